What follows belongs to an exercise in optimizing a design on an open flow for small area; a production flow would make more cautious choices. RTL that was checked went through simulation tests only; none was proved equivalent to the original. Runs are listed by start time; runs that overlapped did not see each other's results, and the first one shown may already differ from the original design. Not every run is shown, and edits may drop behaviour that the tests do not exercise. The RTL of runs 7 and 16 was laid out without a check of its function.

File: design/flow/config.mk
export PLATFORM = sky130hd
export DESIGN_NAME = stream_convolver
export DESIGN_NICKNAME = stream_convolver
export VERILOG_FILES = /design/flow/design.v
export SDC_FILE = /design/flow/constraint.sdc
export NUM_CORES = 4
export LEC_CHECK = 0
export CAP_MARGIN = 20
export CORE_MARGIN = 2
export CORE_UTILIZATION = 40
export SLEW_MARGIN = 20
File: design/flow/constraint.sdc
create_clock -name core_clock -period 10.0 [get_ports {clk_i}]
set_input_delay 2.0000 -clock core_clock [delete_from_list [all_inputs] [get_ports {clk_i}]]
set_output_delay 2.0000 -clock core_clock [all_outputs]
set_load 0.01 [all_outputs]
File: design/flow/design.v
`default_nettype none
module conv_mac #(
    parameter int N            = 16,
    parameter int RESULT_SCALE = 2
) (
    input  logic                             clk_i,
    input  logic                             rst_ni,
    input  logic                             en_i,
    input  logic signed [N-1:0]              value_i,
    input  logic signed [N-1:0]              mult_i,
    input  logic signed [RESULT_SCALE*N-1:0] add_i,
    output logic signed [RESULT_SCALE*N-1:0] mac_o
);
    localparam int c_RW = RESULT_SCALE * N;
    logic signed [c_RW-1:0] w_value;
    logic signed [c_RW-1:0] w_mult;
    logic signed [c_RW-1:0] w_prod;
    logic signed [c_RW-1:0] r_mac;
    assign w_value = $signed({{(c_RW-N){value_i[N-1]}}, value_i});
    assign w_mult  = $signed({{(c_RW-N){mult_i[N-1]}}, mult_i});
    assign w_prod  = w_value * w_mult;
    always_ff @(posedge clk_i or negedge rst_ni) begin
        if (!rst_ni) begin
            r_mac <= '0;
        end else if (en_i) begin
            r_mac <= w_prod + add_i;
        end
    end
    assign mac_o = r_mac;
endmodule
`default_nettype wire
`default_nettype none
module stream_convolver #(
    parameter int MaxMatrixSize = 16,
    parameter int KernelSize    = 3,
    parameter int N             = 16
) (
    input  logic                             clk_i,
    input  logic                             rst_ni,
    input  logic                             en_i,
    input  logic signed [N-1:0]              data_i,
    input  logic        [5:0]                stride_i,
    input  logic        [13:0]               matrix_size_i,
    input  logic [KernelSize*KernelSize*N-1:0] weights_i,   
    output logic signed [2*N-1:0]            conv_o,
    output logic                             valid_conv_o,
    output logic                             end_conv_o
);
    localparam int RESULT_SCALE = 2;    
    localparam int MSIZE_W      = 14;
    localparam int STRIDE_W     = 6;
    localparam int c_TAPS  = KernelSize * KernelSize;
    localparam int c_RW    = RESULT_SCALE * N;
    localparam int c_DEPTH = MaxMatrixSize - KernelSize;
    localparam int c_SW    = (MaxMatrixSize - KernelSize + 1 > 1)
                             ? $clog2(MaxMatrixSize - KernelSize + 1) : 1;
    localparam logic [MSIZE_W-1:0] c_KM1 = MSIZE_W'(KernelSize - 1);
    localparam logic [MSIZE_W-1:0] c_K   = MSIZE_W'(KernelSize);
    logic                   r_started;
    logic [MSIZE_W-1:0]     r_msize;
    logic [STRIDE_W-1:0]    r_stride;
    logic [MSIZE_W-1:0]     r_row;
    logic [MSIZE_W-1:0]     r_col;
    logic [STRIDE_W-1:0]    r_row_ph;
    logic [STRIDE_W-1:0]    r_col_ph;
    logic                   r_valid;
    logic                   r_end;
    logic                   w_acc;
    logic [MSIZE_W-1:0]     w_msize;
    logic [STRIDE_W-1:0]    w_stride;
    logic [STRIDE_W-1:0]    w_stride_m1;
    logic                   w_last_col;
    logic                   w_last_row;
    logic                   w_row_in;
    logic                   w_col_in;
    logic                   w_win;
    logic [c_SW-1:0]        w_dsel;
    logic signed [c_RW-1:0] w_tap_in  [c_TAPS];
    logic signed [c_RW-1:0] w_tap_out [c_TAPS];
    logic signed [c_RW-1:0] w_dly_out [KernelSize-1];
    assign w_acc = en_i & ~r_end;
    assign w_msize     = r_started ? r_msize : matrix_size_i;
    assign w_stride    = r_started ? r_stride
                                   : ((stride_i == '0) ? STRIDE_W'(1) : stride_i);
    assign w_stride_m1 = w_stride - STRIDE_W'(1);
    always_ff @(posedge clk_i or negedge rst_ni) begin
        if (!rst_ni) begin
            r_started <= 1'b0;
            r_msize   <= '0;
            r_stride  <= '0;
        end else if (w_acc && !r_started) begin
            r_started <= 1'b1;
            r_msize   <= w_msize;
            r_stride  <= w_stride;
        end
    end
    assign w_last_col = (r_col == w_msize - MSIZE_W'(1));
    assign w_last_row = (r_row == w_msize - MSIZE_W'(1));
    assign w_row_in   = (r_row >= c_KM1);
    assign w_col_in   = (r_col >= c_KM1);
    assign w_win      = w_row_in & w_col_in & (r_row_ph == '0) & (r_col_ph == '0);
    always_ff @(posedge clk_i or negedge rst_ni) begin
        if (!rst_ni) begin
            r_row    <= '0;
            r_col    <= '0;
            r_row_ph <= '0;
            r_col_ph <= '0;
            r_valid  <= 1'b0;
            r_end    <= 1'b0;
        end else begin
            r_valid <= w_acc & w_win;
            if (w_acc) begin
                if (w_last_row && w_last_col) begin
                    r_end <= 1'b1;
                end
                if (w_last_col) begin
                    r_col    <= '0;
                    r_col_ph <= '0;
                    r_row    <= r_row + MSIZE_W'(1);
                    if (!w_row_in || (r_row_ph == w_stride_m1)) begin
                        r_row_ph <= '0;
                    end else begin
                        r_row_ph <= r_row_ph + STRIDE_W'(1);
                    end
                end else begin
                    r_col <= r_col + MSIZE_W'(1);
                    if (!w_col_in || (r_col_ph == w_stride_m1)) begin
                        r_col_ph <= '0;
                    end else begin
                        r_col_ph <= r_col_ph + STRIDE_W'(1);
                    end
                end
            end
        end
    end
    for (genvar k = 0; k < c_TAPS; k++) begin : g_tap
        if (k == 0) begin : g_head
            assign w_tap_in[k] = '0;
        end else if ((k % KernelSize) == 0) begin : g_row_start
            assign w_tap_in[k] = w_dly_out[(k / KernelSize) - 1];
        end else begin : g_inner
            assign w_tap_in[k] = w_tap_out[k-1];
        end
        conv_mac #(
            .N            (N),
            .RESULT_SCALE (RESULT_SCALE)
        ) u_mac (
            .clk_i   (clk_i),
            .rst_ni  (rst_ni),
            .en_i    (w_acc),
            .value_i (data_i),
            .mult_i  (weights_i[k*N +: N]),
            .add_i   (w_tap_in[k]),
            .mac_o   (w_tap_out[k])
        );
    end
    assign w_dsel = c_SW'(w_msize - c_K);
    for (genvar r = 0; r < KernelSize - 1; r++) begin : g_row_dly
        if (c_DEPTH > 0) begin : g_line
            logic signed [c_RW-1:0] r_line [c_DEPTH];
            logic signed [c_RW-1:0] w_sel;
            always_ff @(posedge clk_i or negedge rst_ni) begin
                if (!rst_ni) begin
                    for (int i = 0; i < c_DEPTH; i++) begin
                        r_line[i] <= '0;
                    end
                end else if (w_acc) begin
                    r_line[0] <= w_tap_out[r*KernelSize + KernelSize - 1];
                    for (int i = 1; i < c_DEPTH; i++) begin
                        r_line[i] <= r_line[i-1];
                    end
                end
            end
            always_comb begin
                w_sel = w_tap_out[r*KernelSize + KernelSize - 1];
                for (int i = 0; i < c_DEPTH; i++) begin
                    if (w_dsel == c_SW'(i + 1)) begin
                        w_sel = r_line[i];
                    end
                end
            end
            assign w_dly_out[r] = w_sel;
        end else begin : g_direct
            assign w_dly_out[r] = w_tap_out[r*KernelSize + KernelSize - 1];
        end
    end
    assign conv_o       = w_tap_out[c_TAPS-1];
    assign valid_conv_o = r_valid;
    assign end_conv_o   = r_end;
endmodule
`default_nettype wire
File: design/flow/run.sh
#!/bin/bash
# synth_recipe.tcl (not shown) runs the flow's synth.tcl, then flattens the netlist and writes it again
# the make line also repeats each setting of config.mk as NAME=value (left out here)
make -C /OpenROAD-flow-scripts/flow DESIGN_CONFIG=/design/flow/config.mk WORK_HOME=/design/flow/orfs CLKGATE_MAP_FILE= SYNTH_SCRIPT=/design/flow/synth_recipe.tcl finish
==> run_results.csv, run 1 <==
group,metric,value,unit
drt,ant_nets,0,
status,outcome,"finished clean",
logic_synthesis,postSynthAreaPerCell,9.15,µm²
timing,worst_pin_slew,1.06,ns
floorplan,core,363000,µm²
drt,first_pass_iters,6,
floorplan,io_pins,217,
timing,clock_skew,0.0555,ns
clock_tree,worstSkewPairLatency,0.83,ns
place,dpl.hpwl,318000,µm
global_routing,grt_pass1_vias,111000,
min_path,hp-class,"register to register",
layout,fin_util,0.444,
place,routabilityCongestion,0.894,
drt,drtIter0Drc,7381,
global_routing,grt-ovfl-total,0,
timing,setup_violations,0,
clock_tree,cts_root_buf,"clkbuf_16",
layout,synthToLayoutAreaGrowth,10.5,%
global_routing,grt_max_degree,219,
timing,fmaxAchievable,106,MHz
clock_tree,cts_setup_buffers,0,
global_routing,track_usage,0.225,
logic_synthesis,synth_edf_count,0,
layout,drive_gt1_frac,0.0563,
place,numPortBuffers,216,
floorplan,die_h,608,µm
global_routing,grt_first_pass_wirelength,655000,µm
drt,vias_per_cell,5.08,
floorplan,rows,221,
logic_synthesis,netlist_area,146000,µm²
clock_tree,cts_buffers,147,
floorplan,die_w,608,µm
logic_synthesis,synth_cell_type_count,88,
critical_path,end_kind,"register",
logic_synthesis,syn_inst,15900,
floorplan,start_util,0.402,
timing,worst_slew_margin_rel,0.292,
clock_tree,htreeDepth,4,
logic_synthesis,ys_ff_latch,1183,
timing,timing.final.crit_period,9.42,ns
drt,wl_per_cell,19.4,µm
clock_tree,holdBufCountCts,0,
global_routing,grt_antenna_before_repair,36,
drt,routed_wl,408000,µm
critical_path,critPathSlowestCell,"a211oi_1",
run,cap_violations,0,
timing,rsz0062_at_grt,"false",
critical_path,worst_ep_required_time,10.75,ns
critical_path,max_stage_delay,0.52,ns
critical_path,ff2ff_path_depth,31,
logic_synthesis,synth-warning-count,11,
critical_path,worst-path-max-fanout,14,
timing,fin_crit_sh,0.942,
logic_synthesis,seq_area_frac_synth,0.203,
layout,finalNetCount,19700,
clock_tree,post_cts_resized,0,
min_path,min_path_cells,2,
logic_synthesis,synth-main-ff-cell,"dfrtp_1",
timing,maxSlewViolCount,0,
clock_tree,clk_pin_slew_worst_paths,0.06,ns
drt,vias,107000,
clock_tree,clock_sinks,1183,
drt,drc,0,
clock_tree,cts_tree,"done",
clock_tree,clock_path_buffers,4,
critical_path,startpoint_type,"input pin",
timing,hold_viol,0,
floorplan,fp.dieArea,370000,µm²
critical_path,arrival,10.17,ns
critical_path,criticalPathCategory,"input pin to register",
logic_synthesis,async_flop_share,1.00,
-- path summary, 6_finish.rpt --
path	from	endpoint	slack (ns)
max	matrix_size_i[1]	g_tap[3].u_mac.r_mac[28]	0.58
max reg2reg	r_started	g_tap[3].u_mac.r_mac[28]	1.53
min reg2reg	g_row_dly[0].g_line.r_line[0][21]	g_row_dly[0].g_line.r_line[1][21]	0.45
max in group asynchronous	rst_ni	g_tap[1].u_mac.r_mac[31]	6.51
min	g_row_dly[0].g_line.r_line[0][21]	g_row_dly[0].g_line.r_line[1][21]	0.45
min in group asynchronous	rst_ni	g_tap[8].u_mac.r_mac[4]	1.08
-- worst max-delay path: cells and delay by family --
family | cells | cell delay, ns
AO/OA/AOI/OAI | 15 | 3.48
multiplexers | 2 | 0.29
buffers and inverters | 8 | 1.27
AND/OR/NAND/NOR | 1 | 0.12
XOR/XNOR | 1 | 0.15
adder cells (fa/ha/maj) | 7 | 2.84
-- registers in the layout, indices dropped and copies added, names as in the netlist, 6 cells and up --
signal and flops:
r_row 14, r_col 14, g_tap.u_mac.r_mac 288, r_col_ph 6, r_stride 6, r_row_ph 6, g_row_dly.g_line.r_line 832, r_msize 14
-- final cells by class --
| type | count | area [µm²] |
|---|---|---|
| Tap cell | 4794 | 6000 |
| Sequential cell | 1183 | 29600 |
| Timing Repair Buffer | 789 | 7260 |
| Antenna cell | 22 | 55.1 |
| Clock inverter | 67 | 840 |
| Fill cell | 35100 | 202000 |
| Inverter | 2565 | 9630 |
| Multi-Input combinational cell | 11400 | 104000 |
| Clock buffer | 195 | 4130 |
-- cells by family (layout without fill, tap and decap cells) --
group                      count (synthesis)  count (layout)  share of synthesized area
DFF                                     1183            1183                      0.203
xor gates and xnor gates                 429             429                     0.0258
AOI/OAI and AO/OA                       1458            1458                     0.0685
adders and majority gates               3477            3477                      0.432
other                                      0              22                          0
muxes                                    109             109                    0.00771
and+or+nand+nor                         5920            5920                      0.176
buffers and inverters                   3362            3616                     0.0868
-- layout by cell type (no fill, tap or decap), types with 152 or more instances in the layout --
cell	count
a21oi_1	240
nand2_1	4192
dfrtp_1	1182
inv_1	2565
and2_1	916
a221o_1	185
a211oi_1	218
nor2_1	270
o21ai_0	359
nand2b_1	176
ha_1	879
xnor2_1	276
xor2_1	152
fa_1	2598
buf_4	513
clkdlybuf4s50_1	199
-- synthesized netlist by cell type (120+ instances only) --
library cell / number / area share
ha_1: 879 / 0.075
xnor2_1: 276 / 0.017
fa_1: 2598 / 0.36
a21oi_1: 240 / 0.0082
a211oi_1: 218 / 0.011
inv_1: 2565 / 0.066
nor3_1: 120 / 0.0041
nor2_1: 274 / 0.0070
xor2_1: 152 / 0.0091
a21o_1: 123 / 0.0063
clkbuf_1: 748 / 0.019
nand2_1: 4194 / 0.11
and2_1: 916 / 0.039
dfrtp_1: 1183 / 0.20
o21ai_0: 359 / 0.012
a221o_1: 185 / 0.013
nand2b_1: 177 / 0.0076
-- through the flow --
stage	hold WS [ns]	setup WS (ns)	cell area, µm²	setup TNS [ns]	std cells
after detailed placement	0.463	-0.236	156000	-2.19	20700
after global routing	0.480	0.0677	161000	0	21000
after CTS	0.462	0.643	161000	0	21000
after floorplan	0.445	0.387	146000	0	15900
final	0.453	0.579	161000	0	21000
after global placement	0.457	-0.189	156000	-1.56	20700
-- per-layer routing --
layer | track usage | vias up | part of all wire
met5 | 0 | - | 0.0010
met4 | 0.0647 | 18 | 0.031
met3 | 0.0292 | 537 | 0.052
met2 | 0.371 | 2533 | 0.48
met1 | 0.311 | 54800 | 0.44
li1 | - | 48900 | -
Power of run 1 is not shown: default switching activity piles up to over one toggle a cycle in this logic, so the estimate is an artifact.
## Run 2: large edit since run 1, in outline
design/flow/design.v: 191 -> 8146 lines; modules unchanged: 1
  stream_convolver: edited, 158 -> 8113 lines, shown in part
==> module stream_convolver, changes in run 2, first 40 of 8213 lines <==
@@ -1,54 +1,34 @@
-module stream_convolver #(
-    parameter int MaxMatrixSize = 16,
-    parameter int KernelSize    = 3,
-    parameter int N             = 16
-) (
-    input  logic                             clk_i,
-    input  logic                             rst_ni,
-    input  logic                             en_i,
-    input  logic signed [N-1:0]              data_i,
-    input  logic        [5:0]                stride_i,
-    input  logic        [13:0]               matrix_size_i,
-    input  logic [KernelSize*KernelSize*N-1:0] weights_i,   
-    output logic signed [2*N-1:0]            conv_o,
-    output logic                             valid_conv_o,
-    output logic                             end_conv_o
+module stream_convolver (
+    input  logic           clk_i,
+    input  logic           rst_ni,
+    input  logic           en_i,
+    input  logic [15:0]    data_i,
+    input  logic [5:0]     stride_i,
+    input  logic [13:0]    matrix_size_i,
+    input  logic [143:0]   weights_i,
+    output logic [31:0]    conv_o,
+    output logic           valid_conv_o,
+    output logic           end_conv_o
 );
-    localparam int RESULT_SCALE = 2;    
-    localparam int MSIZE_W      = 14;
-    localparam int STRIDE_W     = 6;
-    localparam int c_TAPS  = KernelSize * KernelSize;
-    localparam int c_RW    = RESULT_SCALE * N;
-    localparam int c_DEPTH = MaxMatrixSize - KernelSize;
-    localparam int c_SW    = (MaxMatrixSize - KernelSize + 1 > 1)
-                             ? $clog2(MaxMatrixSize - KernelSize + 1) : 1;
-    localparam logic [MSIZE_W-1:0] c_KM1 = MSIZE_W'(KernelSize - 1);
-    localparam logic [MSIZE_W-1:0] c_K   = MSIZE_W'(KernelSize);
-    logic                   r_started;
-    logic [MSIZE_W-1:0]     r_msize;
==> run 2 against run 1 <==
Hold slack got worse by 0.062 ns. Clock skew rose by 0.048 ns. Synthesized cell count fell by 30%. Critical path depth fell by 5. Utilization rose by 3.0 points. Count of clock-buffer cells in the layout fell by 107. Cell count fell by 30%. Register-to-register slack got worse by 0.86 ns. Fmax fell by 4.2%. Largest cell class unchanged. Non-clock buffer count rose by 834. First-iteration DRC count rose by 77%. Cell area fell by 33%.
==> run_results.csv, run 2 <==
group,metric,value,unit
status,outcome,"finished clean",
layout,fillers,22000,
timing,maxSlewViolCount,0,
min_path,min_path_cells,0,
timing,setup_ws,0.166,ns
global_routing,grt_max_degree,169,
layout,finalNetCount,13000,
critical_path,cp_common_cell,"fa_1",
critical_path,end_kind,"register",
layout,final_cell_area,108000,µm²
place,routabilityCongestion,1.07,
timing,worst_pin_slew,1.14,ns
floorplan,io_pins,217,
drt,vias,89600,
floorplan,start_util,0.403,
timing,setup_violations,0,
layout,layout.cells.non_filler,14700,
logic_synthesis,syn_inst,11200,
critical_path,worst-path-max-fanout,5,
clock_tree,cts_root_buf,"clkbuf_16",
logic_synthesis,postSynthAreaPerCell,8.17,µm²
run,cap_violations,0,
clock_tree,clock_path_buffers,3,
clock_tree,clock_sinks,603,
min_path,whs_endpoint,"r_l2s0[3][13]",
global_routing,grt_antenna_before_repair,4,
drt,dr_wl_met3,39000,µm
critical_path,arrival,10.48,ns
min_path,hold_start,"r_l2s0[2][13]",
layout,layout_common_cells,"1,416 x nand2_1, 1,292 x buf_4, 1,194 x inv_1, 1,110 x fa_1, 1,049 x a21oi_1",
logic_synthesis,synth_top_area_share,0.258,
drt,highest_layer,"met4",
logic_synthesis,async_flop_share,0.0448,
timing,worst_slew_margin_rel,0.235,
critical_path,startpoint_type,"input pin",
logic_synthesis,synth_cell_type_count,73,
layout,final_common_cell,"nand2_1",
drt,wl_per_cell,28.5,µm
drt,m1WireLength,169000,µm
critical_path,reg2reg_from,"r_c1[6]",
logic_synthesis,netlist_top_cells_count,"1,418 x nand2_1, 1,235 x inv_1, 1,180 x fa_1",
floorplan,fp.dieArea,233000,µm²
timing,hold_viol,0,
place,place_ws,-1.10,ns
floorplan,die_h,483,µm
drt,ant_nets,0,
timing,clock_skew,0.104,ns
global_routing,grt-ovfl-total,0,
critical_path,max_stage_delay,0.54,ns
critical_path,cp_top_family,"adder cells",
clock_tree,clk_pin_slew_worst_paths,0.06,ns
timing,fmaxAchievable,102,MHz
timing,timing.final.crit_period,9.83,ns
critical_path,criticalPathCategory,"input pin to register",
place,numPortBuffers,204,
drt,drtIter0Drc,13100,
place,dpl.hpwl,337000,µm
global_routing,track_usage,0.352,
critical_path,worst_ep_required_time,10.64,ns
timing,fin_crit_sh,0.983,
layout,synthToLayoutAreaGrowth,17.8,%
place,dp.cells,14500,
logic_synthesis,synth-main-ff-cell,"edfxtp_1",
logic_synthesis,netlist_area,91600,µm²
clock_tree,cts_tree,"done",
critical_path,r2r_setup_slack,0.67,ns
clock_tree,htreeDepth,3,
global_routing,grt_first_pass_wirelength,596000,µm
logic_synthesis,synth_top_cell_by_area,"fa_1",
critical_path,cp.depth,29,
floorplan,rows,175,
logic_synthesis,synth_edf_count,544,
global_routing,grt_pass1_vias,82800,
critical_path,critPathSlowestCell,"fa_1",
drt,drc,0,
logic_synthesis,synth-warning-count,9,
layout,reg_top3,"r_l1s0 x96, r_l2s0 x96",
clock_tree,cts_buffers,71,
floorplan,core,227000,µm²
layout,fin_util,0.474,
drt,dr_wl_met2,183000,µm
min_path,hp-class,"register to register",
floorplan,die_w,483,µm
logic_synthesis,ys_ff_latch,603,
place,place_area,104000,µm²
logic_synthesis,yosys.cell_count.top_type,"nand2_1",
drt,vias_per_cell,6.10,
logic_synthesis,netlist_top_cells_area,"fa_1 26%, edfxtp_1 18%, a21oi_1 5.9%",
logic_synthesis,seq_area_frac_synth,0.193,
drt,routed_wl,418000,µm
drt,first_pass_iters,12,
layout,drive_gt1_frac,0.160,
critical_path,cp.buffers_inverters,8,
clock_tree,worstSkewPairLatency,0.79,ns
critical_path,ff2ff_path_depth,29,
critical_path,r2r_end,"r_res[28]",
[run 2: final cells by class]
type | count | area (µm²) | share of cell area
Antenna cell | 2 | 5.00 | 0.0000464
Clock buffer | 88 | 1930 | 0.0179
Clock inverter | 42 | 462 | 0.00428
Inverter | 1246 | 4680 | 0.0434
Multi-Input combinational cell | 8074 | 65400 | 0.606
Sequential cell | 603 | 17700 | 0.164
Tap cell | 3009 | 3760 | 0.0349
Timing Repair Buffer | 1623 | 14000 | 0.130
[run 2: layer usage]
layer  track usage  vias to the layer above
met5             0                        -
met4         0.180                        0
met3        0.0560                      783
met2         0.533                     5231
met1         0.485                    44600
li1              -                    39000
[run 2: timing repair]
action / CTS / global route
resized for setup: 81 / 283
cloned: 0 / 2
endpoints found under the hold margin: 0 / 0
hold buffers: 0 / 0
setup buffers: 2 / 26
pin swaps: 26 / 142
endpoints found under the setup margin: 11 / 16
[run 2: how the worst max path moves through the flow]
stage | from | endpoint | slack, ns
after floorplan | weights_i[10] | r_res[28] | 0.0007
after global placement | weights_i[24] | r_res[31] | -1.05
after detailed placement | weights_i[26] | r_res[28] | -1.10
after CTS | weights_i[5] | r_res[28] | 0.002
after global routing | weights_i[1] | r_res[28] | -0.02
final | weights_i[13] | r_res[28] | 0.17
[run 2: metrics by stage]
step | hold WS (ns) | TNS (ns)
floorplan | 0.400 | 0
global placement | 0.400 | -16.31
detailed placement | 0.405 | -17.08
CTS | 0.376 | 0
global route | 0.384 | -0.0441
finish | 0.391 | 0
[run 2: cell families (layout without fill, tap and decap cells)]
kind of cell	after synthesis	count (layout)	synth area share
other	0	2	0
muxes	145	145	0.0170
DFF	603	603	0.193
and+or+nand+nor	2665	2665	0.122
adders and majority gates	1554	1554	0.301
buffers and inverters	2533	2999	0.104
xor gates and xnor gates	326	326	0.0312
AOI/OAI and AO/OA	3384	3384	0.232
[run 2: worst register-to-register path: cells and delay by family (launching register included)]
family / cells / cell delay (ns)
AOI/OAI and AO/OA: 4 / 0.71
adders and majority gates: 11 / 5.28
buffers and inverters: 7 / 0.91
DFF: 1 / 0.60
xor gates and xnor gates: 1 / 0.19
and+or+nand+nor: 6 / 1.54
Power of run 2 is left out for the same reason.
==> run 3, diff against run 2 <==
--- a/design/flow/design.v
+++ b/design/flow/design.v
@@ -8135,11 +8135,11 @@
     assign w_c3949 = (w_c3883 & w_s3884) | (w_c3883 & w_s3820) | (w_s3884 & w_s3820);
-    logic [31:0] w_ra, w_rb, w_sum;
+    logic [31:0] w_ra, w_rb;
     assign w_ra = {w_c3947, w_c3945, w_c3943, w_c3941, w_c3939, w_c3937, w_c3935, w_c3933, w_c3931, w_c3929, w_c3927, w_c3925, w_c3923, w_c3921, w_c3919, w_c3917, w_c3915, w_c3913, w_c3911, w_c3909, w_c3907, w_c3905, w_c3903, w_c3901, w_c3899, w_c3897, w_c3895, w_c3893, w_c3891, w_c3889, w_c3887, w_s3886};
     assign w_rb = {w_s3948, w_s3946, w_s3944, w_s3942, w_s3940, w_s3938, w_s3936, w_s3934, w_s3932, w_s3930, w_s3928, w_s3926, w_s3924, w_s3922, w_s3920, w_s3918, w_s3916, w_s3914, w_s3912, w_s3910, w_s3908, w_s3906, w_s3904, w_s3902, w_s3900, w_s3898, w_s3896, w_s3894, w_s3892, w_s3890, w_s3888, w_neg8_0};
-    assign w_sum = w_ra + w_rb;
-    logic [31:0] r_res;
+    logic [31:0] r_ra, r_rb;
     always_ff @(posedge clk_i) begin
-        r_res <= w_sum;
+        r_ra <= w_ra;
+        r_rb <= w_rb;
     end
-    assign conv_o = r_res;
+    assign conv_o = r_ra + r_rb;
 endmodule
==> design/flow/flow/run.sh (new file) <==
#!/bin/bash
# Standard ORFS layout; the only change is that Yosys's generic pre-mapping
# ABC pass is skipped (SYNTH_ARGS=-noabc), so that extract_fa finds the
# design's full adders in their written polarity.
set -euo pipefail
bash standard.sh SYNTH_ARGS=-noabc finish > flow_make.log 2>&1
==> design/flow/standard.sh (new file) <==
#!/bin/bash
# synth_recipe.tcl (not shown) runs the flow's synth.tcl, then flattens the netlist and writes it again
# the make line also repeats each setting of config.mk as NAME=value (left out here)
make -C /OpenROAD-flow-scripts/flow DESIGN_CONFIG=/design/flow/config.mk WORK_HOME=/design/flow/orfs CLKGATE_MAP_FILE= SYNTH_SCRIPT=/design/flow/synth_recipe.tcl "${@:-finish}"
--- a/design/flow/config.mk
+++ b/design/flow/config.mk
@@ -7,2 +7,3 @@
 export LEC_CHECK = 0
+export ABC_AREA = 1
 export CAP_MARGIN = 20
@@ -10,2 +11,3 @@
 export CORE_UTILIZATION = 40
+export GPL_TIMING_DRIVEN = 0
 export SLEW_MARGIN = 20
removed: design/flow/run.sh
==> run 3 against run 2 <==
Setup slack better by 0.60 ns. Register-to-register slack better by 1.1 ns. Sequential share of layout area is 6.7 points higher. Synthesized cell count is 44% lower. Cell area is 27% lower. Global-route usage is 3.8 points higher. Clock skew is 0.042 ns lower. Hold slack hardly changed. First-iteration DRC count is 46% lower. Critical path depth is 15 lower. Flip-flop and latch count is 32 higher.
==> run_results.csv, run 3 <==
group,metric,value,unit
logic_synthesis,async_flop_share,0.0425,
global_routing,grt-ovfl-total,0,
timing,fmaxAchievable,108,MHz
critical_path,cp_common_cell,"fa_1",
critical_path,worstPathCellList,"clkdlybuf4s50_1 > clkinv_1 > o22ai_1 > xor2_1 > fa_1 > fa_1 > fa_1 > fa_1 > fa_1 > fa_1 > fa_1 > fa_1 > fa_1 > fa_1",
logic_synthesis,netlist_top_cells_count,"1,236 x xor2_1, 1,225 x fa_1, 1,081 x o22ai_1",
floorplan,die_h,427,µm
logic_synthesis,synth_cell_type_count,46,
drt,routed_wl,356000,µm
drt,ant_nets,0,
clock_tree,cts_root_buf,"clkbuf_16",
logic_synthesis,synth-main-ff-cell,"edfxtp_1",
clock_tree,cts_buffers,76,
critical_path,startpoint_type,"input pin",
global_routing,grt_max_degree,108,
drt,wl_per_cell,39.4,µm
global_routing,track_usage,0.390,
floorplan,die_w,427,µm
global_routing,grt_pass1_vias,54000,
timing,setup_violations,0,
layout,final_cell_area,79300,µm²
critical_path,worst-path-max-fanout,10,
min_path,hp-class,"register to register",
global_routing,grt_first_pass_wirelength,474000,µm
critical_path,worst_ep_required_time,10.57,ns
logic_synthesis,ys_ff_latch,635,
clock_tree,post_cts_resized,0,
critical_path,max_stage_delay,0.92,ns
critical_path,critPathSlowestCell,"clkdlybuf4s50_1",
status,outcome,"finished clean",
critical_path,cp_top_family,"adder cells",
timing,rsz0062_at_grt,"false",
floorplan,fp.dieArea,182000,µm²
floorplan,core,178000,µm²
logic_synthesis,synth_edf_count,544,
logic_synthesis,yosys.cell_count.top_type,"xor2_1",
critical_path,cp.buffers_inverters,2,
logic_synthesis,seq_area_frac_synth,0.255,
clock_tree,holdBufCountCts,0,
clock_tree,cts_tree,"done",
drt,first_pass_iters,6,
clock_tree,clk_pin_slew_worst_paths,0.06,ns
logic_synthesis,netlist_area,71600,µm²
timing,worst_pin_slew,1.24,ns
clock_tree,worstSkewPairLatency,0.76,ns
logic_synthesis,postSynthAreaPerCell,11.3,µm²
layout,reg_top3,"r_l1s0 x96, r_l2s0 x96",
drt,drtIter0Drc,7126,
floorplan,start_util,0.402,
timing,maxSlewViolCount,0,
timing,hold_viol,0,
floorplan,rows,155,
run,cap_violations,0,
critical_path,end_kind,"register",
logic_synthesis,synth-warning-count,9,
timing,clock_skew,0.0618,ns
timing,fin_crit_sh,0.923,
clock_tree,clock_sinks,635,
layout,layout_common_cells,"1,236 x xor2_1, 1,225 x fa_1, 1,081 x o22ai_1, 544 x edfxtp_1, 537 x inv_1",
drt,vias,54700,
clock_tree,clock_path_buffers,3,
layout,final_common_cell,"xor2_1",
drt,vias_per_cell,6.06,
layout,drive_gt1_frac,0.0554,
place,numPortBuffers,201,
logic_synthesis,synth_top_area_share,0.342,
global_routing,grt_antenna_before_repair,17,
drt,drc,0,
logic_synthesis,netlist_top_cells_area,"fa_1 34%, edfxtp_1 23%, xor2_1 15%",
place,routabilityCongestion,1.06,
critical_path,criticalPathCategory,"input pin to register",
place,dpl.hpwl,303000,µm
timing,worst_slew_margin_rel,0.167,
clock_tree,cts_setup_buffers,0,
critical_path,arrival,9.80,ns
logic_synthesis,synth_top_cell_by_area,"fa_1",
clock_tree,htreeDepth,3,
floorplan,io_pins,217,
layout,finalNetCount,8148,
timing,timing.final.crit_period,9.23,ns
place,place_area,76700,µm²
layout,synthToLayoutAreaGrowth,10.7,%
logic_synthesis,syn_inst,6329,
run 3: changes by cell type in the layout (fill, tap and decap cells not counted), moves of 233 or more:
cell / delta
o22ai_1: +724
buf_4: -1212
maj3_1: -306
nor2_1: -578
clkbuf_1: +233
xor2_1: +1000
o21ai_0: -505
inv_1: -657
a22oi_1: -474
nand2_1: -1004
a21oi_1: -984
run 3: layout make-up:
type | instances | area (µm²)
sequential | 635 | 18300
inverter | 555 | 2080
fill | 17000 | 99000
timing repair buffer | 208 | 2160
buffer | 452 | 2140
clock buffer | 89 | 1970
multi-input combinational | 4687 | 49100
tap | 2355 | 2950
antenna | 2 | 5.00
clock inverter | 48 | 562
run 3: logic make-up after synthesis:
kind of cell             after synthesis  share of synthesized area
AO/OA/AOI/OAI                       1364                      0.116
adder cells (fa/ha/maj)             1350                      0.364
XOR/XNOR                            1300                      0.164
buffers and inverters               1007                     0.0590
AND/OR/NAND/NOR                      641                     0.0363
flip-flops                           635                      0.255
multiplexers                          32                    0.00503
run 3: path summary, 6_finish.rpt:
| path | slack (ns) | from | to | cells past startpoint |
|---|---|---|---|---|
| max reg2reg | 1.75 | r_b2[7] | r_rb[16] | 18 |
| min in group asynchronous | 1.31 | rst_ni | r_col[0] | 1 |
| min reg2reg | 0.39 | r_l2s2[0][14] | r_l2s2[1][14] | 0 |
| min | 0.39 | r_l2s2[0][14] | r_l2s2[1][14] | 0 |
| max | 0.77 | weights_i[31] | r_rb[16] | 14 |
| max in group asynchronous | 8.25 | rst_ni | r_row[1] | 1 |
run 3: stage by stage:
stage	utilization	worst slack, ns	instances	setup TNS, ns	hold WS, ns
6_report	0.445	0.771	9031	0	0.391
2_1_floorplan	-	2.36	6329	0	0.400
5_1_grt	0.445	0.838	9029	0	0.395
3_3_place_gp	0.430	-17.63	8885	-7036.46	0.401
3_5_place_dp	0.430	0.258	8892	0	0.405
4_1_cts	0.445	1.01	9029	0	0.394
run 3: worst reg2reg max path: cells and delay by family (launching register included):
family	cells	cell delay, ns
buffers and inverters	3	0.85
adders and majority gates	10	5.52
DFF	1	0.69
xor gates and xnor gates	1	0.20
and+or+nand+nor	3	0.71
AOI/OAI and AO/OA	1	0.12
run 3: metal layers:
layer | share of wire | global-route usage | routed length, µm
met5 | 0.00035 | 0 | 124
met4 | 0.058 | 0.185 | 20700
met3 | 0.088 | 0.0811 | 31300
met2 | 0.44 | 0.586 | 157000
met1 | 0.41 | 0.538 | 147000
Power of run 3 is left out for the same reason.
==> run 4, diff against run 3 <==
==> design/flow/flow/run.sh (replaced) <==
#!/bin/bash
# Standard ORFS layout (standard.sh) with these changes:
#  - Yosys's generic pre-mapping ABC pass is skipped (SYNTH_ARGS=-noabc), so
#    extract_fa finds the design's full adders in their written polarity;
#  - the buffers ABC inserted are removed at floorplan (repair_design adds
#    back what slew and capacitance need);
#  - the port buffers are the smallest buffer cell;
#  - clock tree: smaller clock buffers, no dummy loads.
set -euo pipefail
bash standard.sh \
  SYNTH_ARGS=-noabc \
  REMOVE_ABC_BUFFERS=1 \
  "BUFFER_PORTS_ARGS=-buffer_cell sky130_fd_sc_hd__buf_1" \
  "CTS_ARGS=-sink_clustering_enable -repair_clock_nets -dont_use_dummy_load -buf_list {sky130_fd_sc_hd__clkbuf_4 sky130_fd_sc_hd__clkbuf_8}" \
  finish > flow_make.log 2>&1
==> run 4 against run 3 <==
Still clean. Sequential share of layout area is 0.76 points higher. Clock skew up 0.033 ns. Count of clock-buffer cells in the layout rose by 25. Flip-flop and latch count unchanged. Cell count is 4.1% lower. Via count shrank 1.5%. Non-clock buffer count decreased by 353. Die area did not move. Utilization shrank 1.4 points. Setup slack better by 0.46 ns. Critical path type is now register to register.
==> run_results.csv, run 4 <==
group,metric,value,unit
timing,fin_crit_sh,0.877,
drt,wl_per_cell,37.6,µm
layout,reg_top3,"r_l1s0 x96, r_l2s0 x96",
clock_tree,clock_sinks,635,
floorplan,start_util,0.402,
critical_path,arrival,9.48,ns
timing,worst_slew_margin_rel,0.204,
layout,finalNetCount,7833,
floorplan,fp.dieArea,182000,µm²
critical_path,max_stage_delay,0.77,ns
layout,drive_gt1_frac,0.0514,
timing,hold_viol,0,
drt,ant_nets,0,
timing,fmaxAchievable,114,MHz
logic_synthesis,async_flop_share,0.0425,
critical_path,worst_ep_required_time,10.71,ns
drt,vias_per_cell,6.23,
logic_synthesis,seq_area_frac_synth,0.255,
logic_synthesis,netlist_top_cells_count,"1,236 x xor2_1, 1,225 x fa_1, 1,081 x o22ai_1",
place,dp.cells,8535,
critical_path,worst-path-max-fanout,16,
clock_tree,worstSkewPairLatency,0.89,ns
logic_synthesis,synth_cell_type_count,46,
logic_synthesis,synth_top_cell_by_area,"fa_1",
timing,fin_hold_ws,0.352,ns
drt,vias,53900,
drt,routed_wl,326000,µm
floorplan,die_w,427,µm
critical_path,criticalPathCategory,"register to register",
timing,maxSlewViolCount,0,
timing,clock_skew,0.0946,ns
logic_synthesis,yosys.cell_count.top_type,"xor2_1",
min_path,hp-class,"register to register",
logic_synthesis,netlist_top_cells_area,"fa_1 34%, edfxtp_1 23%, xor2_1 15%",
clock_tree,cts_setup_buffers,0,
critical_path,end_kind,"register",
clock_tree,cts_tree,"done",
timing,finalSetupTns,0,ns
clock_tree,clock_path_buffers,3,
timing,worst_pin_slew,1.19,ns
logic_synthesis,synth_top_area_share,0.342,
logic_synthesis,syn_inst,6329,
logic_synthesis,netlist_area,71600,µm²
timing,timing.final.crit_period,8.77,ns
drt,first_pass_iters,6,
place,dpl.hpwl,261000,µm
global_routing,grt_antenna_before_repair,7,
status,outcome,"finished clean",
critical_path,worstPathCellList,"buf_16 > xor2_1 > inv_1 > nand2_1 > o22ai_1 > xor2_1 > fa_1 > fa_1 > fa_1 > fa_1 > fa_1 > fa_1 > fa_1 > fa_1 > fa_1 > fa_1",
logic_synthesis,ys_ff_latch,635,
place,numPortBuffers,204,
layout,final_common_cell,"xor2_1",
floorplan,core,178000,µm²
global_routing,track_usage,0.355,
clock_tree,htreeDepth,3,
floorplan,io_pins,217,
critical_path,r2r_setup_slack,1.23,ns
global_routing,grt_max_degree,39,
clock_tree,holdBufCountCts,0,
clock_tree,cts_root_buf,"clkbuf_8",
critical_path,cp.buffers_inverters,2,
clock_tree,clk_pin_slew_worst_paths,0.06,ns
timing,setup_violations,0,
critical_path,startpoint_type,"register",
layout,synthToLayoutAreaGrowth,7.18,%
drt,drc,0,
run,cap_violations,0,
logic_synthesis,synth_edf_count,544,
timing,rsz0062_at_grt,"false",
logic_synthesis,synth-main-ff-cell,"edfxtp_1",
clock_tree,post_cts_resized,0,
place,routabilityCongestion,1.04,
layout,layout.cells.non_filler,8657,
floorplan,rows,155,
critical_path,cp_top_family,"adder cells",
drt,drtIter0Drc,8047,
global_routing,grt_pass1_vias,53200,
critical_path,cp_common_cell,"fa_1",
logic_synthesis,synth-warning-count,9,
global_routing,grt_first_pass_wirelength,444000,µm
logic_synthesis,postSynthAreaPerCell,11.3,µm²
clock_tree,cts_buffers,114,
global_routing,grt-ovfl-total,0,
floorplan,die_h,427,µm
critical_path,critPathSlowestCell,"fa_1",
layout,layout_common_cells,"1,236 x xor2_1, 1,225 x fa_1, 1,081 x o22ai_1, 544 x edfxtp_1, 537 x inv_1",
## run 4: cells by family after synthesis
kind of cell / share of synthesized area
AO/OA/AOI/OAI: 0.116
adder cells (fa/ha/maj): 0.364
XOR/XNOR: 0.164
buffers and inverters: 0.0590
AND/OR/NAND/NOR: 0.0363
flip-flops: 0.255
multiplexers: 0.00503
## run 4: worst paths after layout
kind	from	cells after the start	endpoint
max in group asynchronous	rst_ni	1	r_mm1[3]
min in group asynchronous	rst_ni	1	r_valid
worst min register to register	r_l2s1[1][8]	0	r_l2s1[2][8]
worst min-delay path	r_l2s1[1][8]	0	r_l2s1[2][8]
worst max-delay path	r_c1[7]	16	r_rb[17]
worst max register to register	r_c1[7]	16	r_rb[17]
## run 4: layout make-up
| type | instances | area [µm²] |
|---|---|---|
| multi-input combinational | 4687 | 49100 |
| inverter | 555 | 2080 |
| clock buffer | 114 | 1570 |
| timing repair buffer | 307 | 2720 |
| fill | 16900 | 101000 |
| tap | 2355 | 2950 |
| sequential | 635 | 18300 |
| antenna | 4 | 10.0 |
## run 4: through the flow
stage | cell area [µm²] | utilization | worst slack [ns]
floorplan | 69500 | - | 2.50
global placement | 73200 | 0.411 | -20.45
detailed placement | 75100 | 0.421 | 0.749
CTS | 76700 | 0.430 | 1.37
global route | 76700 | 0.431 | 1.16
finish | 76800 | 0.431 | 1.23
## run 4: layer usage
layer / GRT usage / routed length, µm / vias to the layer above
met5: 0 / 39 / -
met3: 0.0800 / 33100 / 623
met1: 0.492 / 131000 / 28400
met4: 0.172 / 19600 / 6
met2: 0.524 / 142000 / 3563
li1: - / - / 21300
Power of run 4 is left out for the same reason.
==> run 5, diff against run 4 <==
--- a/design/flow/config.mk
+++ b/design/flow/config.mk
@@ -10,3 +10,3 @@
 export CORE_MARGIN = 2
-export CORE_UTILIZATION = 40
+export CORE_UTILIZATION = 65
 export GPL_TIMING_DRIVEN = 0
==> run 5 against run 4 <==
Cell count fell by 11%. Via count rose by 4.2%. Flip-flop and latch count did not move. Global-route usage rose by 17 points. Hold slack improved by 0.011 ns. Die area fell by 38%. Highest routed layer unchanged. Utilization rose by 26 points. Critical path depth did not move. Synthesized cell count did not move. Count of clock-buffer cells in the layout fell by 11.
==> run_results.csv, run 5 <==
group,metric,value,unit
drt,drc,0,
timing,timing.final.crit_period,8.82,ns
logic_synthesis,synth-main-ff-cell,"edfxtp_1",
logic_synthesis,synth_top_area_share,0.342,
critical_path,r2r_end,"r_rb[17]",
run,cap_violations,0,
floorplan,die_h,336,µm
global_routing,grt_pass1_vias,55200,
logic_synthesis,syn_inst,6329,
layout,layout_common_cells,"1,236 x xor2_1, 1,225 x fa_1, 1,081 x o22ai_1, 544 x edfxtp_1, 537 x inv_1",
critical_path,ff2ff_path_depth,16,
global_routing,grt_first_pass_wirelength,409000,µm
logic_synthesis,seq_area_frac_synth,0.255,
critical_path,r2r_setup_slack,1.18,ns
layout,synthToLayoutAreaGrowth,5.16,%
layout,finalNetCount,7813,
place,routabilityCongestion,1.11,
clock_tree,cts_setup_buffers,0,
timing,clock_skew,0.0907,ns
critical_path,reg2reg_from,"r_c2[1]",
clock_tree,clock_sinks,635,
status,outcome,"finished clean",
logic_synthesis,synth_top_cell_by_area,"fa_1",
critical_path,criticalPathCategory,"register to register",
timing,worst_pin_slew,1.18,ns
global_routing,grt_max_degree,68,
timing,worst_slew_margin_rel,0.216,
global_routing,grt_antenna_before_repair,13,
clock_tree,worstSkewPairLatency,0.78,ns
layout,seq_area,18300,µm²
clock_tree,clk_pin_slew_worst_paths,0.07,ns
drt,drtIter0Drc,10100,
critical_path,worst_ep_required_time,10.59,ns
timing,fin_crit_sh,0.882,
timing,hold_viol,0,
critical_path,end_kind,"register",
drt,first_pass_iters,10,
drt,routed_wl,294000,µm
clock_tree,cts_tree,"done",
global_routing,track_usage,0.524,
critical_path,worst-path-max-fanout,20,
logic_synthesis,synth-warning-count,9,
timing,rsz0062_at_grt,"false",
clock_tree,cts_root_buf,"clkbuf_8",
critical_path,cp-startpoint,"r_c2[1]",
timing,maxSlewViolCount,0,
logic_synthesis,ys_ff_latch,635,
floorplan,start_util,0.657,
timing,fmaxAchievable,113,MHz
critical_path,arrival,9.42,ns
layout,fillers,7993,
logic_synthesis,netlist_top_cells_area,"fa_1 34%, edfxtp_1 23%, xor2_1 15%",
clock_tree,clock_path_buffers,3,
logic_synthesis,synth_edf_count,544,
layout,final_common_cell,"xor2_1",
drt,vias_per_cell,7.30,
floorplan,io_pins,217,
place,numPortBuffers,204,
logic_synthesis,postSynthAreaPerCell,11.3,µm²
logic_synthesis,netlist_top_cells_count,"1,236 x xor2_1, 1,225 x fa_1, 1,081 x o22ai_1",
layout,drive_gt1_frac,0.0484,
global_routing,grt-ovfl-total,0,
clock_tree,cts_buffers,103,
global_routing,globalRouteMet3Util,0.225,
drt,ant_nets,0,
floorplan,fp.dieArea,113000,µm²
logic_synthesis,synth_cell_type_count,46,
layout,multiInputGateArea,49100,µm²
global_routing,top_usage_layer,"met2",
drt,wl_per_cell,38.2,µm
logic_synthesis,async_flop_share,0.0425,
clock_tree,holdBufCountCts,0,
global_routing,use_met2,0.725,
timing,setup_violations,0,
floorplan,die_w,336,µm
place,dpl.hpwl,227000,µm
critical_path,endpoint,"r_rb[17]",
floorplan,rows,121,
clock_tree,post_cts_resized,0,
global_routing,grtUsageMet1,0.650,
drt,vias,56200,
logic_synthesis,yosys.cell_count.top_type,"xor2_1",
logic_synthesis,netlist_area,71600,µm²
clock_tree,htreeDepth,3,
layout,reg_top3,"r_l1s0 x96, r_l2s0 x96",
floorplan,core,109000,µm²
critical_path,startpoint_type,"register",
layout,fin_util,0.691,
min_path,hp-class,"register to register",
run 5: through the flow:
| step | setup WS, ns | TNS (ns) | instances | cell area, µm² | hold WS [ns] |
|---|---|---|---|---|---|
| finish | 1.18 | 0 | 7696 | 75300 | 0.362 |
| detailed placement | 0.687 | 0 | 7581 | 73700 | 0.405 |
| CTS | 1.42 | 0 | 7684 | 75100 | 0.344 |
| global placement | -19.38 | -7583.81 | 7495 | 72000 | 0.400 |
| global route | 1.21 | 0 | 7693 | 75300 | 0.357 |
| floorplan | 2.50 | 0 | 5877 | 69500 | 0.400 |
run 5: metal layers:
layer,wire [µm],share of wire
met1,96300,0.33
met2,119000,0.40
met3,47700,0.16
met4,31100,0.11
met5,471,0.0016
run 5: worst min-delay path by stage:
| stage | slack [ns] | to | startpoint | depth (start not counted) |
|---|---|---|---|---|
| 2_1_floorplan | 0.40 | r_l1s0[1][0] | r_l1s0[0][0] | 0 |
| 3_3_place_gp | 0.40 | r_l1s1[2][10] | r_l1s1[1][10] | 0 |
| 3_5_place_dp | 0.40 | r_l1s0[1][2] | r_l1s0[0][2] | 0 |
| 4_1_cts | 0.34 | r_l2s0[4][5] | r_l2s0[3][5] | 0 |
| 5_1_grt | 0.36 | r_l2s0[4][5] | r_l2s0[3][5] | 0 |
| 6_report | 0.36 | r_l1s1[1][2] | r_l1s1[0][2] | 0 |
run 5: cell families after synthesis:
family,Yosys count,synth area share
compound gates,1364,0.116
xor+xnor,1300,0.164
fa+ha+maj,1350,0.364
buf+inv,1007,0.0590
flops,635,0.255
mux,32,0.00503
simple gates,641,0.0363
run 5: area by class of cell:
class,instances,share of cell area
multi-input combinational,4687,0.652
sequential,635,0.243
timing repair buffer,298,0.0345
inverter,555,0.0277
tap,1414,0.0235
clock buffer,103,0.0188
antenna,4,0.000133
run 5: worst max-delay path, cell delays in order (launching register included):
cell and delay, ns:
edfxtp_1 1.11, xor2_1 0.22, inv_1 0.52, nand2_1 0.58, o22ai_1 0.30, xnor2_1 0.13, fa_1 0.82, inv_1 0.11
fa_1 0.51, fa_1 0.79, fa_1 0.53, fa_1 0.49, fa_1 0.57, fa_1 0.45, fa_1 0.41, fa_1 0.58
fa_1 0.52
Power of run 5 is left out for the same reason.
==> run 6, diff against run 5 <==
--- a/design/flow/flow/run.sh
+++ b/design/flow/flow/run.sh
@@ -13,3 +13,3 @@
   "BUFFER_PORTS_ARGS=-buffer_cell sky130_fd_sc_hd__buf_1" \
-  "CTS_ARGS=-sink_clustering_enable -repair_clock_nets -dont_use_dummy_load -buf_list {sky130_fd_sc_hd__clkbuf_4 sky130_fd_sc_hd__clkbuf_8}" \
+  "CTS_ARGS=-sink_clustering_enable -repair_clock_nets -dont_use_dummy_load -sink_clustering_size 20 -sink_clustering_max_diameter 60 -buf_list {sky130_fd_sc_hd__clkbuf_8 sky130_fd_sc_hd__clkbuf_16}" \
   finish > flow_make.log 2>&1
--- a/design/flow/config.mk
+++ b/design/flow/config.mk
@@ -8,6 +8,6 @@
 export ABC_AREA = 1
-export CAP_MARGIN = 20
+export CAP_MARGIN = 10
 export CORE_MARGIN = 2
-export CORE_UTILIZATION = 65
+export CORE_UTILIZATION = 40
 export GPL_TIMING_DRIVEN = 0
-export SLEW_MARGIN = 20
+export SLEW_MARGIN = 10
==> run 6 against run 5 <==
Still clean on timing, DRC and antenna. Count of clock-buffer cells in the layout fell by 34. Global-route usage fell by 17 points. First-iteration DRC count fell by 25%. Cell area rose by 1.4%. Register-to-register slack got worse by 0.17 ns. Area after synthesis did not move.
==> run_results.csv, run 6 <==
group,metric,value,unit
clock_tree,clock_path_buffers,3,
logic_synthesis,netlist_top_cells_area,"fa_1 34%, edfxtp_1 23%, xor2_1 15%",
floorplan,rows,155,
global_routing,grt_max_degree,40,
floorplan,die_w,427,µm
logic_synthesis,synth-main-ff-cell,"edfxtp_1",
clock_tree,holdBufCountCts,0,
drt,drtIter0Drc,7640,
drt,routed_wl,325000,µm
global_routing,grt-ovfl-total,0,
clock_tree,worstSkewPairLatency,0.74,ns
place,routabilityCongestion,1.04,
timing,rsz0062_at_grt,"false",
floorplan,io_pins,217,
clock_tree,clk_pin_slew_worst_paths,0.08,ns
drt,vias,53500,
layout,final_common_cell,"xor2_1",
clock_tree,cts_setup_buffers,0,
run,cap_violations,0,
logic_synthesis,async_flop_share,0.0425,
global_routing,grt_pass1_vias,52900,
drt,ant_nets,0,
timing,setup_violations,0,
logic_synthesis,syn_inst,6329,
drt,drc,0,
floorplan,fp.dieArea,182000,µm²
global_routing,grt_antenna_before_repair,6,
layout,seq_area,18300,µm²
logic_synthesis,synth_top_area_share,0.342,
layout,multiInputGateArea,49100,µm²
logic_synthesis,yosys.cell_count.top_type,"xor2_1",
floorplan,die_h,427,µm
critical_path,reg2reg_from,"r_c1[1]",
logic_synthesis,seq_area_frac_synth,0.255,
logic_synthesis,synth_edf_count,544,
critical_path,worst-path-max-fanout,21,
drt,first_pass_iters,19,
floorplan,core,178000,µm²
timing,finalSetupTns,0,ns
logic_synthesis,synth-warning-count,9,
logic_synthesis,synth_cell_type_count,46,
min_path,hp-class,"register to register",
layout,fin_util,0.428,
logic_synthesis,synth_top_cell_by_area,"fa_1",
logic_synthesis,postSynthAreaPerCell,11.3,µm²
clock_tree,post_cts_resized,0,
place,dpl.hpwl,258000,µm
clock_tree,cts_root_buf,"clkbuf_16",
drt,wl_per_cell,37.9,µm
critical_path,criticalPathCategory,"register to register",
timing,timing.final.crit_period,8.99,ns
layout,synthToLayoutAreaGrowth,6.62,%
global_routing,grt_first_pass_wirelength,442000,µm
clock_tree,clock_sinks,635,
layout,finalNetCount,7752,
timing,fin_hold_ws,0.353,ns
drt,vias_per_cell,6.24,
critical_path,arrival,9.61,ns
min_path,hold_start,"r_l1s0[0][8]",
critical_path,end_kind,"register",
layout,layout_common_cells,"1,236 x xor2_1, 1,225 x fa_1, 1,081 x o22ai_1, 544 x edfxtp_1, 537 x inv_1",
logic_synthesis,netlist_top_cells_count,"1,236 x xor2_1, 1,225 x fa_1, 1,081 x o22ai_1",
place,numPortBuffers,204,
critical_path,worst_ep_required_time,10.62,ns
critical_path,cp-startpoint,"r_c1[1]",
floorplan,start_util,0.402,
layout,reg_top3,"r_l1s0 x96, r_l2s0 x96",
logic_synthesis,ys_ff_latch,635,
status,outcome,"finished clean",
layout,fillers,16900,
timing,worst_slew_margin_rel,0.0968,
critical_path,startpoint_type,"register",
clock_tree,cts_tree,"done",
clock_tree,htreeDepth,3,
timing,worst_pin_slew,1.35,ns
global_routing,track_usage,0.354,
timing,clock_skew,0.0861,ns
clock_tree,cts_buffers,69,
layout,final_cell_area,76400,µm²
timing,maxSlewViolCount,0,
timing,hold_viol,0,
timing,fin_crit_sh,0.899,
timing,fmaxAchievable,111,MHz
layout,drive_gt1_frac,0.0384,
logic_synthesis,netlist_area,71600,µm²
place,place_area,74400,µm²
[run 6: cell counts after synthesis]
Identical to the previous run, type by type.
[run 6: logic make-up (layout without fill, tap and decap cells)]
| family | count (synthesis) | in the layout | synth area share |
|---|---|---|---|
| xor gates and xnor gates | 1300 | 1300 | 0.164 |
| muxes | 32 | 32 | 0.00503 |
| other | 0 | 4 | 0 |
| buffers and inverters | 1007 | 895 | 0.0590 |
| adders and majority gates | 1350 | 1350 | 0.364 |
| and+or+nand+nor | 641 | 641 | 0.0363 |
| DFF | 635 | 635 | 0.255 |
| AOI/OAI and AO/OA | 1364 | 1364 | 0.116 |
[run 6: stage by stage]
stage / setup slack (ns) / cells
2_1_floorplan: 2.50 / 5877
3_3_place_gp: -20.45 / 8436
3_5_place_dp: 0.659 / 8493
4_1_cts: 1.17 / 8562
5_1_grt: 0.872 / 8573
6_report: 1.01 / 8576
[run 6: layer usage]
metal	vias up	wire [µm]	track usage
met1	28300	132000	0.494
met3	614	32000	0.0749
met2	3483	141000	0.521
met4	4	20700	0.177
met5	-	21	0
li1	21100	-	-
[run 6: worst paths after layout]
path	to	slack, ns	depth (start not counted)
worst max-delay path	r_rb[17]	1.01	15
worst min-delay path	r_l1s0[1][8]	0.35	0
worst min register to register	r_l1s0[1][8]	0.35	0
min in group asynchronous	r_row_ph[0]	1.30	1
worst max register to register	r_rb[17]	1.01	15
max in group asynchronous	r_mm1[3]	8.22	1
[run 6: final cells by class]
| class | instances | area share |
|---|---|---|
| tap | 2355 | 0.0386 |
| sequential | 635 | 0.240 |
| timing repair buffer | 271 | 0.0285 |
| multi-input combinational | 4687 | 0.643 |
| inverter | 555 | 0.0273 |
| antenna | 4 | 0.000131 |
| clock buffer | 69 | 0.0226 |
[run 6: critical path, stage by stage (launching register included)]
cell and delay (ns):
edfxtp_1 1.16, xor2_1 0.22, inv_1 0.54, nand2_1 0.59, o22ai_1 0.36, xor2_1 0.22
fa_1 0.49, fa_1 0.83, fa_1 0.62, fa_1 0.72, fa_1 0.52, fa_1 0.47
fa_1 0.53, fa_1 0.52, fa_1 0.64, fa_1 0.44
Power of run 6 is left out for the same reason.
--- run 7: outline of the changes from run 6 ---
design/flow/design.v: 8146 -> 8481 lines; modules unchanged: 1
  stream_convolver: edited, 8113 -> 8448 lines, shown in part
==> module stream_convolver, changes in run 7, first 79 of 6095 lines <==
@@ -36,8 +36,10 @@
             r_started <= 1'b0;
-            r_mm1     <= '0;
-            r_sm1     <= '0;
         end else if (w_acc && !r_started) begin
             r_started <= 1'b1;
-            r_mm1     <= w_mm1;
-            r_sm1     <= w_sm1;
+        end
+    end
+    always_ff @(posedge clk_i) begin
+        if (w_acc && !r_started) begin
+            r_mm1 <= w_mm1;
+            r_sm1 <= w_sm1;
         end
@@ -206,2 +208,3 @@
     logic w_two0_0;
+    logic w_neg0_0n;
     logic w_pp0_0_0;
@@ -226,2 +229,3 @@
     logic w_two0_1;
+    logic w_neg0_1n;
     logic w_pp0_1_0;
@@ -246,2 +250,3 @@
     logic w_two0_2;
+    logic w_neg0_2n;
     logic w_pp0_2_0;
@@ -266,2 +271,3 @@
     logic w_two0_3;
+    logic w_neg0_3n;
     logic w_pp0_3_0;
@@ -286,2 +292,3 @@
     logic w_two0_4;
+    logic w_neg0_4n;
     logic w_pp0_4_0;
@@ -306,2 +313,3 @@
     logic w_two0_5;
+    logic w_neg0_5n;
     logic w_pp0_5_0;
@@ -326,2 +334,3 @@
     logic w_two0_6;
+    logic w_neg0_6n;
     logic w_pp0_6_0;
@@ -346,2 +355,3 @@
     logic w_two0_7;
+    logic w_neg0_7n;
     logic w_pp0_7_0;
@@ -366,2 +376,3 @@
     logic w_two1_0;
+    logic w_neg1_0n;
     logic w_pp1_0_0;
@@ -386,2 +397,3 @@
     logic w_two1_1;
+    logic w_neg1_1n;
     logic w_pp1_1_0;
@@ -406,2 +418,3 @@
     logic w_two1_2;
+    logic w_neg1_2n;
     logic w_pp1_2_0;
@@ -426,2 +439,3 @@
     logic w_two1_3;
+    logic w_neg1_3n;
     logic w_pp1_3_0;
@@ -446,2 +460,3 @@
     logic w_two1_4;
+    logic w_neg1_4n;
     logic w_pp1_4_0;
@@ -466,2 +481,3 @@
     logic w_two1_5;
+    logic w_neg1_5n;
     logic w_pp1_5_0;
@@ -486,2 +502,3 @@
     logic w_two1_6;
+    logic w_neg1_6n;
     logic w_pp1_6_0;
@@ -506,2 +523,3 @@
     logic w_two1_7;
+    logic w_neg1_7n;
     logic w_pp1_7_0;
--- a/design/flow/flow/run.sh
+++ b/design/flow/flow/run.sh
@@ -13,3 +13,3 @@
   "BUFFER_PORTS_ARGS=-buffer_cell sky130_fd_sc_hd__buf_1" \
-  "CTS_ARGS=-sink_clustering_enable -repair_clock_nets -dont_use_dummy_load -sink_clustering_size 20 -sink_clustering_max_diameter 60 -buf_list {sky130_fd_sc_hd__clkbuf_8 sky130_fd_sc_hd__clkbuf_16}" \
+  "CTS_ARGS=-sink_clustering_enable -repair_clock_nets -dont_use_dummy_load -buf_list {sky130_fd_sc_hd__clkbuf_4 sky130_fd_sc_hd__clkbuf_8}" \
   finish > flow_make.log 2>&1
==> run 7 against run 6 <==
Now fails the layout checks on negative setup slack. Global-route usage shrank 3.1 points. Sequential share of layout area is essentially flat. Critical endpoint is now conv_o[31]. Cell count shrank 4.1%. Via count down 4.5%. Fmax fell by 35%. Cell area grew 0.64%.
==> run_results.csv, run 7 <==
group,metric,value,unit
drt,first_pass_iters,6,
floorplan,start_util,0.401,
clock_tree,clock_sinks,639,
logic_synthesis,synth_edf_count,552,
drt,drc,0,
place,dpl.hpwl,238000,µm
place,place_area,74800,µm²
critical_path,startpoint_type,"register",
logic_synthesis,netlist_area,72300,µm²
clock_tree,htreeDepth,3,
logic_synthesis,async_flop_share,0.0297,
critical_path,worst-path-max-fanout,2,
critical_path,r2r_setup_slack,1.63,ns
critical_path,arrival,11.93,ns
critical_path,cp_top_family,"adder cells",
layout,layout.cells.non_filler,8222,
timing,setup_violations,13,
clock_tree,holdBufCountCts,0,
layout,drive_gt1_frac,0.118,
critical_path,criticalPathCategory,"register to output port",
clock_tree,cts_root_buf,"clkbuf_8",
timing,fin_crit_sh,1.39,
status,violations,"negative setup slack",
place,routabilityCongestion,1.15,
global_routing,grt-ovfl-total,0,
min_path,hold_start,"r_l2s0[0][2]",
clock_tree,clk_pin_slew_worst_paths,0.06,ns
logic_synthesis,ys_ff_latch,639,
logic_synthesis,synth_cell_type_count,40,
global_routing,grt_antenna_before_repair,6,
layout,layout_common_cells,"1,224 x fa_1, 1,216 x xor2_1, 845 x o22ai_1, 552 x edfxtp_1, 352 x nand2_1",
drt,wl_per_cell,36.5,µm
floorplan,die_w,429,µm
critical_path,cp.buffers_inverters,1,
global_routing,grt_max_degree,65,
clock_tree,cts_buffers,113,
layout,final_cell_area,76800,µm²
drt,vias,51100,
critical_path,max_stage_delay,0.42,ns
logic_synthesis,synth_top_cell_by_area,"fa_1",
clock_tree,worstSkewPairLatency,0.91,ns
status,outcome,"finished with violations",
critical_path,critPathSlowestCell,"fa_2",
clock_tree,clock_path_buffers,3,
logic_synthesis,netlist_top_cells_area,"fa_1 35%, edfxtp_1 23%, xor2_1 15%",
logic_synthesis,synth-main-ff-cell,"edfxtp_1",
critical_path,cp_common_cell,"fa_2",
critical_path,end_kind,"output port",
logic_synthesis,seq_area_frac_synth,0.255,
global_routing,grt_pass1_vias,51900,
min_path,hp-class,"register to register",
floorplan,fp.dieArea,184000,µm²
logic_synthesis,syn_inst,5916,
layout,synthToLayoutAreaGrowth,6.26,%
place,numPortBuffers,204,
drt,drtIter0Drc,6712,
clock_tree,cts_tree,"done",
layout,finalNetCount,7381,
drt,vias_per_cell,6.22,
run,cap_violations,0,
logic_synthesis,postSynthAreaPerCell,12.2,µm²
floorplan,rows,156,
timing,hold_viol,0,
place,place_ws,-5.76,ns
place,dp.cells,8088,
logic_synthesis,synth_top_area_share,0.347,
timing,maxSlewViolCount,0,
timing,worst_pin_slew,1.29,ns
layout,reg_top3,"r_l1s0 x96, r_l2s0 x96",
timing,timing.final.crit_period,13.93,ns
floorplan,core,180000,µm²
floorplan,die_h,429,µm
floorplan,io_pins,217,
critical_path,cp-startpoint,"r_rb[0]",
timing,rsz0062_at_grt,"true",
logic_synthesis,netlist_top_cells_count,"1,252 x fa_1, 1,216 x xor2_1, 845 x o22ai_1",
timing,setup_ws,-3.93,ns
timing,clock_skew,0.157,ns
layout,final_common_cell,"fa_1",
logic_synthesis,synth-warning-count,9,
global_routing,track_usage,0.323,
drt,ant_nets,0,
logic_synthesis,yosys.cell_count.top_type,"fa_1",
critical_path,reg2reg_from,"r_c2[3]",
critical_path,worst_ep_required_time,8.00,ns
drt,routed_wl,300000,µm
timing,fmaxAchievable,71.8,MHz
global_routing,grt_first_pass_wirelength,415000,µm
timing,worst_slew_margin_rel,0.137,
## run 7: changes by cell type in the layout (fill, tap and decap cells not counted), moves of 33 or more
cell / change
inv_1: -258
o22ai_1: -236
o22ai_2: +236
clkbuf_8: +113
o21ai_0: -84
clkbuf_16: -69
nand2_1: -60
nand2_2: +49
a21oi_1: -39
inv_2: +38
nand3_1: -38
xor2_2: +33
## run 7: cell type report
cell class / count / area, µm²
Clock buffer: 113 / 1560
Antenna cell: 7 / 17.5
Inverter: 334 / 1260
Multi-Input combinational cell: 4475 / 50100
Timing Repair Buffer: 284 / 2570
Sequential cell: 639 / 18400
Tap cell: 2370 / 2970
Fill cell: 16900 / 103000
## run 7: final timing paths
path | endpoint | depth (start not counted)
setup / recovery | conv_o[31] | 35
hold / removal | r_l2s0[1][2] | 0
setup reg to reg | r_rb[14] | 14
hold reg to reg | r_l2s0[1][2] | 0
max in group asynchronous | r_row[3] | 1
min in group asynchronous | r_started | 1
## run 7: logic make-up (layout without fill, tap and decap cells)
family,Yosys count,after routing,share of synthesized area
flops,639,639,0.255
simple gates,582,582,0.0347
fa+ha+maj,1351,1351,0.364
mux,2,2,0.000311
other cells,0,7,0
compound gates,1243,1243,0.127
buf+inv,802,731,0.0548
xor+xnor,1297,1297,0.165
## run 7: routing by layer
layer | global-route usage | vias to the layer above | routed length (µm) | share of wire
met3 | 0.0992 | 763 | 31700 | 0.11
met2 | 0.491 | 3305 | 133000 | 0.44
met1 | 0.403 | 27100 | 112000 | 0.37
met5 | 0 | - | 364 | 0.0012
li1 | - | 19900 | - | -
met4 | 0.197 | 10 | 23300 | 0.078
## run 7: metrics by stage
stage	TNS, ns	hold WS [ns]	utilization
floorplan	-34.11	0.400	-
global placement	-8326.98	0.400	0.407
detailed placement	-43.84	0.405	0.415
CTS	-32.13	0.294	0.425
global route	-32.89	0.325	0.426
finish	-28.56	0.308	0.427
## run 7: timing repair
action                                  4_1_cts  5_1_grt
resized for setup                            62        0
setup buffers                                 2        0
pin swaps                                    32        7
endpoints found under the setup margin       16       14
gates cloned                                  0        0
Power of run 7 is left out for the same reason.
==> run 8, diff against run 7 <==
--- a/design/flow/design.v
+++ b/design/flow/design.v
@@ -8289,192 +8289,166 @@
     end
-    logic w_ks0, w_kc0;
-    assign w_ks0 = r_ra[0] ^ r_rb[0];
-    assign w_kc0 = r_ra[0] & r_rb[0];
-    logic w_ks1, w_kc1;
-    assign w_ks1 = r_ra[1] ^ r_rb[1] ^ w_kc0;
-    assign w_kc1 = (r_ra[1] & r_rb[1]) | (w_kc0 & (r_ra[1] ^ r_rb[1]));
-    logic w_ks2, w_kc2;
-    assign w_ks2 = r_ra[2] ^ r_rb[2] ^ w_kc1;
-    assign w_kc2 = (r_ra[2] & r_rb[2]) | (w_kc1 & (r_ra[2] ^ r_rb[2]));
-    logic w_ks3, w_kc3;
-    assign w_ks3 = r_ra[3] ^ r_rb[3] ^ w_kc2;
-    assign w_kc3 = (r_ra[3] & r_rb[3]) | (w_kc2 & (r_ra[3] ^ r_rb[3]));
-    logic w_ks4, w_kc4;
-    assign w_ks4 = r_ra[4] ^ r_rb[4] ^ w_kc3;
-    assign w_kc4 = (r_ra[4] & r_rb[4]) | (w_kc3 & (r_ra[4] ^ r_rb[4]));
-    logic w_ks5, w_kc5;
-    assign w_ks5 = r_ra[5] ^ r_rb[5] ^ w_kc4;
-    assign w_kc5 = (r_ra[5] & r_rb[5]) | (w_kc4 & (r_ra[5] ^ r_rb[5]));
-    logic w_ks6, w_kc6;
-    assign w_ks6 = r_ra[6] ^ r_rb[6] ^ w_kc5;
-    assign w_kc6 = (r_ra[6] & r_rb[6]) | (w_kc5 & (r_ra[6] ^ r_rb[6]));
-    logic w_ks7, w_kc7;
-    assign w_ks7 = r_ra[7] ^ r_rb[7] ^ w_kc6;
-    assign w_kc7 = (r_ra[7] & r_rb[7]) | (w_kc6 & (r_ra[7] ^ r_rb[7]));
-    logic w_ks8, w_kc8;
-    assign w_ks8 = r_ra[8] ^ r_rb[8] ^ w_kc7;
-    assign w_kc8 = (r_ra[8] & r_rb[8]) | (w_kc7 & (r_ra[8] ^ r_rb[8]));
-    logic w_ks9, w_kc9;
-    assign w_ks9 = r_ra[9] ^ r_rb[9] ^ w_kc8;
-    assign w_kc9 = (r_ra[9] & r_rb[9]) | (w_kc8 & (r_ra[9] ^ r_rb[9]));
-    logic w_ks10, w_kc10;
-    assign w_ks10 = r_ra[10] ^ r_rb[10] ^ w_kc9;
-    assign w_kc10 = (r_ra[10] & r_rb[10]) | (w_kc9 & (r_ra[10] ^ r_rb[10]));
-    logic w_ks11, w_kc11;
-    assign w_ks11 = r_ra[11] ^ r_rb[11] ^ w_kc10;
-    assign w_kc11 = (r_ra[11] & r_rb[11]) | (w_kc10 & (r_ra[11] ^ r_rb[11]));
-    logic w_z1s12, w_z1c12;
-    assign w_z1s12 = r_ra[12] ^ r_rb[12];
-    assign w_z1c12 = r_ra[12] & r_rb[12];
-    logic w_z1s13, w_z1c13;
-    assign w_z1s13 = r_ra[13] ^ r_rb[13] ^ w_z1c12;
-    assign w_z1c13 = (r_ra[13] & r_rb[13]) | (w_z1c12 & (r_ra[13] ^ r_rb[13]));
-    logic w_z1s14, w_z1c14;
-    assign w_z1s14 = r_ra[14] ^ r_rb[14] ^ w_z1c13;
-    assign w_z1c14 = (r_ra[14] & r_rb[14]) | (w_z1c13 & (r_ra[14] ^ r_rb[14]));
-    logic w_z1s15, w_z1c15;
-    assign w_z1s15 = r_ra[15] ^ r_rb[15] ^ w_z1c14;
-    assign w_z1c15 = (r_ra[15] & r_rb[15]) | (w_z1c14 & (r_ra[15] ^ r_rb[15]));
-    logic w_z1s16, w_z1c16;
-    assign w_z1s16 = r_ra[16] ^ r_rb[16] ^ w_z1c15;
-    assign w_z1c16 = (r_ra[16] & r_rb[16]) | (w_z1c15 & (r_ra[16] ^ r_rb[16]));
-    logic w_z1s17, w_z1c17;
-    assign w_z1s17 = r_ra[17] ^ r_rb[17] ^ w_z1c16;
-    assign w_z1c17 = (r_ra[17] & r_rb[17]) | (w_z1c16 & (r_ra[17] ^ r_rb[17]));
-    logic w_z1s18, w_z1c18;
-    assign w_z1s18 = r_ra[18] ^ r_rb[18] ^ w_z1c17;
-    assign w_z1c18 = (r_ra[18] & r_rb[18]) | (w_z1c17 & (r_ra[18] ^ r_rb[18]));
-    logic w_z1s19, w_z1c19;
-    assign w_z1s19 = r_ra[19] ^ r_rb[19] ^ w_z1c18;
-    assign w_z1c19 = (r_ra[19] & r_rb[19]) | (w_z1c18 & (r_ra[19] ^ r_rb[19]));
-    logic w_z1s20, w_z1c20;
-    assign w_z1s20 = r_ra[20] ^ r_rb[20] ^ w_z1c19;
-    assign w_z1c20 = (r_ra[20] & r_rb[20]) | (w_z1c19 & (r_ra[20] ^ r_rb[20]));
-    logic w_z1s21, w_z1c21;
-    assign w_z1s21 = r_ra[21] ^ r_rb[21] ^ w_z1c20;
-    assign w_z1c21 = (r_ra[21] & r_rb[21]) | (w_z1c20 & (r_ra[21] ^ r_rb[21]));
-    logic w_o1s12, w_o1c12;
-    assign w_o1s12 = ~(r_ra[12] ^ r_rb[12]);
-    assign w_o1c12 = r_ra[12] | r_rb[12];
-    logic w_o1s13, w_o1c13;
-    assign w_o1s13 = r_ra[13] ^ r_rb[13] ^ w_o1c12;
-    assign w_o1c13 = (r_ra[13] & r_rb[13]) | (w_o1c12 & (r_ra[13] ^ r_rb[13]));
-    logic w_o1s14, w_o1c14;
-    assign w_o1s14 = r_ra[14] ^ r_rb[14] ^ w_o1c13;
-    assign w_o1c14 = (r_ra[14] & r_rb[14]) | (w_o1c13 & (r_ra[14] ^ r_rb[14]));
-    logic w_o1s15, w_o1c15;
-    assign w_o1s15 = r_ra[15] ^ r_rb[15] ^ w_o1c14;
-    assign w_o1c15 = (r_ra[15] & r_rb[15]) | (w_o1c14 & (r_ra[15] ^ r_rb[15]));
-    logic w_o1s16, w_o1c16;
-    assign w_o1s16 = r_ra[16] ^ r_rb[16] ^ w_o1c15;
-    assign w_o1c16 = (r_ra[16] & r_rb[16]) | (w_o1c15 & (r_ra[16] ^ r_rb[16]));
-    logic w_o1s17, w_o1c17;
-    assign w_o1s17 = r_ra[17] ^ r_rb[17] ^ w_o1c16;
-    assign w_o1c17 = (r_ra[17] & r_rb[17]) | (w_o1c16 & (r_ra[17] ^ r_rb[17]));
-    logic w_o1s18, w_o1c18;
-    assign w_o1s18 = r_ra[18] ^ r_rb[18] ^ w_o1c17;
-    assign w_o1c18 = (r_ra[18] & r_rb[18]) | (w_o1c17 & (r_ra[18] ^ r_rb[18]));
-    logic w_o1s19, w_o1c19;
-    assign w_o1s19 = r_ra[19] ^ r_rb[19] ^ w_o1c18;
-    assign w_o1c19 = (r_ra[19] & r_rb[19]) | (w_o1c18 & (r_ra[19] ^ r_rb[19]));
-    logic w_o1s20, w_o1c20;
-    assign w_o1s20 = r_ra[20] ^ r_rb[20] ^ w_o1c19;
-    assign w_o1c20 = (r_ra[20] & r_rb[20]) | (w_o1c19 & (r_ra[20] ^ r_rb[20]));
-    logic w_o1s21, w_o1c21;
-    assign w_o1s21 = r_ra[21] ^ r_rb[21] ^ w_o1c20;
-    assign w_o1c21 = (r_ra[21] & r_rb[21]) | (w_o1c20 & (r_ra[21] ^ r_rb[21]));
+    logic w_b0s0, w_b0c0;
+    assign w_b0s0 = r_ra[0] ^ r_rb[0];
+    assign w_b0c0 = r_ra[0] & r_rb[0];
+    logic w_b0s1, w_b0c1;
+    assign w_b0s1 = r_ra[1] ^ r_rb[1] ^ w_b0c0;
+    assign w_b0c1 = (r_ra[1] & r_rb[1]) | (w_b0c0 & (r_ra[1] ^ r_rb[1]));
+    logic w_b0s2, w_b0c2;
+    assign w_b0s2 = r_ra[2] ^ r_rb[2] ^ w_b0c1;
+    assign w_b0c2 = (r_ra[2] & r_rb[2]) | (w_b0c1 & (r_ra[2] ^ r_rb[2]));
+    logic w_b0s3, w_b0c3;
+    assign w_b0s3 = r_ra[3] ^ r_rb[3] ^ w_b0c2;
+    assign w_b0c3 = (r_ra[3] & r_rb[3]) | (w_b0c2 & (r_ra[3] ^ r_rb[3]));
+    logic w_b0s4, w_b0c4;
+    assign w_b0s4 = r_ra[4] ^ r_rb[4] ^ w_b0c3;
+    assign w_b0c4 = (r_ra[4] & r_rb[4]) | (w_b0c3 & (r_ra[4] ^ r_rb[4]));
+    logic w_b0s5, w_b0c5;
+    assign w_b0s5 = r_ra[5] ^ r_rb[5] ^ w_b0c4;
+    assign w_b0c5 = (r_ra[5] & r_rb[5]) | (w_b0c4 & (r_ra[5] ^ r_rb[5]));
+    logic w_b0s6, w_b0c6;
+    assign w_b0s6 = r_ra[6] ^ r_rb[6] ^ w_b0c5;
+    assign w_b0c6 = (r_ra[6] & r_rb[6]) | (w_b0c5 & (r_ra[6] ^ r_rb[6]));
+    logic w_b0s7, w_b0c7;
+    assign w_b0s7 = r_ra[7] ^ r_rb[7] ^ w_b0c6;
+    assign w_b0c7 = (r_ra[7] & r_rb[7]) | (w_b0c6 & (r_ra[7] ^ r_rb[7]));
+    logic w_b0s8, w_b0c8;
+    assign w_b0s8 = r_ra[8] ^ r_rb[8] ^ w_b0c7;
+    assign w_b0c8 = (r_ra[8] & r_rb[8]) | (w_b0c7 & (r_ra[8] ^ r_rb[8]));
+    logic w_b0s9, w_b0c9;
+    assign w_b0s9 = r_ra[9] ^ r_rb[9] ^ w_b0c8;
+    assign w_b0c9 = (r_ra[9] & r_rb[9]) | (w_b0c8 & (r_ra[9] ^ r_rb[9]));
+    logic w_b0s10, w_b0c10;
+    assign w_b0s10 = r_ra[10] ^ r_rb[10] ^ w_b0c9;
+    assign w_b0c10 = (r_ra[10] & r_rb[10]) | (w_b0c9 & (r_ra[10] ^ r_rb[10]));
+    logic w_b0s11, w_b0c11;
+    assign w_b0s11 = r_ra[11] ^ r_rb[11] ^ w_b0c10;
+    assign w_b0c11 = (r_ra[11] & r_rb[11]) | (w_b0c10 & (r_ra[11] ^ r_rb[11]));
+    logic w_b1s12, w_b1c12;
+    assign w_b1s12 = r_ra[12] ^ r_rb[12];
+    assign w_b1c12 = r_ra[12] & r_rb[12];
+    logic w_b1s13, w_b1c13;
+    assign w_b1s13 = r_ra[13] ^ r_rb[13] ^ w_b1c12;
+    assign w_b1c13 = (r_ra[13] & r_rb[13]) | (w_b1c12 & (r_ra[13] ^ r_rb[13]));
+    logic w_b1s14, w_b1c14;
+    assign w_b1s14 = r_ra[14] ^ r_rb[14] ^ w_b1c13;
+    assign w_b1c14 = (r_ra[14] & r_rb[14]) | (w_b1c13 & (r_ra[14] ^ r_rb[14]));
+    logic w_b1s15, w_b1c15;
+    assign w_b1s15 = r_ra[15] ^ r_rb[15] ^ w_b1c14;
+    assign w_b1c15 = (r_ra[15] & r_rb[15]) | (w_b1c14 & (r_ra[15] ^ r_rb[15]));
+    logic w_b1s16, w_b1c16;
+    assign w_b1s16 = r_ra[16] ^ r_rb[16] ^ w_b1c15;
+    assign w_b1c16 = (r_ra[16] & r_rb[16]) | (w_b1c15 & (r_ra[16] ^ r_rb[16]));
+    logic w_b1s17, w_b1c17;
+    assign w_b1s17 = r_ra[17] ^ r_rb[17] ^ w_b1c16;
+    assign w_b1c17 = (r_ra[17] & r_rb[17]) | (w_b1c16 & (r_ra[17] ^ r_rb[17]));
+    logic w_b1s18, w_b1c18;
+    assign w_b1s18 = r_ra[18] ^ r_rb[18] ^ w_b1c17;
+    assign w_b1c18 = (r_ra[18] & r_rb[18]) | (w_b1c17 & (r_ra[18] ^ r_rb[18]));
+    logic w_b1s19, w_b1c19;
+    assign w_b1s19 = r_ra[19] ^ r_rb[19] ^ w_b1c18;
+    assign w_b1c19 = (r_ra[19] & r_rb[19]) | (w_b1c18 & (r_ra[19] ^ r_rb[19]));
+    logic w_b1s20, w_b1c20;
+    assign w_b1s20 = r_ra[20] ^ r_rb[20] ^ w_b1c19;
+    assign w_b1c20 = (r_ra[20] & r_rb[20]) | (w_b1c19 & (r_ra[20] ^ r_rb[20]));
+    logic w_b1s21, w_b1c21;
+    assign w_b1s21 = r_ra[21] ^ r_rb[21] ^ w_b1c20;
+    assign w_b1c21 = (r_ra[21] & r_rb[21]) | (w_b1c20 & (r_ra[21] ^ r_rb[21]));
+    logic w_b1t13;
+    assign w_b1t13 = w_b1s12 & w_b1s13;
+    logic w_b1t14;
+    assign w_b1t14 = w_b1t13 & w_b1s14;
+    logic w_b1t15;
+    assign w_b1t15 = w_b1t14 & w_b1s15;
+    logic w_b1t16;
+    assign w_b1t16 = w_b1t15 & w_b1s16;
+    logic w_b1t17;
+    assign w_b1t17 = w_b1t16 & w_b1s17;
+    logic w_b1t18;
+    assign w_b1t18 = w_b1t17 & w_b1s18;
+    logic w_b1t19;
+    assign w_b1t19 = w_b1t18 & w_b1s19;
+    logic w_b1t20;
+    assign w_b1t20 = w_b1t19 & w_b1s20;
+    logic w_b1t21;
+    assign w_b1t21 = w_b1t20 & w_b1s21;
     logic w_blkc1;
-    assign w_blkc1 = w_kc11 ? w_o1c21 : w_z1c21;
-    logic w_z2s22, w_z2c22;
-    assign w_z2s22 = r_ra[22] ^ r_rb[22];
-    assign w_z2c22 = r_ra[22] & r_rb[22];
-    logic w_z2s23, w_z2c23;
-    assign w_z2s23 = r_ra[23] ^ r_rb[23] ^ w_z2c22;
-    assign w_z2c23 = (r_ra[23] & r_rb[23]) | (w_z2c22 & (r_ra[23] ^ r_rb[23]));
-    logic w_z2s24, w_z2c24;
-    assign w_z2s24 = r_ra[24] ^ r_rb[24] ^ w_z2c23;
-    assign w_z2c24 = (r_ra[24] & r_rb[24]) | (w_z2c23 & (r_ra[24] ^ r_rb[24]));
-    logic w_z2s25, w_z2c25;
-    assign w_z2s25 = r_ra[25] ^ r_rb[25] ^ w_z2c24;
-    assign w_z2c25 = (r_ra[25] & r_rb[25]) | (w_z2c24 & (r_ra[25] ^ r_rb[25]));
-    logic w_z2s26, w_z2c26;
-    assign w_z2s26 = r_ra[26] ^ r_rb[26] ^ w_z2c25;
-    assign w_z2c26 = (r_ra[26] & r_rb[26]) | (w_z2c25 & (r_ra[26] ^ r_rb[26]));
-    logic w_z2s27, w_z2c27;
-    assign w_z2s27 = r_ra[27] ^ r_rb[27] ^ w_z2c26;
-    assign w_z2c27 = (r_ra[27] & r_rb[27]) | (w_z2c26 & (r_ra[27] ^ r_rb[27]));
-    logic w_z2s28, w_z2c28;
-    assign w_z2s28 = r_ra[28] ^ r_rb[28] ^ w_z2c27;
-    assign w_z2c28 = (r_ra[28] & r_rb[28]) | (w_z2c27 & (r_ra[28] ^ r_rb[28]));
-    logic w_z2s29, w_z2c29;
-    assign w_z2s29 = r_ra[29] ^ r_rb[29] ^ w_z2c28;
-    assign w_z2c29 = (r_ra[29] & r_rb[29]) | (w_z2c28 & (r_ra[29] ^ r_rb[29]));
-    logic w_z2s30, w_z2c30;
-    assign w_z2s30 = r_ra[30] ^ r_rb[30] ^ w_z2c29;
-    assign w_z2c30 = (r_ra[30] & r_rb[30]) | (w_z2c29 & (r_ra[30] ^ r_rb[30]));
-    logic w_z2s31, w_z2c31;
-    assign w_z2s31 = r_ra[31] ^ r_rb[31] ^ w_z2c30;
-    assign w_z2c31 = (r_ra[31] & r_rb[31]) | (w_z2c30 & (r_ra[31] ^ r_rb[31]));
-    logic w_o2s22, w_o2c22;
-    assign w_o2s22 = ~(r_ra[22] ^ r_rb[22]);
-    assign w_o2c22 = r_ra[22] | r_rb[22];
-    logic w_o2s23, w_o2c23;
-    assign w_o2s23 = r_ra[23] ^ r_rb[23] ^ w_o2c22;
-    assign w_o2c23 = (r_ra[23] & r_rb[23]) | (w_o2c22 & (r_ra[23] ^ r_rb[23]));
-    logic w_o2s24, w_o2c24;
-    assign w_o2s24 = r_ra[24] ^ r_rb[24] ^ w_o2c23;
-    assign w_o2c24 = (r_ra[24] & r_rb[24]) | (w_o2c23 & (r_ra[24] ^ r_rb[24]));
-    logic w_o2s25, w_o2c25;
-    assign w_o2s25 = r_ra[25] ^ r_rb[25] ^ w_o2c24;
-    assign w_o2c25 = (r_ra[25] & r_rb[25]) | (w_o2c24 & (r_ra[25] ^ r_rb[25]));
-    logic w_o2s26, w_o2c26;
-    assign w_o2s26 = r_ra[26] ^ r_rb[26] ^ w_o2c25;
-    assign w_o2c26 = (r_ra[26] & r_rb[26]) | (w_o2c25 & (r_ra[26] ^ r_rb[26]));
-    logic w_o2s27, w_o2c27;
-    assign w_o2s27 = r_ra[27] ^ r_rb[27] ^ w_o2c26;
-    assign w_o2c27 = (r_ra[27] & r_rb[27]) | (w_o2c26 & (r_ra[27] ^ r_rb[27]));
-    logic w_o2s28, w_o2c28;
-    assign w_o2s28 = r_ra[28] ^ r_rb[28] ^ w_o2c27;
-    assign w_o2c28 = (r_ra[28] & r_rb[28]) | (w_o2c27 & (r_ra[28] ^ r_rb[28]));
-    logic w_o2s29, w_o2c29;
-    assign w_o2s29 = r_ra[29] ^ r_rb[29] ^ w_o2c28;
-    assign w_o2c29 = (r_ra[29] & r_rb[29]) | (w_o2c28 & (r_ra[29] ^ r_rb[29]));
-    logic w_o2s30, w_o2c30;
-    assign w_o2s30 = r_ra[30] ^ r_rb[30] ^ w_o2c29;
-    assign w_o2c30 = (r_ra[30] & r_rb[30]) | (w_o2c29 & (r_ra[30] ^ r_rb[30]));
-    logic w_o2s31, w_o2c31;
-    assign w_o2s31 = r_ra[31] ^ r_rb[31] ^ w_o2c30;
-    assign w_o2c31 = (r_ra[31] & r_rb[31]) | (w_o2c30 & (r_ra[31] ^ r_rb[31]));
-    assign conv_o[0] = w_ks0;
-    assign conv_o[1] = w_ks1;
-    assign conv_o[2] = w_ks2;
-    assign conv_o[3] = w_ks3;
-    assign conv_o[4] = w_ks4;
-    assign conv_o[5] = w_ks5;
-    assign conv_o[6] = w_ks6;
-    assign conv_o[7] = w_ks7;
-    assign conv_o[8] = w_ks8;
-    assign conv_o[9] = w_ks9;
-    assign conv_o[10] = w_ks10;
-    assign conv_o[11] = w_ks11;
-    assign conv_o[12] = (w_kc11 ? w_o1s12 : w_z1s12);
-    assign conv_o[13] = (w_kc11 ? w_o1s13 : w_z1s13);
-    assign conv_o[14] = (w_kc11 ? w_o1s14 : w_z1s14);
-    assign conv_o[15] = (w_kc11 ? w_o1s15 : w_z1s15);
-    assign conv_o[16] = (w_kc11 ? w_o1s16 : w_z1s16);
-    assign conv_o[17] = (w_kc11 ? w_o1s17 : w_z1s17);
-    assign conv_o[18] = (w_kc11 ? w_o1s18 : w_z1s18);
-    assign conv_o[19] = (w_kc11 ? w_o1s19 : w_z1s19);
-    assign conv_o[20] = (w_kc11 ? w_o1s20 : w_z1s20);
-    assign conv_o[21] = (w_kc11 ? w_o1s21 : w_z1s21);
-    assign conv_o[22] = (w_blkc1 ? w_o2s22 : w_z2s22);
-    assign conv_o[23] = (w_blkc1 ? w_o2s23 : w_z2s23);
-    assign conv_o[24] = (w_blkc1 ? w_o2s24 : w_z2s24);
-    assign conv_o[25] = (w_blkc1 ? w_o2s25 : w_z2s25);
-    assign conv_o[26] = (w_blkc1 ? w_o2s26 : w_z2s26);
-    assign conv_o[27] = (w_blkc1 ? w_o2s27 : w_z2s27);
-    assign conv_o[28] = (w_blkc1 ? w_o2s28 : w_z2s28);
-    assign conv_o[29] = (w_blkc1 ? w_o2s29 : w_z2s29);
-    assign conv_o[30] = (w_blkc1 ? w_o2s30 : w_z2s30);
-    assign conv_o[31] = (w_blkc1 ? w_o2s31 : w_z2s31);
+    assign w_blkc1 = w_b1c21 | (w_b0c11 & w_b1t21);
+    logic w_b2s22, w_b2c22;
+    assign w_b2s22 = r_ra[22] ^ r_rb[22];
+    assign w_b2c22 = r_ra[22] & r_rb[22];
+    logic w_b2s23, w_b2c23;
+    assign w_b2s23 = r_ra[23] ^ r_rb[23] ^ w_b2c22;
+    assign w_b2c23 = (r_ra[23] & r_rb[23]) | (w_b2c22 & (r_ra[23] ^ r_rb[23]));
+    logic w_b2s24, w_b2c24;
+    assign w_b2s24 = r_ra[24] ^ r_rb[24] ^ w_b2c23;
+    assign w_b2c24 = (r_ra[24] & r_rb[24]) | (w_b2c23 & (r_ra[24] ^ r_rb[24]));
+    logic w_b2s25, w_b2c25;
+    assign w_b2s25 = r_ra[25] ^ r_rb[25] ^ w_b2c24;
+    assign w_b2c25 = (r_ra[25] & r_rb[25]) | (w_b2c24 & (r_ra[25] ^ r_rb[25]));
+    logic w_b2s26, w_b2c26;
+    assign w_b2s26 = r_ra[26] ^ r_rb[26] ^ w_b2c25;
+    assign w_b2c26 = (r_ra[26] & r_rb[26]) | (w_b2c25 & (r_ra[26] ^ r_rb[26]));
+    logic w_b2s27, w_b2c27;
+    assign w_b2s27 = r_ra[27] ^ r_rb[27] ^ w_b2c26;
+    assign w_b2c27 = (r_ra[27] & r_rb[27]) | (w_b2c26 & (r_ra[27] ^ r_rb[27]));
+    logic w_b2s28, w_b2c28;
+    assign w_b2s28 = r_ra[28] ^ r_rb[28] ^ w_b2c27;
+    assign w_b2c28 = (r_ra[28] & r_rb[28]) | (w_b2c27 & (r_ra[28] ^ r_rb[28]));
+    logic w_b2s29, w_b2c29;
+    assign w_b2s29 = r_ra[29] ^ r_rb[29] ^ w_b2c28;
+    assign w_b2c29 = (r_ra[29] & r_rb[29]) | (w_b2c28 & (r_ra[29] ^ r_rb[29]));
+    logic w_b2s30, w_b2c30;
+    assign w_b2s30 = r_ra[30] ^ r_rb[30] ^ w_b2c29;
+    assign w_b2c30 = (r_ra[30] & r_rb[30]) | (w_b2c29 & (r_ra[30] ^ r_rb[30]));
+    logic w_b2s31, w_b2c31;
+    assign w_b2s31 = r_ra[31] ^ r_rb[31] ^ w_b2c30;
+    assign w_b2c31 = (r_ra[31] & r_rb[31]) | (w_b2c30 & (r_ra[31] ^ r_rb[31]));
+    logic w_b2t23;
+    assign w_b2t23 = w_b2s22 & w_b2s23;
+    logic w_b2t24;
+    assign w_b2t24 = w_b2t23 & w_b2s24;
+    logic w_b2t25;
+    assign w_b2t25 = w_b2t24 & w_b2s25;
+    logic w_b2t26;
+    assign w_b2t26 = w_b2t25 & w_b2s26;
+    logic w_b2t27;
+    assign w_b2t27 = w_b2t26 & w_b2s27;
+    logic w_b2t28;
+    assign w_b2t28 = w_b2t27 & w_b2s28;
+    logic w_b2t29;
+    assign w_b2t29 = w_b2t28 & w_b2s29;
+    logic w_b2t30;
+    assign w_b2t30 = w_b2t29 & w_b2s30;
+    assign conv_o[0] = w_b0s0;
+    assign conv_o[1] = w_b0s1;
+    assign conv_o[2] = w_b0s2;
+    assign conv_o[3] = w_b0s3;
+    assign conv_o[4] = w_b0s4;
+    assign conv_o[5] = w_b0s5;
+    assign conv_o[6] = w_b0s6;
+    assign conv_o[7] = w_b0s7;
+    assign conv_o[8] = w_b0s8;
+    assign conv_o[9] = w_b0s9;
+    assign conv_o[10] = w_b0s10;
+    assign conv_o[11] = w_b0s11;
+    assign conv_o[12] = (w_b1s12 ^ w_b0c11);
+    assign conv_o[13] = (w_b1s13 ^ (w_b0c11 & w_b1s12));
+    assign conv_o[14] = (w_b1s14 ^ (w_b0c11 & w_b1t13));
+    assign conv_o[15] = (w_b1s15 ^ (w_b0c11 & w_b1t14));
+    assign conv_o[16] = (w_b1s16 ^ (w_b0c11 & w_b1t15));
+    assign conv_o[17] = (w_b1s17 ^ (w_b0c11 & w_b1t16));
+    assign conv_o[18] = (w_b1s18 ^ (w_b0c11 & w_b1t17));
+    assign conv_o[19] = (w_b1s19 ^ (w_b0c11 & w_b1t18));
+    assign conv_o[20] = (w_b1s20 ^ (w_b0c11 & w_b1t19));
+    assign conv_o[21] = (w_b1s21 ^ (w_b0c11 & w_b1t20));
+    assign conv_o[22] = (w_b2s22 ^ w_blkc1);
+    assign conv_o[23] = (w_b2s23 ^ (w_blkc1 & w_b2s22));
+    assign conv_o[24] = (w_b2s24 ^ (w_blkc1 & w_b2t23));
+    assign conv_o[25] = (w_b2s25 ^ (w_blkc1 & w_b2t24));
+    assign conv_o[26] = (w_b2s26 ^ (w_blkc1 & w_b2t25));
+    assign conv_o[27] = (w_b2s27 ^ (w_blkc1 & w_b2t26));
+    assign conv_o[28] = (w_b2s28 ^ (w_blkc1 & w_b2t27));
+    assign conv_o[29] = (w_b2s29 ^ (w_blkc1 & w_b2t28));
+    assign conv_o[30] = (w_b2s30 ^ (w_blkc1 & w_b2t29));
+    assign conv_o[31] = (w_b2s31 ^ (w_blkc1 & w_b2t30));
 endmodule
--- a/design/flow/config.mk
+++ b/design/flow/config.mk
@@ -8,6 +8,6 @@
 export ABC_AREA = 1
-export CAP_MARGIN = 10
+export CAP_MARGIN = 20
 export CORE_MARGIN = 2
-export CORE_UTILIZATION = 40
+export CORE_UTILIZATION = 65
 export GPL_TIMING_DRIVEN = 0
-export SLEW_MARGIN = 10
+export SLEW_MARGIN = 20
==> run 8 against run 7 <==
The run now finishes clean. Non-clock buffer count is 16 higher. Setup slack better by 4.7 ns. Hold slack better by 0.037 ns. Synthesized cell count is 2.5% higher. Die area is 40% lower. Global-route usage is 19 points higher. Critical path type unchanged. Critical endpoint is now conv_o[23].
==> run_results.csv, run 8 <==
group,metric,value,unit
logic_synthesis,netlist_top_cells_area,"fa_1 36%, edfxtp_1 24%, xor2_1 15%",
logic_synthesis,seq_area_frac_synth,0.262,
global_routing,grt_antenna_before_repair,4,
status,outcome,"finished clean",
floorplan,io_pins,217,
timing,hold_viol,0,
floorplan,core,107000,µm²
floorplan,rows,120,
global_routing,grt-ovfl-total,0,
global_routing,grt_max_degree,65,
place,dpl.hpwl,218000,µm
floorplan,die_h,333,µm
timing,worst_slew_margin_rel,0.183,
timing,setup_violations,0,
logic_synthesis,postSynthAreaPerCell,11.6,µm²
place,routabilityCongestion,1.10,
drt,routed_wl,283000,µm
min_path,hp-class,"register to register",
global_routing,grt_pass1_vias,53800,
clock_tree,clock_path_buffers,3,
floorplan,die_w,333,µm
layout,reg_top3,"r_l1s0 x96, r_l2s0 x96",
timing,maxSlewViolCount,0,
clock_tree,cts_setup_buffers,0,
critical_path,criticalPathCategory,"register to output port",
run,cap_violations,0,
drt,drc,0,
drt,wl_per_cell,38.2,µm
timing,fmaxAchievable,109,MHz
critical_path,startpoint_type,"register",
drt,drtIter0Drc,8926,
timing,timing.final.crit_period,9.19,ns
timing,worst_pin_slew,1.22,ns
clock_tree,holdBufCountCts,0,
logic_synthesis,synth_top_area_share,0.357,
logic_synthesis,yosys.cell_count.top_type,"fa_1",
timing,fin_crit_sh,0.919,
layout,fillers,7777,
clock_tree,cts_root_buf,"clkbuf_8",
floorplan,fp.dieArea,111000,µm²
layout,final_cell_area,73900,µm²
clock_tree,clock_sinks,639,
layout,finalNetCount,7527,
logic_synthesis,syn_inst,6063,
logic_synthesis,synth_top_cell_by_area,"fa_1",
clock_tree,cts_buffers,103,
layout,drive_gt1_frac,0.0479,
drt,vias_per_cell,7.28,
global_routing,grt_first_pass_wirelength,397000,µm
layout,final_common_cell,"fa_1",
timing,finalSetupTns,0,ns
critical_path,worst_ep_required_time,8.00,ns
drt,first_pass_iters,9,
clock_tree,post_cts_resized,0,
logic_synthesis,netlist_top_cells_count,"1,252 x fa_1, 1,219 x xor2_1, 1,081 x o22ai_1",
drt,vias,53800,
place,place_area,72200,µm²
layout,synthToLayoutAreaGrowth,5.14,%
timing,rsz0062_at_grt,"false",
logic_synthesis,netlist_area,70300,µm²
logic_synthesis,synth-warning-count,9,
logic_synthesis,synth_cell_type_count,38,
logic_synthesis,synth-main-ff-cell,"edfxtp_1",
logic_synthesis,async_flop_share,0.0297,
critical_path,end_kind,"output port",
layout,layout_common_cells,"1,252 x fa_1, 1,219 x xor2_1, 1,081 x o22ai_1, 552 x edfxtp_1, 436 x nand2_1",
drt,ant_nets,0,
floorplan,start_util,0.655,
clock_tree,htreeDepth,3,
global_routing,track_usage,0.514,
critical_path,worst-path-max-fanout,9,
critical_path,arrival,7.19,ns
clock_tree,cts_tree,"done",
clock_tree,clk_pin_slew_worst_paths,0.06,ns
timing,clock_skew,0.124,ns
logic_synthesis,synth_edf_count,552,
clock_tree,worstSkewPairLatency,0.80,ns
place,numPortBuffers,204,
logic_synthesis,ys_ff_latch,639,
-- run 8: changes by cell type after synthesis, moves of 24 or more --
cell | previous run | this run
o22ai_1 | 845 | 1081
o22ai_2 | 236 | 0
inv_1 | 281 | 366
nand2_1 | 352 | 436
clkbuf_1 | 149 | 221
buf_6 | 68 | 8
nor2_1 | 101 | 149
inv_2 | 45 | 5
buf_2 | 94 | 128
xor2_2 | 33 | 0
a211oi_1 | 1 | 25
buf_4 | 86 | 62
-- run 8: stage by stage --
| step | setup slack, ns | cells | util | hold slack [ns] |
|---|---|---|---|---|
| floorplan | 2.44 | 5588 | - | 0.400 |
| global placement | -19.48 | 7195 | 0.658 | 0.400 |
| detailed placement | 1.08 | 7277 | 0.674 | 0.405 |
| CTS | 0.796 | 7380 | 0.687 | 0.325 |
| global route | 0.669 | 7395 | 0.689 | 0.320 |
| finish | 0.814 | 7398 | 0.689 | 0.344 |
-- run 8: cell type report --
cell class / count / area (µm²) / share of cell area
tap: 1403 / 1760 / 0.0238
sequential: 639 / 18400 / 0.249
inverter: 381 / 1430 / 0.0194
multi-input combinational: 4568 / 48200 / 0.653
antenna: 4 / 10.0 / 0.000135
timing repair buffer: 300 / 2620 / 0.0355
clock buffer: 103 / 1420 / 0.0192
-- run 8: routing by layer --
layer | share of wire | vias up | track usage | wire length, µm
li1 | - | 20400 | - | -
met1 | 0.33 | 26900 | 0.636 | 92200
met2 | 0.41 | 5189 | 0.716 | 115000
met3 | 0.16 | 1315 | 0.204 | 44000
met4 | 0.11 | 6 | 0.412 | 31000
met5 | 0.00086 | - | 0.0130 | 244
-- run 8: path summary, 6_finish.rpt --
| path | start | to | slack (ns) | depth (start not counted) |
|---|---|---|---|---|
| hold reg to reg | r_l2s1[1][11] | r_l2s1[2][11] | 0.34 | 0 |
| setup reg to reg | r_c1[5] | r_rb[15] | 1.57 | 15 |
| hold / removal | r_l2s1[1][11] | r_l2s1[2][11] | 0.34 | 0 |
| min in group asynchronous | rst_ni | r_row[2] | 1.15 | 1 |
| max in group asynchronous | rst_ni | r_col_ph[1] | 8.51 | 1 |
| setup / recovery | r_ra[0] | conv_o[23] | 0.81 | 21 |
-- run 8: cell families (layout without fill, tap and decap cells) --
kind of cell / Yosys count / after routing / synth area share
xor+xnor: 1263 / 1263 / 0.160
simple gates: 688 / 688 / 0.0397
buf+inv: 856 / 784 / 0.0522
fa+ha+maj: 1351 / 1351 / 0.374
compound gates: 1264 / 1264 / 0.111
flops: 639 / 639 / 0.262
mux: 2 / 2 / 0.000321
other cells: 0 / 4 / 0
-- run 8: critical path, stage by stage (launching register included) --
cell      delay (ns)
dfxtp_1         0.30
ha_1            0.20
fa_1            0.39
fa_1            0.52
fa_1            0.43
fa_1            0.42
fa_1            0.40
fa_1            0.39
fa_1            0.42
fa_1            0.41
fa_1            0.41
fa_1            0.40
fa_1            0.57
nand3_2         0.24
nor3_4          0.09
inv_2           0.07
nor2_4          0.04
nand2_2         0.09
o21bai_4        0.11
ha_1            0.23
xor2_1          0.12
buf_1           0.16
Power of run 8 is left out for the same reason.
==> run 9, diff against run 8 <==
--- a/design/flow/flow/run.sh
+++ b/design/flow/flow/run.sh
@@ -13,3 +13,3 @@
   "BUFFER_PORTS_ARGS=-buffer_cell sky130_fd_sc_hd__buf_1" \
-  "CTS_ARGS=-sink_clustering_enable -repair_clock_nets -dont_use_dummy_load -buf_list {sky130_fd_sc_hd__clkbuf_4 sky130_fd_sc_hd__clkbuf_8}" \
+  "CTS_ARGS=-sink_clustering_enable -repair_clock_nets -dont_use_dummy_load -buf_list {sky130_fd_sc_hd__clkbuf_4}" \
   finish > flow_make.log 2>&1
==> run 9 against run 8 <==
Still clean on timing, DRC and antenna. First-iteration DRC count is 2.9% higher. Register-to-register slack better by 0.09 ns. Clock skew hardly changed. Routed wire length is 0.63% higher. Area after synthesis stayed put. Hold slack worse by 0.0093 ns.
==> run_results.csv, run 9 <==
group,metric,value,unit
global_routing,grt_antenna_before_repair,5,
clock_tree,clock_path_buffers,3,
logic_synthesis,synth_top_area_share,0.357,
timing,fmaxAchievable,105,MHz
timing,fin_crit_sh,0.949,
clock_tree,cts_root_buf,"clkbuf_4",
logic_synthesis,synth-main-ff-cell,"edfxtp_1",
timing,worst_slew_margin_rel,0.144,
place,place_ws,1.08,ns
logic_synthesis,synth_cell_type_count,38,
layout,final_cell_area,73700,µm²
critical_path,endpoint,"conv_o[23]",
global_routing,grt_first_pass_wirelength,400000,µm
drt,routed_wl,284000,µm
place,routabilityCongestion,1.10,
layout,fin_util,0.687,
floorplan,fp.dieArea,111000,µm²
timing,worst_pin_slew,1.28,ns
logic_synthesis,synth_top_cell_by_area,"fa_1",
critical_path,arrival,7.49,ns
clock_tree,post_cts_resized,0,
min_path,min_path_cells,0,
clock_tree,holdBufCountCts,0,
min_path,hp-class,"register to register",
logic_synthesis,seq_area_frac_synth,0.262,
floorplan,io_pins,217,
drt,drtIter0Drc,9184,
clock_tree,cts_buffers,162,
logic_synthesis,syn_inst,6063,
logic_synthesis,synth_edf_count,552,
layout,synthToLayoutAreaGrowth,4.84,%
layout,drive_gt1_frac,0.0572,
critical_path,cp-startpoint,"r_ra[0]",
logic_synthesis,postSynthAreaPerCell,11.6,µm²
timing,rsz0062_at_grt,"false",
global_routing,track_usage,0.519,
place,numPortBuffers,204,
critical_path,ff2ff_path_depth,15,
global_routing,grt_max_degree,65,
critical_path,criticalPathCategory,"register to output port",
critical_path,startpoint_type,"register",
timing,hold_viol,0,
logic_synthesis,async_flop_share,0.0297,
clock_tree,htreeDepth,4,
place,place_area,72200,µm²
run,cap_violations,0,
drt,first_pass_iters,9,
timing,setup_ws,0.514,ns
floorplan,die_w,333,µm
floorplan,rows,120,
drt,drc,0,
logic_synthesis,ys_ff_latch,639,
layout,finalNetCount,7586,
timing,clock_skew,0.124,ns
drt,vias,54300,
critical_path,reg2reg_from,"r_c1[5]",
global_routing,grt-ovfl-total,0,
timing,timing.final.crit_period,9.49,ns
logic_synthesis,netlist_top_cells_count,"1,252 x fa_1, 1,219 x xor2_1, 1,081 x o22ai_1",
clock_tree,cts_tree,"done",
layout,fillers,7848,
clock_tree,cts_setup_buffers,0,
status,outcome,"finished clean",
logic_synthesis,netlist_area,70300,µm²
drt,ant_nets,0,
layout,final_common_cell,"fa_1",
floorplan,start_util,0.655,
layout,layout_common_cells,"1,252 x fa_1, 1,219 x xor2_1, 1,081 x o22ai_1, 552 x edfxtp_1, 436 x nand2_1",
place,dpl.hpwl,218000,µm
place,dp.cells,7277,
timing,maxSlewViolCount,0,
layout,reg_top3,"r_l1s0 x96, r_l2s0 x96",
floorplan,core,107000,µm²
logic_synthesis,synth-warning-count,9,
clock_tree,clock_sinks,639,
logic_synthesis,netlist_top_cells_area,"fa_1 36%, edfxtp_1 24%, xor2_1 15%",
clock_tree,worstSkewPairLatency,1.13,ns
critical_path,end_kind,"output port",
layout,layout.cells.non_filler,7458,
drt,wl_per_cell,38.1,µm
critical_path,r2r_end,"r_rb[15]",
critical_path,r2r_setup_slack,1.66,ns
critical_path,worst_ep_required_time,8.00,ns
floorplan,die_h,333,µm
global_routing,grt_pass1_vias,54200,
clock_tree,clk_pin_slew_worst_paths,0.06,ns
critical_path,worst-path-max-fanout,9,
logic_synthesis,yosys.cell_count.top_type,"fa_1",
drt,vias_per_cell,7.27,
timing,setup_violations,0,
run 9: cell types whose count changed in the layout (fill, tap and decap cells not counted):
cell / previous run / this run
clkbuf_4: 0 / 162
clkbuf_8: 103 / 0
buf_16: 25 / 24
buf_8: 48 / 49
diode_2: 4 / 5
run 9: metal layers:
layer	vias up	track usage	share of wire	wire [µm]
met4	10	0.424	0.11	31500
met2	5365	0.720	0.41	116000
met3	1326	0.206	0.16	44900
li1	20600	-	-	-
met5	-	0.00521	0.00057	163
met1	27000	0.642	0.32	92100
run 9: cells by family (layout without fill, tap and decap cells):
family,Yosys count,in the layout,share of synthesized area
AOI/OAI and AO/OA,1264,1264,0.111
xor gates and xnor gates,1263,1263,0.160
adders and majority gates,1351,1351,0.374
buffers and inverters,856,843,0.0522
DFF,639,639,0.262
muxes,2,2,0.000321
other,0,5,0
and+or+nand+nor,688,688,0.0397
run 9: final cells by class:
| type | count | area, µm² | share of cell area |
|---|---|---|---|
| inverters | 381 | 1430 | 0.0194 |
| well taps | 1403 | 1760 | 0.0238 |
| flip-flops and latches | 639 | 18400 | 0.250 |
| repair buffers | 300 | 2610 | 0.0354 |
| multi-input cells | 4568 | 48200 | 0.655 |
| clock buffers | 162 | 1220 | 0.0165 |
| diodes | 5 | 12.5 | 0.000170 |
run 9: worst max-delay path: stages (launching register included):
cell	delay, ns
dfxtp_1	0.30
ha_1	0.20
fa_1	0.38
fa_1	0.54
fa_1	0.44
fa_1	0.42
fa_1	0.40
fa_1	0.39
fa_1	0.42
fa_1	0.41
fa_1	0.40
fa_1	0.41
fa_1	0.56
nand3_2	0.22
nor3_4	0.09
inv_2	0.07
nor2_4	0.04
nand2_2	0.09
o21bai_4	0.11
ha_1	0.23
xor2_1	0.12
buf_1	0.16
run 9: worst min path at each step:
stage             startpoint  slack (ns)       endpoint
2_1_floorplan   r_l1s0[0][0]        0.40   r_l1s0[1][0]
5_1_grt         r_l1s0[4][0]        0.33   r_l1s0[5][0]
4_1_cts         r_l2s0[2][7]        0.33   r_l2s0[3][7]
6_report       r_l2s0[1][15]        0.33  r_l2s0[2][15]
3_5_place_dp   r_l1s0[3][15]        0.40  r_l1s0[4][15]
3_3_place_gp   r_l2s2[0][13]        0.40  r_l2s2[1][13]
run 9: per-stage QoR:
stage | setup TNS (ns) | hold slack [ns]
2_1_floorplan | 0 | 0.400
3_3_place_gp | -7972.11 | 0.400
3_5_place_dp | 0 | 0.405
4_1_cts | 0 | 0.333
5_1_grt | 0 | 0.328
6_report | 0 | 0.335
Power of run 9 is left out for the same reason.
==> run 10, diff against run 9 <==
--- a/design/flow/config.mk
+++ b/design/flow/config.mk
@@ -10,3 +10,3 @@
 export CORE_MARGIN = 2
-export CORE_UTILIZATION = 65
+export CORE_UTILIZATION = 80
 export GPL_TIMING_DRIVEN = 0
==> run 10 against run 9 <==
Area after synthesis unchanged. The run now fails in 5_1_grt. Synthesized cell count unchanged.
==> run_results.csv, run 10 <==
group,metric,value,unit
place,routabilityCongestion,1.18,
logic_synthesis,synth_top_cell_by_area,"fa_1",
logic_synthesis,netlist_top_cells_count,"1,252 x fa_1, 1,219 x xor2_1, 1,081 x o22ai_1",
clock_tree,cts_root_buf,"clkbuf_4",
floorplan,start_util,0.809,
place,place_area,71600,µm²
floorplan,rows,108,
logic_synthesis,synth_comb_area_leader,"adder cells",
logic_synthesis,synth_xor_area_frac,0.160,
clock_tree,htreeDepth,4,
logic_synthesis,synth-compound-area-share,0.111,
logic_synthesis,netlist_top_cells_area,"fa_1 36%, edfxtp_1 24%, xor2_1 15%",
logic_synthesis,synth_top_area_share,0.357,
logic_synthesis,netlist_area,70300,µm²
logic_synthesis,synthAdderAreaFrac,0.374,
place,numPortBuffers,204,
global_routing,grt_max_degree,65,
clock_tree,clock_sinks,639,
logic_synthesis,postSynthAreaPerCell,11.6,µm²
clock_tree,holdBufCountCts,0,
logic_synthesis,synth-simple-area-share,0.0397,
clock_tree,clock_path_buffers,3,
status,haltStage,"5_1_grt",
logic_synthesis,synth-main-ff-cell,"edfxtp_1",
logic_synthesis,synth_edf_count,552,
logic_synthesis,async_flop_share,0.0297,
status,first-error,"[ERROR GRT-0116] Global routing finished with congestion. Check the congestion regions in the DRC Viewer.",
logic_synthesis,synth_mux_area_frac,0.000321,
logic_synthesis,ys_ff_latch,639,
floorplan,die_w,300,µm
floorplan,io_pins,217,
logic_synthesis,seq_area_frac_synth,0.262,
logic_synthesis,syn_inst,6063,
logic_synthesis,synth_cell_type_count,38,
status,outcome,"did not finish",
clock_tree,post_cts_resized,0,
logic_synthesis,yosys.cell_count.top_type,"fa_1",
logic_synthesis,synth-warning-count,9,
floorplan,die_h,300,µm
place,dpl.hpwl,214000,µm
clock_tree,cts_setup_buffers,0,
clock_tree,cts_buffers,166,
## run 10: cell counts after synthesis
Identical to the previous run, type by type.
## run 10: through the flow
step | util | TNS [ns] | hold WS (ns) | instances | worst slack, ns
floorplan | - | 0 | 0.400 | 5588 | 2.44
detailed placement | 0.824 | 0 | 0.405 | 7019 | 1.15
CTS | 0.839 | 0 | 0.292 | 7185 | 0.252
global placement | 0.808 | -7649.86 | 0.400 | 6947 | -18.60
## run 10: worst max path at each step
stage / slack [ns] / endpoint
2_1_floorplan: 2.44 / conv_o[23]
3_3_place_gp: -18.60 / w_seg_use[3]
3_5_place_dp: 1.15 / r_rb[17]
4_1_cts: 0.25 / conv_o[23]
## run 10: cell families after synthesis
logic type / Yosys count
adder cells (fa/ha/maj): 1351
AND/OR/NAND/NOR: 688
XOR/XNOR: 1263
buffers and inverters: 856
flip-flops: 639
AO/OA/AOI/OAI: 1264
multiplexers: 2
==> run 11, diff against run 10 <==
--- a/design/flow/flow/run.sh
+++ b/design/flow/flow/run.sh
@@ -13,3 +13,3 @@
   "BUFFER_PORTS_ARGS=-buffer_cell sky130_fd_sc_hd__buf_1" \
-  "CTS_ARGS=-sink_clustering_enable -repair_clock_nets -dont_use_dummy_load -buf_list {sky130_fd_sc_hd__clkbuf_4}" \
+  "CTS_ARGS=-sink_clustering_enable -repair_clock_nets -dont_use_dummy_load -buf_list {sky130_fd_sc_hd__clkbuf_2 sky130_fd_sc_hd__clkbuf_4}" \
   finish > flow_make.log 2>&1
--- a/design/flow/config.mk
+++ b/design/flow/config.mk
@@ -10,3 +10,3 @@
 export CORE_MARGIN = 2
-export CORE_UTILIZATION = 80
+export CORE_UTILIZATION = 65
 export GPL_TIMING_DRIVEN = 0
==> run 11 against run 10 <==
Now clean on timing, DRC and antenna. Synthesized cell count unchanged. Area after synthesis unchanged.
==> run_results.csv, run 11 <==
group,metric,value,unit
logic_synthesis,netlist_top_cells_area,"fa_1 36%, edfxtp_1 24%, xor2_1 15%",
critical_path,cp_common_cell,"fa_1",
place,place_ws,1.08,ns
clock_tree,cts_buffers,162,
logic_synthesis,synth_top_cell_by_area,"fa_1",
logic_synthesis,syn_inst,6063,
critical_path,critPathSlowestCell,"fa_1",
global_routing,grt_max_degree,65,
timing,setup_violations,0,
drt,vias,54300,
drt,drc,0,
floorplan,core,107000,µm²
layout,drive_gt1_frac,0.0572,
global_routing,grt-ovfl-total,0,
logic_synthesis,netlist_top_cells_count,"1,252 x fa_1, 1,219 x xor2_1, 1,081 x o22ai_1",
clock_tree,clock_path_buffers,3,
timing,rsz0062_at_grt,"false",
clock_tree,htreeDepth,4,
timing,hold_viol,0,
critical_path,worst_ep_required_time,8.00,ns
drt,first_pass_iters,9,
drt,wl_per_cell,38.1,µm
floorplan,rows,120,
layout,reg_top3,"r_l1s0 x96, r_l2s0 x96",
clock_tree,post_cts_resized,0,
critical_path,startpoint_type,"register",
drt,routed_wl,284000,µm
critical_path,worstPathCellList,"ha_1 > fa_1 > fa_1 > fa_1 > fa_1 > fa_1 > fa_1 > fa_1 > fa_1 > fa_1 > fa_1 > fa_1 > nand3_2 > nor3_4 > inv_2 > nor2_4 > nand2_2 > o21bai_4 > ha_1 > xor2_1 > buf_1",
place,dpl.hpwl,218000,µm
timing,fmaxAchievable,105,MHz
clock_tree,worstSkewPairLatency,1.13,ns
floorplan,fp.dieArea,111000,µm²
critical_path,cp.buffers_inverters,2,
clock_tree,cts_tree,"done",
layout,layout_common_cells,"1,252 x fa_1, 1,219 x xor2_1, 1,081 x o22ai_1, 552 x edfxtp_1, 436 x nand2_1",
logic_synthesis,synth-main-ff-cell,"edfxtp_1",
timing,worst_slew_margin_rel,0.144,
logic_synthesis,postSynthAreaPerCell,11.6,µm²
timing,worst_pin_slew,1.28,ns
place,routabilityCongestion,1.10,
critical_path,max_stage_delay,0.56,ns
place,numPortBuffers,204,
critical_path,criticalPathCategory,"register to output port",
place,dp.cells,7277,
logic_synthesis,yosys.cell_count.top_type,"fa_1",
logic_synthesis,async_flop_share,0.0297,
global_routing,grt_first_pass_wirelength,400000,µm
min_path,hp-class,"register to register",
clock_tree,clock_sinks,639,
critical_path,cp-startpoint,"r_ra[0]",
critical_path,arrival,7.49,ns
logic_synthesis,ys_ff_latch,639,
critical_path,cp_top_family,"adder cells",
min_path,hold_start,"r_l2s0[1][15]",
layout,synthToLayoutAreaGrowth,4.84,%
timing,finalSetupTns,0,ns
logic_synthesis,synth-warning-count,9,
clock_tree,cts_root_buf,"clkbuf_4",
logic_synthesis,synth_top_area_share,0.357,
clock_tree,cts_setup_buffers,0,
floorplan,io_pins,217,
logic_synthesis,seq_area_frac_synth,0.262,
timing,setup_ws,0.514,ns
critical_path,end_kind,"output port",
timing,timing.final.crit_period,9.49,ns
global_routing,grt_antenna_before_repair,5,
clock_tree,holdBufCountCts,0,
drt,ant_nets,0,
layout,fin_util,0.687,
layout,final_common_cell,"fa_1",
logic_synthesis,netlist_area,70300,µm²
global_routing,track_usage,0.519,
logic_synthesis,synth_edf_count,552,
timing,clock_skew,0.124,ns
layout,finalNetCount,7586,
critical_path,worst-path-max-fanout,9,
floorplan,start_util,0.655,
drt,drtIter0Drc,9184,
layout,fillers,7848,
floorplan,die_h,333,µm
clock_tree,clk_pin_slew_worst_paths,0.06,ns
status,outcome,"finished clean",
logic_synthesis,synth_cell_type_count,38,
layout,layout.cells.non_filler,7458,
global_routing,grt_pass1_vias,54200,
timing,maxSlewViolCount,0,
timing,fin_crit_sh,0.949,
drt,vias_per_cell,7.27,
critical_path,reg2reg_from,"r_c1[5]",
run,cap_violations,0,
floorplan,die_w,333,µm
-- run 11: cell counts after synthesis --
Identical to the previous run, type by type.
-- run 11: kinds of logic after synthesis --
group | count (synthesis) | share of synthesized area
buffers and inverters | 856 | 0.0522
AND/OR/NAND/NOR | 688 | 0.0397
adder cells (fa/ha/maj) | 1351 | 0.374
flip-flops | 639 | 0.262
XOR/XNOR | 1263 | 0.160
multiplexers | 2 | 0.000321
AO/OA/AOI/OAI | 1264 | 0.111
-- run 11: per-layer routing --
layer	up-vias	GRT usage	wire length, µm
met5	-	0.00521	163
met4	10	0.424	31500
met3	1326	0.206	44900
met2	5365	0.720	116000
met1	27000	0.642	92100
li1	20600	-	-
-- run 11: metrics by stage --
stage	hold WS (ns)	cell area (µm²)
2_1_floorplan	0.400	68000
3_3_place_gp	0.400	70500
3_5_place_dp	0.405	72200
4_1_cts	0.333	73400
5_1_grt	0.328	73700
6_report	0.335	73700
-- run 11: worst paths after layout --
check	to	slack (ns)	cells after the start
worst max-delay path	conv_o[23]	0.51	21
worst min-delay path	r_l2s0[2][15]	0.33	0
worst max register to register	r_rb[15]	1.66	15
worst min register to register	r_l2s0[2][15]	0.33	0
max in group asynchronous	r_row[2]	8.78	1
min in group asynchronous	r_end	0.82	1
-- run 11: worst register-to-register path, stage by stage, from the launching register on --
cell	delay, ns
edfxtp_1	0.73
buf_8	0.31
xnor2_4	0.62
nand2_1	0.73
o22ai_1	0.37
xor2_1	0.25
fa_1	0.47
fa_1	0.62
fa_1	0.63
fa_1	0.63
fa_1	0.45
fa_1	0.57
fa_1	0.45
fa_1	0.40
fa_1	0.54
fa_1	0.50
-- run 11: cell type report --
cell class	count	area, µm²	area share
multi-input cells	4568	48200	0.655
flip-flops and latches	639	18400	0.250
repair buffers	300	2610	0.0354
well taps	1403	1760	0.0238
inverters	381	1430	0.0194
clock buffers	162	1220	0.0165
diodes	5	12.5	0.000170
Power of run 11 is left out for the same reason.
==> run 12, diff against run 11 <==
--- a/design/flow/flow/run.sh
+++ b/design/flow/flow/run.sh
@@ -13,3 +13,3 @@
   "BUFFER_PORTS_ARGS=-buffer_cell sky130_fd_sc_hd__buf_1" \
-  "CTS_ARGS=-sink_clustering_enable -repair_clock_nets -dont_use_dummy_load -buf_list {sky130_fd_sc_hd__clkbuf_2 sky130_fd_sc_hd__clkbuf_4}" \
+  "CTS_ARGS=-sink_clustering_enable -repair_clock_nets -dont_use_dummy_load -buf_list {sky130_fd_sc_hd__clkbuf_4}" \
   finish > flow_make.log 2>&1
--- a/design/flow/config.mk
+++ b/design/flow/config.mk
@@ -10,3 +10,3 @@
 export CORE_MARGIN = 2
-export CORE_UTILIZATION = 65
+export CORE_UTILIZATION = 70
 export GPL_TIMING_DRIVEN = 0
==> run 12 against run 11 <==
Still clean on timing, DRC and antenna. Utilization grew 4.8 points. Flip-flop and latch count is the same. Via count grew 2.5%. Clock skew grew 0.026 ns. First-iteration DRC count grew 18%. Sequential share of layout area grew 0.071 points.
==> run_results.csv, run 12 <==
group,metric,value,unit
drt,vias,55600,
logic_synthesis,ys_ff_latch,639,
clock_tree,clk_pin_slew_worst_paths,0.06,ns
layout,synthToLayoutAreaGrowth,4.55,%
layout,layout_common_cells,"1,252 x fa_1, 1,219 x xor2_1, 1,081 x o22ai_1, 552 x edfxtp_1, 436 x nand2_1",
global_routing,grt-ovfl-total,0,
floorplan,rows,116,
logic_synthesis,postSynthAreaPerCell,11.6,µm²
timing,setup_violations,0,
logic_synthesis,synth_edf_count,552,
min_path,whs_endpoint,"r_l2s1[3][0]",
logic_synthesis,synth_cell_type_count,38,
layout,finalNetCount,7583,
critical_path,criticalPathCategory,"register to output port",
logic_synthesis,seq_area_frac_synth,0.262,
global_routing,grt_antenna_before_repair,12,
global_routing,track_usage,0.555,
critical_path,reg2reg_from,"r_c2[7]",
timing,worst_slew_margin_rel,0.170,
critical_path,r2r_end,"r_rb[14]",
floorplan,start_util,0.704,
floorplan,core,99900,µm²
drt,first_pass_iters,9,
global_routing,grt_pass1_vias,55000,
floorplan,io_pins,217,
clock_tree,cts_buffers,164,
global_routing,grt_max_degree,65,
timing,clock_skew,0.151,ns
timing,fin_crit_sh,0.960,
timing,setup_ws,0.402,ns
layout,drive_gt1_frac,0.0566,
critical_path,startpoint_type,"register",
clock_tree,cts_root_buf,"clkbuf_4",
critical_path,critPathSlowestCell,"fa_1",
min_path,min_path_cells,0,
critical_path,end_kind,"output port",
logic_synthesis,synth-warning-count,9,
timing,worst_pin_slew,1.24,ns
min_path,hp-class,"register to register",
timing,fin_hold_ws,0.322,ns
critical_path,cp_common_cell,"fa_1",
logic_synthesis,netlist_top_cells_count,"1,252 x fa_1, 1,219 x xor2_1, 1,081 x o22ai_1",
clock_tree,clock_sinks,639,
drt,drc,0,
timing,rsz0062_at_grt,"false",
logic_synthesis,synth_top_cell_by_area,"fa_1",
place,numPortBuffers,204,
logic_synthesis,async_flop_share,0.0297,
place,routabilityCongestion,1.14,
logic_synthesis,synth-main-ff-cell,"edfxtp_1",
critical_path,worstPathCellList,"ha_1 > fa_1 > fa_1 > fa_1 > fa_1 > fa_1 > fa_1 > fa_1 > fa_1 > fa_1 > fa_1 > fa_1 > nand3_2 > nor3_4 > inv_2 > nor2_4 > nand2_2 > o21bai_4 > ha_1 > xor2_1 > buf_1",
drt,vias_per_cell,7.56,
drt,routed_wl,283000,µm
drt,wl_per_cell,38.4,µm
drt,ant_nets,0,
critical_path,ff2ff_path_depth,15,
status,outcome,"finished clean",
critical_path,r2r_setup_slack,1.50,ns
layout,fin_util,0.736,
logic_synthesis,yosys.cell_count.top_type,"fa_1",
floorplan,die_w,321,µm
clock_tree,clock_path_buffers,3,
clock_tree,cts_setup_buffers,0,
logic_synthesis,synth_top_area_share,0.357,
critical_path,max_stage_delay,0.60,ns
floorplan,die_h,321,µm
layout,final_common_cell,"fa_1",
floorplan,fp.dieArea,103000,µm²
critical_path,worst_ep_required_time,8.00,ns
clock_tree,htreeDepth,4,
global_routing,grt_first_pass_wirelength,395000,µm
clock_tree,holdBufCountCts,0,
logic_synthesis,netlist_area,70300,µm²
critical_path,arrival,7.60,ns
layout,reg_top3,"r_l1s0 x96, r_l2s0 x96",
timing,hold_viol,0,
logic_synthesis,netlist_top_cells_area,"fa_1 36%, edfxtp_1 24%, xor2_1 15%",
place,place_ws,0.950,ns
place,dpl.hpwl,213000,µm
min_path,hold_start,"r_l2s1[2][0]",
drt,drtIter0Drc,10800,
critical_path,worst-path-max-fanout,9,
timing,timing.final.crit_period,9.60,ns
timing,fmaxAchievable,104,MHz
clock_tree,cts_tree,"done",
logic_synthesis,syn_inst,6063,
clock_tree,post_cts_resized,0,
timing,maxSlewViolCount,0,
run,cap_violations,0,
clock_tree,worstSkewPairLatency,1.12,ns
run 12: layout make-up:
class,instances,area (µm²)
fillers,6734,26400
repair buffers,295,2520
clock buffers,164,1230
multi-input cells,4568,48200
inverters,381,1430
diodes,7,17.5
flip-flops and latches,639,18400
well taps,1298,1620
run 12: critical path: cells and delay by family, from the launching register on:
kind	cells	cell delay [ns]
AND/OR/NAND/NOR	4	0.44
flip-flops	1	0.31
adder cells (fa/ha/maj)	13	5.29
XOR/XNOR	1	0.13
AO/OA/AOI/OAI	1	0.12
buffers and inverters	2	0.23
run 12: worst max path at each step:
stage / start / end / slack, ns / cells past startpoint
CTS: r_ra[0] / conv_o[23] / 0.42 / 21
global route: r_ra[0] / conv_o[23] / 0.23 / 21
global placement: en_i / w_seg_use[3] / -18.76 / 9
detailed placement: data_i[5] / r_rb[17] / 0.95 / 15
floorplan: r_ra[0] / conv_o[23] / 2.44 / 20
finish: r_ra[0] / conv_o[23] / 0.40 / 21
run 12: metal layers:
metal | up-vias | track usage | routed length, µm
met2 | 6003 | 0.766 | 113000
met4 | 14 | 0.455 | 33400
met3 | 1706 | 0.262 | 48700
met5 | - | 0 | 311
li1 | 20600 | - | -
met1 | 27300 | 0.661 | 86900
run 12: through the flow:
step | setup TNS [ns] | instance area (µm²) | cells
after CTS | 0 | 73200 | 7334
after global routing | 0 | 73400 | 7349
after floorplan | 0 | 68000 | 5588
final | 0 | 73500 | 7352
after detailed placement | 0 | 72000 | 7170
after global placement | -7869.87 | 70400 | 7090
run 12: logic make-up (layout without fill, tap and decap cells):
kind of cell,count (synthesis),count (layout),share of synthesized area
fa+ha+maj,1351,1351,0.374
other cells,0,7,0
xor+xnor,1263,1263,0.160
simple gates,688,688,0.0397
buf+inv,856,840,0.0522
flops,639,639,0.262
compound gates,1264,1264,0.111
mux,2,2,0.000321
Power of run 12 is left out for the same reason.
==> run 13, diff against run 12 <==
--- a/design/flow/config.mk
+++ b/design/flow/config.mk
@@ -8,6 +8,6 @@
 export ABC_AREA = 1
-export CAP_MARGIN = 20
+export CAP_MARGIN = 15
 export CORE_MARGIN = 2
-export CORE_UTILIZATION = 70
+export CORE_UTILIZATION = 65
 export GPL_TIMING_DRIVEN = 0
-export SLEW_MARGIN = 20
+export SLEW_MARGIN = 15
==> run 13 against run 12 <==
First-iteration DRC count shrank 19%. Critical path depth is the same. Area after synthesis is the same. Via count shrank 3.1%. Register-to-register slack gained 0.02 ns. Sequential share of layout area is essentially flat. Cell count grew 1.3%. Critical path type unchanged. Largest cell class unchanged.
==> run_results.csv, run 13 <==
group,metric,value,unit
clock_tree,holdBufCountCts,0,
critical_path,end_kind,"output port",
logic_synthesis,netlist_top_cells_area,"fa_1 36%, edfxtp_1 24%, xor2_1 15%",
layout,layout.cells.non_filler,7450,
clock_tree,clock_path_buffers,3,
min_path,min_path_cells,0,
timing,maxSlewViolCount,0,
timing,setup_ws,0.406,ns
critical_path,worst-path-max-fanout,9,
timing,setup_violations,0,
drt,ant_nets,0,
drt,drtIter0Drc,8762,
layout,synthToLayoutAreaGrowth,4.64,%
clock_tree,htreeDepth,4,
logic_synthesis,yosys.cell_count.top_type,"fa_1",
drt,vias,53900,
timing,clock_skew,0.146,ns
floorplan,io_pins,217,
run,cap_violations,0,
floorplan,core,107000,µm²
logic_synthesis,synth-main-ff-cell,"edfxtp_1",
critical_path,criticalPathCategory,"register to output port",
layout,reg_top3,"r_l1s0 x96, r_l2s0 x96",
place,numPortBuffers,204,
clock_tree,cts_setup_buffers,0,
critical_path,arrival,7.59,ns
layout,drive_gt1_frac,0.0550,
min_path,hp-class,"register to register",
critical_path,worst_ep_required_time,8.00,ns
floorplan,die_h,333,µm
critical_path,r2r_setup_slack,1.52,ns
layout,finalNetCount,7575,
timing,hold_viol,0,
drt,wl_per_cell,38.0,µm
logic_synthesis,netlist_area,70300,µm²
clock_tree,worstSkewPairLatency,1.10,ns
clock_tree,cts_tree,"done",
global_routing,track_usage,0.516,
drt,routed_wl,283000,µm
timing,worst_slew_margin_rel,0.131,
logic_synthesis,synth_top_area_share,0.357,
global_routing,grt_antenna_before_repair,5,
layout,layout_common_cells,"1,252 x fa_1, 1,219 x xor2_1, 1,081 x o22ai_1, 552 x edfxtp_1, 436 x nand2_1",
min_path,whs_endpoint,"r_l2s0[1][14]",
logic_synthesis,postSynthAreaPerCell,11.6,µm²
global_routing,grt-ovfl-total,0,
logic_synthesis,synth_edf_count,552,
logic_synthesis,syn_inst,6063,
drt,drc,0,
timing,timing.final.crit_period,9.59,ns
layout,fillers,7915,
clock_tree,clk_pin_slew_worst_paths,0.06,ns
logic_synthesis,ys_ff_latch,639,
floorplan,fp.dieArea,111000,µm²
place,place_ws,1.02,ns
global_routing,grt_max_degree,65,
timing,rsz0062_at_grt,"false",
floorplan,start_util,0.655,
clock_tree,cts_root_buf,"clkbuf_4",
timing,worst_pin_slew,1.30,ns
critical_path,r2r_end,"r_rb[13]",
logic_synthesis,synth_cell_type_count,38,
layout,fin_util,0.686,
clock_tree,post_cts_resized,0,
min_path,hold_start,"r_l2s0[0][14]",
logic_synthesis,synth_top_cell_by_area,"fa_1",
floorplan,rows,120,
drt,first_pass_iters,9,
clock_tree,clock_sinks,639,
critical_path,startpoint_type,"register",
drt,vias_per_cell,7.23,
timing,fmaxAchievable,104,MHz
place,dp.cells,7260,
global_routing,grt_first_pass_wirelength,398000,µm
timing,fin_crit_sh,0.959,
global_routing,grt_pass1_vias,54100,
layout,final_common_cell,"fa_1",
clock_tree,cts_buffers,162,
critical_path,ff2ff_path_depth,17,
timing,fin_hold_ws,0.314,ns
floorplan,die_w,333,µm
logic_synthesis,async_flop_share,0.0297,
logic_synthesis,netlist_top_cells_count,"1,252 x fa_1, 1,219 x xor2_1, 1,081 x o22ai_1",
logic_synthesis,seq_area_frac_synth,0.262,
place,dpl.hpwl,217000,µm
logic_synthesis,synth-warning-count,9,
place,routabilityCongestion,1.10,
critical_path,reg2reg_from,"r_c2[1]",
status,outcome,"finished clean",
==> run 13: cell types whose count changed in the layout (fill, tap and decap cells not counted), moves of 2 or more <==
cell      change
buf_16        +4
buf_6         +3
buf_8        -14
clkbuf_4      -2
==> run 13: logic make-up (layout without fill, tap and decap cells) <==
group,after synthesis,after routing,synth area share
fa+ha+maj,1351,1351,0.374
compound gates,1264,1264,0.111
xor+xnor,1263,1263,0.160
buf+inv,856,832,0.0522
simple gates,688,688,0.0397
flops,639,639,0.262
mux,2,2,0.000321
other cells,0,8,0
==> run 13: layout make-up <==
cell class / count / area [µm²] / share of cell area
Multi-Input combinational cell: 4568 / 48200 / 0.656
Sequential cell: 639 / 18400 / 0.250
Tap cell: 1403 / 1760 / 0.0239
Clock buffer: 162 / 1220 / 0.0165
Timing Repair Buffer: 289 / 2470 / 0.0336
Inverter: 381 / 1430 / 0.0195
Antenna cell: 8 / 20.0 / 0.000272
==> run 13: how the worst max path moves through the flow <==
stage,start,end
final,r_ra[0],conv_o[23]
after floorplan,r_ra[0],conv_o[23]
after detailed placement,data_i[9],r_rb[17]
after global routing,r_ra[0],conv_o[23]
after CTS,r_ra[0],conv_o[23]
after global placement,en_i,w_seg_use[3]
==> run 13: through the flow <==
stage               TNS [ns]  instance area [µm²]
floorplan                  0                68000
CTS                        0                73100
finish                     0                73500
detailed placement         0                71900
global route               0                73500
global placement    -7972.11                70500
==> run 13: worst max-delay path: stages (launching register included) <==
cell      delay (ns)
dfxtp_1         0.30
ha_1            0.21
fa_1            0.39
fa_1            0.57
fa_1            0.46
fa_1            0.42
fa_1            0.40
fa_1            0.40
fa_1            0.42
fa_1            0.40
fa_1            0.40
fa_1            0.39
fa_1            0.61
nand3_2         0.25
nor3_4          0.09
inv_2           0.07
nor2_4          0.04
nand2_2         0.09
o21bai_4        0.11
ha_1            0.23
xor2_1          0.12
buf_1           0.16
==> run 13: routing by layer <==
layer	vias to the layer above	global-route usage	routed length [µm]
met2	5167	0.722	116000
met3	1313	0.212	43700
li1	20600	-	-
met4	8	0.411	31200
met1	26800	0.631	92000
met5	-	0.00912	374
Power of run 13 is left out for the same reason.
==> run 14, diff against run 13 <==
--- a/design/flow/flow/run.sh
+++ b/design/flow/flow/run.sh
@@ -13,3 +13,3 @@
   "BUFFER_PORTS_ARGS=-buffer_cell sky130_fd_sc_hd__buf_1" \
-  "CTS_ARGS=-sink_clustering_enable -repair_clock_nets -dont_use_dummy_load -buf_list {sky130_fd_sc_hd__clkbuf_4}" \
+  "CTS_ARGS=-sink_clustering_enable -repair_clock_nets -dont_use_dummy_load -sink_buffer_max_cap_derate 0.1 -buf_list {sky130_fd_sc_hd__clkbuf_4 sky130_fd_sc_hd__clkbuf_8}" \
   finish > flow_make.log 2>&1
==> run 14 against run 13 <==
Sequential share of layout area about the same. Routed wire length decreased by 0.14%. Largest cell class unchanged. Global-route usage decreased by 0.31 points. Setup slack improved by 0.17 ns. Area after synthesis unchanged. Fmax increased by 1.8%. Flip-flop and latch count unchanged. Non-clock buffer count decreased by 1. Die area unchanged. Still clean on timing, DRC and antenna. Critical path type unchanged. Register-to-register slack improved by 0.05 ns. Clock skew increased by 0.022 ns.
==> run_results.csv, run 14 <==
group,metric,value,unit
global_routing,track_usage,0.513,
layout,multiInputGateArea,48200,µm²
global_routing,grt_pass1_vias,53400,
drt,vias_per_cell,7.27,
global_routing,grtUsageMet1,0.643,
place,routabilityCongestion,1.10,
logic_synthesis,netlist_area,70300,µm²
timing,finalSetupTns,0,ns
critical_path,reg2reg_from,"r_c1[5]",
min_path,hp-class,"register to register",
timing,fmaxAchievable,106,MHz
layout,reg_top3,"r_l1s0 x96, r_l2s0 x96",
timing,worst_pin_slew,1.31,ns
logic_synthesis,synth_top_cell_by_area,"fa_1",
clock_tree,htreeDepth,3,
clock_tree,cts_root_buf,"clkbuf_4",
clock_tree,cts_buffers,103,
logic_synthesis,synth_cell_type_count,38,
logic_synthesis,netlist_top_cells_area,"fa_1 36%, edfxtp_1 24%, xor2_1 15%",
clock_tree,post_cts_resized,0,
layout,finalNetCount,7515,
logic_synthesis,postSynthAreaPerCell,11.6,µm²
logic_synthesis,ys_ff_latch,639,
min_path,min_path_cells,0,
clock_tree,holdBufCountCts,0,
critical_path,startpoint_type,"register",
place,dpl.hpwl,217000,µm
critical_path,arrival,7.43,ns
drt,drc,0,
critical_path,criticalPathCategory,"register to output port",
global_routing,grt_antenna_before_repair,4,
clock_tree,clock_path_buffers,3,
layout,synthToLayoutAreaGrowth,4.83,%
status,outcome,"finished clean",
floorplan,die_w,333,µm
clock_tree,cts_tree,"done",
timing,clock_skew,0.167,ns
logic_synthesis,synth-warning-count,9,
layout,fillers,7852,
layout,final_common_cell,"fa_1",
global_routing,globalRouteMet3Util,0.192,
logic_synthesis,async_flop_share,0.0297,
logic_synthesis,syn_inst,6063,
critical_path,worst_ep_required_time,8.00,ns
floorplan,fp.dieArea,111000,µm²
critical_path,endpoint,"conv_o[23]",
drt,first_pass_iters,7,
drt,wl_per_cell,38.3,µm
timing,maxSlewViolCount,0,
timing,hold_viol,0,
critical_path,r2r_setup_slack,1.57,ns
global_routing,grt_max_degree,65,
logic_synthesis,synth-main-ff-cell,"edfxtp_1",
timing,rsz0062_at_grt,"false",
logic_synthesis,yosys.cell_count.top_type,"fa_1",
floorplan,start_util,0.655,
logic_synthesis,synth_edf_count,552,
clock_tree,worstSkewPairLatency,1.08,ns
drt,ant_nets,0,
run,cap_violations,0,
floorplan,die_h,333,µm
global_routing,top_usage_layer,"met2",
critical_path,ff2ff_path_depth,15,
layout,seq_area,18400,µm²
timing,timing.final.crit_period,9.43,ns
floorplan,rows,120,
timing,worst_slew_margin_rel,0.124,
layout,layout_common_cells,"1,252 x fa_1, 1,219 x xor2_1, 1,081 x o22ai_1, 552 x edfxtp_1, 436 x nand2_1",
critical_path,r2r_end,"r_rb[15]",
critical_path,worst-path-max-fanout,9,
global_routing,grt_first_pass_wirelength,396000,µm
logic_synthesis,netlist_top_cells_count,"1,252 x fa_1, 1,219 x xor2_1, 1,081 x o22ai_1",
logic_synthesis,synth_top_area_share,0.357,
floorplan,io_pins,217,
floorplan,core,107000,µm²
drt,routed_wl,282000,µm
layout,drive_gt1_frac,0.0457,
critical_path,cp-startpoint,"r_ra[0]",
clock_tree,cts_setup_buffers,0,
global_routing,use_met2,0.716,
place,numPortBuffers,204,
clock_tree,clk_pin_slew_worst_paths,0.07,ns
drt,drtIter0Drc,9011,
critical_path,end_kind,"output port",
timing,fin_crit_sh,0.943,
global_routing,grt-ovfl-total,0,
drt,vias,53700,
logic_synthesis,seq_area_frac_synth,0.262,
clock_tree,clock_sinks,639,
timing,setup_violations,0,
-- run 14: logic make-up (layout without fill, tap and decap cells) --
kind of cell	Yosys count	count (layout)	share of synthesized area
adders and majority gates	1351	1351	0.374
buffers and inverters	856	772	0.0522
DFF	639	639	0.262
AOI/OAI and AO/OA	1264	1264	0.111
and+or+nand+nor	688	688	0.0397
muxes	2	2	0.000321
other	0	2	0
xor gates and xnor gates	1263	1263	0.160
-- run 14: layout make-up --
cell class	instances	area share
Clock buffer	103	0.0185
Inverter	381	0.0195
Sequential cell	639	0.250
Multi-Input combinational cell	4568	0.655
Antenna cell	2	0.0000679
Timing Repair Buffer	288	0.0335
Tap cell	1403	0.0238
-- run 14: worst max-delay path, cell delays in order, from the launching register on --
cell	delay (ns)
dfxtp_1	0.30
ha_1	0.21
fa_1	0.38
fa_1	0.52
fa_1	0.43
fa_1	0.42
fa_1	0.40
fa_1	0.39
fa_1	0.42
fa_1	0.40
fa_1	0.40
fa_1	0.39
fa_1	0.57
nand3_2	0.23
nor3_4	0.09
inv_2	0.07
nor2_4	0.04
nand2_2	0.09
o21bai_4	0.11
ha_1	0.23
xor2_1	0.12
buf_1	0.16
-- run 14: metrics by stage --
stage          area [µm²]  utilization  setup slack [ns]  hold slack (ns)  instances
2_1_floorplan       68000            -              2.44            0.400       5588
3_3_place_gp        70500        0.658            -19.48            0.400       7195
3_5_place_dp        71900        0.671              1.02            0.405       7260
4_1_cts             73300        0.683             0.446            0.241       7363
5_1_grt             73700        0.687             0.390            0.267       7383
6_report            73700        0.687             0.572            0.261       7384
-- run 14: metal layers --
layer  part of all wire  vias to the layer above
met2               0.40                     5209
met4               0.11                        4
met3               0.16                     1258
li1                   -                    20400
met5           0.000081                        -
met1               0.33                    26800
-- run 14: how the worst min path moves through the flow --
stage	start	endpoint	slack [ns]
global placement	r_l2s2[0][13]	r_l2s2[1][13]	0.40
detailed placement	r_l1s0[3][12]	r_l1s0[4][12]	0.40
global route	r_l1s0[4][7]	r_l1s0[5][7]	0.27
finish	r_l1s0[4][7]	r_l1s0[5][7]	0.26
floorplan	r_l1s0[0][0]	r_l1s0[1][0]	0.40
CTS	r_l1s0[4][7]	r_l1s0[5][7]	0.24
Power of run 14 is left out for the same reason.
==> run 15, diff against run 14 <==
--- a/design/flow/flow/run.sh
+++ b/design/flow/flow/run.sh
@@ -13,3 +13,3 @@
   "BUFFER_PORTS_ARGS=-buffer_cell sky130_fd_sc_hd__buf_1" \
-  "CTS_ARGS=-sink_clustering_enable -repair_clock_nets -dont_use_dummy_load -sink_buffer_max_cap_derate 0.1 -buf_list {sky130_fd_sc_hd__clkbuf_4 sky130_fd_sc_hd__clkbuf_8}" \
+  "CTS_ARGS=-sink_clustering_enable -repair_clock_nets -dont_use_dummy_load -sink_buffer_max_cap_derate 0.25 -buf_list {sky130_fd_sc_hd__clkbuf_4 sky130_fd_sc_hd__clkbuf_8}" \
   finish > flow_make.log 2>&1
==> run 15 against run 14 <==
Cell area decreased by 0.13%. First-iteration DRC count is 2.6% lower. Flip-flop and latch count is the same. Critical path depth unchanged. Hold slack gained 0.10 ns. Synthesized cell count did not move. Setup slack worse by 0.14 ns. Area after synthesis unchanged. Register-to-register slack worse by 0.07 ns. Via count is 0.33% higher. Critical path type unchanged.
==> run_results.csv, run 15 <==
group,metric,value,unit
status,outcome,"finished clean",
clock_tree,cts_tree,"done",
clock_tree,cts_buffers,162,
drt,routed_wl,283000,µm
timing,worst_pin_slew,1.37,ns
critical_path,critPathSlowestCell,"fa_1",
global_routing,grt_max_degree,65,
layout,reg_top3,"r_l1s0 x96, r_l2s0 x96",
critical_path,reg2reg_from,"r_c1[5]",
logic_synthesis,netlist_area,70300,µm²
layout,final_common_cell,"fa_1",
timing,worst_slew_margin_rel,0.0773,
timing,fmaxAchievable,105,MHz
critical_path,cp.buffers_inverters,2,
critical_path,worstPathCellList,"ha_1 > fa_1 > fa_1 > fa_1 > fa_1 > fa_1 > fa_1 > fa_1 > fa_1 > fa_1 > fa_1 > fa_1 > nand3_2 > nor3_4 > inv_2 > nor2_4 > nand2_2 > o21bai_4 > ha_1 > xor2_1 > buf_1",
logic_synthesis,postSynthAreaPerCell,11.6,µm²
floorplan,die_w,333,µm
layout,layout.cells.non_filler,7447,
clock_tree,htreeDepth,4,
critical_path,cp.depth,21,
global_routing,grt_pass1_vias,54100,
logic_synthesis,synth_cell_type_count,38,
timing,maxSlewViolCount,0,
critical_path,r2r_setup_slack,1.50,ns
clock_tree,worstSkewPairLatency,1.08,ns
drt,drtIter0Drc,8778,
clock_tree,clock_sinks,639,
timing,setup_violations,0,
floorplan,fp.dieArea,111000,µm²
global_routing,grt_first_pass_wirelength,399000,µm
clock_tree,clock_path_buffers,3,
layout,fillers,7927,
drt,first_pass_iters,9,
place,numPortBuffers,204,
critical_path,startpoint_type,"register",
drt,wl_per_cell,38.0,µm
logic_synthesis,synth_top_area_share,0.357,
critical_path,max_stage_delay,0.62,ns
critical_path,worst-path-max-fanout,9,
place,routabilityCongestion,1.10,
floorplan,core,107000,µm²
layout,synthToLayoutAreaGrowth,4.70,%
global_routing,track_usage,0.517,
timing,timing.final.crit_period,9.57,ns
clock_tree,clk_pin_slew_worst_paths,0.06,ns
layout,layout_common_cells,"1,252 x fa_1, 1,219 x xor2_1, 1,081 x o22ai_1, 552 x edfxtp_1, 436 x nand2_1",
critical_path,r2r_end,"r_rb[16]",
logic_synthesis,syn_inst,6063,
place,dpl.hpwl,217000,µm
timing,hold_viol,0,
critical_path,criticalPathCategory,"register to output port",
timing,rsz0062_at_grt,"false",
drt,vias,53900,
layout,finalNetCount,7574,
run,cap_violations,0,
timing,fin_crit_sh,0.957,
critical_path,arrival,7.57,ns
logic_synthesis,yosys.cell_count.top_type,"fa_1",
floorplan,die_h,333,µm
critical_path,end_kind,"output port",
layout,drive_gt1_frac,0.0548,
logic_synthesis,ys_ff_latch,639,
global_routing,grt-ovfl-total,0,
floorplan,start_util,0.655,
logic_synthesis,netlist_top_cells_area,"fa_1 36%, edfxtp_1 24%, xor2_1 15%",
timing,fin_hold_ws,0.362,ns
global_routing,grt_antenna_before_repair,7,
min_path,hp-class,"register to register",
floorplan,rows,120,
logic_synthesis,synth-main-ff-cell,"edfxtp_1",
logic_synthesis,synth-warning-count,9,
logic_synthesis,netlist_top_cells_count,"1,252 x fa_1, 1,219 x xor2_1, 1,081 x o22ai_1",
critical_path,worst_ep_required_time,8.00,ns
clock_tree,cts_setup_buffers,0,
logic_synthesis,async_flop_share,0.0297,
clock_tree,post_cts_resized,0,
place,dp.cells,7260,
critical_path,cp_common_cell,"fa_1",
min_path,hold_start,"r_l2s0[0][14]",
layout,fin_util,0.686,
drt,vias_per_cell,7.24,
logic_synthesis,seq_area_frac_synth,0.262,
drt,ant_nets,0,
min_path,whs_endpoint,"r_l2s0[1][14]",
timing,clock_skew,0.0958,ns
timing,finalSetupTns,0,ns
floorplan,io_pins,217,
logic_synthesis,synth_edf_count,552,
clock_tree,cts_root_buf,"clkbuf_4",
critical_path,cp_top_family,"adder cells",
critical_path,ff2ff_path_depth,15,
min_path,min_path_cells,0,
drt,drc,0,
logic_synthesis,synth_top_cell_by_area,"fa_1",
clock_tree,holdBufCountCts,0,
==> run 15: layout make-up <==
cell class | count | area (µm²) | area share
Multi-Input combinational cell | 4568 | 48200 | 0.655
Sequential cell | 639 | 18400 | 0.250
Timing Repair Buffer | 288 | 2410 | 0.0328
Tap cell | 1403 | 1760 | 0.0239
Inverter | 381 | 1430 | 0.0195
Clock buffer | 162 | 1320 | 0.0179
Antenna cell | 6 | 15.0 | 0.000204
==> run 15: kinds of logic (layout without fill, tap and decap cells) <==
group | after synthesis | in the layout | synth area share
fa+ha+maj | 1351 | 1351 | 0.374
compound gates | 1264 | 1264 | 0.111
xor+xnor | 1263 | 1263 | 0.160
buf+inv | 856 | 831 | 0.0522
simple gates | 688 | 688 | 0.0397
flops | 639 | 639 | 0.262
mux | 2 | 2 | 0.000321
other cells | 0 | 6 | 0
==> run 15: per-layer routing <==
metal | wire [µm] | vias to the layer above | GRT usage
li1 | - | 20500 | -
met1 | 91900 | 26800 | 0.638
met2 | 116000 | 5166 | 0.727
met3 | 44000 | 1335 | 0.199
met4 | 30900 | 8 | 0.409
met5 | 464 | - | 0.0165
==> run 15: per-stage QoR <==
stage	instance area [µm²]	setup slack [ns]
CTS	73200	0.477
global placement	70500	-19.48
global route	73500	0.298
detailed placement	71900	1.02
floorplan	68000	2.44
finish	73600	0.431
==> run 15: worst max path at each step <==
stage | from | end | slack, ns
floorplan | r_ra[0] | conv_o[23] | 2.44
global placement | en_i | w_seg_use[3] | -19.48
detailed placement | data_i[9] | r_rb[17] | 1.02
CTS | r_ra[0] | conv_o[23] | 0.48
global route | r_ra[0] | conv_o[23] | 0.30
finish | r_ra[0] | conv_o[23] | 0.43
==> run 15: worst reg2reg max path, delay by kind of cell (launching register included) <==
kind	cells	cell delay, ns
compound gates	1	0.39
xor+xnor	2	0.89
fa+ha+maj	10	5.29
buf+inv	1	0.31
flops	1	0.72
simple gates	1	0.75
Power of run 15 is left out for the same reason.
==> run 16, diff against run 15 <==
--- a/design/flow/design.v
+++ b/design/flow/design.v
@@ -8322,8 +8322,8 @@
     assign w_b0c10 = (r_ra[10] & r_rb[10]) | (w_b0c9 & (r_ra[10] ^ r_rb[10]));
-    logic w_b0s11, w_b0c11;
-    assign w_b0s11 = r_ra[11] ^ r_rb[11] ^ w_b0c10;
-    assign w_b0c11 = (r_ra[11] & r_rb[11]) | (w_b0c10 & (r_ra[11] ^ r_rb[11]));
+    logic w_b1s11, w_b1c11;
+    assign w_b1s11 = r_ra[11] ^ r_rb[11];
+    assign w_b1c11 = r_ra[11] & r_rb[11];
     logic w_b1s12, w_b1c12;
-    assign w_b1s12 = r_ra[12] ^ r_rb[12];
-    assign w_b1c12 = r_ra[12] & r_rb[12];
+    assign w_b1s12 = r_ra[12] ^ r_rb[12] ^ w_b1c11;
+    assign w_b1c12 = (r_ra[12] & r_rb[12]) | (w_b1c11 & (r_ra[12] ^ r_rb[12]));
     logic w_b1s13, w_b1c13;
@@ -8355,4 +8355,6 @@
     assign w_b1c21 = (r_ra[21] & r_rb[21]) | (w_b1c20 & (r_ra[21] ^ r_rb[21]));
+    logic w_b1t12;
+    assign w_b1t12 = w_b1s11 & w_b1s12;
     logic w_b1t13;
-    assign w_b1t13 = w_b1s12 & w_b1s13;
+    assign w_b1t13 = w_b1t12 & w_b1s13;
     logic w_b1t14;
@@ -8374,3 +8376,3 @@
     logic w_blkc1;
-    assign w_blkc1 = w_b1c21 | (w_b0c11 & w_b1t21);
+    assign w_blkc1 = w_b1c21 | (w_b0c10 & w_b1t21);
     logic w_b2s22, w_b2c22;
@@ -8432,13 +8434,13 @@
     assign conv_o[10] = w_b0s10;
-    assign conv_o[11] = w_b0s11;
-    assign conv_o[12] = (w_b1s12 ^ w_b0c11);
-    assign conv_o[13] = (w_b1s13 ^ (w_b0c11 & w_b1s12));
-    assign conv_o[14] = (w_b1s14 ^ (w_b0c11 & w_b1t13));
-    assign conv_o[15] = (w_b1s15 ^ (w_b0c11 & w_b1t14));
-    assign conv_o[16] = (w_b1s16 ^ (w_b0c11 & w_b1t15));
-    assign conv_o[17] = (w_b1s17 ^ (w_b0c11 & w_b1t16));
-    assign conv_o[18] = (w_b1s18 ^ (w_b0c11 & w_b1t17));
-    assign conv_o[19] = (w_b1s19 ^ (w_b0c11 & w_b1t18));
-    assign conv_o[20] = (w_b1s20 ^ (w_b0c11 & w_b1t19));
-    assign conv_o[21] = (w_b1s21 ^ (w_b0c11 & w_b1t20));
+    assign conv_o[11] = (w_b1s11 ^ w_b0c10);
+    assign conv_o[12] = (w_b1s12 ^ (w_b0c10 & w_b1s11));
+    assign conv_o[13] = (w_b1s13 ^ (w_b0c10 & w_b1t12));
+    assign conv_o[14] = (w_b1s14 ^ (w_b0c10 & w_b1t13));
+    assign conv_o[15] = (w_b1s15 ^ (w_b0c10 & w_b1t14));
+    assign conv_o[16] = (w_b1s16 ^ (w_b0c10 & w_b1t15));
+    assign conv_o[17] = (w_b1s17 ^ (w_b0c10 & w_b1t16));
+    assign conv_o[18] = (w_b1s18 ^ (w_b0c10 & w_b1t17));
+    assign conv_o[19] = (w_b1s19 ^ (w_b0c10 & w_b1t18));
+    assign conv_o[20] = (w_b1s20 ^ (w_b0c10 & w_b1t19));
+    assign conv_o[21] = (w_b1s21 ^ (w_b0c10 & w_b1t20));
     assign conv_o[22] = (w_b2s22 ^ w_blkc1);
--- a/design/flow/flow/run.sh
+++ b/design/flow/flow/run.sh
@@ -13,3 +13,3 @@
   "BUFFER_PORTS_ARGS=-buffer_cell sky130_fd_sc_hd__buf_1" \
-  "CTS_ARGS=-sink_clustering_enable -repair_clock_nets -dont_use_dummy_load -sink_buffer_max_cap_derate 0.25 -buf_list {sky130_fd_sc_hd__clkbuf_4 sky130_fd_sc_hd__clkbuf_8}" \
+  "CTS_ARGS=-sink_clustering_enable -repair_clock_nets -dont_use_dummy_load -buf_list {sky130_fd_sc_hd__clkbuf_4}" \
   finish > flow_make.log 2>&1
==> run 16 against run 15 <==
Still clean on timing, DRC and antenna. Register-to-register slack better by 0.13 ns. Routed wire length is 0.82% lower. Synthesized cell count is 0.13% lower. Flip-flop and latch count stayed put.
==> run_results.csv, run 16 <==
group,metric,value,unit
critical_path,worst_ep_required_time,8.00,ns
clock_tree,clock_sinks,639,
layout,final_cell_area,74500,µm²
drt,drc,0,
timing,fin_crit_sh,0.929,
min_path,hp-class,"register to register",
logic_synthesis,yosys.cell_count.top_type,"fa_1",
timing,maxSlewViolCount,0,
logic_synthesis,netlist_top_cells_area,"fa_1 35%, edfxtp_1 23%, xor2_1 15%",
floorplan,die_h,336,µm
global_routing,grt_first_pass_wirelength,393000,µm
place,place_ws,1.00,ns
drt,routed_wl,281000,µm
clock_tree,holdBufCountCts,0,
floorplan,rows,121,
logic_synthesis,postSynthAreaPerCell,11.8,µm²
logic_synthesis,synth_cell_type_count,51,
logic_synthesis,netlist_area,71600,µm²
timing,setup_violations,0,
logic_synthesis,syn_inst,6055,
logic_synthesis,synth-warning-count,9,
logic_synthesis,seq_area_frac_synth,0.257,
place,dpl.hpwl,216000,µm
floorplan,io_pins,217,
critical_path,arrival,7.29,ns
logic_synthesis,synth_top_cell_by_area,"fa_1",
clock_tree,clk_pin_slew_worst_paths,0.06,ns
place,routabilityCongestion,1.13,
logic_synthesis,ys_ff_latch,639,
floorplan,fp.dieArea,113000,µm²
timing,worst_pin_slew,1.29,ns
timing,clock_skew,0.125,ns
timing,hold_viol,0,
logic_synthesis,synthAdderAreaFrac,0.368,
critical_path,criticalPathCategory,"register to output port",
layout,finalNetCount,7566,
drt,ant_nets,0,
global_routing,grt_max_degree,65,
layout,fin_util,0.683,
timing,fmaxAchievable,108,MHz
layout,drive_gt1_frac,0.0929,
layout,reg_top3,"r_l1s0 x96, r_l2s0 x96",
critical_path,startpoint_type,"register",
critical_path,reg2reg_from,"r_c2[3]",
timing,timing.final.crit_period,9.29,ns
clock_tree,cts_root_buf,"clkbuf_4",
drt,drtIter0Drc,8133,
floorplan,core,109000,µm²
logic_synthesis,synth-compound-area-share,0.121,
timing,rsz0062_at_grt,"false",
logic_synthesis,synth_mux_area_frac,0.000315,
clock_tree,cts_buffers,164,
floorplan,die_w,336,µm
logic_synthesis,synth_comb_area_leader,"adder cells",
clock_tree,worstSkewPairLatency,1.13,ns
critical_path,worst-path-max-fanout,9,
timing,setup_ws,0.710,ns
status,outcome,"finished clean",
layout,final_common_cell,"fa_1",
global_routing,grt-ovfl-total,0,
floorplan,start_util,0.656,
logic_synthesis,synth_edf_count,552,
clock_tree,cts_tree,"done",
clock_tree,clock_path_buffers,3,
logic_synthesis,async_flop_share,0.0297,
logic_synthesis,synth-main-ff-cell,"edfxtp_1",
global_routing,grt_antenna_before_repair,6,
min_path,hold_start,"r_l1s0[2][15]",
critical_path,end_kind,"output port",
run,cap_violations,0,
drt,first_pass_iters,10,
layout,synthToLayoutAreaGrowth,4.10,%
logic_synthesis,synth_xor_area_frac,0.159,
drt,vias,53700,
logic_synthesis,synth_top_area_share,0.350,
logic_synthesis,synth-simple-area-share,0.0416,
clock_tree,post_cts_resized,0,
critical_path,cp-startpoint,"r_ra[0]",
logic_synthesis,netlist_top_cells_count,"1,252 x fa_1, 1,199 x xor2_1, 964 x o22ai_1",
timing,worst_slew_margin_rel,0.131,
drt,vias_per_cell,7.21,
drt,wl_per_cell,37.7,µm
place,place_area,73100,µm²
global_routing,track_usage,0.506,
place,numPortBuffers,204,
global_routing,grt_pass1_vias,53400,
clock_tree,htreeDepth,4,
clock_tree,cts_setup_buffers,0,
layout,layout_common_cells,"1,252 x fa_1, 1,199 x xor2_1, 964 x o22ai_1, 552 x edfxtp_1, 410 x nand2_1",
==> run 16: cell count changes in the layout (fill, tap and decap cells not counted), moves of 20 or more <==
cell     delta
nand2_1    -26
inv_2      +50
o22ai_2   +117
xor2_1     -20
inv_1      -58
o22ai_1   -117
==> run 16: final timing paths <==
kind                            endpoint  slack, ns  cells past startpoint
max                           conv_o[23]       0.71                     18
min                        r_l1s0[3][15]       0.33                      0
max reg2reg                     r_rb[16]       1.63                     14
min reg2reg                r_l1s0[3][15]       0.33                      0
max in group asynchronous       r_row[3]       8.80                      1
min in group asynchronous       r_col[0]       0.84                      1
==> run 16: metal layers <==
metal / wire length [µm] / up-vias / track usage
met3: 43200 / 1099 / 0.205
met1: 94100 / 27100 / 0.633
met4: 27700 / 6 / 0.380
met2: 116000 / 4889 / 0.708
met5: 37 / - / 0
li1: - / 20600 / -
==> run 16: through the flow <==
step,instances,TNS [ns],hold slack [ns]
4_1_cts,7435,0,0.322
5_1_grt,7448,0,0.323
2_1_floorplan,5583,0,0.400
3_5_place_dp,7271,0,0.405
3_3_place_gp,7201,-8041.23,0.400
6_report,7449,0,0.332
==> run 16: layout make-up <==
type                    instances  area, µm²
diodes                          5       12.5
flip-flops and latches        639      18400
clock buffers                 164       1230
repair buffers                283       2320
inverters                     373       1400
fillers                      8157      34500
multi-input cells            4571      49300
well taps                    1414       1770
==> run 16: logic make-up (layout without fill, tap and decap cells) <==
kind of cell,count (synthesis),count (layout)
other cells,0,5
compound gates,1275,1275
fa+ha+maj,1351,1351
xor+xnor,1260,1260
simple gates,683,683
mux,2,2
buf+inv,845,820
flops,639,639
==> run 16: worst max-delay path: stages, from the launching register on <==
cell and delay (ns):
dfxtp_1 0.30, ha_1 0.20, fa_1 0.40, fa_1 0.68
fa_1 0.50, fa_1 0.39, fa_1 0.39, fa_1 0.42
fa_1 0.39, fa_1 0.40, fa_1 0.43, fa_1 0.63
nand4_1 0.23, nor2_4 0.09, nand4_4 0.11, nand2_8 0.10
ha_1 0.21, xor2_1 0.12, buf_1 0.16
Power of run 16 is left out for the same reason.
==> run 17, diff against run 16 <==
==> design/flow/design.v: back to that of run 8 <==
--- a/design/flow/config.mk
+++ b/design/flow/config.mk
@@ -11,2 +11,3 @@
 export CORE_UTILIZATION = 65
+export GPL_ROUTABILITY_DRIVEN = 0
 export GPL_TIMING_DRIVEN = 0
==> run 17 against run 16 <==
Still clean on timing, DRC and antenna. Sequential share of layout area up 0.35 points. Cell area fell by 1.4%. Hold slack lost 0.022 ns. Utilization grew 0.20 points. Via count increased by 0.23%. Setup slack lost 0.19 ns.
==> run_results.csv, run 17 <==
group,metric,value,unit
layout,final_common_cell,"fa_1",
critical_path,r2r_setup_slack,1.52,ns
status,outcome,"finished clean",
drt,routed_wl,271000,µm
global_routing,grt_antenna_before_repair,10,
critical_path,worst_ep_required_time,8.00,ns
drt,ant_nets,0,
clock_tree,htreeDepth,4,
global_routing,grt-ovfl-total,0,
timing,hold_viol,0,
global_routing,use_met2,0.665,
global_routing,track_usage,0.492,
critical_path,startpoint_type,"register",
layout,multiInputGateArea,48200,µm²
drt,drtIter0Drc,9079,
timing,maxSlewViolCount,0,
logic_synthesis,netlist_top_cells_count,"1,252 x fa_1, 1,219 x xor2_1, 1,081 x o22ai_1",
run,cap_violations,0,
logic_synthesis,ys_ff_latch,639,
place,dp.cells,7261,
min_path,hp-class,"register to register",
drt,vias,53800,
global_routing,grt_pass1_vias,53000,
critical_path,worst-path-max-fanout,9,
timing,setup_ws,0.519,ns
min_path,whs_endpoint,"r_l1s0[1][4]",
global_routing,grt_max_degree,65,
logic_synthesis,syn_inst,6063,
global_routing,grt_first_pass_wirelength,382000,µm
layout,final_cell_area,73500,µm²
timing,clock_skew,0.135,ns
logic_synthesis,synth_cell_type_count,38,
clock_tree,cts_buffers,168,
place,place_ws,1.05,ns
global_routing,globalRouteMet3Util,0.235,
clock_tree,cts_setup_buffers,0,
floorplan,rows,120,
logic_synthesis,synth_top_cell_by_area,"fa_1",
place,place_area,71900,µm²
floorplan,start_util,0.655,
logic_synthesis,postSynthAreaPerCell,11.6,µm²
critical_path,criticalPathCategory,"register to output port",
clock_tree,clk_pin_slew_worst_paths,0.06,ns
layout,drive_gt1_frac,0.0556,
logic_synthesis,netlist_area,70300,µm²
timing,rsz0062_at_grt,"false",
layout,fillers,8251,
timing,setup_violations,0,
layout,synthToLayoutAreaGrowth,4.56,%
drt,drc,0,
drt,first_pass_iters,14,
clock_tree,clock_sinks,639,
clock_tree,cts_tree,"done",
logic_synthesis,synth_edf_count,552,
global_routing,grtUsageMet1,0.606,
logic_synthesis,synth-warning-count,9,
logic_synthesis,synth_top_area_share,0.357,
clock_tree,holdBufCountCts,0,
critical_path,ff2ff_path_depth,18,
floorplan,fp.dieArea,111000,µm²
place,numPortBuffers,204,
clock_tree,post_cts_resized,0,
timing,timing.final.crit_period,9.48,ns
clock_tree,clock_path_buffers,3,
critical_path,reg2reg_from,"r_b2[9]",
layout,seq_area,18400,µm²
min_path,min_path_cells,0,
logic_synthesis,async_flop_share,0.0297,
logic_synthesis,seq_area_frac_synth,0.262,
timing,fin_crit_sh,0.948,
drt,vias_per_cell,7.22,
layout,reg_top3,"r_l1s0 x96, r_l2s0 x96",
logic_synthesis,yosys.cell_count.top_type,"fa_1",
timing,fmaxAchievable,105,MHz
layout,finalNetCount,7579,
critical_path,arrival,7.48,ns
layout,layout_common_cells,"1,252 x fa_1, 1,219 x xor2_1, 1,081 x o22ai_1, 552 x edfxtp_1, 436 x nand2_1",
clock_tree,worstSkewPairLatency,1.10,ns
clock_tree,cts_root_buf,"clkbuf_4",
floorplan,core,107000,µm²
timing,worst_slew_margin_rel,0.169,
logic_synthesis,netlist_top_cells_area,"fa_1 36%, edfxtp_1 24%, xor2_1 15%",
floorplan,io_pins,217,
layout,layout.cells.non_filler,7450,
floorplan,die_h,333,µm
drt,wl_per_cell,36.4,µm
global_routing,top_usage_layer,"met2",
critical_path,r2r_end,"r_rb[20]",
floorplan,die_w,333,µm
logic_synthesis,synth-main-ff-cell,"edfxtp_1",
critical_path,end_kind,"output port",
min_path,hold_start,"r_l1s0[0][4]",
timing,worst_pin_slew,1.25,ns
place,dpl.hpwl,205000,µm
-- run 17: cell types whose count changed in the layout (fill, tap and decap cells not counted), moves of 11 or more --
cell	before	now
o21ai_1	14	3
nor2_1	132	149
xor2_2	18	0
inv_1	306	364
nand2_2	47	34
o22ai_1	964	1081
o21ai_0	51	64
o22ai_2	117	0
nor2_2	20	4
xor2_1	1199	1219
nand3_1	33	44
inv_2	56	6
nand2_1	410	436
-- run 17: worst max path at each step --
stage,from,end,cells past startpoint
finish,r_ra[0],conv_o[23],21
global route,r_ra[0],conv_o[23],21
CTS,r_ra[0],conv_o[23],21
detailed placement,data_i[11],r_rb[20],15
global placement,en_i,w_seg_use[3],10
floorplan,r_ra[0],conv_o[23],20
-- run 17: routing by layer --
layer | part of all wire | wire (µm)
met1 | 0.33 | 88800
met2 | 0.40 | 108000
met3 | 0.17 | 45200
met4 | 0.10 | 28400
met5 | 0.0021 | 579
-- run 17: cells by family after synthesis --
group | after synthesis | share of synthesized area
muxes | 2 | 0.000321
buffers and inverters | 856 | 0.0522
adders and majority gates | 1351 | 0.374
xor gates and xnor gates | 1263 | 0.160
and+or+nand+nor | 688 | 0.0397
DFF | 639 | 0.262
AOI/OAI and AO/OA | 1264 | 0.111
-- run 17: metrics by stage --
step                 TNS, ns  hold WS [ns]  utilization
floorplan                  0         0.400            -
global placement    -8404.60         0.400        0.658
detailed placement         0         0.405        0.671
CTS                        0         0.286        0.682
global route               0         0.289        0.685
finish                     0         0.310        0.685
-- run 17: cell type report --
| class | instances | share of cell area |
|---|---|---|
| Multi-Input combinational cell | 4568 | 0.656 |
| Tap cell | 1403 | 0.0239 |
| Timing Repair Buffer | 287 | 0.0323 |
| Sequential cell | 639 | 0.251 |
| Inverter | 381 | 0.0195 |
| Clock buffer | 168 | 0.0172 |
| Antenna cell | 4 | 0.000136 |
-- run 17: worst max-delay path, cell delays in order, from the launching register on --
cell      delay, ns
dfxtp_1        0.30
ha_1           0.19
fa_1           0.40
fa_1           0.53
fa_1           0.43
fa_1           0.41
fa_1           0.40
fa_1           0.40
fa_1           0.41
fa_1           0.40
fa_1           0.39
fa_1           0.39
fa_1           0.58
nand3_2        0.22
nor3_4         0.08
inv_2          0.07
nor2_4         0.04
nand2_2        0.09
o21bai_4       0.11
ha_1           0.23
xor2_1         0.12
buf_1          0.16
Power of run 17 is left out for the same reason.

==> what the ideal ports hide <==
How much do the figures lean on ideal ports? The routed layouts below were timed once more, with nothing changed but the port constraints.
Step 1 (the two cells are an assumption about what drives the block):
set clk [get_ports {clk_i}]
set_driving_cell -lib_cell sky130_fd_sc_hd__clkbuf_16 $clk
set_driving_cell -lib_cell sky130_fd_sc_hd__buf_2 [delete_from_list [all_inputs] $clk]
Step 2 times the ports against the registers' clock, not the clock port: input delays grow and output delays shrink by t, the midpoint of the rising clock arrivals with the driver on.
Three values: ideal ports, drivers, drivers and shift; two values: the first two.
run | t, ns | slack for setup (ns) | hold WS [ns] | clock arrival spread, ns | cell pins on the clock port's net
run 1 | 0.905 | 0.579 / 0.590 / -0.316 | 0.453 / 0.453 / 0.453 | 0.061 / 0.061 | 1
run 2 | 0.841 | 0.166 / 0.223 / -0.617 | 0.391 / 0.391 / 0.391 | 0.118 / 0.119 | 1
run 3 | 0.823 | 0.771 / 0.839 / 0.017 | 0.391 / 0.391 / 0.391 | 0.064 / 0.065 | 1
run 4 | 0.927 | 1.230 / 1.230 / 0.549 | 0.352 / 0.352 / 0.352 | 0.096 / 0.096 | 1
run 5 | 0.822 | 1.177 / 1.177 / 0.433 | 0.362 / 0.362 / 0.362 | 0.112 / 0.112 | 1
run 6 | 0.791 | 1.009 / 1.009 / 0.446 | 0.353 / 0.353 / 0.353 | 0.102 / 0.101 | 1
run 7 | 0.909 | -3.928 / -4.003 / -3.094 | 0.308 / 0.308 / 0.308 | 0.159 / 0.159 | 1
run 8 | 0.813 | 0.814 / 0.735 / 0.943 | 0.344 / 0.344 / 0.344 | 0.124 / 0.124 | 1
run 9 | 1.146 | 0.514 / 0.434 / 0.927 | 0.335 / 0.335 / 0.335 | 0.127 / 0.126 | 1
run 11 | 1.146 | 0.514 / 0.434 / 0.927 | 0.335 / 0.335 / 0.335 | 0.127 / 0.126 | 1
run 12 | 1.130 | 0.402 / 0.317 / 0.629 | 0.322 / 0.322 / 0.322 | 0.159 / 0.159 | 1
run 13 | 1.105 | 0.406 / 0.324 / 0.893 | 0.314 / 0.314 / 0.314 | 0.153 / 0.153 | 1
run 14 | 1.079 | 0.572 / 0.485 / 0.928 | 0.261 / 0.261 / 0.261 | 0.168 / 0.169 | 1
run 15 | 1.103 | 0.431 / 0.351 / 0.894 | 0.362 / 0.362 / 0.362 | 0.105 / 0.105 | 1
run 16 | 1.149 | 0.710 / 0.628 / 0.853 | 0.332 / 0.332 / 0.332 | 0.125 / 0.125 | 1
run 17 | 1.114 | 0.519 / 0.439 / 0.766 | 0.310 / 0.310 / 0.310 | 0.147 / 0.147 | 1
With both steps, setup timing fails in run 1 and run 2, where it was met with ideal ports. The setup slack of run 1, which loses most, moves by +0.011 ns with the drivers and by -0.895 ns with both steps.
